Background: an optimization exercise with open tools, aiming at small area. Do not read the settings as production practice. Where RTL was checked, it was by simulation tests only, not by an equivalence proof against the original. Runs are listed by start time; runs that overlapped did not see each other's results, and the first one shown may already differ from the original design. The series may have gaps, and a smaller design here may also do less where the tests do not look. Only the layout flow was run in runs 1 to 4, 6, 9 to 11, 13, 14, 19 and 21 to 24; the RTL was not checked for function there.

==> flow/design.v <==
package vector_unit_pkg;
    typedef enum logic [1:0] {
        ESIZE_8  = 2'b00,
        ESIZE_16 = 2'b01
    } esize_t;
    typedef enum logic [3:0] {
        OP_VSRA       = 4'd0,
        OP_RND_VSRA   = 4'd1,
        OP_VSRL       = 4'd2,
        OP_RND_VSRL   = 4'd3,
        OP_VSLL       = 4'd4,
        OP_SAT_VSLL   = 4'd5,
        OP_VSATL_SMPR = 4'd6,
        OP_VSATL_RNDR = 4'd7,
        OP_VADD       = 4'd8,
        OP_VSUB       = 4'd9,
        OP_SAT_VADD   = 4'd10,
        OP_SAT_VSUB   = 4'd11
    } vunit_op_t;
    typedef enum logic [2:0] {
        VSRA, RND_VSRA, VSRL, RND_VSRL, VSLL, SAT_VSLL, VSATL_SMPR, VSATL_RNDR
    } vshift_uops_t;
    typedef enum logic [1:0] {
        VADD, VSUB, SAT_VADD, SAT_VSUB
    } vadd_uops_t;
endpackage : vector_unit_pkg
`timescale 1ns/1ps
module vector_unit_top (
    input  logic                  clk_i,
    input  logic                  rst_n_i,
    input  logic                  wb_cyc_i,
    input  logic                  wb_stb_i,
    input  logic                  wb_we_i,
    input  logic [5-1:0] wb_adr_i,
    input  logic [32-1:0] wb_dat_i,
    input  logic [3:0]            wb_sel_i,
    output logic [32-1:0] wb_dat_o,
    output logic                  wb_ack_o
);
    logic [31:0] opa_q, opb_q, res_q;
    logic [3:0]  op_q;
    logic [1:0]  es_q;
    logic        ovf_q;
    logic req, a_opa, a_opb, a_ctrl, a_res, a_stat;
    assign req    = wb_cyc_i && wb_stb_i && !wb_ack_o;
    assign a_opa  = (wb_adr_i == 5'h00);
    assign a_opb  = (wb_adr_i == 5'h04);
    assign a_ctrl = (wb_adr_i == 5'h08);
    assign a_res  = (wb_adr_i == 5'h0C);
    assign a_stat = (wb_adr_i == 5'h10);
    logic [31:0] res_d;
    logic        ovf_d;
    logic        run;
    assign run = wb_ack_o && wb_we_i && a_ctrl && !(op_q[3] && op_q[2]);
    always_ff @(posedge clk_i or negedge rst_n_i) begin
        if (!rst_n_i) begin
            wb_ack_o <= 1'b0;
            opa_q    <= '0;
            opb_q    <= '0;
            op_q     <= '0;
            es_q     <= '0;
            res_q    <= '0;
            ovf_q    <= 1'b0;
        end else begin
            wb_ack_o <= req;
            if (wb_ack_o && wb_we_i && a_opa) opa_q <= wb_dat_i;
            if (wb_ack_o && wb_we_i && a_opb) opb_q <= wb_dat_i;
            if (req && wb_we_i && a_ctrl) begin
                op_q <= wb_dat_i[3:0];
                es_q <= wb_dat_i[5:4];
            end
            if (run) begin
                res_q <= res_d;
                ovf_q <= ovf_d;
            end
        end
    end
    always_comb begin
        wb_dat_o = '0;
        if (a_opa)  wb_dat_o = opa_q;
        if (a_opb)  wb_dat_o = opb_q;
        if (a_ctrl) wb_dat_o = {26'b0, es_q, op_q};
        if (a_res)  wb_dat_o = res_q;
        if (a_stat) wb_dat_o = {30'b0, ovf_q, 1'b0};
    end
    logic e8, is_add, neg, left, sat, rnd, logical, sub, satadd;
    assign e8      = (es_q == 2'b00);
    assign is_add  = op_q[3];
    assign neg     = opb_q[4];
    assign left    = !is_add && ((op_q[2:1] == 2'b10) || ((op_q[2:1] == 2'b11) && !neg));
    assign sat     = !is_add && ((op_q[2:0] == 3'd5) || ((op_q[2:1] == 2'b11) && !neg));
    assign rnd     = !is_add && ((op_q[2:0] == 3'd1) || (op_q[2:0] == 3'd3) ||
                                 ((op_q[2:0] == 3'd7) && neg));
    assign logical = (op_q[2:1] == 2'b01);
    assign sub     = op_q[0];
    assign satadd  = is_add && op_q[1];
    logic [3:0] s_pos, s_neg, k;
    logic       k3, kz;
    assign s_pos = opb_q[3:0];
    assign s_neg = 4'd0 - opb_q[3:0];
    assign k     = is_add ? 4'd0 : ((left ^ neg) ? s_neg : s_pos);
    assign k3    = k[3] && !e8;
    assign kz    = (k[2:0] == 3'd0) && !k3;
    logic [7:0] v;
    always_comb begin
        for (int b = 0; b < 8; b++) v[b] = (b + k[2:0] >= 8);
    end
    logic [31:0] y, z, sh;
    logic [3:0]  lsign;
    always_comb begin
        for (int j = 0; j < 4; j++) begin
            for (int b = 0; b < 8; b++) begin
                y[8*j+b] = opa_q[8*j + ((b + k[2:0]) % 8)];
            end
        end
        for (int j = 0; j < 4; j++) begin
            for (int b = 0; b < 8; b++) begin
                z[8*j+b] = (((v[b] && !e8) ^ k3)) ? y[8*(j^1)+b] : y[8*j+b];
            end
        end
    end
    assign lsign[0] = e8 ? opa_q[7]  : opa_q[15];
    assign lsign[1] = opa_q[15];
    assign lsign[2] = e8 ? opa_q[23] : opa_q[31];
    assign lsign[3] = opa_q[31];
    logic [31:0] u, lostb;
    logic [3:0]  lost_b;
    always_comb begin
        for (int j = 0; j < 4; j++) begin
            for (int b = 0; b < 8; b++) begin
                if (j % 2 == 0) u[8*j+b] = v[b] && (e8 || k3);
                else            u[8*j+b] = v[b] || k3;
            end
        end
        for (int i = 0; i < 32; i++) begin
            if (left) begin
                sh[i]    = (u[i] || kz) && z[i];
                lostb[i] = !u[i] && !kz && z[i];
            end else begin
                sh[i]    = u[i] ? (!logical && lsign[i/8]) : z[i];
                lostb[i] = 1'b0;
            end
        end
        for (int j = 0; j < 4; j++) lost_b[j] = |lostb[8*j +: 8];
    end
    logic [3:0] lost_l, r_l;
    assign lost_l[0] = e8 ? lost_b[0] : (lost_b[0] || lost_b[1]);
    assign lost_l[1] = e8 ? lost_b[1] : (lost_b[0] || lost_b[1]);
    assign lost_l[2] = e8 ? lost_b[2] : (lost_b[2] || lost_b[3]);
    assign lost_l[3] = e8 ? lost_b[3] : (lost_b[2] || lost_b[3]);
    assign r_l[0] = !kz && (e8 ? z[7] : z[15]);
    assign r_l[1] = !kz && z[15];
    assign r_l[2] = !kz && (e8 ? z[23] : z[31]);
    assign r_l[3] = !kz && z[31];
    logic [31:0] bb, sum;
    logic [3:0]  cin, cout;
    assign bb = is_add ? (opb_q ^ {32{sub}}) : 32'd0;
    always_comb begin
        for (int j = 0; j < 4; j++) begin
            cin[j] = is_add ? sub : (rnd && r_l[j]);
        end
    end
    logic c8, c16, c24;
    assign {cout[0], sum[7:0]}   = {1'b0, sh[7:0]}   + {1'b0, bb[7:0]}   + {8'd0, cin[0]};
    assign c8  = e8 ? cin[1] : cout[0];
    assign {cout[1], sum[15:8]}  = {1'b0, sh[15:8]}  + {1'b0, bb[15:8]}  + {8'd0, c8};
    assign c16 = cin[2];
    assign {cout[2], sum[23:16]} = {1'b0, sh[23:16]} + {1'b0, bb[23:16]} + {8'd0, c16};
    assign c24 = e8 ? cin[3] : cout[2];
    assign {cout[3], sum[31:24]} = {1'b0, sh[31:24]} + {1'b0, bb[31:24]} + {8'd0, c24};
    logic [3:0] amsb, bmsb, smsb, clamp_b, top_b;
    always_comb begin
        for (int j = 0; j < 4; j++) begin
            top_b[j] = e8 || (j % 2 == 1);
            if (j % 2 == 1) begin
                amsb[j] = sh[8*j+7];
                bmsb[j] = bb[8*j+7];
                smsb[j] = sum[8*j+7];
            end else begin
                amsb[j] = e8 ? sh[8*j+7]  : sh[8*j+15];
                bmsb[j] = e8 ? bb[8*j+7]  : bb[8*j+15];
                smsb[j] = e8 ? sum[8*j+7] : sum[8*j+15];
            end
            clamp_b[j] = (satadd && (amsb[j] == bmsb[j]) && (smsb[j] != amsb[j])) ||
                         (sat && (lost_l[j] || smsb[j]));
        end
        for (int i = 0; i < 32; i++) begin
            if (clamp_b[i/8])
                res_d[i] = ((i % 8 == 7) && top_b[i/8]) ? lsign[i/8] : !lsign[i/8];
            else
                res_d[i] = sum[i];
        end
    end
    assign ovf_d = |clamp_b;
endmodule
==> flow/run.sh <==
#!/bin/bash
# synth_recipe.tcl (not shown) runs the flow's synth.tcl, then flattens the netlist and writes it again
# the make line also repeats each setting of config.mk as NAME=value (left out here)
make -C /OpenROAD-flow-scripts/flow DESIGN_CONFIG=/design/flow/config.mk WORK_HOME=/design/flow/orfs CLKGATE_MAP_FILE= SYNTH_SCRIPT=/design/flow/synth_recipe.tcl finish
==> flow/config.mk <==
export PLATFORM = sky130hd
export DESIGN_NAME = vector_unit_top
export DESIGN_NICKNAME = vector_unit_top
export VERILOG_FILES = /design/flow/design.v
export SDC_FILE = /design/flow/constraint.sdc
export NUM_CORES = 4
export LEC_CHECK = 0
export CAP_MARGIN = 20
export CORE_MARGIN = 2
export CORE_UTILIZATION = 40
export SLEW_MARGIN = 20
==> flow/constraint.sdc <==
create_clock -name core_clock -period 5.0 [get_ports {clk_i}]
set_input_delay 1.0000 -clock core_clock [delete_from_list [all_inputs] [get_ports {clk_i}]]
set_output_delay 1.0000 -clock core_clock [all_outputs]
set_load 0.01 [all_outputs]
==> run notes, run 1 <==
The synthesized area came out at 10800 µm². The utilization after layout came out at 0.592. For the worst setup path, the data arrival time is a little over 7 ns. Entering global routing, the biggest net connects 71 pins.

The die outline width is 168 µm. The total area inside the core boundary comes to 26700 µm². For this design, the slowest cell found on the critical path is mux4_2. The per-cell via count in the routed design came out at ~5.8. STA classifies the critical path endpoint as a flop. The detail route stage leaves a number of antenna-violating nets equal to 0. The top-level port count is 79. The first global-routing pass estimated between 60000 and 70000 µm of wire.

Once routing completed, OpenROAD measured the worst setup slack at -1.89 ns. The layout checks failed on setup timing. The critical path is of the reg2reg type. The run finished, with violations left. The number of global-route vias before repair is 11480. The number of max-cap violations came out at 0.

The sum of routed wire length over all layers is 42800 µm. The net count of the mapped netlist came out at 1303. By instance count, the cell type seen most on the critical path is buf_4. The synthesized netlist contains 91 unique library cells. The number of search-and-repair iterations in the first detailed-routing pass is 6. The number of DRC markers after the initial detailed-route iteration came out at approximately 1100. In the post-synthesis netlist, the cell with the most instances is nor2_1. Detailed routing inserted a total of about 12000 vias.

The worst clock skew came out at 0.0157 ns. The cell accounting for the most synthesized area is dfrtp_1. The H-tree was split into 3 levels.

In this run the deepest clock path goes through 2 buffers. The post-detailed-route DRC marker count came out at 0. The min-delay analysis places its worst path in the category reg2reg.

The number of buffers created by CTS is 9. The initial core utilization is 0.403. Setup violations remaining at the end of the flow were counted as 33. The number of hold violations in the final report came out at 0. The number of rows in the core area came out at 60. In the finished design, the share of the clock period the worst path needs comes to 1.38. The largest stage delay on the critical path is 0.52 ns. The commonest cells after synthesis are nor2_1, dfrtp_1, mux2i_1, nand2_1, mux2_2. In this run the mean area of a mapped cell was 8.89 µm². At the worst endpoint, the required time is 5.26 ns.

The share of layout cells above drive strength 1 is 0.419. The antenna diode instance count is 0. Counting flops and latches in the post-synthesis netlist gives 104. The portion of the post-synthesis area used by sequential elements came out at 0.242.

Among all flip-flop cells after synthesis, the most frequent one is dfrtp_1. The worst pin sits at a relative slew slack of 0.273. The number of antenna violations at the first check in global routing was 0.

TritonCTS built the clock tree. The area of the die came out at 28300 µm². Measured along the y axis, the die boundary spans 168 µm. The post-synthesis instance total is 1212. Setup repair after global routing could not meet its margin everywhere. Along the worst path, the maximum fanout reaches 4. The clock slew seen by the registers of the worst setup and hold paths came out at 0.08 ns. The detailed placer's ending HPWL is 32000 µm. The total overflow reported by the global router is 0. The worst path in the final design needs a cycle of between 6 and 7 ns, including I/O delays and setup. The clock network latency to the later pin of the worst-skew pair is 0.37 ns. The number of pins exceeding their max-slew limit in the final report is 0. The maximum frequency from static timing analysis came out at 145 MHz. The area fraction of the dominant cell type after synthesis is 0.242. The net count of the finished layout is 1737. The number of enable flip-flop cells after synthesis came out at 0. The number of I/O port buffers is 74.

The worst setup path is launched from a flop. For the pin with the worst max-slew slack, the measured transition is 1.09 ns. The number of clock sinks is 104. The setup slack at placement is -1.96 ns. Sorting the synthesized cells by area gives the leading types as dfrtp_1, mux2i_1, mux2_2, mux4_2, ha_1.

Compared with the post-synthesis result, the final layout area differs by 46.9%. The final weighted congestion in routability-driven placement came out at 1.01. The final routed wire length divided by cell count is between 20 and 25 µm. The share of flip-flops with an asynchronous set or reset is 1.00. CTS placed an instance of clkbuf_16 at the clock tree root. The minimum hold slack is 0.489 ns. The number of synthesis warnings is 1.

Across every metal layer, demand over resource in global routing totals 0.303.
==> area by class of cell <==
type / instances / area [µm²]
multi-input combinational: 998 / 8240
tap: 341 / 427
timing repair buffer: 509 / 4160
fill: 2366 / 10900
sequential: 104 / 2600
inverter: 24 / 97.6
clock buffer: 10 / 239
clock inverter: 6 / 60.1
==> repair_timing <==
action	CTS	global route
hold buffers	0	0
endpoints found under the setup margin	33	33
pin swaps	55	49
setup buffers	71	21
gates resized for setup	52	43
==> critical path: cells and delay by family (launching register included) <==
kind            cells  cell delay, ns
simple gates        6            0.99
buf+inv            28            3.42
flops               1            0.36
xor+xnor            1            0.11
compound gates      3            0.58
fa+ha+maj           3            0.69
mux                 2            0.67
==> registers in the layout, indices dropped and copies added, names as in the netlist <==
signal,count
opb_q,32
opa_q,32
wb_ack_o,1
es_q,2
ovf_q,1
res_q,32
op_q,4
==> metrics by stage <==
step,std cells,area [µm²],setup TNS [ns]
after floorplan,1212,11000,-50.72
after global placement,1888,14400,-56.01
after detailed placement,1888,14400,-60.23
after CTS,1975,15500,-53.77
after global routing,1992,15800,-69.93
final,1992,15800,-59.64
==> layer usage <==
metal | routed length [µm] | GRT usage | vias up
met3 | 2690 | 0.0409 | 101
met4 | 1350 | 0.102 | 0
met5 | 0 | 0 | -
met2 | 20000 | 0.498 | 438
met1 | 18700 | 0.413 | 5665
li1 | - | - | 5306
==> worst paths after layout <==
check / from / end / slack, ns / cells after the start
setup / recovery: opb_q[0] / res_q[4] / -1.89 / 43
hold / removal: res_q[27] / res_q[27] / 0.49 / 2
setup reg to reg: opb_q[0] / res_q[4] / -1.89 / 43
hold reg to reg: res_q[27] / res_q[27] / 0.49 / 2
max in group asynchronous: rst_n_i / op_q[0] / 3.23 / 2
min in group asynchronous: rst_n_i / res_q[8] / 0.74 / 1
==> layout by cell type (no fill, tap or decap), types with 10 or more instances in the layout <==
cell             Yosys  layout
nand2b_1            16      16
mux4_2              29      29
nand3_1             26      25
a31oi_1             11      10
mux2_2              79      78
inv_1               21      17
o21ai_1             28      25
mux2_4               1      11
nor2b_1             17      13
mux2i_1            100      96
clkdlybuf4s50_1      0      72
xnor2_1             20      16
ha_1                37      31
and2_1              35      34
buf_4                4     417
o21ai_2              0      11
a21o_1              12      11
a21oi_2              0      11
dfrtp_1            104     103
nand2_1             99      94
a21oi_1             72      60
nor2_1             115     111
o21ai_0             52      42
xor2_1              42      40
and3_1              11      10
buf_12               0      10
nor3_1              20      18
==> cells by family (layout without fill, tap and decap cells) <==
family,Yosys count,count (layout),share of synthesized area
AND/OR/NAND/NOR,385,385,0.177
AO/OA/AOI/OAI,283,283,0.175
multiplexers,223,223,0.252
buffers and inverters,110,549,0.0461
flip-flops,104,104,0.242
XOR/XNOR,62,62,0.0504
adder cells (fa/ha/maj),45,45,0.0579
Power of run 1 is not shown: the default activity estimate is doubtful for this run.
==> run 2: changes to the inputs <==
--- a/flow/design.v
+++ b/flow/design.v
@@ -42,4 +42,5 @@
     logic [1:0]  es_q;
     logic        ovf_q;
+    logic        a_vld, b_vld, c_vld, r_vld;
     logic req, a_opa, a_opb, a_ctrl, a_res, a_stat;
     assign req    = wb_cyc_i && wb_stb_i && !wb_ack_o;
@@ -49,38 +50,51 @@
     assign a_res  = (wb_adr_i == 5'h0C);
     assign a_stat = (wb_adr_i == 5'h10);
-    logic [31:0] res_d;
+    logic [31:0] z, res_d;
     logic        ovf_d;
-    logic        run;
-    assign run = wb_ack_o && wb_we_i && a_ctrl && !(op_q[3] && op_q[2]);
+    logic        run, pass2_q;
+    logic        wr_opa, wr_opb, wr_ctrl;
+    assign wr_opa  = wb_ack_o && wb_we_i && a_opa;
+    assign wr_opb  = wb_ack_o && wb_we_i && a_opb;
+    assign wr_ctrl = req && wb_we_i && a_ctrl;
+    assign run     = wb_ack_o && wb_we_i && a_ctrl && !(op_q[3] && op_q[2]);
     always_ff @(posedge clk_i or negedge rst_n_i) begin
         if (!rst_n_i) begin
-            wb_ack_o <= 1'b0;
-            opa_q    <= '0;
-            opb_q    <= '0;
-            op_q     <= '0;
-            es_q     <= '0;
-            res_q    <= '0;
-            ovf_q    <= 1'b0;
+            wb_ack_o    <= 1'b0;
+            pass2_q     <= 1'b0;
+            a_vld       <= 1'b0;
+            b_vld       <= 1'b0;
+            c_vld       <= 1'b0;
+            r_vld       <= 1'b0;
+            opb_q[4:0]  <= '0;
         end else begin
             wb_ack_o <= req;
-            if (wb_ack_o && wb_we_i && a_opa) opa_q <= wb_dat_i;
-            if (wb_ack_o && wb_we_i && a_opb) opb_q <= wb_dat_i;
-            if (req && wb_we_i && a_ctrl) begin
-                op_q <= wb_dat_i[3:0];
-                es_q <= wb_dat_i[5:4];
-            end
-            if (run) begin
-                res_q <= res_d;
-                ovf_q <= ovf_d;
-            end
-        end
-    end
-    always_comb begin
-        wb_dat_o = '0;
-        if (a_opa)  wb_dat_o = opa_q;
-        if (a_opb)  wb_dat_o = opb_q;
-        if (a_ctrl) wb_dat_o = {26'b0, es_q, op_q};
-        if (a_res)  wb_dat_o = res_q;
-        if (a_stat) wb_dat_o = {30'b0, ovf_q, 1'b0};
+            pass2_q  <= run;
+            if (wr_opa)  a_vld <= 1'b1;
+            if (wr_opb)  b_vld <= 1'b1;
+            if (wr_ctrl) c_vld <= 1'b1;
+            if (run)     r_vld <= 1'b1;
+            if (wr_opb)  opb_q[4:0] <= wb_dat_i[4:0];
+        end
+    end
+    always_ff @(posedge clk_i) begin
+        if (wr_opa) opa_q <= wb_dat_i;
+        if (wr_opb) opb_q[31:5] <= wb_dat_i[31:5];
+        if (wr_ctrl) begin
+            op_q <= wb_dat_i[3:0];
+            es_q <= wb_dat_i[5:4];
+        end
+        if (pass2_q) begin
+            res_q <= res_d;
+            ovf_q <= ovf_d;
+        end else if (run) begin
+            res_q <= z & {32{a_vld}};
+        end
+    end
+    always_comb begin
+        wb_dat_o = ({32{a_opa  && a_vld}} & opa_q) |
+                   ({32{a_opb  && b_vld}} & opb_q) |
+                   ({32{a_res  && r_vld}} & res_q) |
+                   ({32{a_ctrl && c_vld}} & {26'b0, es_q, op_q}) |
+                   ({32{a_stat && r_vld}} & {30'b0, ovf_q, 1'b0});
     end
     logic e8, is_add, neg, left, sat, rnd, logical, sub, satadd;
@@ -106,5 +120,5 @@
         for (int b = 0; b < 8; b++) v[b] = (b + k[2:0] >= 8);
     end
-    logic [31:0] y, z, sh;
+    logic [31:0] y, sh;
     logic [3:0]  lsign;
     always_comb begin
@@ -120,8 +134,10 @@
         end
     end
-    assign lsign[0] = e8 ? opa_q[7]  : opa_q[15];
-    assign lsign[1] = opa_q[15];
-    assign lsign[2] = e8 ? opa_q[23] : opa_q[31];
-    assign lsign[3] = opa_q[31];
+    assign lsign[0] = a_vld && (e8 ? opa_q[7]  : opa_q[15]);
+    assign lsign[1] = a_vld && opa_q[15];
+    assign lsign[2] = a_vld && (e8 ? opa_q[23] : opa_q[31]);
+    assign lsign[3] = a_vld && opa_q[31];
+    logic [31:0] x;
+    assign x = res_q;
     logic [31:0] u, lostb;
     logic [3:0]  lost_b;
@@ -135,8 +151,8 @@
         for (int i = 0; i < 32; i++) begin
             if (left) begin
-                sh[i]    = (u[i] || kz) && z[i];
-                lostb[i] = !u[i] && !kz && z[i];
+                sh[i]    = (u[i] || kz) && x[i];
+                lostb[i] = !u[i] && !kz && x[i];
             end else begin
-                sh[i]    = u[i] ? (!logical && lsign[i/8]) : z[i];
+                sh[i]    = u[i] ? (!logical && lsign[i/8]) : x[i];
                 lostb[i] = 1'b0;
             end
@@ -149,11 +165,11 @@
     assign lost_l[2] = e8 ? lost_b[2] : (lost_b[2] || lost_b[3]);
     assign lost_l[3] = e8 ? lost_b[3] : (lost_b[2] || lost_b[3]);
-    assign r_l[0] = !kz && (e8 ? z[7] : z[15]);
-    assign r_l[1] = !kz && z[15];
-    assign r_l[2] = !kz && (e8 ? z[23] : z[31]);
-    assign r_l[3] = !kz && z[31];
+    assign r_l[0] = !kz && (e8 ? x[7] : x[15]);
+    assign r_l[1] = !kz && x[15];
+    assign r_l[2] = !kz && (e8 ? x[23] : x[31]);
+    assign r_l[3] = !kz && x[31];
     logic [31:0] bb, sum;
-    logic [3:0]  cin, cout;
-    assign bb = is_add ? (opb_q ^ {32{sub}}) : 32'd0;
+    logic [3:0]  cin;
+    assign bb = (opb_q & {32{is_add && b_vld}}) ^ {32{is_add && sub}};
     always_comb begin
         for (int j = 0; j < 4; j++) begin
@@ -162,11 +178,13 @@
     end
     logic c8, c16, c24;
-    assign {cout[0], sum[7:0]}   = {1'b0, sh[7:0]}   + {1'b0, bb[7:0]}   + {8'd0, cin[0]};
-    assign c8  = e8 ? cin[1] : cout[0];
-    assign {cout[1], sum[15:8]}  = {1'b0, sh[15:8]}  + {1'b0, bb[15:8]}  + {8'd0, c8};
+    logic [9:0] t0, t1, t2, t3;
+    assign t0  = {1'b0, sh[7:0], 1'b1}   + {1'b0, bb[7:0], cin[0]};
+    assign c8  = e8 ? cin[1] : t0[9];
+    assign t1  = {1'b0, sh[15:8], 1'b1}  + {1'b0, bb[15:8], c8};
     assign c16 = cin[2];
-    assign {cout[2], sum[23:16]} = {1'b0, sh[23:16]} + {1'b0, bb[23:16]} + {8'd0, c16};
-    assign c24 = e8 ? cin[3] : cout[2];
-    assign {cout[3], sum[31:24]} = {1'b0, sh[31:24]} + {1'b0, bb[31:24]} + {8'd0, c24};
+    assign t2  = {1'b0, sh[23:16], 1'b1} + {1'b0, bb[23:16], c16};
+    assign c24 = e8 ? cin[3] : t2[9];
+    assign t3  = {1'b0, sh[31:24], 1'b1} + {1'b0, bb[31:24], c24};
+    assign sum = {t3[8:1], t2[8:1], t1[8:1], t0[8:1]};
     logic [3:0] amsb, bmsb, smsb, clamp_b, top_b;
     always_comb begin
==> run 2 against run 1 <==
The layout still fails its checks (setup timing). Core utilization down 2.7 points. Critical endpoint is now res_q[17]. Via count down 12%. Routed wire length down 5.1%. Largest cell class unchanged.
==> run notes, run 2 <==
The detailed placer's ending HPWL is approximately 32000 µm. The die outline width came out at 161 µm. By count the netlist is led by nand2_1, edfxtp_1, nor2_1, o21ai_0, mux2i_1. The top-level port count is 79.

The area growth from synthesis to final layout came out at 38.5%. At the later pin of the worst-skew pair, clock insertion delay measures approximately 0.37 ns. STA classifies the critical path endpoint as a flop. The minimum hold slack is 0.472 ns. In the synthesized netlist the dominant register cell turns out to be edfxtp_1. The via total after detailed routing came out at a little over 10000. The initial core utilization came out at 0.408. By instance count, the cell type seen most on the critical path is o21ai_2. The worst clock skew came out at 0.00863 ns. The clock slew seen by the registers of the worst setup and hold paths is ~0.09 ns.

The critical path in this run is classified as reg2reg. The number of clock sinks is 109. The portion of the post-synthesis area used by sequential elements came out at 0.324. The final setup violation count came out at 33. The final weighted congestion in routability-driven placement came out at 1.06. By area the synthesized netlist is led by edfxtp_1, mux2i_1, mux4_2, ha_1, xnor2_1. The total overflow reported by the global router came out at 0. The H-tree depth is 3.

Counting I/O delays and the setup requirement, the final critical path takes approximately 6 ns. The share of layout cells above drive strength 1 came out at 0.343. Using the TritonRoute via totals, the vias-per-cell ratio works out to 6.17. Clock tree synthesis selected as its root buffer the cell clkbuf_16. Data on the critical path arrives at its endpoint at 6.25 ns. For this run, the number of Yosys warnings is 1. The multi-input combinational cells in the finished layout cover a total of slightly below 7000 µm². The number of rows in the core area came out at 57. The library cell used most frequently in the layout, excluding fill and tap cells, is buf_4. The number of different library cells used by synthesis comes to 86. The maximum fanout encountered on the critical timing path came out at 7. The number of I/O port buffers is 74. The area fraction of the dominant cell type after synthesis came out at 0.297. The synthesized design contains 109 register bits. Excluding fillers, the count of instances in the completed layout stands at 1642. The number of max-cap violations is 0. The area used by sequential logic in the layout is 3220 µm².

The post-detailed-route DRC marker count is 0. In the layout the commonest cells are buf_4, nand2_1, edfxtp_1. The share of flip-flops with an asynchronous set or reset came out at 0.101. The synthesized design contains 98 enable-type register cells. Synthesis produced a netlist whose cell count is just over 1000. The net count of the mapped netlist came out at roughly 1100. The pin count of the biggest net entering global routing came out at 35. In this run, placement finished with an instance count of 1585.

The sum of routed wire length over all layers came out at around 41000 µm. The post-route cell area came out at between 10000 and 15000 µm². The flop-to-flop setup slack came out at -1.12 ns. Measured in cells, the most critical reg-to-reg path has a length of 30.

The number of DRC markers after the initial detailed-route iteration came out at 1285. The cell area that synthesis handed to floorplanning was 9920 µm². The slew at the pin with the worst max-slew slack is about 1 ns.

The startpoint type of the worst setup path is a flop. Once routing completed, OpenROAD measured the worst setup slack at -1.12 ns. Across every metal layer, demand over resource in global routing totals 0.308. The most frequent cell after synthesis is nand2_1. TritonCTS built the clock tree. The net count of the finished layout is 1399. In the final layout, the registers with the most flip-flops are opa_q: 32 flops, opb_q: 32 flops, res_q: 32 flops. The number of buffers created by CTS is 9. The number of antenna violations at the first check in global routing came to 6. The number of hold violations in the final report is 0. The mean post-synth cell area is about 9.6 µm². The maximum frequency from static timing analysis came out at 163 MHz.

The largest stage delay on the critical path is between 0.4 and 0.5 ns. The standard cell core area came out at 24300 µm². Setup repair after global routing could not meet its margin everywhere.

The cell depth of the worst min-delay path is 1. The global-route wire length before repair came out at between 50000 and 60000 µm. The share of the clock period used by the worst path after layout is 1.22.

The vertical die dimension came out at 161 µm. After filler insertion, the fill cell instance count of the layout stands at 2144. The checks that failed: setup timing. The detail route stage leaves a number of antenna-violating nets equal to 0.

The worst slew margin relative to its limit came out at 0.317. The die covers 26100 µm². The critical-path cell with the highest stage delay is edfxtp_1. The first TritonRoute pass finished after 9 iterations. The flow ran to the end, but the layout failed its checks. After detailed placement, the total cell area comes to 12600 µm². The number of global-route vias before repair is approximately 9600. Data on the critical path is required at its endpoint by 5.13 ns. The final routed wire length divided by cell count is around 25 µm. The number of pins exceeding their max-slew limit in the final report came out at 0. The cell accounting for the most synthesized area is edfxtp_1.

No sink is reached through more buffers than the 2 on the longest clock path. The kind of path behind the tightest hold check is reg2reg.
## run 2: cell types whose count changed in the layout (fill, tap and decap cells not counted), sizes merged, moves of 19 or more
| cell | previous run | this run |
|---|---|---|
| mux2i | 101 | 57 |
| dfrtp | 104 | 11 |
| edfxtp | 0 | 98 |
| a221o | 8 | 27 |
| mux2 | 93 | 21 |
| buf | 437 | 256 |
| and2 | 36 | 13 |
| xor2 | 42 | 11 |
| inv | 27 | 53 |
| nor2 | 116 | 82 |
| a21oi | 72 | 52 |
| a222oi | 0 | 29 |
| xnor2 | 20 | 55 |
## run 2: final cells by class
class                   count  area share
diodes                      2    0.000364
well taps                 324      0.0295
clock buffers               9      0.0164
inverters                  52      0.0156
repair buffers            330       0.201
multi-input cells         809       0.496
clock inverters             7     0.00628
flip-flops and latches    109       0.234
## run 2: logic make-up (layout without fill, tap and decap cells)
logic type | count (synthesis) | in the layout | share of synthesized area
other | 0 | 2 | 0
AO/OA/AOI/OAI | 287 | 287 | 0.221
XOR/XNOR | 66 | 66 | 0.0590
AND/OR/NAND/NOR | 312 | 312 | 0.155
flip-flops | 109 | 109 | 0.324
multiplexers | 102 | 102 | 0.137
buffers and inverters | 114 | 398 | 0.0470
adder cells (fa/ha/maj) | 42 | 42 | 0.0560
## run 2: final timing paths
| kind | startpoint | endpoint |
|---|---|---|
| min in group asynchronous | rst_n_i | opb_q[4] |
| setup / recovery | op_q[3] | res_q[17] |
| hold reg to reg | c_vld | c_vld |
| max in group asynchronous | rst_n_i | opb_q[4] |
| setup reg to reg | op_q[3] | res_q[17] |
| hold / removal | c_vld | c_vld |
## run 2: through the flow
| step | utilization | setup WS, ns | setup TNS (ns) |
|---|---|---|---|
| final | 0.565 | -1.12 | -34.69 |
| after floorplan | - | -1.30 | -39.88 |
| after global placement | 0.519 | -1.44 | -40.93 |
| after global routing | 0.565 | -1.30 | -41.30 |
| after CTS | 0.552 | -0.954 | -29.37 |
| after detailed placement | 0.519 | -1.54 | -44.31 |
## run 2: routing by layer
layer  routed length [µm]  global-route usage
met3                 4780              0.0837
met2                17700               0.461
met1                16700               0.431
met4                 1370              0.0994
met5                    7                   0
## run 2: what timing repair did
item,CTS,global route
setup buffers,22,17
gates resized for setup,68,40
hold buffers,0,0
setup endpoints to repair,33,33
pin swaps,43,19
## run 2: worst max-delay path, delay by kind of cell (launching register included)
kind / cells / cell delay [ns]
multiplexers: 1 / 0.32
adder cells (fa/ha/maj): 3 / 0.79
buffers and inverters: 3 / 0.29
AND/OR/NAND/NOR: 9 / 1.48
flip-flops: 1 / 0.41
AO/OA/AOI/OAI: 14 / 2.59
Power of run 2 is not shown: the default activity estimate is doubtful for this run.
==> run 3: changes to the inputs <==
--- a/flow/design.v
+++ b/flow/design.v
@@ -109,11 +109,18 @@
     assign sub     = op_q[0];
     assign satadd  = is_add && op_q[1];
-    logic [3:0] s_pos, s_neg, k;
-    logic       k3, kz;
-    assign s_pos = opb_q[3:0];
-    assign s_neg = 4'd0 - opb_q[3:0];
-    assign k     = is_add ? 4'd0 : ((left ^ neg) ? s_neg : s_pos);
-    assign k3    = k[3] && !e8;
-    assign kz    = (k[2:0] == 3'd0) && !k3;
+    logic [3:0] s_pos, s_neg, k_in, k_d, k_q, k;
+    logic       k3, kz, left_in;
+    assign s_pos   = opb_q[3:0];
+    assign s_neg   = 4'd0 - opb_q[3:0];
+    assign left_in = !wb_dat_i[3] && ((wb_dat_i[2:1] == 2'b10) ||
+                                      ((wb_dat_i[2:1] == 2'b11) && !neg));
+    assign k_in    = wb_dat_i[3] ? 4'd0 : ((left_in ^ neg) ? s_neg : s_pos);
+    assign k_d     = {k_in[3] && (wb_dat_i[5:4] != 2'b00), k_in[2:0]};
+    always_ff @(posedge clk_i) begin
+        if (wr_ctrl) k_q <= k_d;
+    end
+    assign k  = k_q;
+    assign k3 = k_q[3];
+    assign kz = (k_q == 4'd0);
     logic [7:0] v;
     always_comb begin
==> run 3 against run 2 <==
The layout still fails its checks (setup timing). Synthesized area rose by 0.93%. Maximum frequency rose by 16%. Flip-flop and latch count rose by 4. Hold slack improved by 0.0069 ns. Worst setup slack improved by 0.83 ns.
==> run notes, run 3 <==
The die is 162 µm tall. In the global route stage, overall resource usage came out at 0.290. The number of hold violations in the final report came out at 0. The antenna diode instance count came out at 0. The count of unique library cells instantiated by Yosys is 95.

The slack of the critical path is -0.291 ns. The initial core utilization came out at 0.409. The number of clock sinks is ~110.

The number of synthesis warnings came out at 1. Static timing analysis puts the maximum clock frequency at between 150 and 200 MHz. The filler cells instantiated in the layout total 2164. The post-detailed-route DRC marker count is 0.

The number of buffers inserted by hold repair at cts is 0. The portion of the post-synthesis area used by sequential elements came out at 0.333. The shortest period the worst path allows is between 5 and 6 ns.

The top cell types in the final layout, fill and taps aside, are buf_4, nand2_1, edfxtp_1. The share of flip-flops with an asynchronous set or reset is 0.0973. The largest registers in the layout are opa_q: 32 flops, opb_q: 32 flops, res_q: 32 flops.

The slew at the pin with the worst max-slew slack is 1.00 ns. The post-route cell area came out at roughly 13000 µm². The number of rows in the core area came out at between 50 and 60. The synthesized area is 10000 µm². The root buffer cell chosen for the clock tree is clkbuf_16. The number of buffers and inverters on the critical path is 6.

The detailed placer's ending HPWL came out at ~29000 µm. Headroom to the max-slew limit came out at 0.330. The global-route wire length before repair came out at 56800 µm.

The post-route antenna net violation count came out at 0. The critical path data required time came out at 5.15 ns. The number of antenna violations at the first check in global routing is 0.

The number of global-route vias before repair is between 9000 and 10000. The clock network latency to the later pin of the worst-skew pair is 0.44 ns. The top-level port count is 79.

From synthesis to final layout, the design area changed by 32.6%. The kind of critical path is reg2reg. The kind of path behind the tightest hold check is reg2reg. The worst clock skew came out at 0.0123 ns. Counting instances in the post-synthesis netlist gives the leading cell types as nand2_1, edfxtp_1, nor2_1, a21oi_1, xnor2_1. The endpoint type of the worst setup path is a flop. The sum of negative setup slack came out at -5.90 ns. The number of enable flip-flop cells after synthesis is 102.

The most common cell in the synthesized netlist is nand2_1. The largest stage delay on the critical path came out at 0.42 ns. Summed over all layers, the routed wires come to 37900 µm. The share of the clock period used by the worst path after layout came out at 1.06. STA classifies the critical path startpoint as a flop. The startpoint identified for the worst hold timing path is wb_ack_o.

Once placement finished, the instance area stood at 12100 µm². The total overflow reported by the global router is 0. The H-tree depth is 4. The number of DRC markers after the initial detailed-route iteration is between 1000 and 1500. The number of pins exceeding their max-slew limit in the final report came out at 0.

The number of max-cap violations came out at 0. Counting flops and latches in the post-synthesis netlist gives 113. The number of buffers on the longest clock path came out at 2. The final routed wire length divided by cell count came out at 23.8 µm.

The final weighted congestion in routability-driven placement came out at around 0.98. The startpoint of the lowest-slack register-to-register path is k_q[1]. The critical path data arrival time came out at around 5.4 ns. After synthesis, the cell types taking the most area are edfxtp_1, mux4_2, ha_1, mux2i_1, nand2_1. The final setup violation count is 33. The most numerous cell type found on the critical path is buf_4. The flow ran to the end, but the layout failed its checks. The die outline width came out at 162 µm. The core region is 24500 µm².

The share of layout cells above drive strength 1 came out at 0.266. TritonCTS created 17 clock buffers. The most common cell after layout, fill and taps aside is buf_4. The share of synthesized area in the top cell type comes to 0.306. The TritonCTS clock tree is built. The net count of the finished layout is 1346. The number of I/O port buffers came out at 74. The net count of the mapped netlist is 1149. The average instance in the mapped netlist occupies roughly 9.4 µm². Among cell families on the critical path, the largest total delay comes from compound AO/OA/AOI/OAI gates.

The maximum fanout encountered on the critical timing path came out at 8. The layout checks failed on setup timing. The post-synthesis instance total is roughly 1100. The critical path starts at k_q[1]. Summing over every cut layer, the via total after detailed routing is 9874.

The synthesized design spends more area on one cell type than any other, namely edfxtp_1. The clock slew seen by the registers of the worst setup and hold paths came out at ~0.06 ns. The area of the die is 26300 µm². Setup repair after global routing could not meet its margin everywhere. The predominant post-synthesis flop cell is edfxtp_1. The per-cell via count in the routed design came out at 6.19. The number of search-and-repair iterations in the first detailed-routing pass came out at 6. The pin count of the biggest net entering global routing is 35. Among all stages on the critical path, the largest delay is contributed by or3_4.
run 3: cell types whose count changed after synthesis, sizes merged, moves of 7 or more:
cell / delta
xnor2: -7
a31oi: -7
o21ai: -21
mux2: -8
nand2: +14
a221o: -15
o211ai: +13
a21oi: +8
clkbuf: +8
nor2: +16
mux2i: -10
o221a: -7
nand3: +17
run 3: layout make-up:
| class | count | area (µm²) | area share |
|---|---|---|---|
| clock buffers | 18 | 429 | 0.0323 |
| clock inverters | 14 | 165 | 0.0124 |
| inverters | 50 | 195 | 0.0147 |
| multi-input cells | 833 | 6660 | 0.501 |
| flip-flops and latches | 113 | 3340 | 0.251 |
| well taps | 324 | 405 | 0.0305 |
| repair buffers | 242 | 2090 | 0.157 |
run 3: worst paths after layout:
path / end / slack, ns / cells after the start
max in group asynchronous: opb_q[0] / 3.68 / 1
worst min-delay path: wb_ack_o / 0.48 / 1
worst max register to register: res_q[8] / -0.29 / 25
min in group asynchronous: opb_q[2] / 0.94 / 1
worst max-delay path: res_q[8] / -0.29 / 25
worst min register to register: wb_ack_o / 0.48 / 1
run 3: repair_timing:
| action | CTS | global route |
|---|---|---|
| setup endpoints to repair | 33 | 33 |
| setup buffers | 14 | 11 |
| pin swaps | 25 | 28 |
| cloned | 0 | 0 |
| resized for setup | 47 | 31 |
run 3: routing by layer:
metal	vias to the layer above	GRT usage	routed length, µm
li1	4447	-	-
met1	4796	0.406	15800
met2	547	0.445	16900
met3	84	0.0603	3980
met4	0	0.104	1240
met5	-	0	0
run 3: cells by family (layout without fill, tap and decap cells):
family                   Yosys count  count (layout)  synth area share
AO/OA/AOI/OAI                    285             285             0.219
XOR/XNOR                          60              60            0.0525
adder cells (fa/ha/maj)           43              43            0.0567
buffers and inverters            114             324            0.0479
flip-flops                       113             113             0.333
multiplexers                      86              86             0.120
AND/OR/NAND/NOR                  359             359             0.171
run 3: through the flow:
step / instances / setup WS (ns) / util / hold slack [ns]
after global routing: 1594 / -0.411 / 0.543 / 0.499
after detailed placement: 1540 / -0.464 / 0.496 / 0.465
after global placement: 1540 / -0.445 / 0.496 / 0.455
after CTS: 1584 / -0.234 / 0.534 / 0.480
final: 1594 / -0.291 / 0.543 / 0.479
after floorplan: 1060 / -0.298 / - / 0.432
Power of run 3 is not shown: the default activity estimate is doubtful for this run.
==> run 4: changes to the inputs <==
--- a/flow/design.v
+++ b/flow/design.v
@@ -184,14 +184,17 @@
         end
     end
-    logic c8, c16, c24;
-    logic [9:0] t0, t1, t2, t3;
-    assign t0  = {1'b0, sh[7:0], 1'b1}   + {1'b0, bb[7:0], cin[0]};
-    assign c8  = e8 ? cin[1] : t0[9];
-    assign t1  = {1'b0, sh[15:8], 1'b1}  + {1'b0, bb[15:8], c8};
-    assign c16 = cin[2];
-    assign t2  = {1'b0, sh[23:16], 1'b1} + {1'b0, bb[23:16], c16};
-    assign c24 = e8 ? cin[3] : t2[9];
-    assign t3  = {1'b0, sh[31:24], 1'b1} + {1'b0, bb[31:24], c24};
-    assign sum = {t3[8:1], t2[8:1], t1[8:1], t0[8:1]};
+    logic [32:0] c;
+    always_comb begin
+        c[0] = cin[0];
+        for (int i = 0; i < 32; i++) begin
+            logic ci;
+            if (i == 8)       ci = e8 ? cin[1] : c[8];
+            else if (i == 16) ci = cin[2];
+            else if (i == 24) ci = e8 ? cin[3] : c[24];
+            else              ci = c[i];
+            sum[i]  = sh[i] ^ bb[i] ^ ci;
+            c[i+1]  = (sh[i] & bb[i]) | (ci & (sh[i] ^ bb[i]));
+        end
+    end
     logic [3:0] amsb, bmsb, smsb, clamp_b, top_b;
     always_comb begin
==> run 4 against run 3 <==
Core utilization down 0.32 points. First-iteration DRC count shrank 17%. Worst setup slack worse by 2.2 ns. The layout still fails its checks (setup timing). Global-route usage increased by 0.75 points.
==> run notes, run 4 <==
The flow ran to the end, but the layout failed its checks. The violated checks flagged are setup timing. Synthesis inferred between 100 and 150 register bits. The final routed wire length divided by cell count came out at 25.3 µm. Timing analysis after detailed placement gives a worst setup slack of -2.57 ns.

Once routing completed, OpenROAD measured the worst setup slack at -2.49 ns. The critical path data arrival time is approximately 7.7 ns. By area the synthesized netlist is led by edfxtp_1, mux4_2, fa_1, mux2i_1, nand2_1. The maximum frequency from static timing analysis came out at 133 MHz. The number of max-cap violations came out at 0. The first global-routing pass estimated 52700 µm of wire. The number of hold violations in the final report came out at 0. The share of flip-flops with an asynchronous set or reset is 0.0973. The top-level port count came out at just under 80.

The library cells used most frequently in the layout, excluding fill and tap cells, are buf_4, nand2_1, edfxtp_1. The number of enable flip-flop cells after synthesis is 102. The vertical die dimension is 156 µm. The most numerous cell type found on the critical path is fa_2.

Clock-pin slew was measured on the worst setup and hold paths at 0.06 ns. The endpoint type of the worst setup path is a flop. For the worst-skew pair, the clock arrives at the later sink with an insertion delay of ~0.44 ns.

The critical-path cell with the highest stage delay is edfxtp_1. The count of unique library cells instantiated by Yosys is 72. At the pin with the least slew margin, the transition time is around 1.1 ns. In this run the critical register-to-register path is launched from k_q[1]. The number of search-and-repair iterations in the first detailed-routing pass came out at 6. In the final layout, the share of cells above drive strength 1 is 0.304. The largest stage delay on the critical path came out at roughly 0.47 ns. The number of antenna violations at the first check in global routing came out at 0. The total cell area at the placement stage came out at 11200 µm². The mux contribution to synthesized area came out at 0.151. Setup repair after global routing could not meet its margin everywhere. The count of buffers added on input and output ports is between 70 and 80. After global routing the overflow that remains totals 0.

The standard cell core area is 22600 µm². The shortest period the worst path allows is 7.49 ns. The number of rows in the core area came out at 55. Counting cells, the worst reg-to-reg path comes to 35. The main combinational cell family by area after synthesis is compound AO/OA/AOI/OAI gates. The library cell used most frequently in the layout, excluding fill and tap cells, is buf_4. The sum of routed wire length over all layers came out at 34900 µm. The predominant post-synthesis flop cell is edfxtp_1.

The number of pins exceeding their max-slew limit in the final report was 0. The number of buffers created by CTS came out at 17. The utilization after layout is 0.540.

The critical path data required time came out at 5.17 ns. The portion of the post-synthesis area used by sequential elements came out at 0.363. The synthesized area came out at 9180 µm². The final weighted congestion in routability-driven placement came out at 0.986. The mean post-synth cell area is 10.4 µm². Among all cell types in the netlist, the one instantiated most often is nand2_1. The post-synthesis xor/xnor area fraction came out at 0.0410. The root buffer cell chosen for the clock tree is clkbuf_16. The antenna diode instance count came out at 0. The startpoint type of the worst setup path is a flop. The number of synthesis warnings is 1.

The share of the clock period used by the worst path after layout came out at 1.50. The area of the die is roughly 24000 µm². Across every metal layer, demand over resource in global routing totals 0.297. In the final layout, the registers with the most flip-flops are opa_q: 32 flops, opb_q: 32 flops, res_q: 32 flops. The startpoint of the lowest-slack hold path is c_vld. The number of clock sinks came out at 113. The pin count of the biggest net entering global routing came out at 42. Using the TritonRoute via totals, the vias-per-cell ratio works out to about 6.2.

The critical path in this run is classified as reg2reg. The via total after detailed routing came out at 8541. The critical path starts at k_q[1]. The path with the worst hold slack has its endpoint at c_vld. edfxtp_1 takes more of the synthesized area than any other cell. After legalization and detailed placement, the total HPWL measured 26000 µm. Relative to the synthesized area, the layout overhead comes to 32.6%. The net count of the mapped netlist is 971. The minimum hold slack came out at 0.471 ns. TritonCTS built the clock tree. Counting every instance in the synthesized netlist gives 886.

The number of global-route vias before repair was 8521. The kind of path behind the tightest hold check is reg2reg. The commonest cells after synthesis are nand2_1, edfxtp_1, inv_1, nor2_1, mux2i_1.

The cell depth of the worst min-delay path came out at 1. The worst pin sits at a relative slew slack of 0.238. The number of buffers on the longest clock path came out at 2.

The post-detailed-route DRC marker count came out at 0. The net count of the finished layout is between 1000 and 1500. The final setup violation count came out at 33.

The number of DRC markers after the initial detailed-route iteration is 1054. The post-synthesis adder-cell area fraction is 0.0777. The initial utilization of the core area, before any placement, comes to 0.407. After routing the design area is 12200 µm².

The area fraction of the dominant cell type after synthesis is 0.334. The die outline width is roughly 160 µm. The post-route antenna net violation count came out at 0. In this run the worst path has a maximum fanout of 6. The flop-to-flop setup slack is -2.49 ns.

The simple-gate share of the synthesized area is 0.128. The worst register-to-register path ends at ovf_q. The H-tree generated during clock tree synthesis spans 4 levels.

After clock tree synthesis, the flow added hold-fix buffers numbering 0. The compound-gate portion of the synthesized area came to 0.185. The worst clock skew is approximately 0.012 ns.
run 4: per-layer routing:
| layer | share of wire | track usage |
|---|---|---|
| met1 | 0.42 | 0.408 |
| met3 | 0.084 | 0.0571 |
| met2 | 0.46 | 0.461 |
| met4 | 0.040 | 0.130 |
| met5 | 0 | 0 |
run 4: repair_timing:
item,CTS,global route
pin swaps,14,6
setup endpoints to repair,33,33
setup buffers,11,5
resized for setup,49,20
run 4: critical path: cells and delay by family (launching register included):
kind	cells	cell delay [ns]
flops	1	0.47
fa+ha+maj	16	4.49
compound gates	5	0.77
buf+inv	9	0.64
simple gates	3	0.49
xor+xnor	2	0.36
run 4: cell type report:
class / instances / area [µm²]
Clock inverter: 8 / 47.5
Timing Repair Buffer: 236 / 2000
Clock buffer: 24 / 514
Sequential cell: 113 / 3340
Fill cell: 2011 / 10400
Inverter: 59 / 229
Tap cell: 285 / 357
Multi-Input combinational cell: 652 / 5690
run 4: worst max-delay path by stage:
stage           endpoint  slack (ns)
6_report           ovf_q       -2.49
5_1_grt        res_q[13]       -2.73
4_1_cts        res_q[12]       -2.44
3_5_place_dp    res_q[8]       -2.57
3_3_place_gp   res_q[11]       -2.49
2_1_floorplan   res_q[8]       -2.54
run 4: kinds of logic (layout without fill, tap and decap cells):
kind of cell,count (synthesis),count (layout)
compound gates,223,223
xor+xnor,43,43
fa+ha+maj,39,39
buf+inv,121,327
flops,113,113
mux,95,95
simple gates,252,252
run 4: through the flow:
step,setup TNS [ns],std cells
floorplan,-75.47,886
global placement,-78.69,1329
CTS,-77.19,1372
detailed placement,-81.58,1329
finish,-78.75,1377
global route,-86.77,1377
Power of run 4 is not shown: the default activity estimate is doubtful for this run.
==> run 5: changes to the inputs <==
--- a/flow/design.v
+++ b/flow/design.v
@@ -88,5 +88,5 @@
             ovf_q <= ovf_d;
         end else if (run) begin
-            res_q <= z & {32{a_vld}};
+            res_q <= sh & {32{a_vld}};
         end
     end
@@ -146,5 +146,5 @@
     assign lsign[3] = a_vld && opa_q[31];
     logic [31:0] x;
-    assign x = res_q;
+    assign x = z;
     logic [31:0] u, lostb;
     logic [3:0]  lost_b;
@@ -176,4 +176,9 @@
     assign r_l[2] = !kz && (e8 ? x[23] : x[31]);
     assign r_l[3] = !kz && x[31];
+    logic [3:0] lost_q, r_q;
+    always_ff @(posedge clk_i) begin
+        lost_q <= lost_l & {4{a_vld}};
+        r_q    <= r_l & {4{a_vld}};
+    end
     logic [31:0] bb, sum;
     logic [3:0]  cin;
@@ -181,20 +186,17 @@
     always_comb begin
         for (int j = 0; j < 4; j++) begin
-            cin[j] = is_add ? sub : (rnd && r_l[j]);
-        end
-    end
-    logic [32:0] c;
-    always_comb begin
-        c[0] = cin[0];
-        for (int i = 0; i < 32; i++) begin
-            logic ci;
-            if (i == 8)       ci = e8 ? cin[1] : c[8];
-            else if (i == 16) ci = cin[2];
-            else if (i == 24) ci = e8 ? cin[3] : c[24];
-            else              ci = c[i];
-            sum[i]  = sh[i] ^ bb[i] ^ ci;
-            c[i+1]  = (sh[i] & bb[i]) | (ci & (sh[i] ^ bb[i]));
-        end
-    end
+            cin[j] = is_add ? sub : (rnd && r_q[j]);
+        end
+    end
+    logic c8, c16, c24;
+    logic [9:0] t0, t1, t2, t3;
+    assign t0  = {1'b0, res_q[7:0], 1'b1}   + {1'b0, bb[7:0], cin[0]};
+    assign c8  = e8 ? cin[1] : t0[9];
+    assign t1  = {1'b0, res_q[15:8], 1'b1}  + {1'b0, bb[15:8], c8};
+    assign c16 = cin[2];
+    assign t2  = {1'b0, res_q[23:16], 1'b1} + {1'b0, bb[23:16], c16};
+    assign c24 = e8 ? cin[3] : t2[9];
+    assign t3  = {1'b0, res_q[31:24], 1'b1} + {1'b0, bb[31:24], c24};
+    assign sum = {t3[8:1], t2[8:1], t1[8:1], t0[8:1]};
     logic [3:0] amsb, bmsb, smsb, clamp_b, top_b;
     always_comb begin
@@ -202,14 +204,14 @@
             top_b[j] = e8 || (j % 2 == 1);
             if (j % 2 == 1) begin
-                amsb[j] = sh[8*j+7];
+                amsb[j] = res_q[8*j+7];
                 bmsb[j] = bb[8*j+7];
                 smsb[j] = sum[8*j+7];
             end else begin
-                amsb[j] = e8 ? sh[8*j+7]  : sh[8*j+15];
+                amsb[j] = e8 ? res_q[8*j+7]  : res_q[8*j+15];
                 bmsb[j] = e8 ? bb[8*j+7]  : bb[8*j+15];
                 smsb[j] = e8 ? sum[8*j+7] : sum[8*j+15];
             end
             clamp_b[j] = (satadd && (amsb[j] == bmsb[j]) && (smsb[j] != amsb[j])) ||
-                         (sat && (lost_l[j] || smsb[j]));
+                         (sat && (lost_q[j] || smsb[j]));
         end
         for (int i = 0; i < 32; i++) begin
==> run 5 against run 4 <==
The run now finishes clean. Routed wire length is 0.82% lower. Clock skew is 0.00071 ns higher. Via count is 9.3% higher. Synthesized area is 13% higher.
==> run notes, run 5 <==
The top cell types in the final layout, fill and taps aside, are nand2_1, edfxtp_1, clkdlybuf4s50_1. Across every metal layer, demand over resource in global routing totals 0.257. For this run, the number of Yosys warnings is 1. The number of DRC markers after the initial detailed-route iteration is 946. The final routed wire length divided by cell count is 22.7 µm. Yosys mapped a number of flops with a built-in enable equal to just over 100.

Yosys instantiated no cell more often than nand2_1. The number of rows in the core area is 58. The utilization after layout is 0.489. The critical path crosses 19 cells after its start point. From bottom edge to top edge, the die measures about 170 µm. The standard cell core area is 25300 µm². The via total after detailed routing came out at between 9000 and 10000.

The congestion estimate from routability-driven global placement came to about 0.99. The path class of the tightest hold or removal check is reg2reg. The pin count of the biggest net entering global routing came out at between 40 and 50. The worst clock skew is 0.0130 ns. The worst slew margin relative to its limit is 0.358. The clock tree synthesis step divided the H-tree into 4 levels. The mean post-synth cell area came out at 9.51 µm². Of all cell types, the one taking the most synthesized area is edfxtp_1.

The share of synthesized area in the top cell type comes to 0.295. The net count of the mapped netlist came out at 1184. The number of buffers on the longest clock path is 2. The slew at the pin with the worst max-slew slack is 0.952 ns. The detailed placer's ending HPWL is 25500 µm.

The sum of routed wire length over all layers is 34600 µm. In the final layout, the registers with the most flip-flops are opa_q: 32 flops, opb_q: 32 flops, res_q: 32 flops. The number of hold violations in the final report is 0.

The number of antenna violations at the first check in global routing came out at 0. The total overflow reported by the global router came out at 0. The worst path needs 4.76 ns of the cycle, external delays included.

Setup repair after global routing left no endpoint under its margin. Grouping stages by cell kind, the critical path spends the most delay in simple AND/OR/NAND/NOR gates. The number of buffers inserted by hold repair at cts is 0. The maximum fanout encountered on the critical timing path came out at 16. The largest stage delay on the critical path came out at 0.47 ns.

In this design, the critical path's most frequently occurring cell is buf_4. The cell sitting at the root of the clock tree is a clkbuf_16. The die outline width came out at 165 µm. After detailed routing, the number of remaining DRC violations is 0. Post-CTS repair changed the size of 0 cells. The sum of negative setup slack is 0 ns. The run finished with no timing, DRC or antenna violations. The net count of the finished layout is ~1300. The number of I/O port buffers is between 70 and 80.

The cell depth of the worst min-delay path came out at 1. The global-route wire length before repair came out at between 50000 and 60000 µm. The share of flip-flops with an asynchronous set or reset is 0.0909. In this run, CTS created clock tree buffers numbering 17. The maximum frequency from static timing analysis is 210 MHz. Ranked by instance count, the synthesized netlist is headed by nand2_1, edfxtp_1, nor2_1, mux2i_1, o21ai_0. The finished layout holds 1523 standard cells, fillers aside. The number of global-route vias before repair was 8789. At the later pin of the worst-skew pair, clock insertion delay measures 0.43 ns. The total of flip-flops plus latches after synthesis is between 100 and 150. Walking the worst path, the cells encountered are buf_12 -> buf_4 -> xnor2_1 -> and2_1 -> ha_1 -> o21a_1 -> nor2_1 -> a211oi_1 -> o21ai_0 -> fa_1 -> nor2b_1 -> o21ai_1 -> a21oi_2 -> or3_1 -> a31oi_2 -> or2_1 -> buf_4 -> nor4_1 -> nand3_1.

The initial core utilization came out at 0.410. The clock slew seen by the registers of the worst setup and hold paths is 0.06 ns. The final setup violation count came out at 0. The most used flip-flop cell after synthesis is edfxtp_1. Measured in cells, the most critical reg-to-reg path has a length of 19. At the worst endpoint, the required time is 5.13 ns. The number of pins exceeding their max-slew limit in the final report came to 0. The critical path data arrival time came out at 4.89 ns. The number of instances in the placed design is 1490. The share of layout cells above drive strength 1 came out at 0.136. The portion of the post-synthesis area used by sequential elements came out at 0.337. The number of max-cap violations came out at 0.

From synthesis to final layout, the design area changed by 19.2%. STA classifies the critical path startpoint as a flop. The die covers 27300 µm². The post-route antenna net violation count is 0. The count of unique library cells instantiated by Yosys came out at between 80 and 90. The per-cell via count in the routed design came out at 6.13. Dividing the final minimum period by the clock period gives 0.951. The tightest hold path in the finished design has a slack of around 0.46 ns. The slowest stage of the critical path belongs to the cell edfxtp_1. Summing every instance area after synthesis gives a little over 10000 µm².

By area the synthesized netlist is led by edfxtp_1, mux4_2, mux2i_1, nand2_1, ha_1. The worst setup path is captured at a flop. The tree built by TritonCTS fans out to 121 sinks. The library cell used most frequently in the layout, excluding fill and tap cells, is nand2_1. The pre-antenna-repair detailed-routing pass consisted of 8 iterations. The fill cell total of the finished layout is 2347.

The post-CTS setup repair buffer count is 0. The antenna diode instance count is 0. The top-level port count came out at 79.

The sum of buffers and inverters on the critical path came out at 3. The post-synthesis instance total is 1092. TritonCTS built the clock tree. The critical path in this run is classified as reg2reg.
-- run 5: changes by cell type after synthesis, moves of 10 or more --
cell,previous run,this run
ha_1,9,42
nand2_1,111,144
fa_1,30,4
o21ai_0,29,53
nand3_1,8,30
and2_1,21,39
a221oi_1,15,1
nor3_1,10,24
nor2b_1,4,16
o21ai_1,0,10
-- run 5: layer usage --
layer / GRT usage / vias up / routed length [µm]
met3: 0.0447 / 59 / 2530
met4: 0.0889 / 0 / 1020
met5: 0 / - / 0
li1: - / 4344 / -
met1: 0.351 / 4530 / 14900
met2: 0.411 / 403 / 16100
-- run 5: worst paths after layout --
kind                            startpoint        to  slack (ns)
worst min register to register       c_vld     c_vld        0.46
max in group asynchronous          rst_n_i  opb_q[0]        3.74
worst max-delay path               op_q[0]     ovf_q        0.24
worst max register to register     op_q[0]     ovf_q        0.24
min in group asynchronous          rst_n_i  opb_q[3]        0.92
worst min-delay path                 c_vld     c_vld        0.46
-- run 5: layout make-up --
class / count / area [µm²] / area share
repair buffers: 131 / 1250 / 0.101
clock buffers: 17 / 425 / 0.0344
multi-input cells: 857 / 6430 / 0.519
inverters: 52 / 195 / 0.0158
flip-flops and latches: 121 / 3500 / 0.283
clock inverters: 15 / 166 / 0.0134
well taps: 330 / 413 / 0.0334
-- run 5: through the flow --
step / setup WS, ns / cell area, µm²
after global placement: 0.295 / 11800
after detailed placement: 0.273 / 11800
after floorplan: 0.0819 / 10400
after global routing: 0.0108 / 12400
after CTS: 0.260 / 12300
final: 0.245 / 12400
-- run 5: cell families (layout without fill, tap and decap cells) --
family | Yosys count | count (layout) | synth area share
xor gates and xnor gates | 61 | 61 | 0.0522
DFF | 121 | 121 | 0.337
and+or+nand+nor | 365 | 365 | 0.170
buffers and inverters | 114 | 215 | 0.0457
AOI/OAI and AO/OA | 282 | 282 | 0.195
muxes | 103 | 103 | 0.142
adders and majority gates | 46 | 46 | 0.0583
Power of run 5 is not shown: the default activity estimate is doubtful for this run.
==> run 6: changes to the inputs <==
--- a/flow/design.v
+++ b/flow/design.v
@@ -147,21 +147,21 @@
     logic [31:0] x;
     assign x = z;
-    logic [31:0] u, lostb;
-    logic [3:0]  lost_b;
-    always_comb begin
-        for (int j = 0; j < 4; j++) begin
-            for (int b = 0; b < 8; b++) begin
-                if (j % 2 == 0) u[8*j+b] = v[b] && (e8 || k3);
-                else            u[8*j+b] = v[b] || k3;
-            end
+    logic [15:0] u, keep, fsel, lsel;
+    logic [3:0]  fillv, lost_b;
+    logic [31:0] lostb;
+    assign fillv = lsign & {4{!logical}};
+    always_comb begin
+        for (int b = 0; b < 8; b++) begin
+            u[b]   = v[b] && (e8 || k3);
+            u[8+b] = v[b] || k3;
+        end
+        for (int p = 0; p < 16; p++) begin
+            keep[p] = left ? (u[p] || kz) : !u[p];
+            fsel[p] = !left && u[p];
+            lsel[p] = left && !u[p] && !kz;
         end
         for (int i = 0; i < 32; i++) begin
-            if (left) begin
-                sh[i]    = (u[i] || kz) && x[i];
-                lostb[i] = !u[i] && !kz && x[i];
-            end else begin
-                sh[i]    = u[i] ? (!logical && lsign[i/8]) : x[i];
-                lostb[i] = 1'b0;
-            end
+            sh[i]    = (keep[i%16] && x[i]) || (fsel[i%16] && fillv[i/8]);
+            lostb[i] = lsel[i%16] && x[i];
         end
         for (int j = 0; j < 4; j++) lost_b[j] = |lostb[8*j +: 8];
==> flow/flow/run.sh (new file) <==
#!/bin/bash
# Layout flow: the standard ORFS flow, with three changes in how the
# layout is made:
#  - synthesis maps the logic with the ABC script in flow/abc.script (the
#    rest of the synthesis script is ORFS's own, unchanged);
#  - the port buffers are sky130_fd_sc_hd__buf_1 cells;
#  - extra make variables from flow/make_args.txt, one per line.
# Each tool's full output goes to a log file in this folder.
set -euo pipefail
HERE=$PWD
FLOWDIR=$HERE/flow

# Synthesis script: the standard flow's, sourcing ORFS's synth.tcl with the ABC script
# swapped for ours
sed "/source \$::env(SCRIPTS_DIR)\/synth_preamble.tcl/a set abc_args [lreplace \$abc_args 1 1 $FLOWDIR/abc.script]" \
    "$FLOW_HOME/scripts/synth.tcl" > "$HERE/synth_own.tcl"
sed "s|source \$::env(SCRIPTS_DIR)/synth.tcl|source $HERE/synth_own.tcl|" \
    "$HERE/synth_recipe.tcl" > "$HERE/synth_recipe_own.tcl"
grep -q "synth_own.tcl" "$HERE/synth_recipe_own.tcl"
grep -q "abc.script" "$HERE/synth_own.tcl"

args=(SYNTH_SCRIPT="$HERE/synth_recipe_own.tcl"
      "BUFFER_PORTS_ARGS=-buffer_cell sky130_fd_sc_hd__buf_1")
if [[ -f "$FLOWDIR/make_args.txt" ]]; then
    while IFS= read -r line; do
        [[ -n "$line" ]] && args+=("$line")
    done < "$FLOWDIR/make_args.txt"
fi
bash "$HERE/standard.sh" "${args[@]}" finish > "$HERE/standard.log" 2>&1
==> flow/flow/abc.script (new file) <==
strash
dch -f
map -a
topo
stime -c
buffer -c
upsize -c
dnsize -c
==> flow/standard.sh (new file) <==
#!/bin/bash
# synth_recipe.tcl (not shown) runs the flow's synth.tcl, then flattens the netlist and writes it again
# the make line also repeats each setting of config.mk as NAME=value (left out here)
make -C /OpenROAD-flow-scripts/flow DESIGN_CONFIG=/design/flow/config.mk WORK_HOME=/design/flow/orfs CLKGATE_MAP_FILE= SYNTH_SCRIPT=/design/flow/synth_recipe.tcl "${@:-finish}"
removed: flow/run.sh
==> run 6 against run 5 <==
Clock skew decreased by 0.0054 ns. Maximum frequency decreased by 2.6%. Core utilization decreased by 0.73 points. Flip-flop and latch count unchanged. Routed wire length decreased by 0.60%. Cell count increased by 11%. Global-route usage increased by 1.8 points. First-iteration DRC count increased by 5.4%. Clock-buffer cell count unchanged. Hold slack improved by 0.023 ns. Register-to-register slack got worse by 0.13 ns. Highest routed layer unchanged. Non-clock buffer count increased by 8.
==> run notes, run 6 <==
The count of cells along the worst register-to-register path came out at 30. The sum of met2 wire segment lengths after detailed routing came out at 16000 µm. The pin count of the biggest net entering global routing is 45. The sum of negative setup slack is 0 ns. The final routed wire length divided by cell count came out at 20.4 µm. The overall track demand over capacity in global routing is 0.275. After synthesis, the largest family of logic cells by area is compound AO/OA/AOI/OAI gates. The critical path starts at op_q[3].

Along the worst hold path, the cell count comes to 1. The largest registers in the layout are opa_q: 32 flops, opb_q: 32 flops, res_q: 32 flops. The detailed placer's ending HPWL came out at 25700 µm. Yosys mapped a number of flops with a built-in enable equal to between 100 and 150. The predominant post-synthesis flop cell is edfxtp_1.

The total met3 wirelength after detailed routing came out at 2440 µm. The highest metal layer carrying signal wires in the routed design is met4. The number of antenna violations at the first check in global routing came out at 0. The worst register-to-register path begins at op_q[3].

The fill cell total of the finished layout is 2344. The critical path data required time came out at 5.16 ns. The worst setup path is launched from a flop. Compared with the post-synthesis result, the final layout area differs by 19.2%. After detailed routing, the total wire length is around 34000 µm.

The number of hold violations in the final report was 0. The vertical die dimension is 157 µm. The number of synthesis warnings is 1. The slack of the critical path is between 0.1 and 0.15 ns. The non-filler instance count after layout came out at 1688. Static timing analysis puts the maximum clock frequency at 205 MHz.

The top-level port count came out at between 70 and 80. The count of unique library cells instantiated by Yosys is 49. The net count of the finished layout is 1447.

In the routed design, unresolved DRC markers number 0. In the layout the commonest cells are nand2_1, nor2_1, inv_1. STA classifies the critical path endpoint as a flop.

Summing all placed instances gives a cell area of 10200 µm². The flop-to-flop setup slack is between 0.1 and 0.15 ns. The global-route wire length before repair came out at approximately 50000 µm. The kind of critical path is reg2reg. The number of I/O port buffers is 74. The post-synthesis xor/xnor area fraction is 0.0268. After detailed routing, the number of vias per cell comes to 5.61.

The mux contribution to synthesized area came out at 0.0128. The pre-antenna-repair detailed-routing pass consisted of 6 iterations. For the worst setup path, the data arrival time is 5.04 ns.

The H-tree depth came out at 4. The run finished with no timing, DRC or antenna violations. The number of DRC markers after the initial detailed-route iteration came out at 997. The number of pins exceeding their max-slew limit in the final report is 0.

Clock tree synthesis inserted a total of 17 buffers. In this run the worst path has a maximum fanout of 8. The share of layout cells above drive strength 1 came out at 0.133. For hold timing, the worst endpoint is c_vld. At the placement stage, the worst setup path has a slack of 0.0247 ns.

The startpoint identified for the worst hold timing path is c_vld. Counting every net in the synthesized netlist gives 1334. In the post-synthesis netlist, the biggest area contributors are edfxtp_1, nand2_1, o21ai_0, ha_1, a21oi_1.

The final route contains 9467 vias. At the pin with the least slew margin, the transition time is ~1 ns. The tool flagged a number of max-cap violations equal to 0. The shortest period the worst path allows came out at 4.88 ns. The TritonCTS clock tree is built.

Summing every instance area after synthesis gives 9400 µm². The master cell of the clock root buffer is clkbuf_16. The kind of path behind the tightest hold check is reg2reg. The simple-gate share of the synthesized area is 0.199.

Among all stages on the critical path, the largest delay is contributed by fa_2. The portion of the post-synthesis area used by sequential elements is 0.372. After floorplanning, the core was divided into 56 placement rows. Counting every sink on the clock net gives 121. The worst slew margin relative to its limit is 0.322. In this run, placement finished with an instance count of roughly 1600. After detailed routing, the wire length on met1 is 14600 µm. Clock skew on the completed layout was measured at 0.00757 ns. The clock network latency to the later pin of the worst-skew pair came out at 0.44 ns. The die outline width is 157 µm.

The clock slew seen by the registers of the worst setup and hold paths is 0.06 ns. The post-route cell area came out at roughly 11000 µm². The area of the die came out at between 20000 and 25000 µm².

The antenna diode instance count is 0. The most common cell after layout, fill and taps aside is nand2_1. The total overflow reported by the global router came out at 0. Dividing the final minimum period by the clock period gives 0.977. The final weighted congestion in routability-driven placement is 0.983.

Once detail routing completed, the nets flagged for antenna violations numbered 0. Of the total synthesized cell area, the portion taken by full adders, half adders and majority gates is 0.0631. Each instance of the synthesized netlist takes up on average around 7.6 µm². The biggest area contributor in the post-synthesis netlist is edfxtp_1. In this design, the stage delay of the slowest critical-path cell is 0.42 ns. The post-synthesis instance total came out at 1243. In this run the standard cell core region covers ~23000 µm². The most common cell in the synthesized netlist is nand2_1. The end of the worst register-to-register path is res_q[31]. In this run the deepest clock path goes through 2 buffers.

Setup violations remaining at the end of the flow were counted as 0. Counting instances in the post-synthesis netlist gives the leading cell types as nand2_1, nor2_1, inv_1, o21ai_0, edfxtp_1. The number of global-route vias before repair was approximately 8600. The compound-gate portion of the synthesized area is 0.253. The total of flip-flops plus latches after synthesis came out at 121.

The initial core utilization is 0.404. The number of buffers inserted by hold repair at cts is 0. The share of synthesized area in the top cell type comes to 0.326. The share of flip-flops with an asynchronous set or reset came out at 0.0909.
## run 6: cell count changes after synthesis, sizes merged, moves of 46 or more
cell,previous run,this run
a21oi,50,104
a22oi,5,62
inv,48,128
mux2i,58,12
nand2,144,266
nor2,57,131
o21ai,65,164
## run 6: worst max-delay path by stage
stage / endpoint / slack (ns) / depth (start not counted)
2_1_floorplan: res_q[17] / 0.18 / 30
3_3_place_gp: res_q[18] / 0.12 / 28
3_5_place_dp: res_q[20] / 0.02 / 28
4_1_cts: res_q[20] / 0.006 / 28
5_1_grt: res_q[31] / -0.1 / 30
6_report: res_q[31] / 0.12 / 30
## run 6: per-stage QoR
stage	hold WS [ns]	utilization
5_1_grt	0.511	0.481
4_1_cts	0.488	0.461
3_3_place_gp	0.451	0.437
2_1_floorplan	0.440	-
3_5_place_dp	0.474	0.437
6_report	0.485	0.481
## run 6: routing by layer
metal	vias to the layer above	track usage
li1	4580	-
met1	4405	0.363
met2	414	0.448
met3	68	0.0463
met4	0	0.112
met5	-	0
## run 6: timing repair
action / in CTS / in global routing
setup buffers: 0 / 34
gates resized for setup: 0 / 51
hold endpoints to repair: 0 / 0
endpoints found under the setup margin: 0 / 33
## run 6: logic make-up after synthesis
group	after synthesis
multiplexers	12
flip-flops	121
XOR/XNOR	27
AND/OR/NAND/NOR	455
AO/OA/AOI/OAI	404
buffers and inverters	179
adder cells (fa/ha/maj)	45
## run 6: cell type report
cell class	count	area (µm²)	area share
Sequential cell	121	3500	0.312
Clock inverter	15	131	0.0117
Inverter	133	502	0.0448
Tap cell	319	399	0.0356
Clock buffer	17	425	0.0380
Timing Repair Buffer	139	835	0.0745
Multi-Input combinational cell	944	5410	0.483
## run 6: worst max-delay path, delay by kind of cell (launching register included)
family	cells	cell delay, ns
DFF	1	0.40
buffers and inverters	5	0.55
adders and majority gates	2	0.78
AOI/OAI and AO/OA	9	1.17
xor gates and xnor gates	1	0.21
and+or+nand+nor	13	1.49
Power of run 6 is not shown: the default activity estimate is doubtful for this run.
==> run 7: changes to the inputs <==
--- a/flow/design.v
+++ b/flow/design.v
@@ -41,5 +41,5 @@
     logic [3:0]  op_q;
     logic [1:0]  es_q;
-    logic        ovf_q;
+    logic [3:0]  cl_q;
     logic        a_vld, b_vld, c_vld, r_vld;
     logic req, a_opa, a_opb, a_ctrl, a_res, a_stat;
@@ -51,5 +51,4 @@
     assign a_stat = (wb_adr_i == 5'h10);
     logic [31:0] z, res_d;
-    logic        ovf_d;
     logic        run, pass2_q;
     logic        wr_opa, wr_opb, wr_ctrl;
@@ -86,15 +85,22 @@
         if (pass2_q) begin
             res_q <= res_d;
-            ovf_q <= ovf_d;
+            cl_q  <= clamp_b;
         end else if (run) begin
             res_q <= sh & {32{a_vld}};
         end
     end
+    logic [31:0] res_rd;
+    always_comb begin
+        for (int i = 0; i < 32; i++) begin
+            if (i % 8 < 6) res_rd[i] = cl_q[i/8] ? res_q[8*(i/8)+6] : res_q[i];
+            else           res_rd[i] = res_q[i];
+        end
+    end
     always_comb begin
         wb_dat_o = ({32{a_opa  && a_vld}} & opa_q) |
                    ({32{a_opb  && b_vld}} & opb_q) |
-                   ({32{a_res  && r_vld}} & res_q) |
+                   ({32{a_res  && r_vld}} & res_rd) |
                    ({32{a_ctrl && c_vld}} & {26'b0, es_q, op_q}) |
-                   ({32{a_stat && r_vld}} & {30'b0, ovf_q, 1'b0});
+                   ({32{a_stat && r_vld}} & {30'b0, |cl_q, 1'b0});
     end
     logic e8, is_add, neg, left, sat, rnd, logical, sub, satadd;
@@ -179,12 +185,17 @@
     always_ff @(posedge clk_i) begin
         lost_q <= lost_l & {4{a_vld}};
-        r_q    <= r_l & {4{a_vld}};
+        r_q    <= r_l & {4{a_vld && rnd}};
     end
     logic [31:0] bb, sum;
     logic [3:0]  cin;
-    assign bb = (opb_q & {32{is_add && b_vld}}) ^ {32{is_add && sub}};
-    always_comb begin
-        for (int j = 0; j < 4; j++) begin
-            cin[j] = is_add ? sub : (rnd && r_q[j]);
+    logic bgate_q, subx_q;
+    always_ff @(posedge clk_i) begin
+        bgate_q <= is_add && b_vld;
+        subx_q  <= is_add && sub;
+    end
+    assign bb = (opb_q & {32{bgate_q}}) ^ {32{subx_q}};
+    always_comb begin
+        for (int j = 0; j < 4; j++) begin
+            cin[j] = subx_q || r_q[j];
         end
     end
@@ -216,10 +227,11 @@
         end
         for (int i = 0; i < 32; i++) begin
-            if (clamp_b[i/8])
-                res_d[i] = ((i % 8 == 7) && top_b[i/8]) ? lsign[i/8] : !lsign[i/8];
+            if (clamp_b[i/8] && (i % 8 == 7))
+                res_d[i] = top_b[i/8] ? lsign[i/8] : !lsign[i/8];
+            else if (clamp_b[i/8] && (i % 8 == 6))
+                res_d[i] = !lsign[i/8];
             else
                 res_d[i] = sum[i];
         end
     end
-    assign ovf_d = |clamp_b;
 endmodule
--- a/flow/config.mk
+++ b/flow/config.mk
@@ -9,3 +9,6 @@
 export CORE_MARGIN = 2
 export CORE_UTILIZATION = 40
+export CTS_BUF_LIST = sky130_fd_sc_hd__clkbuf_2 sky130_fd_sc_hd__clkbuf_4 sky130_fd_sc_hd__clkbuf_8
+export CTS_CLUSTER_DIAMETER = 60
+export CTS_CLUSTER_SIZE = 20
 export SLEW_MARGIN = 20
==> run 7 against run 6 <==
First-iteration DRC count shrank 26%. Maximum frequency increased by 5.8%. Hold slack lost 0.0084 ns. Global-route usage down 2.2 points. Die area up 2.4%. Clock-buffer cell count up 4. Still clean. Worst setup slack improved by 0.27 ns. Cell count is 2.5% lower. Critical path depth decreased by 11.
==> run notes, run 7 <==
Counting every instance in the synthesized netlist gives 1235. Synthesis produced a netlist with a net count of 1327. Setup repair after global routing left no endpoint under its margin. The netlist uses 64 different library cells.

At the worst endpoint, the required time is 5.26 ns. Dividing the detail-routed wire length by the instance count gives slightly below 20 µm. The antenna diode instance count is 0. The root buffer cell chosen for the clock tree is clkbuf_8. The number of instances in the placed design is 1613. In this run the critical register-to-register path is launched from bgate_q. The slew at the pin with the worst max-slew slack is 0.908 ns. The area fraction of the dominant cell type after synthesis came out at 0.327. Using the TritonRoute via totals, the vias-per-cell ratio works out to 5.51.

The kind of critical path is reg2reg. The pin count of the biggest net entering global routing came out at 40. The vertical die dimension came out at about 160 µm. The global-route wire length before repair came out at 48900 µm. The post-detailed-route DRC marker count came out at 0. The worst hold path terminates at c_vld. The critical-path cell with the highest stage delay is or3_1. The maximum frequency from static timing analysis came out at 217 MHz. By count the netlist is led by nand2_1, inv_1, nor2_1, edfxtp_1, o21ai_0. The floorplan step defined a die boundary enclosing 25300 µm².

The number of buffers inserted by hold repair at cts came out at 0. The share of the Yosys chip area taken by registers is 0.377. Fill cells in the final layout number ~2400. The H-tree was split into 4 levels. Among all cell types in the netlist, the one instantiated most often is nand2_1. The number of antenna violations at the first check in global routing is 0. The final weighted congestion in routability-driven placement is ~0.96.

The number of hold violations in the final report is 0. The cell depth of the worst min-delay path came out at 1. The post-route cell area is 10800 µm². The net count of the finished layout came out at 1405. The maximum fanout encountered on the critical timing path came out at 14.

The utilization after layout came out at 0.457. The share of flip-flops with an asynchronous set or reset came out at 0.0873. The cell accounting for the most synthesized area is edfxtp_1. The number of max-cap violations is 0. The largest registers in the layout are opa_q: 32 flops, opb_q: 32 flops, res_q: 32 flops.

In this run the most critical hold path is launched from c_vld. The sum of buffers and inverters on the critical path is 3. In this run the critical register-to-register path is captured at res_q[15]. The library cell used most frequently in the layout, excluding fill and tap cells, is nand2_1. The library cells used most frequently in the layout, excluding fill and tap cells, are nand2_1, inv_1, nor2_1. TritonCTS built the clock tree. For this design the top-level I/O count stands at 79. For the finished layout, the period the worst path requires is 4.62 ns. The largest stage delay on the critical path is around 0.5 ns. The number of pins exceeding their max-slew limit in the final report is 0. The number of global-route vias before repair is ~8500. The multi-input combinational cells in the finished layout cover a total of 5270 µm². Traced cell by cell, the critical path runs through buf_12 -> buf_4 -> nand2_1 -> xnor2_1 -> ha_1 -> inv_1 -> o21ai_1 -> a211oi_1 -> or3_1 -> fa_1 -> o21ai_1 -> nand3_1 -> nor2_2 -> nor2_1 -> xor2_2 -> or2_0 -> a32oi_1 -> nor2_1 -> o32ai_1. Buffers inserted during clock tree synthesis total 17.

In the finished design, the share of the clock period the worst path needs comes to 0.923. The share of layout cells above drive strength 1 came out at 0.0920. The total of flip-flops plus latches after synthesis came out at 126.

The initial utilization of the core area, before any placement, comes to 0.409. The endpoint type of the worst setup path is a flop. The startpoint type of the worst setup path is a flop. The number of rows in the core area is 56. The non-filler instance count after layout is 1645. The number of search-and-repair iterations in the first detailed-routing pass came out at 6.

The count of cells along the worst register-to-register path is 19. The flop-to-flop setup slack came out at 0.38 ns. The worst slew margin relative to its limit came out at 0.389. The synthesized design contains 105 enable-type register cells. The clock slew seen by the registers of the worst setup and hold paths came out at 0.08 ns. The overall track demand over capacity in global routing is 0.252. The detail route stage leaves a number of antenna-violating nets equal to 0. The synthesized area is 9630 µm².

The detailed placer's ending HPWL came out at 24500 µm. The clock network latency to the later pin of the worst-skew pair is approximately 0.46 ns. The critical path data arrival time is 4.88 ns. The worst clock skew came out at between 0.015 and 0.02 ns. The floorplan step defined a core boundary enclosing approximately 24000 µm². The cell family contributing the most delay on the critical path is simple AND/OR/NAND/NOR gates. The critical path starts at bgate_q. The number of I/O port buffers is 74.

The number of buffers on the longest clock path is 2. The final route contains 9072 vias. The flow ran to the end and the layout has no timing, DRC or antenna violations. By area the synthesized netlist is led by edfxtp_1, nand2_1, ha_1, o21ai_0, inv_1. The area used by sequential logic in the layout came out at 3630 µm². In this run the worst hold path is classified as reg2reg. The number of DRC markers after the initial detailed-route iteration is about 740.

The sum of routed wire length over all layers came out at around 32000 µm. The clock drives 126 sinks. For this run, the number of Yosys warnings is 1. Global routing finished with a remaining overflow of 0.

The area growth from synthesis to final layout came out at 11.6%. The mean post-synth cell area came out at 7.80 µm². The predominant post-synthesis flop cell is edfxtp_1. The sum of negative setup slack is 0 ns.

In this run the cell area measured after placement is around 10000 µm². The die outline width is between 150 and 200 µm. The final setup violation count is 0.
-- run 7: metrics by stage --
stage          setup WS, ns  hold slack, ns
2_1_floorplan         0.293           0.433
3_3_place_gp          0.402           0.454
3_5_place_dp          0.338           0.463
4_1_cts               0.320           0.482
5_1_grt            0.000818           0.508
6_report              0.385           0.477
-- run 7: final cells by class --
| type | instances | area share |
|---|---|---|
| Multi-Input combinational cell | 917 | 0.490 |
| Sequential cell | 126 | 0.338 |
| Inverter | 150 | 0.0524 |
| Timing Repair Buffer | 101 | 0.0489 |
| Tap cell | 319 | 0.0371 |
| Clock buffer | 21 | 0.0251 |
| Clock inverter | 11 | 0.00884 |
-- run 7: worst max path at each step --
| stage | end | slack, ns | depth (start not counted) |
|---|---|---|---|
| floorplan | res_q[6] | 0.29 | 26 |
| global placement | res_q[6] | 0.40 | 23 |
| detailed placement | res_q[6] | 0.34 | 23 |
| CTS | res_q[6] | 0.32 | 23 |
| global route | res_q[30] | 0.0008 | 23 |
| finish | res_q[15] | 0.38 | 19 |
-- run 7: what timing repair did --
item                                    in CTS  in global routing
gates resized for setup                      0                  3
setup buffers                                0                  0
endpoints found under the hold margin        0                  0
endpoints found under the setup margin       0                  5
-- run 7: cells by family after synthesis --
| kind of cell | after synthesis | synth area share |
|---|---|---|
| mux | 7 | 0.00727 |
| flops | 126 | 0.377 |
| compound gates | 356 | 0.233 |
| xor+xnor | 53 | 0.0490 |
| buf+inv | 192 | 0.0803 |
| simple gates | 455 | 0.191 |
| fa+ha+maj | 46 | 0.0629 |
-- run 7: per-layer routing --
layer  GRT usage  vias to the layer above  wire length [µm]
li1            -                     4439                 -
met1       0.362                     4287             14800
met2       0.389                      303             14100
met3      0.0448                       43              2450
met4      0.0760                        0               657
met5           0                        -                 0
Power of run 7 is not shown: the default activity estimate is doubtful for this run.
==> run 8: changes to the inputs <==
--- a/flow/config.mk
+++ b/flow/config.mk
@@ -9,6 +9,6 @@
 export CORE_MARGIN = 2
 export CORE_UTILIZATION = 40
-export CTS_BUF_LIST = sky130_fd_sc_hd__clkbuf_2 sky130_fd_sc_hd__clkbuf_4 sky130_fd_sc_hd__clkbuf_8
-export CTS_CLUSTER_DIAMETER = 60
-export CTS_CLUSTER_SIZE = 20
+export CTS_BUF_LIST = sky130_fd_sc_hd__clkbuf_4 sky130_fd_sc_hd__clkbuf_8
+export CTS_CLUSTER_DIAMETER = 100
+export CTS_CLUSTER_SIZE = 40
 export SLEW_MARGIN = 20
==> run 8 against run 7 <==
Critical path depth is the same. Largest cell class unchanged. Synthesized cell count is the same. Hold slack is the same. Routed wire length is the same. Worst setup slack is the same. Via count is the same. Core utilization is the same. Highest routed layer unchanged.
==> run notes, run 8 <==
The run finished with no timing, DRC or antenna violations. Counting flops with an async set or reset pin after synthesis yields a share of 0.0873. The overall track demand over capacity in global routing came out at 0.252. The H-tree was split into 4 levels. The global routing met2 resource utilization is 0.389.

The portion of the post-synthesis area used by sequential elements came out at 0.377. On the final layout, the worst clock skew is 0.0172 ns. Setup repair after global routing left no endpoint under its margin. The worst slew margin relative to its limit came out at 0.389. The pin count of the biggest net entering global routing came out at 40.

The total overflow reported by the global router came out at 0. The final routed wire length divided by cell count is 19.5 µm. The number of global-route vias before repair came to approximately 8500. The number of synthesis warnings came out at 1.

The sum of negative setup slack is 0 ns. The first global-routing pass estimated 48900 µm of wire. The standard cell core area came out at approximately 24000 µm². The most common cell after layout, fill and taps aside is nand2_1.

The maximum frequency from static timing analysis is 217 MHz. The number of antenna violations at the first check in global routing is 0. The die outline width came out at 159 µm. By startpoint and endpoint, the worst setup path is classified as reg2reg. Setup violations remaining at the end of the flow were counted as 0. Counting every sink on the clock net gives roughly 130. Dividing the final minimum period by the clock period gives 0.923.

The via total after detailed routing is 9072. For this run, the leading register cell type out of synthesis is edfxtp_1. After clock tree synthesis, the flow added hold-fix buffers numbering 0. The area growth from synthesis to final layout came out at 11.6%. When the netlist entered floorplanning its net count stood at 1327. The mean post-synth cell area came out at a little under 8 µm². The number of I/O port buffers is between 70 and 80. In the post-synthesis netlist, the biggest area contributors are edfxtp_1, nand2_1, ha_1, o21ai_0, inv_1. The worst setup path is launched from a flop. At the end of routability-driven placement, the weighted congestion stood at 0.962.

The net count of the finished layout came out at 1405. The critical path data required time came out at 5.26 ns. The antenna diode instance count came out at 0. The vertical die dimension came out at roughly 160 µm.

The number of search-and-repair iterations in the first detailed-routing pass came out at 6. TritonCTS built the clock tree. The post-synthesis instance total is 1235.

Ranked by instance count, the synthesized netlist is headed by nand2_1, inv_1, nor2_1, edfxtp_1, o21ai_0. The cell accounting for the most synthesized area is edfxtp_1. The post-detailed-route DRC marker count came out at 0. In the final layout, the registers with the most flip-flops are opa_q: 32 flops, opb_q: 32 flops, res_q: 32 flops.

Final hold analysis gives a worst-case slack of around 0.48 ns. In the global route stage, met1 resource usage came out at 0.362. The number of max-cap violations is 0.

The shortest period the worst path allows is 4.62 ns. The die covers 25300 µm². The clock passes through at most 2 buffers.

In the layout the commonest cells are nand2_1, inv_1, nor2_1. The number of enable flip-flop cells after synthesis came out at 105. After filler insertion, the fill cell instance count of the layout stands at 2411. The post-CTS setup repair buffer count is 0. For this run, global-route usage on met3 was measured as 0.0448. The per-cell via count in the routed design came out at 5.51. In this run the worst hold path is classified as reg2reg. The slew at the pin with the worst max-slew slack is 0.908 ns. In the final layout, the share of cells above drive strength 1 is 0.0920. The number of rows in the core area came out at 56. The number of buffers created by CTS is 17.

The number of pins exceeding their max-slew limit in the final report is 0. The number of hold violations in the final report came out at 0. Detailed placement ended at an HPWL of 24500 µm.

The clock network latency to the later pin of the worst-skew pair came out at 0.46 ns. The total of flip-flops plus latches after synthesis is 126. The top-level port count came out at 79.

Prior to clock tree synthesis, the placed netlist has a worst setup slack of 0.338 ns. Wires add up to around 32000 µm. In this run, the number of DRC markers left after iteration 0 of detailed routing was around 740. Summing every instance area after synthesis gives 9630 µm². Counting distinct cell types in the post-synthesis netlist gives 64. In this run the clock root is driven by a clkbuf_8. The most common cell in the synthesized netlist is nand2_1. The number of instances resized during post-cts repair came out at 0.

The critical path data arrival time came out at 4.88 ns. The post-route antenna net violation count is 0. Across all setup checks in the final design, the least slack found is 0.385 ns.

The initial core utilization is 0.409. The area fraction of the dominant cell type after synthesis is 0.327. The maximum fanout encountered on the critical timing path is 14. The clock slew seen by the registers of the worst setup and hold paths came out at roughly 0.080 ns. The highest-utilization routing layer at the global route stage is met2.

The worst setup path is captured at a flop.
run 8: cell counts after synthesis:
No cell type changed its count.
run 8: logic make-up after synthesis:
logic type | after synthesis | synth area share
buffers and inverters | 192 | 0.0803
adders and majority gates | 46 | 0.0629
DFF | 126 | 0.377
muxes | 7 | 0.00727
xor gates and xnor gates | 53 | 0.0490
AOI/OAI and AO/OA | 356 | 0.233
and+or+nand+nor | 455 | 0.191
run 8: path summary, 6_finish.rpt:
path / startpoint / endpoint / slack [ns] / cells after the start
setup reg to reg: bgate_q / res_q[15] / 0.38 / 19
setup / recovery: bgate_q / res_q[15] / 0.38 / 19
hold reg to reg: c_vld / c_vld / 0.48 / 1
max in group asynchronous: rst_n_i / opb_q[1] / 4.03 / 1
hold / removal: c_vld / c_vld / 0.48 / 1
min in group asynchronous: rst_n_i / pass2_q / 0.55 / 1
run 8: critical path: stages (launching register included):
cell and delay, ns:
dfxtp_1 0.43, buf_12 0.18, buf_4 0.17, nand2_1 0.07
xnor2_1 0.14, ha_1 0.29, inv_1 0.06, o21ai_1 0.21
a211oi_1 0.07, or3_1 0.51, fa_1 0.47, o21ai_1 0.23
nand3_1 0.16, nor2_2 0.19, nor2_1 0.10, xor2_2 0.20
or2_0 0.24, a32oi_1 0.28, nor2_1 0.11, o32ai_1 0.30
run 8: metal layers:
layer,vias to the layer above,wire [µm]
met3,43,2450
met5,-,0
met1,4287,14800
met2,303,14100
met4,0,657
li1,4439,-
run 8: final cells by class:
type	count	area, µm²	area share
timing repair buffer	101	526	0.0489
sequential	126	3630	0.338
multi-input combinational	917	5270	0.490
inverter	150	563	0.0524
clock buffer	21	270	0.0251
clock inverter	11	95.1	0.00884
tap	319	399	0.0371
run 8: through the flow:
stage | utilization | area (µm²) | instances
finish | 0.457 | 10800 | 1645
floorplan | - | 9630 | 1235
detailed placement | 0.440 | 10400 | 1613
CTS | 0.456 | 10700 | 1645
global placement | 0.439 | 10300 | 1612
global route | 0.457 | 10800 | 1645
Power of run 8 is not shown: the default activity estimate is doubtful for this run.
==> run 9: changes to the inputs <==
--- a/flow/design.v
+++ b/flow/design.v
@@ -182,7 +182,13 @@
     assign r_l[2] = !kz && (e8 ? x[23] : x[31]);
     assign r_l[3] = !kz && x[31];
+    logic [3:0] shmsb, satcl;
+    assign shmsb[0] = e8 ? sh[7]  : sh[15];
+    assign shmsb[1] = sh[15];
+    assign shmsb[2] = e8 ? sh[23] : sh[31];
+    assign shmsb[3] = sh[31];
+    assign satcl    = (lost_l | shmsb) & {4{sat && a_vld}};
     logic [3:0] lost_q, r_q;
     always_ff @(posedge clk_i) begin
-        lost_q <= lost_l & {4{a_vld}};
+        lost_q <= satcl;
         r_q    <= r_l & {4{a_vld && rnd}};
     end
@@ -224,5 +230,5 @@
             end
             clamp_b[j] = (satadd && (amsb[j] == bmsb[j]) && (smsb[j] != amsb[j])) ||
-                         (sat && (lost_q[j] || smsb[j]));
+                         lost_q[j];
         end
         for (int i = 0; i < 32; i++) begin
==> flow/flow/abc.script (replaced) <==
strash
dch -f
amap
topo
stime -c
==> run 9 against run 8 <==
Routed wire length up 0.19%. Flip-flop and latch count unchanged. Die area down 7.6%. Cell area down 3.5%.
==> run notes, run 9 <==
The number of antenna violations at the first check in global routing was 0. The total overflow reported by the global router came out at 0. The critical path data required time is 5.33 ns.

The number of pins exceeding their max-slew limit in the final report was 0. The maximum frequency from static timing analysis came out at 213 MHz. The maximum fanout encountered on the critical timing path is 12. Once routing completed, OpenROAD measured the worst setup slack at 0.301 ns. The antenna diode instance count came out at 0.

For this run, the leading register cell type out of synthesis is edfxtp_1. The worst slew margin relative to its limit came out at 0.211. The mean post-synth cell area came out at 9.01 µm². The overall track demand over capacity in global routing is 0.273.

The number of buffers created by CTS is 17. The layout has 2149 filler cells. From left edge to right edge, the die measures 153 µm. The detailed placer's ending HPWL is 24200 µm. For this run, the slowest stage of the critical path takes 0.39 ns. STA classifies the critical path endpoint as a flop.

After synthesis, the share of cell area in mux cells is 0. The number of buffers and inverters on the critical path is 6. After synthesis, the most frequently instantiated cells are nor2_1, o22a_1, edfxtp_1, clkinv_1, o22ai_1. The master cell of the clock root buffer is clkbuf_8. The routed design uses 14300 µm of met2 wire.

The clock network latency to the later pin of the worst-skew pair came out at about 0.48 ns. The post-route antenna net violation count is 0. The pin count of the biggest net entering global routing is 39. After floorplanning, the core was divided into 54 placement rows.

Yosys instantiated no cell more often than nor2_1. The most common cell after layout, fill and taps aside is nor2_1. The synthesized area came out at 8880 µm².

The post-synthesis xor/xnor area fraction came out at 0.00197. The sum of routed wire segments on met1 came out at between 10000 and 15000 µm. The largest registers in the layout are opa_q: 32 flops, opb_q: 32 flops, res_q: 32 flops. Across the run, the number of max-cap violations was 0. The number of hold violations in the final report is 0. The portion of the post-synthesis area used by sequential elements is 0.409.

The TritonCTS clock tree is built. The clock slew seen by the registers of the worst setup and hold paths came out at roughly 0.10 ns. The number of buffers on the longest clock path is 2. The total of flip-flops plus latches after synthesis is 126.

The post-synthesis adder-cell area fraction is 0.0668. By startpoint and endpoint, the worst setup path is classified as reg2reg. The per-cell via count in the routed design came out at 6.17. The vertical die dimension came out at 153 µm. The tree built by TritonCTS fans out to 126 sinks. The top-level port count is 79.

The number of I/O port buffers is 74. The setup slack at placement came out at -0.0489 ns. The H-tree depth is 4. The final routed wire length divided by cell count came out at 22.7 µm. The shortest period the worst path allows came out at 4.70 ns.

The area of the die is around 23000 µm². The net count of the mapped netlist came out at around 1100. The final setup violation count is 0. The number of enable flip-flop cells after synthesis is 105. The number of search-and-repair iterations in the first detailed-routing pass came out at 6. The share of synthesized area in the top cell type comes to 0.355. Sorting the synthesized cells by area gives the leading types as edfxtp_1, o22a_1, o22ai_1, ha_1, nor2_1. The main combinational cell family by area after synthesis is compound AO/OA/AOI/OAI gates.

The initial core utilization came out at 0.407. The post-detailed-route DRC marker count came out at 0. The worst hold path belongs to the class reg2reg. The netlist uses 41 different library cells. Of the cells placed in the final design, the portion with a size suffix greater than 1 is 0.0835. The net count of the finished layout came out at between 1000 and 1500. After technology mapping, the gate count stands at 986. The via total after detailed routing came out at 8744. The critical path data arrival time is 5.03 ns.

The top cell family by delay on the critical path is compound AO/OA/AOI/OAI gates. The run finished with no timing, DRC or antenna violations. The worst clock skew is approximately 0.026 ns. The total met3 wirelength after detailed routing is 2080 µm. For this design, the slowest cell found on the critical path is dfxtp_2. After routing, the total negative slack on setup checks comes to 0 ns. In the layout the commonest cells are nor2_1, o22a_1, edfxtp_1. The share of flip-flops with an asynchronous set or reset is 0.0873. The sum of routed wire length over all layers came out at approximately 32000 µm.

The area growth from synthesis to final layout is 16.9%. STA classifies the critical path startpoint as a flop. The standard cell core area came out at 21800 µm². Routed signal wires occupy layers up through met4. Traced cell by cell, the critical path runs through inv_2 -> buf_4 -> nor2b_1 -> nor2_1 -> a21oi_1 -> ha_1 -> clkinv_1 -> nor4_1 -> o32ai_1 -> buf_4 -> fa_1 -> nor2_1 -> a211oi_2 -> nor2_1 -> a31oi_1 -> o21ai_1 -> clkinv_1 -> o22ai_1 -> o21ai_0 -> a31oi_2 -> clkinv_1 -> o22a_1 -> o22ai_1. The biggest area contributor in the post-synthesis netlist is edfxtp_1. The number of DRC markers after the initial detailed-route iteration came out at 857. The utilization after layout is 0.476. Routability-driven placement finished with a final weighted congestion of between 1 and 1.5. The first global-routing pass estimated 48500 µm of wire. The number of synthesis warnings is 1. The slew at the pin with the worst max-slew slack came out at 1.17 ns. The simple-gate share of the synthesized area is 0.128.

The share of the clock period used by the worst path after layout came out at 0.940. The compound-gate portion of the synthesized area is 0.355. The number of global-route vias before repair is 8214.
run 9: cell count changes after synthesis, moves of 19 or more:
cell      before  now
nand2_1      265   76
inv_1        129    0
o22a_1         0  125
clkinv_1       3   95
o22ai_1       30   95
o21ai_0      100   45
a22oi_1       56    7
o21ai_1       36    0
xnor2_1       33    2
clkbuf_1      25    0
nand3_1       30    9
a21oi_1       68   88
xor2_1        19    0
run 9: timing repair:
item                                    4_1_cts  5_1_grt
pin swaps                                     0        3
resized for setup                             1       14
setup buffers                                 0        1
endpoints found under the setup margin        2       10
hold buffers                                  0        0
run 9: per-stage QoR:
stage | instances | hold WS [ns] | cell area, µm²
4_1_cts | 1416 | 0.484 | 10300
3_5_place_dp | 1384 | 0.469 | 9860
6_report | 1418 | 0.481 | 10400
3_3_place_gp | 1384 | 0.451 | 9860
2_1_floorplan | 986 | 0.445 | 8880
5_1_grt | 1418 | 0.504 | 10400
run 9: logic make-up after synthesis:
group,after synthesis
compound gates,450
simple gates,268
flops,126
buf+inv,95
fa+ha+maj,45
xor+xnor,2
run 9: layout make-up:
cell class                 instances  area, µm²  share of cell area
multi-input combinational        765       4960               0.478
sequential                       126       3630               0.350
timing repair buffer             120        643              0.0620
inverter                          95        358              0.0345
tap                              280        350              0.0338
clock buffer                      18        248              0.0239
clock inverter                    14        189              0.0182
run 9: layer usage:
metal  vias to the layer above  GRT usage
li1                       4164          -
met3                        62     0.0468
met1                      4157      0.385
met2                       361      0.418
met4                         0      0.112
met5                         -          0
run 9: worst paths after layout:
kind / slack, ns / cells past startpoint / start / to
max: 0.30 / 23 / bgate_q / res_q[22]
min: 0.48 / 1 / wb_ack_o / wb_ack_o
max reg2reg: 0.30 / 23 / bgate_q / res_q[22]
min reg2reg: 0.48 / 1 / wb_ack_o / wb_ack_o
max in group asynchronous: 4.07 / 1 / rst_n_i / a_vld
min in group asynchronous: 0.51 / 1 / rst_n_i / opb_q[3]
Power of run 9 is not shown: the default activity estimate is doubtful for this run.
==> run 10: changes to the inputs <==
--- a/flow/design.v
+++ b/flow/design.v
@@ -60,5 +60,4 @@
         if (!rst_n_i) begin
             wb_ack_o    <= 1'b0;
-            pass2_q     <= 1'b0;
             a_vld       <= 1'b0;
             b_vld       <= 1'b0;
@@ -68,5 +67,4 @@
         end else begin
             wb_ack_o <= req;
-            pass2_q  <= run;
             if (wr_opa)  a_vld <= 1'b1;
             if (wr_opb)  b_vld <= 1'b1;
@@ -75,4 +73,7 @@
             if (wr_opb)  opb_q[4:0] <= wb_dat_i[4:0];
         end
+    end
+    always_ff @(posedge clk_i) begin
+        pass2_q <= run;
     end
     always_ff @(posedge clk_i) begin
@@ -124,5 +125,5 @@
     assign k_d     = {k_in[3] && (wb_dat_i[5:4] != 2'b00), k_in[2:0]};
     always_ff @(posedge clk_i) begin
-        if (wr_ctrl) k_q <= k_d;
+        k_q <= k_d;
     end
     assign k  = k_q;
@@ -206,14 +207,37 @@
         end
     end
-    logic c8, c16, c24;
-    logic [9:0] t0, t1, t2, t3;
-    assign t0  = {1'b0, res_q[7:0], 1'b1}   + {1'b0, bb[7:0], cin[0]};
-    assign c8  = e8 ? cin[1] : t0[9];
-    assign t1  = {1'b0, res_q[15:8], 1'b1}  + {1'b0, bb[15:8], c8};
-    assign c16 = cin[2];
-    assign t2  = {1'b0, res_q[23:16], 1'b1} + {1'b0, bb[23:16], c16};
-    assign c24 = e8 ? cin[3] : t2[9];
-    assign t3  = {1'b0, res_q[31:24], 1'b1} + {1'b0, bb[31:24], c24};
-    assign sum = {t3[8:1], t2[8:1], t1[8:1], t0[8:1]};
+    logic [7:0] p8 [4], g8 [4];
+    logic [3:0] bci, bco;
+    always_comb begin
+        bci[0] = cin[0];
+        bci[1] = e8 ? cin[1] : bco[0];
+        bci[2] = cin[2];
+        bci[3] = e8 ? cin[3] : bco[2];
+    end
+    for (genvar j = 0; j < 4; j++) begin : g_byte
+        logic [7:0] p, g;
+        logic [8:0] c;
+        logic g10, p10, g32, p32, g54, p54, g76, p76, g30, p30, g74, p74, g70, p70;
+        assign p = res_q[8*j +: 8] ^ bb[8*j +: 8];
+        assign g = res_q[8*j +: 8] & bb[8*j +: 8];
+        assign g10 = g[1] | (p[1] & g[0]);  assign p10 = p[1] & p[0];
+        assign g32 = g[3] | (p[3] & g[2]);  assign p32 = p[3] & p[2];
+        assign g54 = g[5] | (p[5] & g[4]);  assign p54 = p[5] & p[4];
+        assign g76 = g[7] | (p[7] & g[6]);  assign p76 = p[7] & p[6];
+        assign g30 = g32 | (p32 & g10);     assign p30 = p32 & p10;
+        assign g74 = g76 | (p76 & g54);     assign p74 = p76 & p54;
+        assign g70 = g74 | (p74 & g30);     assign p70 = p74 & p30;
+        assign c[0] = bci[j];
+        assign c[1] = g[0] | (p[0] & c[0]);
+        assign c[2] = g10 | (p10 & c[0]);
+        assign c[3] = g[2] | (p[2] & c[2]);
+        assign c[4] = g30 | (p30 & c[0]);
+        assign c[5] = g[4] | (p[4] & c[4]);
+        assign c[6] = g54 | (p54 & c[4]);
+        assign c[7] = g[6] | (p[6] & c[6]);
+        assign c[8] = g70 | (p70 & c[0]);
+        assign sum[8*j +: 8] = p ^ c[7:0];
+        assign bco[j] = c[8];
+    end
     logic [3:0] amsb, bmsb, smsb, clamp_b, top_b;
     always_comb begin
==> flow/flow/make_args.txt (new file) <==
ADDER_MAP_FILE=
==> run 10 against run 9 <==
Register-to-register slack better by 0.09 ns. Cell area fell by 6.4%. Synthesized cell count grew 5.2%. Largest cell class unchanged.
==> run notes, run 10 <==
The flow ran to the end and the layout has no timing, DRC or antenna violations. The compound-gate portion of the synthesized area came out at 0.350. The utilization after layout is 0.477.

Pin placement for this block handled 79 I/O pins. The clock passes through at most 2 buffers. The number of buffers created by CTS is 17.

The area used by sequential logic in the layout is 3580 µm². The mapped netlist covers 8350 µm². The initial core utilization came out at 0.410. The share of flip-flops with an asynchronous set or reset came out at 0.0794. The number of clock sinks came out at 126. Summed over all nets, wire length on met2 after detailed routing comes to 12700 µm. The library cell used most frequently in the layout, excluding fill and tap cells, is nor2_1.

The final weighted congestion in routability-driven placement is 0.959. The clock slew seen by the registers of the worst setup and hold paths came out at 0.09 ns. At the worst endpoint, the arrival time is 4.92 ns. The number of instances in the placed design is ~1400.

The kind of path behind the tightest hold check is reg2reg. The antenna diode instance count is 0. The mean post-synth cell area came out at slightly above 8 µm². The total met3 wirelength after detailed routing came out at approximately 1600 µm.

Setup repair after global routing left no endpoint under its margin. The simple-gate share of the synthesized area came out at 0.170. The post-synthesis instance total is 1037. The endpoint type of the worst setup path is a flop.

By area the synthesized netlist is led by edfxtp_1, nor2_1, o22a_1, o22ai_1, a21oi_1. The pin count of the biggest net entering global routing is 35. The sum of routed wire segments on met1 is approximately 13000 µm.

The non-filler instance count after layout is 1449. After filler insertion, the fill cell instance count of the layout stands at approximately 2100. The detailed placer's ending HPWL came out at 21500 µm. The TritonCTS clock tree is built. The number of hold violations in the final report is 0.

The startpoint type of the worst setup path is a flop. Measured along the y axis, the die boundary spans 149 µm. Dividing the detail-routed wire length by the instance count gives 19.8 µm. The post-detailed-route DRC marker count is 0.

The H-tree depth is 4. In the layout the commonest cells are nor2_1, clkinv_1, edfxtp_1. The multi-input logic area came out at 4460 µm². The share of the clock period used by the worst path after layout came out at 0.923.

The most frequent cell after synthesis is nor2_1. The predominant post-synthesis flop cell is edfxtp_1. The share of layout cells above drive strength 1 is 0.0704.

Sorting the synthesized cells by how often they occur yields nor2_1, clkinv_1, edfxtp_1, o22ai_1, a21oi_1. The final setup violation count is 0. The first global-routing pass estimated 42700 µm of wire.

The overall track demand over capacity in global routing came out at 0.258. The largest registers in the layout are opa_q: 32 flops, opb_q: 32 flops, res_q: 32 flops. The number of synthesis warnings came out at 1. The per-cell via count in the routed design is 5.86.

The number of max-cap violations is 0. The main combinational cell family by area after synthesis is compound AO/OA/AOI/OAI gates. The worst setup path is of the reg2reg kind. The number of pins exceeding their max-slew limit in the final report is 0. The worst clock skew is between 0.015 and 0.02 ns.

The number of global-route vias before repair is 7736. Summed over all layers, the global routing overflow is 0. The net count of the finished layout is 1212. The clock network latency to the later pin of the worst-skew pair came out at 0.48 ns. The number of antenna violations at the first check in global routing is 0. For the pin with the worst max-slew slack, the measured transition is 0.983 ns.

Of the total synthesized cell area, the portion taken by full adders, half adders and majority gates is 0. The critical path data required time came out at ~5.3 ns. In this run, the number of DRC markers left after iteration 0 of detailed routing was 763. The via total after detailed routing came out at 8485. The number of enable flip-flop cells after synthesis came out at 101. The net count of the mapped netlist is 1083. The area growth from synthesis to layout is 16.3%. The post-route antenna net violation count is 0. The total of flip-flops plus latches after synthesis came out at around 130. The area fraction of the dominant cell type after synthesis is 0.363. Headroom to the max-slew limit came out at 0.337.

Row generation in the floorplan step produced 52 rows. The count of unique library cells instantiated by Yosys came out at 36. Buffers added to address setup during post-CTS repair amount to 0. The largest total area in the synthesized netlist belongs to edfxtp_1. The standard cell core area came out at approximately 20000 µm². The die outline width is 149 µm.

Clock tree synthesis selected as its root buffer the cell clkbuf_8. The area of the die is 22100 µm². Before antenna repair, the detailed router went through 6 iterations. The share of the Yosys chip area taken by registers is 0.429. The post-synthesis xor/xnor area fraction came out at 0.00315. The mux contribution to synthesized area came out at 0.

The number of I/O port buffers is 74. The maximum frequency from static timing analysis is 217 MHz. The maximum fanout encountered on the critical timing path came out at 7. The sum of negative setup slack came out at 0 ns. The sum of routed wire length over all layers is 28600 µm. The shortest period the worst path allows came out at 4.61 ns. The highest layer touched by signal routing is met4.
## run 10: worst paths after layout
kind                          start  cells after the start        to  slack (ns)
min in group asynchronous   rst_n_i                      1     a_vld        0.49
hold / removal             wb_ack_o                      1  wb_ack_o        0.46
hold reg to reg            wb_ack_o                      1  wb_ack_o        0.46
setup reg to reg            bgate_q                     24  res_q[6]        0.39
max in group asynchronous   rst_n_i                      1  opb_q[1]        4.11
setup / recovery            bgate_q                     24  res_q[6]        0.39
## run 10: cells by family (layout without fill, tap and decap cells)
family | Yosys count | in the layout
compound gates | 448 | 448
simple gates | 353 | 353
flops | 126 | 126
buf+inv | 107 | 249
xor+xnor | 3 | 3
## run 10: routing by layer
metal | track usage | up-vias
met4 | 0.122 | 0
met2 | 0.406 | 279
met5 | 0 | -
met1 | 0.348 | 3919
met3 | 0.0402 | 61
li1 | - | 4226
## run 10: cell type report
type | instances | share of cell area
Tap cell | 270 | 0.0348
Clock buffer | 20 | 0.0277
Multi-Input combinational cell | 804 | 0.459
Inverter | 107 | 0.0413
Sequential cell | 126 | 0.369
Clock inverter | 12 | 0.0113
Timing Repair Buffer | 110 | 0.0568
## run 10: through the flow
| step | setup WS (ns) | hold WS (ns) | cell area [µm²] |
|---|---|---|---|
| 3_3_place_gp | 0.0941 | 0.453 | 9260 |
| 2_1_floorplan | 0.0117 | 0.441 | 8350 |
| 6_report | 0.386 | 0.462 | 9720 |
| 5_1_grt | 0.00690 | 0.507 | 9720 |
| 3_5_place_dp | 0.0303 | 0.454 | 9260 |
| 4_1_cts | 0.000321 | 0.467 | 9640 |
## run 10: critical path: stages (launching register included)
cell and delay [ns]:
dfxtp_1 0.32, clkinv_1 0.12, buf_4 0.19, nor2_1 0.14
a21oi_1 0.09, o21ai_0 0.47, o221ai_2 0.21, nand2_1 0.19
a31oi_2 0.14, inv_2 0.12, o41ai_4 0.07, o22ai_2 0.23
clkinv_1 0.10, a31oi_1 0.33, nor3_1 0.08, nor2_1 0.28
o21ai_2 0.12, nor2_1 0.11, a21oi_1 0.06, a21oi_1 0.19
o21ai_0 0.18, a31oi_4 0.26, clkinv_1 0.11, o22a_1 0.22
o22ai_1 0.12
## run 10: what timing repair did
action,4_1_cts,5_1_grt
hold buffers,0,0
pin swaps,0,1
endpoints found under the setup margin,1,12
endpoints found under the hold margin,0,0
gates resized for setup,1,18
Power of run 10 is not shown: the default activity estimate is doubtful for this run.
==> run 11: changes to the inputs <==
--- a/flow/config.mk
+++ b/flow/config.mk
@@ -12,3 +12,4 @@
 export CTS_CLUSTER_DIAMETER = 100
 export CTS_CLUSTER_SIZE = 40
+export GPL_TIMING_DRIVEN = 0
 export SLEW_MARGIN = 20
==> run 11 against run 10 <==
Routed wire length up 6.0%. Non-clock buffer count shrank 19. Register-to-register slack lost 0.16 ns. Worst setup slack worse by 0.16 ns. Sequential share of layout area is 0.37 points lower.
==> run notes, run 11 <==
The number of nets handed over by synthesis was 1083. In this run the critical register-to-register path is launched from k_q[0]. The commonest cells after synthesis are nor2_1, clkinv_1, edfxtp_1, o22ai_1, a21oi_1.

Buffers placed on the I/O ports in this run total 74. The number of synthesis warnings came out at 1. The flow ran to the end and the layout has no timing, DRC or antenna violations. The initial core utilization came out at 0.410. The final routed wire length divided by cell count is 21.2 µm. The worst register-to-register path has a setup slack of 0.23 ns.

The largest registers in the layout are opa_q: 32 flops, opb_q: 32 flops, res_q: 32 flops. The total of flip-flops plus latches after synthesis came out at between 100 and 150. At the later pin of the worst-skew pair, clock insertion delay measures 0.47 ns. Counting every sink on the clock net gives approximately 130.

The signal on the critical path passes through clkinv_2 -> nor2_1 -> nor2_1 -> nor2_1 -> clkinv_1 -> o22ai_1 -> o22a_1 -> nor2_1 -> nor2_1 -> o22ai_1 -> nor4_1 -> o221a_1 -> nor2_1. The share of synthesized area in the top cell type comes to 0.363. The largest total area in the synthesized netlist belongs to edfxtp_1.

Across every metal layer, demand over resource in global routing totals 0.273. The number of global-route vias before repair is 7852. On the critical path the largest part of the delay comes from simple AND/OR/NAND/NOR gates.

The post-route antenna net violation count is 0. The slew at the pin with the worst max-slew slack came out at 1.13 ns. The number of buffers on the longest clock path is 2. The H-tree depth is 4.

The number of antenna violations at the first check in global routing is 0. Data on the critical path is required at its endpoint by about 5.4 ns. The number of DRC markers after the initial detailed-route iteration came out at slightly above 800.

The maximum frequency from static timing analysis came out at 210 MHz. The area growth from synthesis to final layout is 17.8%. The worst register-to-register path ends at lost_q[0].

The global-route wire length before repair is 45300 µm. The worst pin sits at a relative slew slack of 0.241. The number of hold violations in the final report was 0. By area the synthesized netlist is led by edfxtp_1, nor2_1, o22a_1, o22ai_1, a21oi_1. The number of buffers created by CTS is 17.

The share of the clock period used by the worst path after layout is 0.954. The number of buffers inserted by hold repair at cts came out at 0. The endpoint of the worst hold path is wb_ack_o. The synthesized area came out at 8350 µm². TritonCTS built the clock tree.

The antenna diode instance count is 0. The post-synthesis instance total came out at 1037. Among all stages on the critical path, the largest delay is contributed by dfxtp_2. Setup violations remaining at the end of the flow were counted as 0. In the final design database the tool counted 1195 nets. The share of flip-flops with an asynchronous set or reset came out at 0.0794. In the routed layout, each cell is associated on average with a via count of 6.03. The die outline width is 149 µm. STA classifies the critical path endpoint as a flop.

The post-detailed-route DRC marker count is 0. The area of the die came out at 22100 µm². The number of pins exceeding their max-slew limit in the final report came out at 0. The cell depth of the worst min-delay path came out at 1. The smallest clock period supported by the final layout is computed as 4.77 ns. The detailed placer's ending HPWL is 21900 µm.

The cell that appears most often on the critical path is nor2_1. The worst clock skew is 0.0144 ns. The clock slew seen by the registers of the worst setup and hold paths is 0.08 ns. The number of max-cap violations is 0. The post-route cell area came out at 9840 µm². The largest stage delay on the critical path came out at 0.80 ns. The startpoint of the lowest-slack hold path is wb_ack_o.

The master cell of the clock root buffer is clkbuf_8. The routed design has 30400 µm of wire. The portion of the post-synthesis area used by sequential elements is 0.429.

The detailed router placed between 8000 and 9000 vias in this run. The number of enable flip-flop cells after synthesis is 101. The count of cells along the worst register-to-register path is 13.

The top-level port count came out at 79. The library cells used most frequently in the layout, excluding fill and tap cells, are nor2_1, clkinv_1, edfxtp_1. The floorplan step set the die height to around 150 µm. The sum of buffers and inverters on the critical path came out at 2.

The pin count of the biggest net entering global routing is 36. The startpoint type of the worst setup path is a flop. The maximum fanout encountered on the critical timing path came out at 35. Each instance of the synthesized netlist takes up on average 8.06 µm². The final weighted congestion in routability-driven placement is 0.924. Among all cell types in the netlist, the one instantiated most often is nor2_1.

The most common cell after layout, fill and taps aside is nor2_1. The total cell area at the placement stage came out at 9140 µm². The worst hold path belongs to the class reg2reg. The share of layout cells above drive strength 1 is 0.0783.

The slack of the critical path came out at 0.230 ns. The pre-antenna-repair detailed-routing pass consisted of 5 iterations. Before CTS, the worst setup slack after placement is -1.17 ns. The predominant post-synthesis flop cell is edfxtp_1. The number of rows in the core area came out at 52. The count of unique library cells instantiated by Yosys is 36.

The critical path is of the reg2reg type. The minimum hold slack came out at roughly 0.47 ns. The critical path data arrival time is 5.13 ns. Counting the fill cells in the layout gives about 2000. The total overflow reported by the global router came out at 0. Tracing the worst setup path back leads to its startpoint at k_q[0]. The region available for standard cell placement spans a little over 20000 µm².
==> run 11: changes by cell type in the layout (fill, tap and decap cells not counted), moves of 4 or more <==
cell      change
a21oi_2       +4
nor2_2        +4
buf_4        -26
a21oi_1       -4
clkinv_1      -5
nor2_1        -5
==> run 11: logic make-up (layout without fill, tap and decap cells) <==
| kind of cell | Yosys count | in the layout | synth area share |
|---|---|---|---|
| AO/OA/AOI/OAI | 448 | 448 | 0.350 |
| AND/OR/NAND/NOR | 353 | 353 | 0.170 |
| flip-flops | 126 | 126 | 0.429 |
| buffers and inverters | 107 | 232 | 0.0481 |
| XOR/XNOR | 3 | 3 | 0.00315 |
==> run 11: final cells by class <==
type	instances	area (µm²)	area share
timing repair buffer	91	510	0.0519
clock buffer	22	303	0.0308
sequential	126	3590	0.365
tap	270	338	0.0343
inverter	107	419	0.0426
clock inverter	10	124	0.0126
multi-input combinational	804	4540	0.461
timing repair inverter	2	13.8	0.00140
==> run 11: what timing repair did <==
action,CTS,global route
setup endpoints to repair,15,15
cloned,1,1
setup buffers,2,3
pin swaps,1,4
endpoints found under the hold margin,0,0
resized for setup,19,23
==> run 11: worst max-delay path by stage <==
stage / end / depth (start not counted)
6_report: lost_q[0] / 13
5_1_grt: res_q[6] / 26
2_1_floorplan: res_q[6] / 24
3_5_place_dp: res_q[30] / 25
3_3_place_gp: res_q[22] / 25
4_1_cts: res_q[22] / 28
==> run 11: metrics by stage <==
step                      std cells  setup TNS, ns   util
final                          1432              0  0.483
after CTS                      1427              0  0.474
after floorplan                1037              0      -
after detailed placement       1392          -8.28  0.449
after global routing           1432        -0.0587  0.483
after global placement         1381        -128.18  0.440
==> run 11: per-layer routing <==
metal,track usage,up-vias,share of wire
li1,-,4186,-
met1,0.377,4096,0.45
met2,0.442,298,0.46
met3,0.0368,61,0.057
met4,0.0990,0,0.033
met5,0,-,0
Power of run 11 is not shown: the default activity estimate is doubtful for this run.
==> run 12: changes to the inputs <==
--- a/flow/design.v
+++ b/flow/design.v
@@ -42,4 +42,5 @@
     logic [1:0]  es_q;
     logic [3:0]  cl_q;
+    logic        e8r_q;
     logic        a_vld, b_vld, c_vld, r_vld;
     logic req, a_opa, a_opb, a_ctrl, a_res, a_stat;
@@ -87,21 +88,34 @@
             res_q <= res_d;
             cl_q  <= clamp_b;
+            e8r_q <= e8;
         end else if (run) begin
             res_q <= sh & {32{a_vld}};
         end
     end
-    logic [31:0] res_rd;
-    always_comb begin
+    logic       sel_a, sel_b, sel_r, sel_c, sel_s;
+    logic [3:0] sel_rk, sel_rc, fill_rd, top_rd, top7_rd;
+    assign sel_a = a_opa  && a_vld;
+    assign sel_b = a_opb  && b_vld;
+    assign sel_r = a_res  && r_vld;
+    assign sel_c = a_ctrl && c_vld;
+    assign sel_s = a_stat && r_vld;
+    assign sel_rk  = {4{sel_r}} & ~cl_q;
+    assign sel_rc  = {4{sel_r}} & cl_q;
+    always_comb begin
+        for (int j = 0; j < 4; j++) begin
+            logic lmsb;
+            if (j % 2 == 1) lmsb = res_q[8*j+7];
+            else            lmsb = e8r_q ? res_q[8*j+7] : res_q[8*j+15];
+            top_rd[j]  = e8r_q || (j % 2 == 1);
+            fill_rd[j] = sel_rc[j] && lmsb;
+            top7_rd[j] = sel_rc[j] && (top_rd[j] ? !lmsb : lmsb);
+        end
         for (int i = 0; i < 32; i++) begin
-            if (i % 8 < 6) res_rd[i] = cl_q[i/8] ? res_q[8*(i/8)+6] : res_q[i];
-            else           res_rd[i] = res_q[i];
-        end
-    end
-    always_comb begin
-        wb_dat_o = ({32{a_opa  && a_vld}} & opa_q) |
-                   ({32{a_opb  && b_vld}} & opb_q) |
-                   ({32{a_res  && r_vld}} & res_rd) |
-                   ({32{a_ctrl && c_vld}} & {26'b0, es_q, op_q}) |
-                   ({32{a_stat && r_vld}} & {30'b0, |cl_q, 1'b0});
+            wb_dat_o[i] = (sel_a && opa_q[i]) || (sel_b && opb_q[i]) ||
+                          (sel_rk[i/8] && res_q[i]) ||
+                          ((i % 8 == 7) ? top7_rd[i/8] : fill_rd[i/8]);
+        end
+        wb_dat_o[5:0] = wb_dat_o[5:0] | ({6{sel_c}} & {es_q, op_q});
+        wb_dat_o[1]   = wb_dat_o[1] | (sel_s && (|cl_q));
     end
     logic e8, is_add, neg, left, sat, rnd, logical, sub, satadd;
@@ -257,7 +271,5 @@
         end
         for (int i = 0; i < 32; i++) begin
-            if (clamp_b[i/8] && (i % 8 == 7))
-                res_d[i] = top_b[i/8] ? lsign[i/8] : !lsign[i/8];
-            else if (clamp_b[i/8] && (i % 8 == 6))
+            if ((i % 8 == 7) && top_b[i/8] && lost_q[i/8])
                 res_d[i] = !lsign[i/8];
             else
--- a/flow/config.mk
+++ b/flow/config.mk
@@ -12,4 +12,3 @@
 export CTS_CLUSTER_DIAMETER = 100
 export CTS_CLUSTER_SIZE = 40
-export GPL_TIMING_DRIVEN = 0
 export SLEW_MARGIN = 20
==> run 12 against run 11 <==
Still clean. Critical path depth is 8 higher. Hold slack improved by 0.022 ns. Global-route usage decreased by 0.65 points. Cell count is 0.28% lower. Flip-flop and latch count rose by 1. Synthesized area up 0.73%. Worst setup slack improved by 0.25 ns. Via count shrank 1.7%. Highest routed layer unchanged.
==> run notes, run 12 <==
The run finished with no timing, DRC or antenna violations. The number of I/O port buffers is 74. The tool flagged a number of max-cap violations equal to 0. The sum of routed wire length over all layers came out at 29400 µm. The overall track demand over capacity in global routing is 0.267. The number of rows in the core area is 53. The congestion estimate from routability-driven global placement came to 0.982.

The clock network latency to the later pin of the worst-skew pair came out at 0.47 ns. The number of buffers on the longest clock path is 2. The largest stage delay on the critical path came out at 0.48 ns. Based on the critical path, the design can be clocked at up to 221 MHz. The number of pins exceeding their max-slew limit in the final report is 0. The count of nets left with antenna violations once routing finished came out at 0. The number of buffers created by CTS is 17. The number of enable flip-flop cells after synthesis is 102. The critical path data required time came out at 5.24 ns. The total of flip-flops plus latches after synthesis came out at 127. The net count of the finished layout is 1186.

The worst slew margin relative to its limit is 0.489. In the final layout, the share of cells above drive strength 1 is 0.0572. The number of DRC markers after the initial detailed-route iteration is 862. The slowest stage of the critical path is the dfxtp_2 cell. The antenna diode instance count came out at 0. The area fraction of the dominant cell type after synthesis is 0.364. The net count of the mapped netlist is roughly 1100. The share of the clock period used by the worst path after layout came out at 0.905. The number of hold violations in the final report was 0. The per-cell via count in the routed design is 5.95. Walking the worst path, the cells encountered are buf_4 -> nor2_1 -> a21oi_1 -> o21ai_0 -> nor2_1 -> clkinv_1 -> o221ai_1 -> a21oi_1 -> nor3_1 -> nand3_1 -> nand4_1 -> o21ai_0 -> nor2_1 -> a31oi_1 -> nor3_1 -> nor2_1 -> o21a_1 -> a21oi_1 -> o22ai_1 -> a31oi_1 -> o21ai_0.

The clock slew seen by the registers of the worst setup and hold paths came out at roughly 0.10 ns. The worst clock skew is 0.0173 ns. Summed over all failing endpoints, the final setup total negative slack is 0 ns.

The floorplan step defined a core boundary enclosing 20800 µm². The first detailed-routing pass ran for 8 iterations. The largest registers in the layout are opa_q: 32 flops, opb_q: 32 flops, res_q: 32 flops. The area growth from synthesis to final layout came out at 15.2%. The initial core utilization came out at 0.404. Setup repair after global routing left no endpoint under its margin. The post-detailed-route DRC marker count came out at 0. The flop-to-flop setup slack came out at 0.48 ns. The worst setup path is captured at a flop. The post-synthesis instance total is ~1000. The top routing layer in use is met4. The number of different library cells used by synthesis comes to 36. The pin count of the biggest net entering global routing came out at 36. By startpoint and endpoint, the worst setup path is classified as reg2reg. Counting instances in the post-synthesis netlist gives the leading cell types as nor2_1, clkinv_1, o22ai_1, a21oi_1, edfxtp_1. The maximum fanout encountered on the critical timing path is 24.

Ranked by total cell area, the synthesized netlist is headed by edfxtp_1, o22a_1, o22ai_1, nor2_1, a21oi_1. The number of buffers inserted by hold repair at cts is 0. The startpoint identified for the worst hold timing path is wb_ack_o.

Among all cell types in the netlist, the one instantiated most often is nor2_1. The tree is rooted in a clkbuf_8. The tightest min-delay check is of the reg2reg type.

The endpoint identified for the worst register-to-register timing path is cl_q[2]. The final routed wire length divided by cell count came out at 20.6 µm. The count of cells along the worst register-to-register path is 21.

The mean post-synth cell area is just over 8 µm². The first global-routing pass estimated 44600 µm of wire. The number of global-route vias before repair is 7718. Setup violations remaining at the end of the flow were counted as 0. The critical path data arrival time came out at 4.76 ns. The number of instances resized during post-cts repair is 0. The TritonCTS clock tree is built. The post-CTS setup repair buffer count is 0. The number of antenna violations at the first check in global routing is 0. At the pin with the least slew margin, the transition time is 0.763 ns. The area of the die came out at 22200 µm². In the layout the commonest cells are nor2_1, clkinv_1, o22ai_1.

Summed over all instances, the cell type with the most area after synthesis is edfxtp_1. Summed over all layers, the global routing overflow is 0. In this run the critical register-to-register path is launched from subx_q.

The portion of the post-synthesis area used by sequential elements is 0.429. The share of flip-flops with an asynchronous set or reset came out at 0.0787. The vertical die dimension came out at 149 µm. The H-tree depth came out at 4. Leaving out fill and tap cells, the most frequent cell in the layout is nor2_1. The number of clock sinks is 127.

The cell that appears most often on the critical path is nor2_1. The path with the worst hold slack has its endpoint at wb_ack_o. For this run, the number of Yosys warnings is 1. The worst setup path is launched from a flop. The detailed placer's ending HPWL is 22300 µm. In the detailed route, the total length drawn on met2 is 13400 µm.

The shortest period the worst path allows came out at 4.52 ns. The die is 149 µm wide. The top-level port count is 79.

The detailed router put a total of 13500 µm of wire on met1. The via total after detailed routing came out at 8498. The total met3 wirelength after detailed routing is around 1800 µm. For this run, the leading register cell type out of synthesis is edfxtp_1. The cell depth of the worst min-delay path came out at 1. The synthesized area came out at 8420 µm².
-- run 12: cell types whose count changed after synthesis, sizes merged, moves of 5 or more --
cell    before  now
or3          2    8
nand2       88   75
a211oi       4    9
nor2       214  174
a21oi       95  102
o21ai       93   81
o211ai       0   11
o22ai      101  106
-- run 12: kinds of logic after synthesis --
logic type | Yosys count | synth area share
simple gates | 311 | 0.153
compound gates | 465 | 0.362
flops | 127 | 0.429
buf+inv | 107 | 0.0477
xor+xnor | 7 | 0.00729
-- run 12: worst max-delay path by stage --
stage	start	to	slack, ns
floorplan	subx_q	cl_q[0]	0.40
global placement	subx_q	cl_q[2]	0.66
detailed placement	subx_q	cl_q[2]	0.55
CTS	subx_q	cl_q[2]	0.55
global route	subx_q	cl_q[2]	0.02
finish	subx_q	cl_q[2]	0.48
-- run 12: cell type report --
class                      count  area, µm²
inverter                     107        402
multi-input combinational    783       4420
fill                        2122      11100
sequential                   127       3610
clock inverter                15        164
tap                          275        344
timing repair buffer         104        520
clock buffer                  17        234
-- run 12: per-layer routing --
metal | up-vias | GRT usage
met5 | - | 0
met4 | 0 | 0.0910
met3 | 34 | 0.0425
met2 | 309 | 0.421
met1 | 3941 | 0.374
li1 | 4214 | -
-- run 12: critical path, delay by kind of cell, from the launching register on --
family                 cells  cell delay (ns)
AOI/OAI and AO/OA         11             2.17
buffers and inverters      2             0.42
DFF                        1             0.48
and+or+nand+nor            8             1.22
-- run 12: through the flow --
step	hold slack, ns	instance area [µm²]	instances	setup WS [ns]	util
6_report	0.488	9700	1428	0.477	0.466
5_1_grt	0.513	9700	1428	0.0199	0.466
4_1_cts	0.489	9670	1427	0.553	0.464
3_5_place_dp	0.471	9270	1395	0.548	0.445
3_3_place_gp	0.454	9270	1395	0.656	0.445
2_1_floorplan	0.435	8420	1017	0.399	-
Power of run 12 is not shown: the default activity estimate is doubtful for this run.
==> run 13: changes to the inputs <==
--- a/flow/design.v
+++ b/flow/design.v
@@ -42,5 +42,4 @@
     logic [1:0]  es_q;
     logic [3:0]  cl_q;
-    logic        e8r_q;
     logic        a_vld, b_vld, c_vld, r_vld;
     logic req, a_opa, a_opb, a_ctrl, a_res, a_stat;
@@ -88,5 +87,4 @@
             res_q <= res_d;
             cl_q  <= clamp_b;
-            e8r_q <= e8;
         end else if (run) begin
             res_q <= sh & {32{a_vld}};
@@ -94,5 +92,5 @@
     end
     logic       sel_a, sel_b, sel_r, sel_c, sel_s;
-    logic [3:0] sel_rk, sel_rc, fill_rd, top_rd, top7_rd;
+    logic [3:0] sel_rk, sel_rc, fill_rd;
     assign sel_a = a_opa  && a_vld;
     assign sel_b = a_opb  && b_vld;
@@ -103,16 +101,12 @@
     assign sel_rc  = {4{sel_r}} & cl_q;
     always_comb begin
-        for (int j = 0; j < 4; j++) begin
-            logic lmsb;
-            if (j % 2 == 1) lmsb = res_q[8*j+7];
-            else            lmsb = e8r_q ? res_q[8*j+7] : res_q[8*j+15];
-            top_rd[j]  = e8r_q || (j % 2 == 1);
-            fill_rd[j] = sel_rc[j] && lmsb;
-            top7_rd[j] = sel_rc[j] && (top_rd[j] ? !lmsb : lmsb);
-        end
+        for (int j = 0; j < 4; j++) fill_rd[j] = sel_rc[j] && res_q[8*j+6];
         for (int i = 0; i < 32; i++) begin
-            wb_dat_o[i] = (sel_a && opa_q[i]) || (sel_b && opb_q[i]) ||
-                          (sel_rk[i/8] && res_q[i]) ||
-                          ((i % 8 == 7) ? top7_rd[i/8] : fill_rd[i/8]);
+            if (i % 8 < 6)
+                wb_dat_o[i] = (sel_a && opa_q[i]) || (sel_b && opb_q[i]) ||
+                              (sel_rk[i/8] && res_q[i]) || fill_rd[i/8];
+            else
+                wb_dat_o[i] = (sel_a && opa_q[i]) || (sel_b && opb_q[i]) ||
+                              (sel_r && res_q[i]);
         end
         wb_dat_o[5:0] = wb_dat_o[5:0] | ({6{sel_c}} & {es_q, op_q});
@@ -271,5 +265,7 @@
         end
         for (int i = 0; i < 32; i++) begin
-            if ((i % 8 == 7) && top_b[i/8] && lost_q[i/8])
+            if (clamp_b[i/8] && (i % 8 == 7))
+                res_d[i] = top_b[i/8] ? lsign[i/8] : !lsign[i/8];
+            else if (clamp_b[i/8] && (i % 8 == 6))
                 res_d[i] = !lsign[i/8];
             else
==> run 13 against run 12 <==
Still clean. Clock-buffer cell count increased by 4. Clock skew about the same. Hold slack got worse by 0.024 ns. Global-route usage increased by 0.44 points. Routed wire length increased by 2.5%. Sequential share of layout area decreased by 0.98 points. Synthesized area decreased by 0.49%. Critical path depth increased by 2. Synthesized cell count increased by 0.49%.
==> run notes, run 13 <==
The run finished with no timing, DRC or antenna violations. Yosys attributes the largest share of cell area to edfxtp_1, o22a_1, nor2_1, o22ai_1, a21oi_1. Of the synthesized area, sequential elements account for 0.428. The shortest period the worst path allows is approximately 4.6 ns.

The number of enable flip-flop cells after synthesis is 101. The count of unique library cells instantiated by Yosys came out at 38. Setup repair after global routing left no endpoint under its margin. The critical path goes through clkinv_1 -> o21ai_1 -> nor2_1 -> a21oi_1 -> clkinv_1 -> or4_1 -> o21ai_0 -> o22ai_2 -> nor4_2 -> nor3_2 -> clkinv_1 -> a21oi_1 -> buf_4 -> o21ai_1 -> nand2_1 -> o21ai_1 -> buf_4 -> nor2_1 -> a21oi_1 -> a31oi_1 -> buf_4 -> a22oi_1 -> o22ai_1. The number of DRC markers after the initial detailed-route iteration is around 740. In the global route stage, met3 resource usage came out at 0.0439.

The number of global-route vias before repair is 7911. The number of synthesis warnings came out at 1. Along the worst path, the maximum fanout reaches 10. The fill cell total of the finished layout is 2042. The sum of negative setup slack came out at 0 ns.

The clock network latency to the later pin of the worst-skew pair is ~0.47 ns. On the critical path, the stage with the largest delay is an instance of or4_1. The worst clock skew is 0.0168 ns. The largest stage delay on the critical path is 0.51 ns. The area of the die is 22100 µm².

The critical path data required time is slightly above 5 ns. Clock-pin slew was measured on the worst setup and hold paths at 0.08 ns. In this run, CTS created clock tree buffers numbering 17. The via total after detailed routing came out at 8739.

TritonCTS built the clock tree. Setup violations remaining at the end of the flow were counted as 0. The area fraction of the dominant cell type after synthesis is 0.362.

The predominant post-synthesis flop cell is edfxtp_1. The number of rows in the core area is 52. The largest registers in the layout are opa_q: 32 flops, opb_q: 32 flops, res_q: 32 flops. The number of max-cap violations came out at 0.

For the pin with the worst max-slew slack, the measured transition is 1.05 ns. The number of buffers inserted by hold repair at cts came out at 0. met2 is the most crowded layer. The number of clock sinks came out at roughly 130. The maximum frequency from static timing analysis is 217 MHz.

The met1 layer usage reported by global route is 0.377. The sum of routed wire length over all layers is 30100 µm. Summed over all instances, the cell type with the most area after synthesis is edfxtp_1. The synthesized design contains 126 register bits. The die is around 150 µm wide. The net count of the finished layout is 1214. The final routed wire length divided by cell count came out at 20.8 µm. The post-route cell area came out at 9880 µm². The kind of critical path is reg2reg. The overall track demand over capacity in global routing is 0.271. The synthesized area is 8370 µm². The share of layout cells above drive strength 1 came out at 0.0864. The worst slew margin relative to its limit came out at 0.290. The standard cell core area came out at about 20000 µm². The worst setup path is captured at a flop. Counting every net in the synthesized netlist gives around 1100. The number of hold violations in the final report was 0. In the layout the commonest cells are nor2_1, edfxtp_1, o22ai_1.

The mean post-synth cell area came out at 8.19 µm². The path class of the tightest hold or removal check is reg2reg. The number of pins exceeding their max-slew limit in the final report came out at 0. The per-cell via count in the routed design came out at 6.02. The worst setup path is launched from a flop. The first detailed-routing pass took 5 iterations. The area growth from synthesis to final layout came out at 17.9%. The share of the clock period used by the worst path after layout is 0.920. The number of antenna violations at the first check in global routing came out at 0.

The total overflow reported by the global router is 0. The H-tree depth is 4. Of all flip-flops after synthesis, the portion carrying an async set or reset was 0.0794. The total cell area at the placement stage is between 9000 and 10000 µm². The post-synthesis instance total is 1022. Yosys instantiated no cell more often than nor2_1. The vertical die dimension came out at 149 µm. Leaving out fill and tap cells, the most frequent cell in the layout is nor2_1. The antenna diode instance count is 0.

The top-level port count is 79. The critical path data arrival time is 4.79 ns. The final weighted congestion in routability-driven placement came out at 0.927. The number of buffers on the longest clock path is 2. The pin count of the biggest net entering global routing came out at 35. The global-route wire length before repair came out at 45400 µm. In the global route stage, met2 resource usage came out at 0.445. For this run, design rule violations remaining after detail routing come to 0. Port buffering added 74 buffers. By count the netlist is led by nor2_1, clkinv_1, edfxtp_1, o22ai_1, a21oi_1. The sum of buffers and inverters on the critical path came out at 6. On the critical path the largest part of the delay comes from compound AO/OA/AOI/OAI gates. The tree is rooted in a clkbuf_8.

The initial core utilization came out at 0.411. The detailed placer's ending HPWL is 22300 µm. The post-route antenna net violation count came out at 0.
## run 13: changes by cell type after synthesis, moves of 6 or more
cell,delta
clkinv_1,-6
nor2_1,+7
nor2b_1,+6
a221oi_1,+6
o22a_1,+6
a22oi_1,-7
o221ai_1,-16
nand2_1,+15
a222oi_1,+6
## run 13: path summary, 6_finish.rpt
path / from / end / slack [ns] / cells past startpoint
min: wb_ack_o / wb_ack_o / 0.46 / 1
max reg2reg: subx_q / res_q[14] / 0.40 / 23
max: subx_q / res_q[14] / 0.40 / 23
min in group asynchronous: rst_n_i / wb_ack_o / 0.51 / 1
min reg2reg: wb_ack_o / wb_ack_o / 0.46 / 1
max in group asynchronous: rst_n_i / opb_q[0] / 4.09 / 1
## run 13: logic make-up (layout without fill, tap and decap cells)
family | after synthesis | after routing | share of synthesized area
compound gates | 452 | 452 | 0.355
xor+xnor | 2 | 2 | 0.00209
buf+inv | 101 | 260 | 0.0453
flops | 126 | 126 | 0.428
simple gates | 341 | 341 | 0.170
## run 13: layout make-up
type                    count  area, µm²  area share
well taps                 270        338      0.0342
inverters                 101        379      0.0384
repair buffers            127        708      0.0717
multi-input cells         795       4480       0.454
flip-flops and latches    126       3580       0.363
clock buffers              21        277      0.0280
clock inverters            11        110      0.0111
## run 13: repair_timing
action / 4_1_cts / 5_1_grt
gates cloned: 0 / 0
gates resized for setup: 1 / 14
setup buffers: 0 / 2
setup endpoints to repair: 1 / 12
pin swaps: 0 / 7
## run 13: per-layer routing
| layer | part of all wire | vias to the layer above |
|---|---|---|
| met2 | 0.48 | 303 |
| li1 | - | 4247 |
| met5 | 0 | - |
| met1 | 0.45 | 4160 |
| met4 | 0.011 | 0 |
| met3 | 0.061 | 29 |
## run 13: through the flow
| stage | cells | hold WS (ns) | utilization | worst slack (ns) |
|---|---|---|---|---|
| CTS | 1447 | 0.465 | 0.480 | 0.0756 |
| global placement | 1415 | 0.450 | 0.461 | 0.0503 |
| floorplan | 1022 | 0.441 | - | 0.448 |
| global route | 1451 | 0.485 | 0.485 | 0.0262 |
| finish | 1451 | 0.464 | 0.485 | 0.399 |
| detailed placement | 1415 | 0.452 | 0.461 | 0.00889 |
Power of run 13 is not shown: the default activity estimate is doubtful for this run.
==> run 14: changes to the inputs <==
--- a/flow/design.v
+++ b/flow/design.v
@@ -42,4 +42,5 @@
     logic [1:0]  es_q;
     logic [3:0]  cl_q;
+    logic        e8r_q;
     logic        a_vld, b_vld, c_vld, r_vld;
     logic req, a_opa, a_opb, a_ctrl, a_res, a_stat;
@@ -87,4 +88,5 @@
             res_q <= res_d;
             cl_q  <= clamp_b;
+            e8r_q <= e8;
         end else if (run) begin
             res_q <= sh & {32{a_vld}};
@@ -92,5 +94,5 @@
     end
     logic       sel_a, sel_b, sel_r, sel_c, sel_s;
-    logic [3:0] sel_rk, sel_rc, fill_rd;
+    logic [3:0] sel_rk, sel_rc, fill_rd, top_rd, top7_rd;
     assign sel_a = a_opa  && a_vld;
     assign sel_b = a_opb  && b_vld;
@@ -101,12 +103,16 @@
     assign sel_rc  = {4{sel_r}} & cl_q;
     always_comb begin
-        for (int j = 0; j < 4; j++) fill_rd[j] = sel_rc[j] && res_q[8*j+6];
+        for (int j = 0; j < 4; j++) begin
+            logic lmsb;
+            if (j % 2 == 1) lmsb = res_q[8*j+7];
+            else            lmsb = e8r_q ? res_q[8*j+7] : res_q[8*j+15];
+            top_rd[j]  = e8r_q || (j % 2 == 1);
+            fill_rd[j] = sel_rc[j] && lmsb;
+            top7_rd[j] = sel_rc[j] && (top_rd[j] ? !lmsb : lmsb);
+        end
         for (int i = 0; i < 32; i++) begin
-            if (i % 8 < 6)
-                wb_dat_o[i] = (sel_a && opa_q[i]) || (sel_b && opb_q[i]) ||
-                              (sel_rk[i/8] && res_q[i]) || fill_rd[i/8];
-            else
-                wb_dat_o[i] = (sel_a && opa_q[i]) || (sel_b && opb_q[i]) ||
-                              (sel_r && res_q[i]);
+            wb_dat_o[i] = (sel_a && opa_q[i]) || (sel_b && opb_q[i]) ||
+                          (sel_rk[i/8] && res_q[i]) ||
+                          ((i % 8 == 7) ? top7_rd[i/8] : fill_rd[i/8]);
         end
         wb_dat_o[5:0] = wb_dat_o[5:0] | ({6{sel_c}} & {es_q, op_q});
@@ -124,18 +130,11 @@
     assign sub     = op_q[0];
     assign satadd  = is_add && op_q[1];
-    logic [3:0] s_pos, s_neg, k_in, k_d, k_q, k;
-    logic       k3, kz, left_in;
-    assign s_pos   = opb_q[3:0];
-    assign s_neg   = 4'd0 - opb_q[3:0];
-    assign left_in = !wb_dat_i[3] && ((wb_dat_i[2:1] == 2'b10) ||
-                                      ((wb_dat_i[2:1] == 2'b11) && !neg));
-    assign k_in    = wb_dat_i[3] ? 4'd0 : ((left_in ^ neg) ? s_neg : s_pos);
-    assign k_d     = {k_in[3] && (wb_dat_i[5:4] != 2'b00), k_in[2:0]};
-    always_ff @(posedge clk_i) begin
-        k_q <= k_d;
-    end
-    assign k  = k_q;
-    assign k3 = k_q[3];
-    assign kz = (k_q == 4'd0);
+    logic [3:0] s_pos, s_neg, k;
+    logic       k3, kz;
+    assign s_pos = opb_q[3:0];
+    assign s_neg = 4'd0 - opb_q[3:0];
+    assign k     = is_add ? 4'd0 : ((left ^ neg) ? s_neg : s_pos);
+    assign k3    = k[3] && !e8;
+    assign kz    = (k[2:0] == 3'd0) && !k3;
     logic [7:0] v;
     always_comb begin
@@ -197,8 +196,7 @@
     assign shmsb[3] = sh[31];
     assign satcl    = (lost_l | shmsb) & {4{sat && a_vld}};
-    logic [3:0] lost_q, r_q;
-    always_ff @(posedge clk_i) begin
-        lost_q <= satcl;
-        r_q    <= r_l & {4{a_vld && rnd}};
+    logic [3:0] fl_q;
+    always_ff @(posedge clk_i) begin
+        fl_q <= satcl | (r_l & {4{a_vld && rnd}});
     end
     logic [31:0] bb, sum;
@@ -212,5 +210,5 @@
     always_comb begin
         for (int j = 0; j < 4; j++) begin
-            cin[j] = subx_q || r_q[j];
+            cin[j] = subx_q || (rnd && fl_q[j]);
         end
     end
@@ -262,10 +260,8 @@
             end
             clamp_b[j] = (satadd && (amsb[j] == bmsb[j]) && (smsb[j] != amsb[j])) ||
-                         lost_q[j];
+                         (sat && fl_q[j]);
         end
         for (int i = 0; i < 32; i++) begin
-            if (clamp_b[i/8] && (i % 8 == 7))
-                res_d[i] = top_b[i/8] ? lsign[i/8] : !lsign[i/8];
-            else if (clamp_b[i/8] && (i % 8 == 6))
+            if ((i % 8 == 7) && top_b[i/8] && sat && fl_q[i/8])
                 res_d[i] = !lsign[i/8];
             else
==> run 14 against run 13 <==
Worst setup slack improved by 0.046 ns. Hold slack improved by 0.0098 ns. Non-clock buffer count fell by 10. First-iteration DRC count is 16% higher. Via count decreased by 0.81%. Cell area down 1.2%. Global-route usage fell by 0.45 points. Register-to-register slack better by 0.05 ns. Still clean on timing, DRC and antenna. Flip-flop and latch count is 7 lower.
==> run notes, run 14 <==
The final weighted congestion in routability-driven placement came out at ~1. The number of global-route vias before repair is 7870. The worst clock skew is 0.0137 ns.

The compound-gate portion of the synthesized area is 0.355. The number of antenna violations at the first check in global routing is 0. After routing, the total negative slack on setup checks comes to 0 ns. The portion of the post-synthesis area used by sequential elements is 0.417. The number of I/O port buffers came out at 74. The library cells used most frequently in the layout, excluding fill and tap cells, are nor2_1, o22ai_1, clkinv_1. Static timing analysis puts the maximum clock frequency at 220 MHz.

The total overflow reported by the global router is 0. Setup repair after global routing could not meet its margin everywhere. The vertical die dimension is 148 µm. The signal on the critical path passes through clkinv_1 -> o21ai_0 -> nand2_1 -> clkinv_1 -> o22ai_1 -> a21oi_1 -> nor2_1 -> a211oi_2 -> clkinv_1 -> nor2_1 -> clkinv_1 -> nor3_1 -> nor2_1 -> clkinv_1 -> o22a_1 -> o22ai_1 -> a2111oi_0 -> buf_4 -> a21oi_1 -> o21ai_0 -> o21ai_0. Counting stages on the worst path, the most repeated cell is clkinv_1. The worst slew margin relative to its limit is 0.305. Yosys attributes the largest share of cell area to edfxtp_1, nor2_1, o22ai_1, o22a_1, a21oi_1.

The largest stage delay on the critical path is 0.51 ns. The via total after detailed routing came out at between 8000 and 9000. The H-tree depth is 4.

The post-synthesis xor/xnor area fraction is 0.00846. The standard cell core area is 20300 µm². The mux contribution to synthesized area is 0. The first global-routing pass estimated 44400 µm of wire. In the synthesized netlist the async set-or-reset flop fraction comes to 0.0840. STA puts the critical path data required time at about 5.3 ns. The maximum fanout encountered on the critical timing path came out at 6. The final setup violation count is 0. The antenna diode instance count came out at 0. The net count of the finished layout is roughly 1200. The per-cell via count in the routed design came out at 6.01. The post-synthesis adder-cell area fraction is 0. The largest total area in the synthesized netlist belongs to edfxtp_1.

The mean post-synth cell area is just over 8 µm². Wires add up to 29300 µm. The clock slew seen by the registers of the worst setup and hold paths came out at roughly 0.09 ns.

For this design the top-level I/O count stands at 79. The largest registers in the layout are opa_q: 32 flops, opb_q: 32 flops, res_q: 32 flops. The setup slack at placement is roughly 0.35 ns.

At the end of the flow the core is filled with cells to 0.481. The worst path meets setup with 0.445 ns of slack. The die covers 21900 µm². The initial core utilization is 0.408. The non-filler instance count after layout is 1442. The kind of critical path is reg2reg.

The post-synthesis instance total came out at 1023. Of the total synthesized cell area, the portion taken by AND, OR, NAND and NOR gates is 0.169. The number of hold violations in the final report is 0. The share of layout cells above drive strength 1 came out at 0.0742.

The most common cell in the synthesized netlist is nor2_1. In this design, the largest share of critical-path delay is due to compound AO/OA/AOI/OAI gates. The worst setup path is launched from a flop.

The shortest period the worst path allows came out at 4.56 ns. From left edge to right edge, the die measures 148 µm. In this run, post-CTS hold repair placed 0 buffers. The critical path data arrival time came out at approximately 4.9 ns. In this run, the number of DRC markers left after iteration 0 of detailed routing was 852. The synthesized area is 8280 µm². The total of flip-flops plus latches after synthesis came out at 119. The number of enable flip-flop cells after synthesis came out at slightly above 100. The number of buffers created by CTS is 17. The endpoint type of the worst setup path is a flop. The clock network latency to the later pin of the worst-skew pair is 0.47 ns. Relative to the synthesized area, the layout overhead comes to 17.8%. The post-route antenna net violation count came out at 0.

At the pin with the least slew margin, the transition time is 1.04 ns. The number of nets in the synthesized netlist is approximately 1100. After detailed routing, the average wire length per cell comes to 20.3 µm. The count of unique library cells instantiated by Yosys came out at 42. The detailed placer's ending HPWL came out at 22000 µm. Among all stages on the critical path, the largest delay is contributed by nor3_1.

The number of synthesis warnings is 1. In this run the core area contains 52 standard-cell rows. The first detailed-routing pass took 6 iterations.

The commonest cells after synthesis are nor2_1, o22ai_1, clkinv_1, edfxtp_1, a21oi_1. Counting every sink on the clock net gives 119. The number of pins exceeding their max-slew limit in the final report is 0. The pin count of the biggest net entering global routing is 34. The most common cell after layout, fill and taps aside is nor2_1. Of the available clock period, the critical path in the final layout requires 0.911. By area, the combinational part of the netlist is dominated by compound AO/OA/AOI/OAI gates. The root buffer cell chosen for the clock tree is clkbuf_8. The area fraction of the dominant cell type after synthesis is 0.370. The number of max-cap violations is 0. The post-CTS setup repair buffer count is 0. TritonCTS built the clock tree. Among all flip-flop cells after synthesis, the most frequent one is edfxtp_1. The number of instances resized during post-cts repair is 0. The flow ran to the end and the layout has no timing, DRC or antenna violations. The overall track demand over capacity in global routing is 0.267. The number of buffers and inverters on the critical path is 6. The post-detailed-route DRC marker count came out at 0. The number of buffers on the longest clock path came out at 2. After detailed placement, the design holds a cell count of 1409. In this run the worst hold path is classified as reg2reg.
[run 14: logic make-up (layout without fill, tap and decap cells)]
family	after synthesis	count (layout)
simple gates	336	336
xor+xnor	8	8
flops	119	119
buf+inv	110	259
compound gates	450	450
[run 14: per-stage QoR]
step | hold WS [ns] | instance area, µm²
2_1_floorplan | 0.435 | 8290
6_report | 0.474 | 9760
3_3_place_gp | 0.453 | 9260
3_5_place_dp | 0.462 | 9260
4_1_cts | 0.478 | 9700
5_1_grt | 0.499 | 9760
[run 14: area by class of cell]
| type | instances | area (µm²) |
|---|---|---|
| Tap cell | 270 | 338 |
| Sequential cell | 119 | 3450 |
| Clock inverter | 15 | 213 |
| Inverter | 110 | 414 |
| Timing Repair Buffer | 117 | 633 |
| Fill cell | 2081 | 10500 |
| Clock buffer | 17 | 234 |
| Multi-Input combinational cell | 794 | 4470 |
[run 14: worst paths after layout]
| kind | to | slack [ns] | start | cells past startpoint |
|---|---|---|---|---|
| min | c_vld | 0.47 | c_vld | 1 |
| min in group asynchronous | wb_ack_o | 0.50 | rst_n_i | 1 |
| max reg2reg | fl_q[2] | 0.44 | op_q[2] | 21 |
| max | fl_q[2] | 0.44 | op_q[2] | 21 |
| max in group asynchronous | a_vld | 4.10 | rst_n_i | 1 |
| min reg2reg | c_vld | 0.47 | c_vld | 1 |
[run 14: routing by layer]
| metal | wire length [µm] | up-vias | GRT usage |
|---|---|---|---|
| met2 | 13400 | 356 | 0.426 |
| met3 | 1950 | 39 | 0.0395 |
| met1 | 13300 | 4058 | 0.373 |
| li1 | - | 4215 | - |
| met4 | 596 | 0 | 0.0871 |
| met5 | 0 | - | 0 |
Power of run 14 is not shown: the default activity estimate is doubtful for this run.
==> run 15: changes to the inputs <==
--- a/flow/design.v
+++ b/flow/design.v
@@ -130,11 +130,18 @@
     assign sub     = op_q[0];
     assign satadd  = is_add && op_q[1];
-    logic [3:0] s_pos, s_neg, k;
-    logic       k3, kz;
-    assign s_pos = opb_q[3:0];
-    assign s_neg = 4'd0 - opb_q[3:0];
-    assign k     = is_add ? 4'd0 : ((left ^ neg) ? s_neg : s_pos);
-    assign k3    = k[3] && !e8;
-    assign kz    = (k[2:0] == 3'd0) && !k3;
+    logic [3:0] s_pos, s_neg, k_in, k_d, k_q, k;
+    logic       k3, kz, left_in;
+    assign s_pos   = opb_q[3:0];
+    assign s_neg   = 4'd0 - opb_q[3:0];
+    assign left_in = !wb_dat_i[3] && ((wb_dat_i[2:1] == 2'b10) ||
+                                      ((wb_dat_i[2:1] == 2'b11) && !neg));
+    assign k_in    = wb_dat_i[3] ? 4'd0 : ((left_in ^ neg) ? s_neg : s_pos);
+    assign k_d     = {k_in[3] && (wb_dat_i[5:4] != 2'b00), k_in[2:0]};
+    always_ff @(posedge clk_i) begin
+        k_q <= k_d;
+    end
+    assign k  = k_q;
+    assign k3 = k_q[3];
+    assign kz = (k_q == 4'd0);
     logic [7:0] v;
     always_comb begin
@@ -196,7 +203,8 @@
     assign shmsb[3] = sh[31];
     assign satcl    = (lost_l | shmsb) & {4{sat && a_vld}};
-    logic [3:0] fl_q;
-    always_ff @(posedge clk_i) begin
-        fl_q <= satcl | (r_l & {4{a_vld && rnd}});
+    logic [3:0] lost_q, r_q;
+    always_ff @(posedge clk_i) begin
+        lost_q <= satcl;
+        r_q    <= r_l & {4{a_vld && rnd}};
     end
     logic [31:0] bb, sum;
@@ -210,5 +218,5 @@
     always_comb begin
         for (int j = 0; j < 4; j++) begin
-            cin[j] = subx_q || (rnd && fl_q[j]);
+            cin[j] = subx_q || r_q[j];
         end
     end
@@ -260,8 +268,8 @@
             end
             clamp_b[j] = (satadd && (amsb[j] == bmsb[j]) && (smsb[j] != amsb[j])) ||
-                         (sat && fl_q[j]);
+                         lost_q[j];
         end
         for (int i = 0; i < 32; i++) begin
-            if ((i % 8 == 7) && top_b[i/8] && sat && fl_q[i/8])
+            if ((i % 8 == 7) && top_b[i/8] && lost_q[i/8])
                 res_d[i] = !lsign[i/8];
             else
--- a/flow/config.mk
+++ b/flow/config.mk
@@ -8,7 +8,8 @@
 export CAP_MARGIN = 20
 export CORE_MARGIN = 2
-export CORE_UTILIZATION = 40
+export CORE_UTILIZATION = 50
 export CTS_BUF_LIST = sky130_fd_sc_hd__clkbuf_4 sky130_fd_sc_hd__clkbuf_8
 export CTS_CLUSTER_DIAMETER = 100
 export CTS_CLUSTER_SIZE = 40
+export PLACE_DENSITY = 0.7
 export SLEW_MARGIN = 20
==> run 15 against run 14 <==
First-iteration DRC count up 1.8%. Critical endpoint is now cl_q[2]. Highest routed layer unchanged. Core utilization increased by 10 points. Still clean. Routed wire length is 2.5% lower. Hold slack lost 0.0062 ns. Die area fell by 18%. Global-route usage rose by 5.7 points. Synthesized cell count fell by 0.59%.
==> run notes, run 15 <==
In this run the most critical hold path is launched from wb_ack_o. The number of synthesis warnings is 1. The synthesized area came out at 8420 µm². The maximum frequency from static timing analysis came out at 226 MHz. The setup check on the worst reg-to-reg path leaves a slack of 0.58 ns. The fill cell total of the finished layout came out at 1555. In the post-synthesis netlist, the biggest area contributors are edfxtp_1, o22a_1, o22ai_1, nor2_1, a21oi_1. The sum of routed wire segments on met1 came out at 12500 µm. The cell family contributing the most delay on the critical path is compound AO/OA/AOI/OAI gates. The number of global-route vias before repair came to 7854.

The standard cell core area is between 15000 and 20000 µm². The clock slew seen by the registers of the worst setup and hold paths is 0.09 ns. The top-level port count came out at 79. The number of search-and-repair iterations in the first detailed-routing pass is 5. The slack of the critical path came out at between 0.5 and 0.6 ns. Across every metal layer, demand over resource in global routing totals 0.324. The post-synthesis adder-cell area fraction is 0. Counting every instance in the synthesized netlist gives 1017. The via total after detailed routing is 8781. The area growth from synthesis to final layout came out at 14.4%.

Setup repair after global routing left no endpoint under its margin. The most used flip-flop cell after synthesis is edfxtp_1. The number of instances resized during post-cts repair is 0. In this run, synthesis produced a sequential element count of 127.

The post-CTS setup repair buffer count came out at 0. STA classifies the critical path startpoint as a flop. In this design, the critical path's most frequently occurring cell is nor2_1. The per-cell via count in the routed design is about 6.4. The mean post-synth cell area came out at 8.27 µm².

The final setup violation count is 0. The routed design could run at a clock period as short as 4.42 ns. The post-route antenna net violation count is 0. The final weighted congestion in routability-driven placement is between 1 and 1.5. After detailed routing, no signal wire sits above met4. The flow ran to the end and the layout has no timing, DRC or antenna violations. The portion of the post-synthesis area used by sequential elements is 0.429.

The post-detailed-route DRC marker count came out at 0. The number of I/O port buffers is 74. CTS placed an instance of clkbuf_8 at the clock tree root.

The net count of the mapped netlist came out at roughly 1100. The detailed placer's ending HPWL came out at between 20000 and 25000 µm. The post-synthesis xor/xnor area fraction came out at 0.00729. The number of clock buffers added by TritonCTS is 17. Leaving out fill and tap cells, the most frequent cell in the layout is nor2_1. The number of antenna violations at the first check in global routing is 0. The top cell types in the final layout, fill and taps aside, are nor2_1, clkinv_1, o22ai_1.

For this design, the CTS-stage hold fixing added 0 buffers. The post-route cell area is 9620 µm². The mux contribution to synthesized area came out at 0. The die covers 17900 µm².

The multi-input logic area came out at 4420 µm². The net count of the finished layout came out at 1185. Adding up every negative setup slack in the final design gives 0 ns. Summed over all nets, wire length on met3 after detailed routing comes to 2040 µm. The number of DRC markers after the initial detailed-route iteration came out at slightly below 900. The sum of buffers and inverters on the critical path is 3. For this configuration, the core starts out at a cell density of 0.509. The count of cells along the worst register-to-register path is 24. In this design, the stage delay of the slowest critical-path cell is 0.31 ns. The share of the clock period used by the worst path after layout is 0.884. Clock tree synthesis found a total of 127 sinks.

The kind of path behind the tightest hold check is reg2reg. In this run the critical register-to-register path is launched from bgate_q. The share of flip-flops with an asynchronous set or reset came out at 0.0787. The number of max-cap violations is 0.

On the critical path, the stage with the largest delay is an instance of dfxtp_1. The endpoint of the worst hold path is wb_ack_o. The count of unique library cells instantiated by Yosys came out at 36. The global-route wire length before repair came out at 43700 µm. The H-tree depth is 4. The worst clock skew is 0.0192 ns.

STA puts the critical path data arrival time at 4.64 ns. The compound-gate portion of the synthesized area was 0.362. The vertical die dimension came out at 134 µm. The cell accounting for the most synthesized area is edfxtp_1. The total cell area at the placement stage is around 9000 µm². In the final layout, the registers with the most flip-flops are opa_q: 32 flops, opb_q: 32 flops, res_q: 32 flops. The later pin in the worst-skew pair is clocked with a latency of 0.48 ns. The slew at the pin with the worst max-slew slack is 1.02 ns. From left edge to right edge, the die measures 134 µm. The worst slew margin relative to its limit came out at 0.316. In this run the critical register-to-register path is captured at cl_q[2].

The area used by sequential logic in the layout is 3610 µm². After synthesis, the largest family of logic cells by area is compound AO/OA/AOI/OAI gates. The setup slack at placement is 0.683 ns. The share of layout cells above drive strength 1 came out at 0.0564.

The number of pins exceeding their max-slew limit in the final report is 0. The antenna diode instance count is 0. nor2_1 is the most common cell in the netlist. The total overflow left after global routing is 0. The number of hold violations in the final report is 0.

The kind of critical path is reg2reg. The signal on the critical path passes through clkinv_1 -> buf_4 -> nor2_1 -> nor2_1 -> a21oi_1 -> nand2_1 -> o21ai_0 -> nor2_1 -> clkinv_1 -> o221ai_1 -> a21oi_1 -> nor3_1 -> nand3_1 -> nand4_1 -> o21ai_0 -> nor2_1 -> a31oi_1 -> nor3_1 -> nor2_1 -> o21a_1 -> a21oi_1 -> o22ai_1 -> a31oi_1 -> o21ai_0. The sum of routed wire length over all layers came out at 28600 µm. TritonCTS built the clock tree. Entering global routing, the biggest net connects 36 pins. The final routed wire length divided by cell count is about 21 µm. Detailed routing placed a total of 13300 µm of wire on met2. The commonest cells after synthesis are nor2_1, clkinv_1, o22ai_1, a21oi_1, edfxtp_1. The simple-gate share of the synthesized area came out at 0.153. The area fraction of the dominant cell type after synthesis came out at 0.364. Yosys mapped a number of flops with a built-in enable equal to 102. The worst setup path is captured at a flop. At the worst endpoint, the required time is roughly 5.2 ns. The maximum fanout encountered on the critical timing path is 20. The clock passes through at most 2 buffers.

The cell depth of the worst min-delay path is 1. The number of rows in the core area is between 40 and 50.
## run 15: stage by stage
stage,util,std cells,hold WS [ns]
CTS,0.582,1372,0.472
floorplan,-,1017,0.435
detailed placement,0.558,1340,0.460
finish,0.582,1372,0.468
global route,0.582,1372,0.486
global placement,0.558,1340,0.444
## run 15: layout make-up
class | count | area share
clock inverter | 14 | 0.0152
inverter | 107 | 0.0417
timing repair buffer | 103 | 0.0541
clock buffer | 18 | 0.0257
tap | 220 | 0.0286
multi-input combinational | 783 | 0.459
sequential | 127 | 0.376
## run 15: how the worst max path moves through the flow
stage | start | to | cells past startpoint
finish | bgate_q | cl_q[2] | 24
global route | bgate_q | cl_q[2] | 25
detailed placement | bgate_q | cl_q[2] | 24
floorplan | subx_q | cl_q[0] | 17
global placement | bgate_q | cl_q[2] | 24
CTS | bgate_q | cl_q[2] | 24
## run 15: metal layers
| layer | GRT usage | vias to the layer above |
|---|---|---|
| met5 | 0 | - |
| met4 | 0.118 | 0 |
| met3 | 0.0498 | 44 |
| met2 | 0.520 | 410 |
| met1 | 0.445 | 4126 |
| li1 | - | 4201 |
## run 15: kinds of logic (layout without fill, tap and decap cells)
group / Yosys count / after routing
AO/OA/AOI/OAI: 465 / 465
XOR/XNOR: 7 / 7
buffers and inverters: 107 / 242
flip-flops: 127 / 127
AND/OR/NAND/NOR: 311 / 311
Power of run 15 is not shown: the default activity estimate is doubtful for this run.
==> run 16: changes to the inputs <==
--- a/flow/config.mk
+++ b/flow/config.mk
@@ -6,5 +6,5 @@
 export NUM_CORES = 4
 export LEC_CHECK = 0
-export CAP_MARGIN = 20
+export CAP_MARGIN = 0
 export CORE_MARGIN = 2
 export CORE_UTILIZATION = 50
@@ -13,3 +13,3 @@
 export CTS_CLUSTER_SIZE = 40
 export PLACE_DENSITY = 0.7
-export SLEW_MARGIN = 20
+export SLEW_MARGIN = 0
==> run 16 against run 15 <==
Routed wire length about the same. Critical path type unchanged. Register-to-register slack about the same. Core utilization about the same.
==> run notes, run 16 <==
The net count of the finished layout came out at 1185. Global routing finished with a remaining overflow of 0. The critical path data required time is 5.23 ns. Using the TritonRoute via totals, the vias-per-cell ratio works out to 6.36. The number of clock sinks came out at 127. Yosys mapped a number of flops with a built-in enable equal to ~100. The post-route antenna net violation count is 0. The antenna diode instance count came out at 0. The number of hold violations in the final report is 0.

The number of buffers inserted by hold repair at cts came out at 0. The clock network latency to the later pin of the worst-skew pair is about 0.48 ns. The share of the clock period used by the worst path after layout is 0.886. The number of DRC markers after the initial detailed-route iteration is 930. The via total after detailed routing is 8724. The number of antenna violations at the first check in global routing is 0. After synthesis, the share of flip-flops with an asynchronous set or reset is 0.0787. The run finished with no timing, DRC or antenna violations. The largest registers in the layout are opa_q: 32 flops, opb_q: 32 flops, res_q: 32 flops. For the pin with the worst max-slew slack, the measured transition is 1.25 ns. The area growth from synthesis to final layout came out at 14.3%. The overall track demand over capacity in global routing is 0.324. The floorplan has 47 rows.

Derived from the worst setup path, the maximum achievable clock frequency is 226 MHz. The cell depth of the worst min-delay path is 1. After clock tree synthesis, the clock-pin slew on the worst setup and hold paths is 0.10 ns. The number of nets handed over by synthesis was ~1100. The final setup violation count came out at 0. The H-tree depth is 4. The top-level port count is 79.

The shortest period the worst path allows came out at 4.43 ns. The mean post-synth cell area came out at roughly 8.3 µm². The pin count of the biggest net entering global routing came out at 36. The critical path data arrival time came out at ~4.7 ns. The sum of routed wire length over all layers is 28600 µm.

Synthesis produced a little over 1000 cells. The critical path is of the reg2reg type. Of the cells placed in the final design, the portion with a size suffix greater than 1 is 0.0556. The area fraction of the dominant cell type after synthesis is 0.364.

The library cell used most frequently in the layout, excluding fill and tap cells, is nor2_1. Setup repair after global routing left no endpoint under its margin. After synthesis, the most frequently instantiated cells are nor2_1, clkinv_1, o22ai_1, a21oi_1, edfxtp_1.

Between clock sinks in the finished design, the worst skew comes to 0.0170 ns. The synthesized area is 8420 µm². After detailed routing, the number of remaining DRC violations is 0. The number of synthesis warnings came out at 1. The most common cell in the synthesized netlist is nor2_1. The number of max-cap violations came out at 0. Of all cell types, the one taking the most synthesized area is edfxtp_1. The number of I/O port buffers came out at between 70 and 80. The number of search-and-repair iterations in the first detailed-routing pass came out at 5. In this run the register-to-register setup slack is 0.57 ns. For this configuration, the core starts out at a cell density of 0.509. The sum of negative setup slack came out at 0 ns. The area of the die is between 15000 and 20000 µm². The congestion estimate from routability-driven global placement came to 1.03. The number of instances resized during post-cts repair is 0. The number of global-route vias before repair came out at between 7000 and 8000. Ranked by total cell area, the synthesized netlist is headed by edfxtp_1, o22a_1, o22ai_1, nor2_1, a21oi_1. In the synthesized netlist the dominant register cell turns out to be edfxtp_1.

TritonCTS built the clock tree. The number of pins exceeding their max-slew limit in the final report came out at 0. The post-CTS setup repair buffer count came out at 0. The portion of the post-synthesis area used by sequential elements is 0.429. The number of buffers on the longest clock path came out at 2. The detailed placer's ending HPWL came out at 21500 µm. CTS placed an instance of clkbuf_8 at the clock tree root. The standard cell core area came out at 16500 µm². The vertical die dimension is 134 µm.

The final routed wire length divided by cell count is ~21 µm. Leaving out fill and tap cells, the most frequent cells in the layout are nor2_1, clkinv_1, o22ai_1. In this run the horizontal extent of the chip is 134 µm. The first global-routing pass estimated 43700 µm of wire. The worst setup path is captured at a flop. The fill cell total of the finished layout came out at approximately 1600. The number of cells on the worst reg-to-reg path is 24. The worst setup path is launched from a flop. The min-delay analysis places its worst path in the category reg2reg.

The number of buffers created by CTS is 17. The total of flip-flops plus latches after synthesis is 127. The maximum fanout encountered on the critical timing path is 20. The count of unique library cells instantiated by Yosys came out at 36. The worst slew margin relative to its limit came out at 0.162.
==> run 16: path summary, 6_finish.rpt <==
check / startpoint / end
min in group asynchronous: rst_n_i / r_vld
worst min-delay path: wb_ack_o / wb_ack_o
worst max-delay path: bgate_q / cl_q[2]
max in group asynchronous: rst_n_i / opb_q[3]
worst max register to register: bgate_q / cl_q[2]
worst min register to register: wb_ack_o / wb_ack_o
==> run 16: metrics by stage <==
step / utilization / hold WS, ns / cell area, µm² / std cells / setup WS (ns)
floorplan: - / 0.435 / 8420 / 1017 / 0.399
global placement: 0.558 / 0.444 / 9230 / 1340 / 0.776
detailed placement: 0.558 / 0.460 / 9230 / 1340 / 0.683
CTS: 0.582 / 0.472 / 9620 / 1372 / 0.641
global route: 0.582 / 0.486 / 9620 / 1372 / 0.0223
finish: 0.582 / 0.468 / 9620 / 1372 / 0.568
==> run 16: cells by family (layout without fill, tap and decap cells) <==
family          Yosys count  count (layout)  share of synthesized area
xor+xnor                  7               7                    0.00729
simple gates            311             311                      0.153
flops                   127             127                      0.429
compound gates          465             465                      0.362
buf+inv                 107             242                     0.0477
==> run 16: area by class of cell <==
type                            instances  area [µm²]  area share
Inverter                              107         402      0.0418
Multi-Input combinational cell        783        4410       0.459
Sequential cell                       127        3610       0.376
Tap cell                              220         275      0.0286
Clock inverter                         14         146      0.0152
Clock buffer                           18         248      0.0258
Timing Repair Buffer                  103         520      0.0541
==> run 16: critical path, stage by stage (launching register included) <==
cell and delay (ns):
dfxtp_1 0.31, clkinv_1 0.05, buf_4 0.29, nor2_1 0.11, nor2_1 0.10, a21oi_1 0.06
nand2_1 0.11, o21ai_0 0.11, nor2_1 0.15, clkinv_1 0.10, o221ai_1 0.30, a21oi_1 0.17
nor3_1 0.24, nand3_1 0.12, nand4_1 0.12, o21ai_0 0.20, nor2_1 0.26, a31oi_1 0.19
nor3_1 0.16, nor2_1 0.10, o21a_1 0.21, a21oi_1 0.28, o22ai_1 0.14, a31oi_1 0.18
o21ai_0 0.09
==> run 16: routing by layer <==
| metal | global-route usage | share of wire | up-vias |
|---|---|---|---|
| met4 | 0.118 | 0.028 | 0 |
| met1 | 0.445 | 0.44 | 4081 |
| li1 | - | - | 4221 |
| met2 | 0.520 | 0.47 | 372 |
| met5 | 0 | 0 | - |
| met3 | 0.0498 | 0.069 | 50 |
Power of run 16 is not shown: the default activity estimate is doubtful for this run.
==> run 17: changes to the inputs <==
==> flow/flow/abc.script (replaced) <==
strash
dch -f
amap -F 3
topo
stime -c
--- a/flow/config.mk
+++ b/flow/config.mk
@@ -6,5 +6,5 @@
 export NUM_CORES = 4
 export LEC_CHECK = 0
-export CAP_MARGIN = 0
+export CAP_MARGIN = 20
 export CORE_MARGIN = 2
 export CORE_UTILIZATION = 50
@@ -13,3 +13,3 @@
 export CTS_CLUSTER_SIZE = 40
 export PLACE_DENSITY = 0.7
-export SLEW_MARGIN = 0
+export SLEW_MARGIN = 20
==> run 17 against run 16 <==
Sequential share of layout area increased by 0.77 points. Maximum frequency down 0.47%. Die area shrank 3.1%. Flip-flop and latch count unchanged. Clock-buffer cell count up 2. Non-clock buffer count unchanged.
==> run notes, run 17 <==
Setup violations remaining at the end of the flow were counted as 0. The number of buffers inserted by hold repair at cts is 0. The number of DRC markers after the initial detailed-route iteration came out at 901. The number of rows in the core area is 46.

The area fraction of the dominant cell type after synthesis came out at 0.376. After clock tree synthesis, the clock-pin slew on the worst setup and hold paths is about 0.08 ns. The worst clock skew came out at 0.0189 ns. The maximum frequency from static timing analysis came out at between 200 and 250 MHz.

For this configuration, the core starts out at a cell density of 0.513. The top cell types in the final layout, fill and taps aside, are o22ai_1, nor2_1, edfxtp_1. Traced cell by cell, the critical path runs through buf_4 -> a21oi_1 -> a31oi_1 -> o21ai_0 -> o21a_1 -> or3_1 -> o211a_1 -> o41ai_1 -> o32ai_1 -> or4_1 -> o2111ai_1 -> a31oi_1 -> o21ai_0 -> nor2_1 -> a21oi_1 -> a21oi_1 -> nor3_1 -> a31oi_1 -> o21ai_0.

The share of layout cells above drive strength 1 came out at 0.0650. The area used by sequential logic in the layout came out at 3620 µm². The pin count of the biggest net entering global routing is 35. For this run the aggregate overflow at the end of global routing stands at 0. The count of buffers added on input and output ports is between 70 and 80. By area the synthesized netlist is led by edfxtp_1, o22a_1, o22ai_1, o21ai_0, nor2_1.

The startpoint type of the worst setup path is a flop. The number of global-route vias before repair is 7518. The critical path data required time came out at between 5 and 6 ns. The shortest period the worst path allows came out at 4.45 ns. The H-tree generated during clock tree synthesis spans 4 levels.

Leaving out fill and tap cells, the most frequent cell in the layout is o22ai_1. The fill cell total of the finished layout is 1477. The net count of the mapped netlist came out at 972. The non-filler instance count after layout is 1277.

Along the worst path, the maximum fanout reaches 19. The number of pins exceeding their max-slew limit in the final report came out at 0. The largest stage delay on the critical path came out at 0.58 ns. The detailed placer's ending HPWL is ~20000 µm.

The per-cell via count in the routed design is about 6.5. During I/O placement, the number of pins put on the boundary was 79. Relative to the synthesized area, the layout overhead comes to 15.7%. The number of antenna violations at the first check in global routing was 0. The synthesized area came out at 8150 µm². The number of buffers created by CTS is 17. The number of synthesis warnings is 1. In this run the worst hold path is classified as reg2reg.

The clock passes through at most 2 buffers. The net count of the finished layout is 1094. The post-route antenna net violation count came out at 0. The commonest cells after synthesis are nor2_1, o22ai_1, edfxtp_1, nand2_1, o21ai_0. The total of flip-flops plus latches after synthesis is 127.

The number of enable flip-flop cells after synthesis came out at 102. The floorplan step defined a core boundary enclosing 15900 µm². The share of the Yosys chip area taken by registers is 0.443. The run finished with no timing, DRC or antenna violations. The tree built by TritonCTS fans out to 127 sinks. The count of unique library cells instantiated by Yosys is 39. The mean post-synth cell area is 8.80 µm². The post-detailed-route DRC marker count is 0.

In the global route stage, overall resource usage came out at 0.306. The final routed wire length divided by cell count is 20.8 µm. The post-synthesis instance total is 926.

The worst slew margin relative to its limit came out at 0.349. The kind of critical path is reg2reg. Setup repair after global routing left no endpoint under its margin.

Counting flops with an async set or reset pin after synthesis yields a share of 0.0787. The critical path data arrival time is 4.75 ns. For this run, the share of the core covered by cells in the final layout is 0.594.

TritonCTS built the clock tree. Summed over all instances, the cell type with the most area after synthesis is edfxtp_1. The sum of routed wire length over all layers came out at 26600 µm. The slowest stage of the critical path belongs to the cell dfxtp_2. The slack of the critical path is 0.547 ns. The final weighted congestion in routability-driven placement is 0.959. The share of the clock period used by the worst path after layout is 0.891. The number of instances in the placed design came out at around 1200.

The worst setup path is captured at a flop. The vertical die dimension came out at 132 µm. For the final routed database, the setup TNS stands at 0 ns. Yosys instantiated no cell more often than nor2_1. The global-route wire length before repair came out at a little over 40000 µm. The antenna diode instance count is 0. The clock network latency to the later pin of the worst-skew pair is 0.46 ns. Across all register-to-register paths, the minimum setup slack is 0.55 ns.

The number of max-cap violations is 0. The tree is rooted in a clkbuf_8. The area of the die came out at 17300 µm². The most used flip-flop cell after synthesis is edfxtp_1.

The post-CTS setup repair buffer count came out at 0. The number of hold violations in the final report is 0. The first detailed-routing pass took 6 iterations.

The multi-input logic area is 4320 µm². The setup slack at placement is 0.593 ns. The via total after detailed routing came out at slightly above 8000. In the final layout, the registers with the most flip-flops are opa_q: 32 flops, opb_q: 32 flops, res_q: 32 flops. For the pin with the worst max-slew slack, the measured transition is 0.967 ns. The die outline width is 132 µm.
==> run 17: cell count changes after synthesis, sizes merged, moves of 19 or more <==
cell / previous run / this run
a31oi: 11 / 39
clkinv: 107 / 65
nor2: 174 / 112
nand2: 75 / 96
o221ai: 20 / 1
a21oi: 102 / 76
a222oi: 0 / 32
==> run 17: final timing paths <==
check	cells after the start	end	startpoint
setup / recovery	19	cl_q[0]	subx_q
hold / removal	1	wb_ack_o	wb_ack_o
setup reg to reg	19	cl_q[0]	subx_q
hold reg to reg	1	wb_ack_o	wb_ack_o
max in group asynchronous	1	opb_q[0]	rst_n_i
min in group asynchronous	1	a_vld	rst_n_i
==> run 17: layer usage <==
metal	share of wire	vias to the layer above	wire, µm	GRT usage
met3	0.079	50	2090	0.0509
met4	0.027	0	726	0.112
met5	0	-	0	0
met2	0.47	384	12400	0.494
li1	-	4017	-	-
met1	0.43	3834	11300	0.415
==> run 17: worst max-delay path, delay by kind of cell (launching register included) <==
family                 cells  cell delay [ns]
buffers and inverters      1             0.32
and+or+nand+nor            4             0.99
AOI/OAI and AO/OA         14             2.41
DFF                        1             0.58
==> run 17: cells by family (layout without fill, tap and decap cells) <==
| family | after synthesis | count (layout) | share of synthesized area |
|---|---|---|---|
| simple gates | 249 | 249 | 0.124 |
| compound gates | 471 | 471 | 0.388 |
| xor+xnor | 14 | 14 | 0.0150 |
| flops | 127 | 127 | 0.443 |
| buf+inv | 65 | 200 | 0.0299 |
==> run 17: what timing repair did <==
| action | 4_1_cts | 5_1_grt |
|---|---|---|
| resized for setup | 0 | 1 |
| hold endpoints to repair | 0 | 0 |
| endpoints found under the setup margin | 0 | 1 |
==> run 17: cell type report <==
type                            instances  share of cell area
Multi-Input combinational cell        734               0.458
Sequential cell                       127               0.383
Timing Repair Buffer                  103              0.0581
Tap cell                              216              0.0287
Clock buffer                           20              0.0285
Inverter                               65              0.0259
Clock inverter                         12              0.0170
==> run 17: stage by stage <==
| step | hold WS, ns | instance area, µm² |
|---|---|---|
| floorplan | 0.443 | 8150 |
| global placement | 0.443 | 8940 |
| detailed placement | 0.449 | 8940 |
| CTS | 0.458 | 9370 |
| global route | 0.488 | 9430 |
| finish | 0.463 | 9430 |
Power of run 17 is not shown: the default activity estimate is doubtful for this run.
==> run 18: changes to the inputs <==
==> flow/flow/abc.script (replaced) <==
strash
dch -f
amap
topo
stime -c
==> flow/flow/make_args.txt (replaced) <==
ADDER_MAP_FILE=
CTS_ARGS=-sink_clustering_enable -repair_clock_nets -sink_clustering_size 40 -sink_clustering_max_diameter 100 -buf_list {sky130_fd_sc_hd__clkbuf_4 sky130_fd_sc_hd__clkbuf_8} -dont_use_dummy_load
==> run 18 against run 17 <==
Global-route usage grew 1.7 points. Sequential share of layout area down 0.16 points. Cell area up 0.37%. Critical path depth grew 2. Register-to-register slack improved by 0.05 ns. Still clean. Critical path type unchanged.
==> run notes, run 18 <==
The number of enable flip-flop cells after synthesis came out at 102. The H-tree depth is 4. The top-level port count is approximately 80. The number of antenna violations at the first check in global routing is 0. The number of buffers created by CTS came out at 17.

Clock latency on the worst-skew pair, taken at its later pin, is 0.48 ns. Leaving out fill and tap cells, the most frequent cells in the layout are nor2_1, clkinv_1, o22ai_1. The floorplan step set the die width to between 100 and 150 µm.

For this design, the slowest cell found on the critical path is dfxtp_2. The area fraction of the dominant cell type after synthesis came out at 0.364. After the first detailed-routing iteration, the DRC count stood at 1019.

Counting flops and latches in the post-synthesis netlist gives 127. The flow ran to the end and the layout has no timing, DRC or antenna violations. Walking the worst path, the cells encountered are buf_4 -> nor2_1 -> a21oi_1 -> o21ai_0 -> nor2_1 -> clkinv_1 -> o221ai_1 -> a21oi_1 -> nor3_1 -> nand3_1 -> nand4_1 -> o21ai_0 -> nor2_1 -> a31oi_1 -> nor3_1 -> nor2_1 -> o21a_1 -> a21oi_1 -> o22ai_1 -> a31oi_1 -> o21ai_0. The number of search-and-repair iterations in the first detailed-routing pass came out at 7. The endpoint type of the worst setup path is a flop. The die covers 17900 µm². The via total after detailed routing came out at 8663. The master cell of the clock root buffer is clkbuf_8. The number of instances resized during post-cts repair is 0. The average instance in the mapped netlist occupies roughly 8.3 µm².

Setup violations remaining at the end of the flow were counted as 0. In the post-synthesis netlist, the biggest area contributors are edfxtp_1, o22a_1, o22ai_1, nor2_1, a21oi_1. The worst clock skew came out at 0.0323 ns. The total overflow reported by the global router is 0. The global-route wire length before repair is ~43000 µm. The floorplan has 47 rows. The sum of negative setup slack is 0 ns. Yosys instantiated no cell more often than nor2_1. The shortest period the worst path allows came out at 4.40 ns. The number of global-route vias before repair is around 8000.

The number of hold violations in the final report is 0. The maximum fanout encountered on the critical timing path came out at 23. The number of pins exceeding their max-slew limit in the final report came to 0. The worst setup path is of the reg2reg kind.

The vertical die dimension is 134 µm. Summed over all instances, the cell type with the most area after synthesis is edfxtp_1. Synthesis instantiated 36 different standard cells from the library. In the finished design, the share of the clock period the worst path needs comes to 0.881. The library cell used most frequently in the layout, excluding fill and tap cells, is nor2_1. After detailed routing, the number of remaining DRC violations is 0. The number of buffers on the longest clock path came out at 2. The critical path data required time came out at slightly above 5 ns.

The clock slew seen by the registers of the worst setup and hold paths is ~0.090 ns. In this design, the stage delay of the slowest critical-path cell is about 0.46 ns. The synthesized area came out at 8420 µm². The number of clock sinks came out at 127. The sum of buffers and inverters on the critical path came out at 2.

After synthesis, the most frequently instantiated cells are nor2_1, clkinv_1, o22ai_1, a21oi_1, edfxtp_1. The post-route antenna net violation count came out at 0. Max-cap violations in this run came to 0. The number of I/O port buffers is 74. The share of flip-flops with an asynchronous set or reset is 0.0787. The TritonCTS clock tree is built. For the pin with the worst max-slew slack, the measured transition is 1.03 ns.

The standard cell core area is 16500 µm². STA classifies the critical path startpoint as a flop. The share of layout cells above drive strength 1 is 0.0440. Dividing the detail-routed wire length by the instance count gives 21.0 µm. Measured against its own limit, the worst slew margin works out to 0.308. In this run the worst hold path is classified as reg2reg. The final weighted congestion in routability-driven placement is roughly 1.0. The cell with the most instances on the worst path is nor2_1.

The routed design has 28500 µm of wire. Grouping stages by cell kind, the critical path spends the most delay in compound AO/OA/AOI/OAI gates. The post-synthesis instance total came out at 1017. The maximum frequency from static timing analysis came out at 227 MHz. The antenna diode instance count came out at 0. The number of nets handed over by synthesis was 1063.

For this run, the total global-route usage over all layers was measured as 0.323. After clock tree synthesis, the flow added hold-fix buffers numbering 0. The area growth from synthesis to layout is 12.5%. Entering global routing, the biggest net connects 36 pins.

Setup repair after global routing left no endpoint under its margin. The number of synthesis warnings is 1. In the final layout, the registers with the most flip-flops are opa_q: 32 flops, opb_q: 32 flops, res_q: 32 flops. The detailed placer's ending HPWL came out at ~21000 µm.

The net count of the finished layout came out at 1185. The critical path data arrival time came out at 4.60 ns. The portion of the post-synthesis area used by sequential elements came out at 0.429. The initial core utilization came out at 0.509. The per-cell via count in the routed design is ~6.4.

The post-CTS setup repair buffer count is 0. In the synthesized netlist the dominant register cell turns out to be edfxtp_1.
-- run 18: changes by cell type after synthesis, moves of 19 or more --
cell	before	now
nor2_1	112	174
clkinv_1	65	107
a222oi_1	32	0
a31oi_1	39	11
a21oi_1	76	102
nand2_1	96	75
o221ai_1	1	20
-- run 18: metrics by stage --
| stage | setup WS, ns | instance area, µm² | std cells | util | hold slack [ns] |
|---|---|---|---|---|---|
| floorplan | 0.399 | 8420 | 1017 | - | 0.435 |
| global placement | 0.776 | 9230 | 1340 | 0.558 | 0.444 |
| detailed placement | 0.683 | 9230 | 1340 | 0.558 | 0.460 |
| CTS | 0.643 | 9460 | 1357 | 0.572 | 0.472 |
| global route | 0.00117 | 9460 | 1357 | 0.573 | 0.486 |
| finish | 0.597 | 9460 | 1357 | 0.573 | 0.467 |
-- run 18: logic make-up (layout without fill, tap and decap cells) --
family | count (synthesis) | count (layout) | synth area share
AO/OA/AOI/OAI | 465 | 465 | 0.362
flip-flops | 127 | 127 | 0.429
buffers and inverters | 107 | 227 | 0.0477
AND/OR/NAND/NOR | 311 | 311 | 0.153
XOR/XNOR | 7 | 7 | 0.00729
-- run 18: worst reg2reg max path: stages (launching register included) --
cell      delay [ns]
dfxtp_2         0.46
buf_4           0.30
nor2_1          0.08
a21oi_1         0.15
o21ai_0         0.12
nor2_1          0.15
clkinv_1        0.10
o221ai_1        0.29
a21oi_1         0.17
nor3_1          0.24
nand3_1         0.12
nand4_1         0.12
o21ai_0         0.21
nor2_1          0.25
a31oi_1         0.19
nor3_1          0.16
nor2_1          0.10
o21a_1          0.21
a21oi_1         0.28
o22ai_1         0.14
a31oi_1         0.18
o21ai_0         0.08
-- run 18: area by class of cell --
cell class                 count  area, µm²
inverter                     107        402
clock buffer                  17        234
timing repair buffer         103        520
fill                        1575       7060
sequential                   127       3610
tap                          220        275
multi-input combinational    783       4420
-- run 18: worst paths after layout --
path / slack [ns] / from / cells past startpoint / endpoint
min in group asynchronous: 0.55 / rst_n_i / 1 / wb_ack_o
hold reg to reg: 0.47 / wb_ack_o / 1 / wb_ack_o
hold / removal: 0.47 / wb_ack_o / 1 / wb_ack_o
setup reg to reg: 0.60 / subx_q / 21 / cl_q[2]
setup / recovery: 0.60 / subx_q / 21 / cl_q[2]
max in group asynchronous: 3.95 / rst_n_i / 1 / opb_q[3]
-- run 18: routing by layer --
metal,GRT usage,up-vias,part of all wire
met5,0,-,0
met3,0.0620,35,0.069
met4,0.0875,0,0.019
met1,0.444,4062,0.44
met2,0.523,359,0.47
li1,-,4207,-
Power of run 18 is not shown: the default activity estimate is doubtful for this run.
==> run 19: changes to the inputs <==
--- a/flow/design.v
+++ b/flow/design.v
@@ -203,8 +203,7 @@
     assign shmsb[3] = sh[31];
     assign satcl    = (lost_l | shmsb) & {4{sat && a_vld}};
-    logic [3:0] lost_q, r_q;
-    always_ff @(posedge clk_i) begin
-        lost_q <= satcl;
-        r_q    <= r_l & {4{a_vld && rnd}};
+    logic [3:0] fl_q;
+    always_ff @(posedge clk_i) begin
+        fl_q <= satcl | (r_l & {4{a_vld && rnd}});
     end
     logic [31:0] bb, sum;
@@ -218,5 +217,5 @@
     always_comb begin
         for (int j = 0; j < 4; j++) begin
-            cin[j] = subx_q || r_q[j];
+            cin[j] = subx_q || (rnd && fl_q[j]);
         end
     end
@@ -268,8 +267,8 @@
             end
             clamp_b[j] = (satadd && (amsb[j] == bmsb[j]) && (smsb[j] != amsb[j])) ||
-                         lost_q[j];
+                         (sat && fl_q[j]);
         end
         for (int i = 0; i < 32; i++) begin
-            if ((i % 8 == 7) && top_b[i/8] && lost_q[i/8])
+            if ((i % 8 == 7) && top_b[i/8] && sat && fl_q[i/8])
                 res_d[i] = !lsign[i/8];
             else
==> flow/flow/abc.script (replaced) <==
strash
dch -f
amap -F 3
topo
stime -c
==> run 19 against run 18 <==
Maximum frequency is 0.72% lower. Via count is 1.2% lower. Flip-flop and latch count fell by 4. Core utilization up 0.85 points. Critical path depth down 1. Synthesized cell count decreased by 7.7%. Critical endpoint is now cl_q[0]. Die area shrank 3.2%. Clock-buffer cell count unchanged. Still clean. Register-to-register slack worse by 0.03 ns.
==> run notes, run 19 <==
The final setup violation count came out at 0. The post-detailed-route DRC marker count came out at 0. In the synthesized netlist, the number of instances is approximately 940.

The sum of routed wire length over all layers is 27900 µm. The final weighted congestion in routability-driven placement is 1.06. The pin count of the biggest net entering global routing came out at 36. Ranked by total cell area, the synthesized netlist is headed by edfxtp_1, o22a_1, o22ai_1, o21ai_0, nor2_1. The number of different library cells used by synthesis comes to 34. The per-cell via count in the routed design came out at 6.68.

The total of flip-flops plus latches after synthesis is 123. The number of rows in the core area came out at 46. The top-level port count came out at 79. The post-CTS setup repair buffer count is 0. The layout has 1528 filler cells. The area growth from synthesis to final layout is 13.4%.

The maximum fanout encountered on the critical timing path is 5. Max-cap violations in this run came to 0. The share of flip-flops with an asynchronous set or reset came out at 0.0813. The detailed router finished its first iteration with about 1100 violations.

Adding up every negative setup slack in the final design gives 0 ns. The vertical die dimension is between 100 and 150 µm. The H-tree depth came out at 4.

Among all flip-flop cells after synthesis, the most frequent one is edfxtp_1. The later pin in the worst-skew pair is clocked with a latency of roughly 0.45 ns. The master cell of the clock root buffer is clkbuf_8. The worst setup path is launched from a flop.

TritonCTS created 17 clock buffers. The number of buffers on the longest clock path is 2. The first detailed-routing pass ran for 8 iterations. The number of antenna violations at the first check in global routing was 0. In this run the tightest slew margin relative to its limit is 0.305.

The total overflow reported by the global router came out at 0. CTS saw roughly 120 sinks. The initial utilization of the core area, before any placement, comes to 0.512. The largest registers in the layout are opa_q: 32 flops, opb_q: 32 flops, res_q: 32 flops.

The HPWL after detailed placement is 20800 µm. Setup repair after global routing left no endpoint under its margin. The total area inside the core boundary comes to 15900 µm². The cell accounting for the most synthesized area is edfxtp_1.

The net count of the finished layout came out at 1113. The clock slew seen by the registers of the worst setup and hold paths came out at 0.08 ns. The area of the die came out at about 17000 µm². In this run, post-CTS repair resized a total of 0 instances. The synthesized area came out at 8140 µm². The share of the clock period used by the worst path after layout came out at 0.887. The share of layout cells above drive strength 1 came out at 0.0563. The net count of the mapped netlist came out at 985.

The number of global-route vias before repair came to 7696. The number of I/O port buffers is 74. The post-route cell area is 9230 µm². The utilization after layout is 0.581.

The number of enable flip-flop cells after synthesis came out at 102. The worst setup path is captured at a flop. The number of buffers inserted by hold repair at cts came out at 0.

The die is 132 µm wide. Leaving out fill and tap cells, the most frequent cell in the layout is nor2_1. The most frequent cell after synthesis is nor2_1. The worst path needs around 4.4 ns of the cycle, external delays included. The maximum frequency from static timing analysis came out at 226 MHz. In this run the remaining antenna-violating nets after routing total 0. The flow ran to the end and the layout has no timing, DRC or antenna violations. Dividing the detail-routed wire length by the instance count gives 21.8 µm. For this run, the register share of the synthesized area comes to 0.434.

The min-delay analysis places its worst path in the category reg2reg. Data arrives at the worst endpoint at approximately 4.6 ns. The worst clock skew is around 0.03 ns. For this run, the number of Yosys warnings is 1. The commonest cells after synthesis are nor2_1, o22ai_1, edfxtp_1, o21ai_0, nand2_1. Of the post-synthesis cell area, the dominant cell type holds 0.376. The overall track demand over capacity in global routing is 0.321.

The number of pins exceeding their max-slew limit in the final report came to 0. The antenna diode instance count is 0. The via total after detailed routing came out at 8561. The slew at the pin with the worst max-slew slack came out at just over 1 ns.

The total cell area at the placement stage is 8960 µm². The kind of critical path is reg2reg. The global-route wire length before repair came out at 42800 µm. The average instance in the mapped netlist occupies 8.67 µm². TritonCTS built the clock tree.

For the worst setup path, the data required time is 5.15 ns. The number of hold violations in the final report came to 0. The top cell types in the final layout, fill and taps aside, are nor2_1, o22ai_1, edfxtp_1.
-- run 19: cell types whose count changed in the layout (fill, tap and decap cells not counted), moves of 15 or more --
cell and change:
nor2_1 -64, a222oi_1 +32, nand2_1 +19, o221ai_1 -19, a31oi_1 +27, a21oi_1 -18
clkinv_1 -39, o21ai_0 +15
-- run 19: metal layers --
| layer | vias up | track usage | share of wire |
|---|---|---|---|
| li1 | 4069 | - | - |
| met1 | 4012 | 0.444 | 0.44 |
| met2 | 433 | 0.492 | 0.45 |
| met3 | 47 | 0.0845 | 0.091 |
| met4 | 0 | 0.105 | 0.022 |
| met5 | - | 0 | 0 |
-- run 19: final timing paths --
| path | end | depth (start not counted) | slack, ns | from |
|---|---|---|---|---|
| worst min-delay path | wb_ack_o | 1 | 0.47 | wb_ack_o |
| worst max-delay path | cl_q[0] | 20 | 0.57 | op_q[2] |
| worst max register to register | cl_q[0] | 20 | 0.57 | op_q[2] |
| worst min register to register | wb_ack_o | 1 | 0.47 | wb_ack_o |
| min in group asynchronous | b_vld | 1 | 0.51 | rst_n_i |
| max in group asynchronous | a_vld | 1 | 4.09 | rst_n_i |
-- run 19: metrics by stage --
step | std cells | setup slack [ns] | hold slack (ns)
2_1_floorplan | 939 | 0.456 | 0.443
6_report | 1281 | 0.566 | 0.470
3_3_place_gp | 1262 | 0.706 | 0.456
4_1_cts | 1279 | 0.641 | 0.475
5_1_grt | 1281 | 0.205 | 0.500
3_5_place_dp | 1262 | 0.687 | 0.463
-- run 19: logic make-up (layout without fill, tap and decap cells) --
kind of cell    Yosys count  count (layout)  share of synthesized area
compound gates          482             482                      0.394
simple gates            256             256                      0.129
flops                   123             123                      0.434
buf+inv                  68             194                     0.0314
xor+xnor                 10              10                     0.0108
-- run 19: critical path: stages, from the launching register on --
cell and delay, ns:
edfxtp_1 0.38, clkinv_1 0.15, nor3_1 0.25, a21oi_1 0.09
nand3_1 0.17, o21ai_0 0.14, nand2_1 0.14, a31oi_1 0.13
a21oi_1 0.30, nor4_1 0.10, o22ai_1 0.57, o41ai_1 0.13
buf_4 0.17, a21oi_1 0.24, o21ai_0 0.15, buf_4 0.17
o21ai_0 0.36, o22a_1 0.21, nor3_1 0.05, a31oi_1 0.14
o22ai_1 0.10
-- run 19: layout make-up --
class	count	area, µm²	share of cell area
clock buffers	17	234	0.0253
repair buffers	109	558	0.0604
flip-flops and latches	123	3540	0.383
inverters	68	255	0.0276
well taps	216	270	0.0293
multi-input cells	748	4380	0.474
Power of run 19 is not shown: the default activity estimate is doubtful for this run.
==> run 20: changes to the inputs <==
--- a/flow/design.v
+++ b/flow/design.v
@@ -203,7 +203,8 @@
     assign shmsb[3] = sh[31];
     assign satcl    = (lost_l | shmsb) & {4{sat && a_vld}};
-    logic [3:0] fl_q;
-    always_ff @(posedge clk_i) begin
-        fl_q <= satcl | (r_l & {4{a_vld && rnd}});
+    logic [3:0] lost_q, r_q;
+    always_ff @(posedge clk_i) begin
+        lost_q <= satcl;
+        r_q    <= r_l & {4{a_vld && rnd}};
     end
     logic [31:0] bb, sum;
@@ -217,5 +218,5 @@
     always_comb begin
         for (int j = 0; j < 4; j++) begin
-            cin[j] = subx_q || (rnd && fl_q[j]);
+            cin[j] = subx_q || r_q[j];
         end
     end
@@ -267,8 +268,8 @@
             end
             clamp_b[j] = (satadd && (amsb[j] == bmsb[j]) && (smsb[j] != amsb[j])) ||
-                         (sat && fl_q[j]);
+                         lost_q[j];
         end
         for (int i = 0; i < 32; i++) begin
-            if ((i % 8 == 7) && top_b[i/8] && sat && fl_q[i/8])
+            if ((i % 8 == 7) && top_b[i/8] && lost_q[i/8])
                 res_d[i] = !lsign[i/8];
             else
==> run 20 against run 19 <==
Global-route usage decreased by 1.6 points. Cell count shrank 1.5%. Register-to-register slack got worse by 0.12 ns. Maximum frequency fell by 2.6%. Clock-buffer cell count unchanged. Critical endpoint is now cl_q[2]. Highest routed layer unchanged.
==> run notes, run 20 <==
The number of clock sinks came out at 127. The startpoint type of the worst setup path is a flop. The sum of negative setup slack is 0 ns. For this run, the number of Yosys warnings is 1. The critical path data required time is 5.27 ns. The share of the clock period used by the worst path after layout came out at 0.910.

From bottom edge to top edge, the die measures 132 µm. The TritonCTS clock tree is built. The number of DRC markers after the initial detailed-route iteration came out at a little over 1000.

After detailed routing, the average wire length per cell comes to 21.0 µm. The number of search-and-repair iterations in the first detailed-routing pass came out at 6. The source of the critical timing path is subx_q. The sum of buffers and inverters on the critical path is 2.

The number of instances resized during post-cts repair came out at 0. The critical path goes through buf_4 -> a21oi_1 -> a31oi_1 -> o21ai_0 -> o211ai_1 -> a21oi_1 -> a21oi_1 -> o31ai_1 -> buf_4 -> nor2_1 -> nand3_1 -> o2111ai_1 -> a31oi_1 -> o21ai_0 -> nor2_1 -> a21oi_1 -> a21oi_1 -> nor3_1 -> a31oi_1 -> o21ai_0. The startpoint identified for the worst register-to-register timing path is subx_q. The worst clock skew is 0.0289 ns. The synthesized area came out at between 8000 and 9000 µm². Entering global routing, the biggest net connects 35 pins. The largest registers in the layout are opa_q: 32 flops, opb_q: 32 flops, res_q: 32 flops. The total overflow reported by the global router came out at 0. The number of rows in the core area came out at 46. The largest total area in the synthesized netlist belongs to edfxtp_1. The count of cells along the worst register-to-register path is 20. In the post-synthesis netlist, the biggest area contributors are edfxtp_1, o22a_1, o22ai_1, o21ai_0, nor2_1. The antenna diode instance count is 0. Leaving out fill and tap cells, the most frequent cells in the layout are o22ai_1, nor2_1, edfxtp_1. The number of antenna violations at the first check in global routing came to 0. Clock-pin slew was measured on the worst setup and hold paths at 0.08 ns. Yosys mapped a number of flops with a built-in enable equal to 102.

The area growth from synthesis to final layout came out at 13.3%. The net count of the finished layout is about 1100. The number of max-cap violations is 0. Timing would allow up to 220 MHz. The most numerous cell type found on the critical path is a21oi_1. Broken down by cell family, the worst path's largest delay share belongs to compound AO/OA/AOI/OAI gates.

The critical path data arrival time came out at between 4 and 5 ns. The flop-to-flop setup slack came out at 0.45 ns. In the synthesized netlist, the cells that appear most often are nor2_1, o22ai_1, edfxtp_1, nand2_1, o21ai_0. The critical path in this run is classified as reg2reg.

The via total after detailed routing came out at slightly above 8000. The shortest period the worst path allows came out at about 4.6 ns. The cell depth of the worst min-delay path is 1. The net count of the mapped netlist came out at 972. The path with the worst hold slack has its endpoint at wb_ack_o. On the worst path, the slowest cell contributes a delay of 0.56 ns. The number of I/O port buffers came out at 74.

After synthesis, the share of flip-flops with an asynchronous set or reset is 0.0787. Along the worst path, the maximum fanout reaches 19. The run finished with no timing, DRC or antenna violations. The critical-path cell with the highest stage delay is dfxtp_2. The kind of path behind the tightest hold check is reg2reg. The number of hold buffers added after CTS was 0. Leaving out fill and tap cells, the most frequent cell in the layout is o22ai_1.

The area of the die is 17300 µm². Setup violations remaining at the end of the flow were counted as 0. The slew at the pin with the worst max-slew slack came out at a little under 1 ns.

The overall track demand over capacity in global routing is 0.305. The area fraction of the dominant cell type after synthesis came out at 0.376. The number of buffers on the longest clock path came out at 2. The number of hold violations in the final report came out at 0. The total of flip-flops plus latches after synthesis is 127. The final weighted congestion in routability-driven placement came out at 0.959. The number of instances in the placed design is 1243.

The mean post-synth cell area is 8.80 µm². The post-route antenna net violation count is 0. The share of layout cells above drive strength 1 came out at 0.0516.

The detailed placer's ending HPWL is 19600 µm. The sum of routed wire length over all layers is 26500 µm. For this run, the register share of the synthesized area comes to 0.443. The number of pins exceeding their max-slew limit in the final report was 0. The H-tree depth came out at 4.

The post-CTS setup repair buffer count came out at 0. In the synthesized netlist the dominant register cell turns out to be edfxtp_1. In this run, distinct cell masters in the synthesized netlist total 39. In the routed design, unresolved DRC markers number 0. After the flow finishes, the layout carries non-filler instances totaling 1262.

Setup repair after global routing left no endpoint under its margin. Dividing the detail-routed via count by the number of cells gives 6.55. The endpoint identified for the worst register-to-register timing path is cl_q[2]. The startpoint of the lowest-slack hold path is wb_ack_o. Clock tree synthesis selected as its root buffer the cell clkbuf_8. For this configuration, the core starts out at a cell density of 0.513. The die outline width came out at 132 µm.

In the post-synthesis netlist, the cell with the most instances is nor2_1. The clock network latency to the later pin of the worst-skew pair came out at 0.45 ns. The post-synthesis instance total came out at 926.

In this run the standard cell core region covers 15900 µm². The number of global-route vias before repair came out at 7503. Counting the fill cells in the layout gives between 1000 and 1500.

The worst slew margin relative to its limit came out at 0.351. 79 I/O pins were placed. The global-route wire length before repair is 41100 µm. In this run, CTS created clock tree buffers numbering 17. The endpoint type of the worst setup path is a flop.
run 20: stage by stage:
step                hold slack [ns]  utilization  cell area [µm²]  setup slack [ns]
floorplan                     0.443            -             8150             0.204
global placement              0.443        0.563             8940             0.682
global route                  0.488        0.581             9230          0.000105
CTS                           0.458        0.578             9170             0.579
detailed placement            0.449        0.563             8940             0.593
finish                        0.463        0.581             9230             0.449
run 20: logic make-up after synthesis:
kind of cell	synth area share
AOI/OAI and AO/OA	0.388
DFF	0.443
and+or+nand+nor	0.124
xor gates and xnor gates	0.0150
buffers and inverters	0.0299
run 20: per-layer routing:
metal  routed length [µm]  GRT usage
met3                 2040     0.0494
met4                  706      0.114
met1                11400      0.415
met2                12400      0.492
met5                    0          0
run 20: worst register-to-register path, stage by stage, from the launching register on:
cell and delay (ns):
dfxtp_2 0.56, buf_4 0.32, a21oi_1 0.06, a31oi_1 0.35
o21ai_0 0.19, o211ai_1 0.37, a21oi_1 0.07, a21oi_1 0.22
o31ai_1 0.11, buf_4 0.16, nor2_1 0.15, nand3_1 0.11
o2111ai_1 0.17, a31oi_1 0.20, o21ai_0 0.41, nor2_1 0.10
a21oi_1 0.29, a21oi_1 0.14, nor3_1 0.15, a31oi_1 0.05
o21ai_0 0.18
run 20: cell type report:
type | count | area (µm²) | share of cell area
flip-flops and latches | 127 | 3620 | 0.392
multi-input cells | 734 | 4320 | 0.468
well taps | 216 | 270 | 0.0293
repair buffers | 103 | 548 | 0.0593
clock buffers | 17 | 234 | 0.0253
inverters | 65 | 244 | 0.0264
run 20: how the worst max path moves through the flow:
stage               endpoint  slack [ns]  cells after the start
detailed placement   cl_q[2]        0.59                     20
global placement     cl_q[2]        0.68                     20
finish               cl_q[2]        0.45                     20
global route         cl_q[2]      0.0001                     21
floorplan            cl_q[0]        0.20                     18
CTS                  cl_q[2]        0.58                     20
Power of run 20 is not shown: the default activity estimate is doubtful for this run.
==> run 21: changes to the inputs <==
--- a/flow/design.v
+++ b/flow/design.v
@@ -203,8 +203,7 @@
     assign shmsb[3] = sh[31];
     assign satcl    = (lost_l | shmsb) & {4{sat && a_vld}};
-    logic [3:0] lost_q, r_q;
-    always_ff @(posedge clk_i) begin
-        lost_q <= satcl;
-        r_q    <= r_l & {4{a_vld && rnd}};
+    logic [3:0] fl_q;
+    always_ff @(posedge clk_i) begin
+        fl_q <= satcl | (r_l & {4{a_vld && rnd}});
     end
     logic [31:0] bb, sum;
@@ -218,5 +217,5 @@
     always_comb begin
         for (int j = 0; j < 4; j++) begin
-            cin[j] = subx_q || r_q[j];
+            cin[j] = subx_q || (rnd && fl_q[j]);
         end
     end
@@ -268,8 +267,8 @@
             end
             clamp_b[j] = (satadd && (amsb[j] == bmsb[j]) && (smsb[j] != amsb[j])) ||
-                         lost_q[j];
+                         (sat && fl_q[j]);
         end
         for (int i = 0; i < 32; i++) begin
-            if ((i % 8 == 7) && top_b[i/8] && lost_q[i/8])
+            if ((i % 8 == 7) && top_b[i/8] && sat && fl_q[i/8])
                 res_d[i] = !lsign[i/8];
             else
--- a/flow/config.mk
+++ b/flow/config.mk
@@ -12,4 +12,5 @@
 export CTS_CLUSTER_DIAMETER = 100
 export CTS_CLUSTER_SIZE = 40
+export GPL_TIMING_DRIVEN = 0
 export PLACE_DENSITY = 0.7
 export SLEW_MARGIN = 20
==> run 21 against run 20 <==
Still clean. Register-to-register slack got worse by 0.10 ns. Sequential share of layout area down 0.92 points. Hold slack better by 0.0025 ns. Synthesized area is 0.14% lower. Critical path type unchanged. Critical endpoint is now fl_q[2]. Largest cell class unchanged.
==> run notes, run 21 <==
The post-synthesis instance total is 939. The overall track demand over capacity in global routing came out at 0.321. The fill cell total of the finished layout came out at 1503. The via total after detailed routing came out at 8525. The worst slew margin relative to its limit is 0.233. The post-CTS setup repair buffer count came out at 0.

The endpoint type of the worst setup path is a flop. The maximum fanout encountered on the critical timing path is 22. The number of clock sinks is around 120. The count of nets left with antenna violations once routing finished came out at 0. The number of rows in the core area came out at 46. The sequential cells in the finished layout cover a total of 3540 µm². In the synthesized netlist the dominant register cell turns out to be edfxtp_1. The total of flip-flops plus latches after synthesis is 123. The number of search-and-repair iterations in the first detailed-routing pass is 6. On the final layout, the worst hold slack is 0.466 ns. The initial core utilization came out at 0.512.

The count of unique library cells instantiated by Yosys came out at 34. The top-level port count came out at 79. Buffers inserted during clock tree synthesis total 17. After synthesis, the most frequently instantiated cells are nor2_1, o22ai_1, edfxtp_1, o21ai_0, nand2_1. edfxtp_1 takes more of the synthesized area than any other cell. After the first detailed-routing iteration, the DRC count stood at slightly above 1000. The vertical die dimension came out at 132 µm. In this run the worst setup path begins at k_q[1]. The H-tree depth came out at 4. The share of layout cells above drive strength 1 came out at 0.0462. The share of synthesized area in the top cell type comes to 0.376.

Clock-pin slew was measured on the worst setup and hold paths at 0.09 ns. By area the synthesized netlist is led by edfxtp_1, o22a_1, o22ai_1, o21ai_0, nor2_1. The worst clock skew is 0.0419 ns. The number of synthesis warnings is 1. The area growth from synthesis to final layout is 13.7%. The sum of routed wire length over all layers came out at 28100 µm. The tool flagged a number of max-cap violations equal to 0. The maximum frequency from static timing analysis is roughly 210 MHz.

The net count of the finished layout came out at 1088. The per-cell via count in the routed design is between 6 and 7. The worst setup path is of the reg2reg kind. At the later pin of the worst-skew pair, clock insertion delay measures 0.46 ns. The total area inside the core boundary comes to 15900 µm². After detailed routing, the number of remaining DRC violations is 0. In the final layout, the multi-input gates occupy 4470 µm².

The shortest period the worst path allows came out at 4.65 ns. The TritonCTS clock tree is built. In the final layout, the registers with the most flip-flops are opa_q: 32 flops, opb_q: 32 flops, res_q: 32 flops. The share of flip-flops with an asynchronous set or reset is 0.0813. The net count of the mapped netlist came out at 985. The area of the die came out at approximately 17000 µm².

At the pin with the least slew margin, the transition time is 1.14 ns. Data on the critical path is required at its endpoint by 5.32 ns. The sum of negative setup slack is 0 ns. The final setup violation count came out at 0. The die outline width came out at 132 µm. The final routed wire length divided by cell count came out at 22.3 µm. The synthesized design contains 102 enable-type register cells. The total overflow reported by the global router is 0. At the end of routability-driven placement, the weighted congestion stood at 0.970. The mean post-synth cell area came out at 8.67 µm².

The startpoint of the lowest-slack hold path is wb_ack_o. The cell depth of the worst min-delay path is 1. The share of the clock period used by the worst path after layout is 0.931. The detailed placer's ending HPWL came out at 20900 µm. Setup repair after global routing left no endpoint under its margin. The number of I/O port buffers is 74. The library cell used most frequently in the layout, excluding fill and tap cells, is nor2_1. The number of antenna violations at the first check in global routing was 0.

The portion of the post-synthesis area used by sequential elements is 0.434. The number of pins exceeding their max-slew limit in the final report is 0. The synthesized area is 8140 µm². The number of hold violations in the final report is 0.

The number of global-route vias before repair is 7721. The number of buffers on the longest clock path is 2. The library cells used most frequently in the layout, excluding fill and tap cells, are nor2_1, o22ai_1, edfxtp_1.

The antenna diode instance count is 0. The global-route wire length before repair came out at 42800 µm. The kind of path behind the tightest hold check is reg2reg. STA classifies the critical path startpoint as a flop.

In this run the critical register-to-register path is launched from k_q[1]. The pin count of the biggest net entering global routing is 66. The run finished with no timing, DRC or antenna violations.

The critical path data arrival time is 4.97 ns. The master cell of the clock root buffer is clkbuf_8. Counting cells, the worst reg-to-reg path comes to 13. In the post-synthesis netlist, the cell with the most instances is nor2_1.
-- run 21: area by class of cell --
type / instances / share of cell area
clock buffers: 17 / 0.0253
inverters: 68 / 0.0281
multi-input cells: 748 / 0.483
flip-flops and latches: 123 / 0.382
well taps: 216 / 0.0292
repair buffers: 83 / 0.0519
repair inverters: 1 / 0.000541
-- run 21: cells by family after synthesis --
group / synth area share
buf+inv: 0.0314
compound gates: 0.394
simple gates: 0.129
xor+xnor: 0.0108
flops: 0.434
-- run 21: per-layer routing --
metal | up-vias | GRT usage | routed length [µm]
li1 | 4019 | - | -
met3 | 65 | 0.0795 | 2660
met4 | 0 | 0.133 | 878
met1 | 3997 | 0.441 | 12100
met2 | 444 | 0.486 | 12400
met5 | - | 0 | 0
-- run 21: critical path, stage by stage, from the launching register on --
cell and delay (ns):
dfxtp_1 1.01, clkinvlp_4 0.65, nor2_1 0.37, nor2_1 0.15, buf_4 0.21, clkinv_1 0.25
o22a_1 0.24, o22a_1 0.17, o22ai_1 0.14, o22ai_1 0.34, nand2_1 0.11, nor4_1 0.49
o221a_1 0.29, o22ai_1 0.07
-- run 21: worst paths after layout --
check                                 to  slack, ns
min in group asynchronous          b_vld       0.53
max in group asynchronous       opb_q[0]       4.03
worst min register to register  wb_ack_o       0.47
worst max register to register   fl_q[2]       0.35
worst min-delay path            wb_ack_o       0.47
worst max-delay path             fl_q[2]       0.35
-- run 21: repair_timing --
item,CTS,global route
setup endpoints to repair,7,10
cloned,0,1
pin swaps,0,0
gates resized for setup,6,10
hold buffers,0,0
-- run 21: per-stage QoR --
step	utilization	std cells	worst slack, ns	instance area (µm²)
6_report	0.583	1256	0.347	9260
5_1_grt	0.583	1256	0.0249	9260
4_1_cts	0.576	1252	0.0858	9160
3_5_place_dp	0.560	1235	-0.455	8900
3_3_place_gp	0.547	1229	-1.50	8690
2_1_floorplan	-	939	0.456	8140
Power of run 21 is not shown: the default activity estimate is doubtful for this run.
==> run 22: changes to the inputs <==
--- a/flow/config.mk
+++ b/flow/config.mk
@@ -8,9 +8,8 @@
 export CAP_MARGIN = 20
 export CORE_MARGIN = 2
-export CORE_UTILIZATION = 50
+export CORE_UTILIZATION = 60
 export CTS_BUF_LIST = sky130_fd_sc_hd__clkbuf_4 sky130_fd_sc_hd__clkbuf_8
 export CTS_CLUSTER_DIAMETER = 100
 export CTS_CLUSTER_SIZE = 40
-export GPL_TIMING_DRIVEN = 0
-export PLACE_DENSITY = 0.7
+export PLACE_DENSITY = 0.8
 export SLEW_MARGIN = 20
==> run 22 against run 21 <==
Core utilization rose by 10 points. Cell area fell by 1.7%. First-iteration DRC count rose by 3.0%. Flip-flop and latch count did not move. Synthesized cell count did not move. Maximum frequency rose by 4.6%. Hold slack improved by 0.012 ns. Clock skew fell by 0.023 ns. Critical path type unchanged.
==> run notes, run 22 <==
The number of buffers created by CTS came out at 17. nor2_1 is the most common cell in the netlist. The critical path data required time is ~5.2 ns.

The maximum fanout encountered on the critical timing path is 22. Of the available clock period, the critical path in the final layout requires 0.890. The initial core utilization is 0.615. The synthesized design spends more area on one cell type than any other, namely edfxtp_1.

The synthesized design contains 123 register bits. The number of pins exceeding their max-slew limit in the final report is 0. The number of buffers inserted by hold repair at cts is 0. STA classifies the critical path startpoint as a flop. The antenna diode instance count came out at 0. After floorplanning, the core was sized to cover 13200 µm².

The worst slew margin relative to its limit is 0.284. In the global route stage, overall resource usage came out at 0.374. Counting instances in the post-synthesis netlist gives the leading cell types as nor2_1, o22ai_1, edfxtp_1, o21ai_0, nand2_1. The area fraction of the dominant cell type after synthesis is 0.376. The endpoint type of the worst setup path is a flop.

Setup violations remaining at the end of the flow were counted as 0. In the final layout, the multi-input gates occupy 4380 µm². For the worst-skew pair, the clock arrives at the later sink with an insertion delay of 0.46 ns. The worst path in the final design needs a cycle of 4.45 ns, including I/O delays and setup.

The share of flip-flops with an asynchronous set or reset is 0.0813. After detailed routing, the average wire length per cell comes to 21.9 µm. The TritonCTS clock tree is built.

In the layout the commonest cells are nor2_1, o22ai_1, edfxtp_1. The detailed router put a total of 11000 µm of wire on met1. The detailed placer's ending HPWL came out at between 15000 and 20000 µm. The number of max-cap violations came out at 0. The net count of the finished layout is 1101.

The vertical die dimension is ~120 µm. The via total after detailed routing came out at 8685. The synthesized area came out at 8140 µm².

The area used by sequential logic in the layout came out at 3540 µm². The area of the die is 14500 µm². The number of global-route vias before repair was ~7500. The number of enable flip-flop cells after synthesis is a little over 100. The largest registers in the layout are opa_q: 32 flops, opb_q: 32 flops, res_q: 32 flops. Row generation in the floorplan step produced 42 rows. The area growth from synthesis to final layout is 11.8%. After routing, the total negative slack on setup checks comes to 0 ns. The H-tree depth came out at 4. Summed over all nets, wire length on met3 after detailed routing comes to between 3000 and 4000 µm. The number of clock sinks is between 100 and 150.

The die outline width came out at 120 µm. After filler insertion, the fill cell instance count of the layout stands at 1096. The global-route wire length before repair is 41200 µm. 79 I/O pins were placed. Entering global routing, the biggest net connects 36 pins. The flow ran to the end and the layout has no timing, DRC or antenna violations. The tightest min-delay check is of the reg2reg type. Buffers placed on the I/O ports in this run total 74. The post-route antenna net violation count is 0. Dividing the synthesized area by the synthesized cell count gives between 8 and 9 µm².

Ranked by total cell area, the synthesized netlist is headed by edfxtp_1, o22a_1, o22ai_1, o21ai_0, nor2_1. Dividing the detail-routed via count by the number of cells gives 7.07. The final weighted congestion in routability-driven placement is 1.04. The library cell used most frequently in the layout, excluding fill and tap cells, is nor2_1. The number of synthesis warnings is 1. For this block, the routed nets add up to ~27000 µm of wire. Setup repair after global routing left no endpoint under its margin. The number of DRC markers after the initial detailed-route iteration is 1058. The kind of critical path is reg2reg. Wire segments on met2 add up to 11800 µm in the final route. The clock slew seen by the registers of the worst setup and hold paths came out at 0.07 ns. The count of unique library cells instantiated by Yosys is 34. The number of search-and-repair iterations in the first detailed-routing pass came out at 7. The number of antenna violations at the first check in global routing is 0. The number of hold violations in the final report came out at 0. For this run, the leading register cell type out of synthesis is edfxtp_1.

The critical path data arrival time is 4.62 ns. For this run, design rule violations remaining after detail routing come to 0. The number of nets in the synthesized netlist is a little under 1000. The share of layout cells above drive strength 1 came out at 0.0456. The post-synthesis instance total is 939.

In this run the clock root is driven by a clkbuf_8. The total overflow reported by the global router came out at 0. Signal routing reaches up to met4. Across the routed clock network, the largest skew measured is 0.0192 ns. The portion of the post-synthesis area used by sequential elements is 0.434. Timing would allow up to 225 MHz. At the pin with the least slew margin, the transition time is 1.07 ns. In this run the deepest clock path goes through 2 buffers.
==> run 22: metal layers <==
layer	up-vias	track usage
met5	-	0
met2	605	0.559
met1	3972	0.540
li1	4037	-
met4	0	0.146
met3	71	0.0731
==> run 22: worst paths after layout <==
path                             to  cells after the start  slack (ns)  startpoint
setup / recovery            cl_q[2]                     19        0.55     bgate_q
hold / removal             wb_ack_o                      1        0.48    wb_ack_o
setup reg to reg            cl_q[2]                     19        0.55     bgate_q
hold reg to reg            wb_ack_o                      1        0.48    wb_ack_o
max in group asynchronous     a_vld                      1        4.10     rst_n_i
min in group asynchronous     r_vld                      1        0.51     rst_n_i
==> run 22: per-stage QoR <==
step	std cells	hold WS [ns]	setup WS [ns]	instance area (µm²)	util
after detailed placement	1211	0.462	0.545	8830	0.667
after global placement	1211	0.454	0.664	8830	0.667
after CTS	1228	0.480	0.523	9060	0.684
after global routing	1229	0.491	0.0602	9100	0.687
final	1229	0.478	0.552	9100	0.687
after floorplan	939	0.443	0.456	8140	-
==> run 22: final cells by class <==
cell class / count / area share
Tap cell: 176 / 0.0242
Timing Repair Buffer: 97 / 0.0517
Inverter: 68 / 0.0281
Clock buffer: 17 / 0.0257
Sequential cell: 123 / 0.389
Multi-Input combinational cell: 748 / 0.482
==> run 22: worst max-delay path: stages (launching register included) <==
cell and delay [ns]:
dfxtp_2 0.44, buf_4 0.29, a21oi_1 0.10, a31oi_1 0.28, nand2_1 0.13, o21a_1 0.14, nand2_1 0.10, a31oi_1 0.15
a21oi_1 0.37, nor3_1 0.12, o22ai_1 0.46, o41ai_1 0.11, buf_4 0.17, a21oi_1 0.20, o21ai_0 0.15, o21ai_0 0.44
o22a_1 0.21, nor3_1 0.05, a31oi_1 0.15, o22ai_1 0.08
==> run 22: kinds of logic after synthesis <==
kind of cell,share of synthesized area
simple gates,0.129
xor+xnor,0.0108
buf+inv,0.0314
compound gates,0.394
flops,0.434
==> run 22: repair_timing <==
item                                    in CTS  in global routing
endpoints found under the setup margin       0                  2
resized for setup                            0                  2
setup buffers                                0                  0
Power of run 22 is not shown: the default activity estimate is doubtful for this run.
==> run 23: changes to the inputs <==
--- a/flow/design.v
+++ b/flow/design.v
@@ -221,5 +221,5 @@
     end
     logic [7:0] p8 [4], g8 [4];
-    logic [3:0] bci, bco;
+    logic [3:0] bci, bco, bov;
     always_comb begin
         bci[0] = cin[0];
@@ -252,20 +252,13 @@
         assign sum[8*j +: 8] = p ^ c[7:0];
         assign bco[j] = c[8];
-    end
-    logic [3:0] amsb, bmsb, smsb, clamp_b, top_b;
+        assign bov[j] = c[7] ^ c[8];
+    end
+    logic [3:0] lov, clamp_b, top_b;
     always_comb begin
         for (int j = 0; j < 4; j++) begin
             top_b[j] = e8 || (j % 2 == 1);
-            if (j % 2 == 1) begin
-                amsb[j] = res_q[8*j+7];
-                bmsb[j] = bb[8*j+7];
-                smsb[j] = sum[8*j+7];
-            end else begin
-                amsb[j] = e8 ? res_q[8*j+7]  : res_q[8*j+15];
-                bmsb[j] = e8 ? bb[8*j+7]  : bb[8*j+15];
-                smsb[j] = e8 ? sum[8*j+7] : sum[8*j+15];
-            end
-            clamp_b[j] = (satadd && (amsb[j] == bmsb[j]) && (smsb[j] != amsb[j])) ||
-                         (sat && fl_q[j]);
+            if (j % 2 == 1) lov[j] = bov[j];
+            else            lov[j] = e8 ? bov[j] : bov[j+1];
+            clamp_b[j] = (satadd && lov[j]) || (sat && fl_q[j]);
         end
         for (int i = 0; i < 32; i++) begin
--- a/flow/config.mk
+++ b/flow/config.mk
@@ -8,8 +8,8 @@
 export CAP_MARGIN = 20
 export CORE_MARGIN = 2
-export CORE_UTILIZATION = 60
+export CORE_UTILIZATION = 50
 export CTS_BUF_LIST = sky130_fd_sc_hd__clkbuf_4 sky130_fd_sc_hd__clkbuf_8
 export CTS_CLUSTER_DIAMETER = 100
 export CTS_CLUSTER_SIZE = 40
-export PLACE_DENSITY = 0.8
+export PLACE_DENSITY = 0.7
 export SLEW_MARGIN = 20
==> run 23 against run 22 <==
Still clean on timing, DRC and antenna. Hold slack worse by 0.015 ns. Synthesized area rose by 0.28%. Worst setup slack worse by 0.016 ns. Die area grew 20%. Register-to-register slack worse by 0.02 ns. Routed wire length rose by 3.4%. Sequential share of layout area is 0.98 points lower. Highest routed layer unchanged.
==> run notes, run 23 <==
The net count of the mapped netlist is 985. Leaving out fill and tap cells, the most frequent cells in the layout are o22ai_1, nor2_1, edfxtp_1. The number of enable flip-flop cells after synthesis came out at 102.

The main combinational cell family by area after synthesis is compound AO/OA/AOI/OAI gates. Setup repair after global routing left no endpoint under its margin. For this run, the detailed router's first-pass iteration total came to 6. The area growth from synthesis to final layout came out at 14.3%.

The post-detailed-route DRC marker count came out at 0. After clock tree synthesis, the repair step resized 0 gates. Dividing the detail-routed wire length by the instance count gives ~22 µm. The compound-gate portion of the synthesized area is 0.396. The sum of routed wire length over all layers is 27800 µm. The number of antenna violations at the first check in global routing is 0. For this run, the number of standard cells in the final layout without fillers is approximately 1300. The mean post-synth cell area came out at 8.69 µm². The die covers roughly 17000 µm². Across the routed clock network, the largest skew measured is about 0.026 ns. The area fraction of the dominant cell type after synthesis came out at 0.375. The share of the clock period used by the worst path after layout came out at 0.893.

The standard cell core area is 15900 µm². For the worst-skew pair, the clock arrives at the later sink with an insertion delay of approximately 0.47 ns. The repair_antennas step left the layout with diodes totalling 0. For this configuration, the core starts out at a cell density of 0.512. By area the synthesized netlist is led by edfxtp_1, o22ai_1, o22a_1, o21ai_0, a21oi_1.

In this run the count of I/O pins placed on the die edge is between 70 and 80. The per-cell via count in the routed design is between 6 and 7. The most common cell after layout, fill and taps aside is o22ai_1. The number of global-route vias before repair came out at roughly 7600. The clock slew seen by the registers of the worst setup and hold paths is 0.07 ns. o22ai_1 is the most common cell in the netlist. The maximum frequency from static timing analysis is 224 MHz.

The total overflow reported by the global router is 0. STA puts the critical path data required time at 5.31 ns. The net count of the finished layout is 1121. The utilization after layout came out at 0.585. The number of instances in the placed design came out at ~1300. The master cell of the clock root buffer is clkbuf_8. The vertical die dimension is 132 µm. The count of unique library cells instantiated by Yosys is 39.

The H-tree depth is 4. For this run, the number of Yosys warnings is 1. The number of max-cap violations is 0.

The post-synthesis instance total came out at 939. The flow ran to the end and the layout has no timing, DRC or antenna violations. The number of rows in the core area is between 40 and 50.

Routability-driven placement finished with a final weighted congestion of 0.989. The number of DRC markers after the initial detailed-route iteration came out at roughly 1000. The endpoint type of the worst setup path is a flop. The post-synthesis xor/xnor area fraction came out at 0.00859. The largest registers in the layout are opa_q: 32 flops, opb_q: 32 flops, res_q: 32 flops. The startpoint identified for the worst hold timing path is wb_ack_o. Entering global routing, the biggest net connects 34 pins.

For this run, the register share of the synthesized area comes to 0.433. The kind of path behind the tightest hold check is reg2reg. The fill cell total of the finished layout came out at roughly 1500. In this run the critical register-to-register path is launched from subx_q. The final setup violation count came out at 0. The number of pins exceeding their max-slew limit in the final report was 0.

The slew at the pin with the worst max-slew slack is 1.04 ns. Along the worst path, the maximum fanout reaches 21. The via total after detailed routing is between 8000 and 9000. The critical path is of the reg2reg type. Counting along the longest clock path gives a buffer depth of 2. The critical path data arrival time came out at 4.77 ns. The sum of met2 wire segment lengths after detailed routing is around 13000 µm.

The number of buffers created by CTS came out at 17. The worst slew margin relative to its limit came out at 0.301. The worst setup path is launched from a flop. The top routing layer in use is met4.

The detailed placer's ending HPWL came out at between 20000 and 25000 µm. The simple-gate share of the synthesized area is 0.126. The most used flip-flop cell after synthesis is edfxtp_1. The number of I/O port buffers came out at 74. The mux contribution to synthesized area is 0.

The critical path starts at subx_q. Detailed routing placed a total of 2290 µm of wire on met3. The overall track demand over capacity in global routing is 0.320. The number of hold violations in the final report is 0. The share of flip-flops with an asynchronous set or reset came out at 0.0813. In the final routing, the length of wire on met1 measures roughly 12000 µm. Counting I/O delays and the setup requirement, the final critical path takes 4.46 ns.

After synthesis, the most frequently instantiated cells are o22ai_1, nor2_1, edfxtp_1, o21ai_0, a21oi_1. The global-route wire length before repair came out at around 43000 µm. The total of flip-flops plus latches after synthesis came out at 123.

The biggest area contributor in the post-synthesis netlist is edfxtp_1. Counting every sink on the clock net gives around 120. The share of layout cells above drive strength 1 came out at 0.0624.

The number of buffers inserted by hold repair at cts came out at 0. Once detail routing completed, the nets flagged for antenna violations numbered 0. Measured along the x axis, the die boundary spans 132 µm. TritonCTS built the clock tree. The synthesized area came out at 8160 µm². The sum of negative setup slack is 0 ns. The post-synthesis adder-cell area fraction is 0. The post-CTS setup repair buffer count is 0.
[run 23: changes by cell type after synthesis, sizes merged, moves of 4 or more]
cell	delta
o2111ai	+4
o22a	-12
nand3	+6
o22ai	+7
clkinv	+11
o21ai	-8
or2	+4
nand2	-12
nor2	-7
[run 23: kinds of logic (layout without fill, tap and decap cells)]
group	Yosys count	in the layout
AOI/OAI and AO/OA	484	484
xor gates and xnor gates	8	8
buffers and inverters	79	213
DFF	123	123
and+or+nand+nor	245	245
[run 23: through the flow]
step | cell area [µm²] | setup WS, ns | hold WS, ns
floorplan | 8160 | 0.508 | 0.443
global placement | 9040 | 0.677 | 0.448
detailed placement | 9040 | 0.661 | 0.454
CTS | 9280 | 0.621 | 0.465
global route | 9330 | 0.0895 | 0.493
finish | 9330 | 0.535 | 0.463
[run 23: metal layers]
metal	up-vias	GRT usage
met4	0	0.132
met2	406	0.499
met1	4012	0.443
li1	4101	-
met3	61	0.0584
met5	-	0
[run 23: area by class of cell]
cell class / instances / area, µm² / share of cell area
Clock buffer: 17 / 234 / 0.0251
Tap cell: 216 / 270 / 0.0290
Timing Repair Buffer: 117 / 641 / 0.0686
Sequential cell: 123 / 3540 / 0.379
Inverter: 79 / 297 / 0.0318
Multi-Input combinational cell: 737 / 4360 / 0.467
[run 23: path summary, 6_finish.rpt]
kind / to / slack [ns] / depth (start not counted)
setup reg to reg: cl_q[1] / 0.54 / 21
hold reg to reg: wb_ack_o / 0.46 / 1
min in group asynchronous: opb_q[3] / 0.49 / 1
hold / removal: wb_ack_o / 0.46 / 1
setup / recovery: cl_q[1] / 0.54 / 21
max in group asynchronous: opb_q[1] / 4.13 / 1
[run 23: critical path, cell delays in order, from the launching register on]
cell and delay, ns:
dfxtp_2 0.64, buf_4 0.25, a21oi_1 0.06, a31oi_1 0.18, nand2_1 0.09, o21ai_0 0.16, o21ai_0 0.13, a21oi_1 0.30
o41ai_1 0.10, buf_4 0.16, o22ai_1 0.16, buf_4 0.18, nor3_1 0.05, nor3_1 0.28, clkinv_1 0.17, a21oi_1 0.31
clkinv_1 0.16, a31oi_1 0.25, nor2_1 0.07, a21oi_1 0.32, clkinv_1 0.12, o21ai_0 0.16
Power of run 23 is not shown: the default activity estimate is doubtful for this run.
==> run 24: changes to the inputs <==
--- a/flow/design.v
+++ b/flow/design.v
@@ -210,8 +210,6 @@
     logic [3:0]  cin;
     logic bgate_q, subx_q;
-    always_ff @(posedge clk_i) begin
-        bgate_q <= is_add && b_vld;
-        subx_q  <= is_add && sub;
-    end
+    assign bgate_q = is_add && b_vld;
+    assign subx_q  = is_add && sub;
     assign bb = (opb_q & {32{bgate_q}}) ^ {32{subx_q}};
     always_comb begin
@@ -221,5 +219,5 @@
     end
     logic [7:0] p8 [4], g8 [4];
-    logic [3:0] bci, bco, bov;
+    logic [3:0] bci, bco;
     always_comb begin
         bci[0] = cin[0];
@@ -252,13 +250,20 @@
         assign sum[8*j +: 8] = p ^ c[7:0];
         assign bco[j] = c[8];
-        assign bov[j] = c[7] ^ c[8];
-    end
-    logic [3:0] lov, clamp_b, top_b;
+    end
+    logic [3:0] amsb, bmsb, smsb, clamp_b, top_b;
     always_comb begin
         for (int j = 0; j < 4; j++) begin
             top_b[j] = e8 || (j % 2 == 1);
-            if (j % 2 == 1) lov[j] = bov[j];
-            else            lov[j] = e8 ? bov[j] : bov[j+1];
-            clamp_b[j] = (satadd && lov[j]) || (sat && fl_q[j]);
+            if (j % 2 == 1) begin
+                amsb[j] = res_q[8*j+7];
+                bmsb[j] = bb[8*j+7];
+                smsb[j] = sum[8*j+7];
+            end else begin
+                amsb[j] = e8 ? res_q[8*j+7]  : res_q[8*j+15];
+                bmsb[j] = e8 ? bb[8*j+7]  : bb[8*j+15];
+                smsb[j] = e8 ? sum[8*j+7] : sum[8*j+15];
+            end
+            clamp_b[j] = (satadd && (amsb[j] == bmsb[j]) && (smsb[j] != amsb[j])) ||
+                         (sat && fl_q[j]);
         end
         for (int i = 0; i < 32; i++) begin
--- a/flow/config.mk
+++ b/flow/config.mk
@@ -8,8 +8,8 @@
 export CAP_MARGIN = 20
 export CORE_MARGIN = 2
-export CORE_UTILIZATION = 50
+export CORE_UTILIZATION = 60
 export CTS_BUF_LIST = sky130_fd_sc_hd__clkbuf_4 sky130_fd_sc_hd__clkbuf_8
 export CTS_CLUSTER_DIAMETER = 100
 export CTS_CLUSTER_SIZE = 40
-export PLACE_DENSITY = 0.7
+export PLACE_DENSITY = 0.8
 export SLEW_MARGIN = 20
==> run 24 against run 23 <==
Via count increased by 3.8%. Sequential share of layout area decreased by 0.23 points. Clock-buffer cell count unchanged. First-iteration DRC count increased by 43%. Maximum frequency decreased by 2.1%. Routed wire length decreased by 0.60%. Clock skew decreased by 0.0012 ns. Worst setup slack got worse by 0.095 ns. Cell area decreased by 0.59%. Critical path type unchanged. Non-clock buffer count decreased by 4. Core utilization increased by 11 points.
==> run notes, run 24 <==
The run finished with no timing, DRC or antenna violations. The vertical die dimension came out at between 100 and 150 µm. Summed over all layers, the routed wires come to between 20000 and 30000 µm. The area growth from synthesis to final layout is 13.3%.

The synthesized area came out at 8190 µm². The count of unique library cells instantiated by Yosys came out at 36. The share of the clock period used by the worst path after layout came out at 0.912. The area of the die came out at 14600 µm². The clock slew seen by the registers of the worst setup and hold paths is 0.07 ns. The per-cell via count in the routed design came out at 6.98.

Post-CTS timing repair inserted 0 buffers for setup. The number of buffers and inverters on the critical path is 4. The top cell family by delay on the critical path is compound AO/OA/AOI/OAI gates. Entering global routing, the biggest net connects 37 pins. The total overflow left after global routing is 0.

In the final layout, the share of cells above drive strength 1 is 0.0582. STA classifies the critical path endpoint as a flop. The kind of path behind the tightest hold check is reg2reg. The number of buffers created by CTS came out at 17. The total of flip-flops plus latches after synthesis came out at 121.

The overall track demand over capacity in global routing came out at 0.381. Of the post-synthesis cell area, the dominant cell type holds 0.374. The number of cells on the worst reg-to-reg path is 22.

The H-tree generated during clock tree synthesis spans 4 levels. The clock network latency to the later pin of the worst-skew pair is 0.46 ns. The number of rows in the core area came out at 42. In the layout the commonest cells are nor2_1, nand2_1, o22ai_1. The startpoint of the lowest-slack hold path is wb_ack_o. The number of global-route vias before repair came out at 7918. The number of clock sinks came out at 121.

The number of buffers on the longest clock path came out at 2. The total cell area at the placement stage came out at 9010 µm². The mean post-synth cell area is 8.44 µm². The share of flip-flops with an asynchronous set or reset is 0.0826. Leaving out fill and tap cells, the most frequent cell in the layout is nor2_1. The critical path data required time came out at 5.21 ns. The via total after detailed routing is 8904. TritonCTS built the clock tree. The number of hold violations in the final report is 0. The worst register-to-register path ends at cl_q[0].

The final routed wire length divided by cell count came out at about 22 µm. The slowest stage of the critical path belongs to the cell buf_4. In the post-synthesis netlist, the biggest area contributors are edfxtp_1, o22a_1, o22ai_1, nor2_1, nand2_1. The die outline width is roughly 120 µm.

The net count of the finished layout came out at 1148. The cell depth of the worst min-delay path is 1. By instance count, the cell type seen most on the critical path is buf_4. The startpoint type of the worst setup path is a flop. Clock tree synthesis selected as its root buffer the cell clkbuf_8. For this run, design rule violations remaining after detail routing come to 0.

In this run, post-CTS repair resized a total of 0 instances. The startpoint identified for the worst register-to-register timing path is op_q[3]. The sum of negative setup slack is 0 ns. The number of search-and-repair iterations in the first detailed-routing pass came out at 7. nor2_1 is the most common cell in the netlist. Traced cell by cell, the critical path runs through buf_4 -> nand2_2 -> buf_4 -> nor2_1 -> a21oi_1 -> nand2_1 -> a31oi_1 -> a21oi_1 -> nor3_1 -> o22ai_1 -> buf_4 -> or4_1 -> o2111ai_1 -> a31oi_1 -> o21ai_0 -> buf_4 -> nor2_1 -> a21oi_1 -> o22a_1 -> nor3_1 -> a31oi_1 -> o22ai_1.

The worst path needs about 4.6 ns of the cycle, external delays included. Data arrives at the worst endpoint at roughly 4.8 ns. The kind of critical path is reg2reg. The number of max-cap violations is 0. The number of pins exceeding their max-slew limit in the final report is 0. The net count of the mapped netlist is around 1000. Yosys mapped a number of flops with a built-in enable equal to roughly 100.

The largest stage delay on the critical path came out at 0.41 ns. Across the routed clock network, the largest skew measured is approximately 0.025 ns. The number of buffers inserted by hold repair at cts is 0. The path with the worst hold slack has its endpoint at wb_ack_o. After routing the design area is a little over 9000 µm².

Along the worst path, the maximum fanout reaches 36. Setup repair after global routing left no endpoint under its margin. The post-synthesis instance total is 970.

The initial core utilization came out at 0.616. The fill cell total of the finished layout is about 1100. The number of DRC markers after the initial detailed-route iteration is 1471. The worst slew margin relative to its limit is 0.325. The portion of the post-synthesis area used by sequential elements is 0.427. The cell accounting for the most synthesized area is edfxtp_1.

The congestion estimate from routability-driven global placement came to 0.989. The detailed placer's ending HPWL is a little over 20000 µm. The standard cell core area is 13300 µm².

The number of synthesis warnings came out at 1. The minimum hold slack is between 0.4 and 0.5 ns. The slew at the pin with the worst max-slew slack is 1.01 ns.

The number of I/O port buffers is 74. The global-route wire length before repair is 42100 µm. Once detail routing completed, the nets flagged for antenna violations numbered 0. The number of antenna violations at the first check in global routing came out at 0.

Across all register-to-register paths, the minimum setup slack is 0.44 ns. The final setup violation count is 0. 0 antenna diodes ended up in the layout. Counting instances in the post-synthesis netlist gives the leading cell types as nor2_1, nand2_1, o22ai_1, edfxtp_1, o22a_1. In the final layout, the registers with the most flip-flops are opa_q: 32 flops, opb_q: 32 flops, res_q: 32 flops. The top-level port count is 79. The predominant post-synthesis flop cell is edfxtp_1.

The maximum frequency from static timing analysis came out at 219 MHz.
==> run 24: changes by cell type in the layout (fill, tap and decap cells not counted), moves of 5 or more <==
| cell | before | now |
|---|---|---|
| nand2_1 | 82 | 120 |
| o22a_1 | 79 | 89 |
| nand3_1 | 14 | 7 |
| o21a_1 | 9 | 14 |
| a31oi_1 | 37 | 11 |
| nor2_1 | 102 | 131 |
| or2_0 | 14 | 7 |
==> run 24: final cells by class <==
type / instances / area, µm² / area share
multi-input combinational: 771 / 4430 / 0.478
timing repair buffer: 113 / 603 / 0.0650
clock buffer: 17 / 234 / 0.0252
tap: 176 / 220 / 0.0237
sequential: 121 / 3490 / 0.377
inverter: 78 / 293 / 0.0316
==> run 24: worst register-to-register path: stages (launching register included) <==
cell and delay, ns:
edfxtp_1 0.40, buf_4 0.18, nand2_2 0.20, buf_4 0.42
nor2_1 0.11, a21oi_1 0.22, nand2_1 0.08, a31oi_1 0.22
a21oi_1 0.16, nor3_1 0.18, o22ai_1 0.13, buf_4 0.18
or4_1 0.40, o2111ai_1 0.19, a31oi_1 0.20, o21ai_0 0.20
buf_4 0.18, nor2_1 0.05, a21oi_1 0.16, o22a_1 0.17
nor3_1 0.05, a31oi_1 0.15, o22ai_1 0.08
==> run 24: through the flow <==
stage	std cells	setup WS (ns)	utilization
3_5_place_dp	1258	0.563	0.678
3_3_place_gp	1258	0.673	0.678
5_1_grt	1276	0.0260	0.698
2_1_floorplan	970	0.367	-
6_report	1276	0.440	0.698
4_1_cts	1275	0.504	0.695
==> run 24: routing by layer <==
metal / track usage / wire [µm]
met1: 0.523 / 11100
met2: 0.584 / 12100
met4: 0.142 / 901
met3: 0.0986 / 3470
met5: 0 / 0
==> run 24: how the worst max path moves through the flow <==
stage / from / end / cells after the start
final: op_q[3] / cl_q[0] / 22
after CTS: op_q[3] / cl_q[0] / 21
after global placement: op_q[3] / cl_q[0] / 22
after detailed placement: op_q[3] / cl_q[0] / 22
after global routing: op_q[3] / cl_q[0] / 22
after floorplan: op_q[3] / cl_q[0] / 22
==> run 24: logic make-up after synthesis <==
logic type	share of synthesized area
xor+xnor	0.0107
simple gates	0.148
compound gates	0.379
flops	0.427
buf+inv	0.0358
Power of run 24 is not shown: the default activity estimate is doubtful for this run.
==> run 25: changes to the inputs <==
--- a/flow/design.v
+++ b/flow/design.v
@@ -39,4 +39,6 @@
 );
     logic [31:0] opa_q, opb_q, res_q;
+    logic [4:0]  opb_lo_q;
+    logic [31:5] opb_hi_q;
     logic [3:0]  op_q;
     logic [1:0]  es_q;
@@ -51,6 +53,7 @@
     assign a_res  = (wb_adr_i == 5'h0C);
     assign a_stat = (wb_adr_i == 5'h10);
-    logic [31:0] z, res_d;
-    logic        run, pass2_q;
+    logic [31:0] z, sh, res_d;
+    logic [3:0]  clamp_b;
+    logic        e8, run, pass2_q;
     logic        wr_opa, wr_opb, wr_ctrl;
     assign wr_opa  = wb_ack_o && wb_we_i && a_opa;
@@ -65,5 +68,5 @@
             c_vld       <= 1'b0;
             r_vld       <= 1'b0;
-            opb_q[4:0]  <= '0;
+            opb_lo_q    <= '0;
         end else begin
             wb_ack_o <= req;
@@ -72,5 +75,5 @@
             if (wr_ctrl) c_vld <= 1'b1;
             if (run)     r_vld <= 1'b1;
-            if (wr_opb)  opb_q[4:0] <= wb_dat_i[4:0];
+            if (wr_opb)  opb_lo_q <= wb_dat_i[4:0];
         end
     end
@@ -78,7 +81,8 @@
         pass2_q <= run;
     end
+    assign opb_q = {opb_hi_q, opb_lo_q};
     always_ff @(posedge clk_i) begin
         if (wr_opa) opa_q <= wb_dat_i;
-        if (wr_opb) opb_q[31:5] <= wb_dat_i[31:5];
+        if (wr_opb) opb_hi_q <= wb_dat_i[31:5];
         if (wr_ctrl) begin
             op_q <= wb_dat_i[3:0];
@@ -119,5 +123,5 @@
         wb_dat_o[1]   = wb_dat_o[1] | (sel_s && (|cl_q));
     end
-    logic e8, is_add, neg, left, sat, rnd, logical, sub, satadd;
+    logic is_add, neg, left, sat, rnd, logical, sub, satadd;
     assign e8      = (es_q == 2'b00);
     assign is_add  = op_q[3];
@@ -148,5 +152,5 @@
         for (int b = 0; b < 8; b++) v[b] = (b + k[2:0] >= 8);
     end
-    logic [31:0] y, sh;
+    logic [31:0] y;
     logic [3:0]  lsign;
     always_comb begin
@@ -210,6 +214,8 @@
     logic [3:0]  cin;
     logic bgate_q, subx_q;
-    assign bgate_q = is_add && b_vld;
-    assign subx_q  = is_add && sub;
+    always_ff @(posedge clk_i) begin
+        bgate_q <= is_add && b_vld;
+        subx_q  <= is_add && sub;
+    end
     assign bb = (opb_q & {32{bgate_q}}) ^ {32{subx_q}};
     always_comb begin
@@ -218,5 +224,4 @@
         end
     end
-    logic [7:0] p8 [4], g8 [4];
     logic [3:0] bci, bco;
     always_comb begin
@@ -251,5 +256,5 @@
         assign bco[j] = c[8];
     end
-    logic [3:0] amsb, bmsb, smsb, clamp_b, top_b;
+    logic [3:0] amsb, bmsb, smsb, top_b;
     always_comb begin
         for (int j = 0; j < 4; j++) begin
--- a/flow/flow/run.sh
+++ b/flow/flow/run.sh
@@ -1,10 +1,9 @@
 #!/bin/bash
-# Layout flow: the standard ORFS flow, with three changes in how the
-# layout is made:
-#  - synthesis maps the logic with the ABC script in flow/abc.script (the
-#    rest of the synthesis script is ORFS's own, unchanged);
+# Layout flow: the standard ORFS flow (standard.sh), with these changes
+# in how the layout is made:
+#  - synthesis maps the logic with the area-oriented ABC script in
+#    flow/abc.script; the rest of the synthesis script is ORFS's own, so the
+#    registers and their names are those of the standard synthesis;
 #  - the port buffers are sky130_fd_sc_hd__buf_1 cells;
-#  - extra make variables from flow/make_args.txt, one per line.
-# Each tool's full output goes to a log file in this folder.
 set -euo pipefail
 HERE=$PWD
==> run 25 against run 24 <==
Flip-flop and latch count is 2 higher. Core utilization down 1.0 points. First-iteration DRC count decreased by 25%. Cell count decreased by 3.4%. Global-route usage fell by 1.3 points. Clock skew grew 0.0063 ns. Sequential share of layout area is 1.2 points higher.
==> run notes, run 25 <==
TritonCTS built the clock tree. Among all flip-flop cells after synthesis, the most frequent one is edfxtp_1. The largest registers in the layout are opa_q: 32 flops, res_q: 32 flops, opb_hi_q: 27 flops. The setup slack at placement is around 0.6 ns. The number of antenna violations at the first check in global routing came out at 1. The placed instances occupy a cell area of 8840 µm². The number of global-route vias before repair came out at 7596.

Summed over all instances, the cell type with the most area after synthesis is edfxtp_1. STA classifies the critical path startpoint as a flop. The area of the die came out at about 15000 µm². The per-cell via count in the routed design came out at 6.94.

The share of synthesized area in the top cell type comes to 0.376. The master cell of the clock root buffer is clkbuf_8. The share of flip-flops with an asynchronous set or reset came out at 0.0813. The number of clock sinks came out at between 100 and 150. Including well taps, the total number of placed cells is 1213. The number of hold violations in the final report came out at 0. Counting the buffers created by CTS gives 17. The number of DRC markers after the initial detailed-route iteration came out at 1105. The number of pins exceeding their max-slew limit in the final report was 0. The worst clock skew came out at 0.0314 ns. The overall track demand over capacity in global routing is 0.368.

The kind of critical path is reg2reg. The number of instances resized during post-cts repair is 0. The top-level port count is 79. For this run, design rule violations remaining after detail routing come to 0.

By count the netlist is led by nor2_1, o22ai_1, edfxtp_1, o21ai_0, nand2_1. The number of buffers on the longest clock path is 2. The H-tree depth came out at 4. Measured along the y axis, the die boundary spans 120 µm. The worst path meets setup with 0.324 ns of slack. The worst slew margin relative to its limit came out at 0.284. At the end of routability-driven placement, the weighted congestion stood at 1.02. The post-route antenna net violation count came out at 0. Hold repair after CTS inserted 0 buffers. The worst register-to-register path has a setup slack of between 0.3 and 0.4 ns. The global-route wire length before repair is 40400 µm. The synthesized design contains 123 register bits. Setup violations remaining at the end of the flow were counted as 0. The post-synthesis instance total came out at 939. The net count of the finished layout came out at 1103. The shortest period the worst path allows came out at 4.68 ns.

The sum of negative setup slack is 0 ns. The post-route cell area came out at 9110 µm². The initial core utilization came out at 0.615. The synthesized area is 8140 µm². The net count of the mapped netlist came out at 985. Of the cells placed in the final design, the portion with a size suffix greater than 1 is 0.0464.

Leaving out fill and tap cells, the most frequent cells in the layout are nor2_1, o22ai_1, edfxtp_1. The maximum fanout encountered on the critical timing path is 5. The portion of the post-synthesis area used by sequential elements came out at 0.434. The number of I/O port buffers came out at 74. From synthesis to final layout, the design area changed by 11.9%. Setup repair after global routing left no endpoint under its margin. The number of enable flip-flop cells after synthesis came out at 102. Post-CTS timing repair inserted 0 buffers for setup.

The number of rows in the core area came out at 42. The number of max-cap violations is 0. The clock slew seen by the registers of the worst setup and hold paths came out at 0.07 ns. The slew at the pin with the worst max-slew slack is 1.07 ns.

The mean post-synth cell area came out at 8.67 µm². The worst setup path is captured at a flop. The non-filler instance count after layout is 1232.

Sorting the synthesized cells by area gives the leading types as edfxtp_1, o22a_1, o22ai_1, o21ai_0, nor2_1. The number of synthesis warnings is 1. Global routing finished with a remaining overflow of 0.

The die outline width is 120 µm. In the finished design, the share of the clock period the worst path needs comes to 0.935. Data arrives at the worst endpoint at 4.84 ns. For this block, the routed nets add up to approximately 27000 µm of wire. The count of unique library cells instantiated by Yosys came out at 34. By instance count, the leading cell after synthesis is nor2_1.

The maximum frequency from static timing analysis came out at 214 MHz. The clock network latency to the later pin of the worst-skew pair is 0.46 ns. The first detailed-routing pass ran for 6 iterations. The via total after detailed routing came out at 8556.

The kind of path behind the tightest hold check is reg2reg. The pin count of the biggest net entering global routing is 37. The library cell used most frequently in the layout, excluding fill and tap cells, is nor2_1. Dividing the detail-routed wire length by the instance count gives 21.5 µm. The run finished with no timing, DRC or antenna violations. The region available for standard cell placement spans about 13000 µm².

The critical path data required time came out at 5.16 ns. The detailed placer's ending HPWL came out at 19100 µm.
-- run 25: cell types whose count changed in the layout (fill, tap and decap cells not counted), moves of 4 or more --
cell       delta
o2111ai_1     -5
nor2_1       -22
o32ai_1       -4
a31oi_1      +27
buf_4        -13
o21ai_0      +10
clkinv_1     -10
nand2_1      -26
o21a_1        -6
-- run 25: path summary, 6_finish.rpt --
check | startpoint | end | depth (start not counted)
min | wb_ack_o | wb_ack_o | 1
max in group asynchronous | rst_n_i | opb_lo_q[2] | 1
min reg2reg | wb_ack_o | wb_ack_o | 1
max reg2reg | op_q[2] | cl_q[0] | 20
min in group asynchronous | rst_n_i | wb_ack_o | 1
max | op_q[2] | cl_q[0] | 20
-- run 25: worst max-delay path, cell delays in order (launching register included) --
cell	delay (ns)
edfxtp_1	0.37
clkinv_1	0.14
nor3_1	0.26
a21oi_1	0.10
nand3_1	0.15
o21ai_0	0.15
nand2_1	0.13
a31oi_1	0.15
a21oi_1	0.36
nor4_1	0.09
o22ai_1	0.70
o41ai_1	0.13
buf_4	0.18
a21oi_1	0.27
o21ai_0	0.15
buf_4	0.16
o21ai_0	0.35
o22a_1	0.21
nor3_1	0.05
a31oi_1	0.17
o22ai_1	0.10
-- run 25: cell type report --
cell class              instances  area [µm²]
multi-input cells             748        4370
fillers                      1130        4140
clock buffers                  17         234
inverters                      68         255
well taps                     176         220
repair buffers                 99         485
flip-flops and latches        123        3540
diodes                          1        2.50
-- run 25: per-layer routing --
metal,share of wire,global-route usage,vias to the layer above
met3,0.11,0.106,51
met4,0.022,0.126,0
met2,0.45,0.570,524
met1,0.42,0.497,3929
li1,-,-,4052
met5,0,0,-
-- run 25: cells by family (layout without fill, tap and decap cells) --
family,count (synthesis),in the layout,share of synthesized area
other,0,1,0
XOR/XNOR,10,10,0.0108
AND/OR/NAND/NOR,256,256,0.129
buffers and inverters,68,184,0.0314
flip-flops,123,123,0.434
AO/OA/AOI/OAI,482,482,0.394
-- run 25: per-stage QoR --
stage	hold slack (ns)	util
finish	0.487	0.688
global route	0.512	0.688
CTS	0.475	0.685
detailed placement	0.464	0.668
global placement	0.452	0.668
floorplan	0.443	-
Power of run 25 is not shown: the default activity estimate is doubtful for this run.
==> run 26: changes to the inputs <==
--- a/flow/config.mk
+++ b/flow/config.mk
@@ -8,8 +8,8 @@
 export CAP_MARGIN = 20
 export CORE_MARGIN = 2
-export CORE_UTILIZATION = 60
+export CORE_UTILIZATION = 65
 export CTS_BUF_LIST = sky130_fd_sc_hd__clkbuf_4 sky130_fd_sc_hd__clkbuf_8
 export CTS_CLUSTER_DIAMETER = 100
 export CTS_CLUSTER_SIZE = 40
-export PLACE_DENSITY = 0.8
+export PLACE_DENSITY = 0.84
 export SLEW_MARGIN = 20
==> run 26 against run 25 <==
First-iteration DRC count rose by 31%. Worst setup slack improved by 0.098 ns. Cell count fell by 0.65%. Critical endpoint is now cl_q[2]. Flip-flop and latch count did not move. Still clean. Critical path type unchanged.
==> run notes, run 26 <==
The first TritonRoute pass finished after 19 iterations. The sum of routed wire length over all layers is around 27000 µm. By area, the combinational part of the netlist is dominated by compound AO/OA/AOI/OAI gates. The critical path data arrival time came out at around 4.8 ns. The startpoint identified for the worst register-to-register timing path is subx_q. The endpoint type of the worst setup path is a flop. The global routing met2 resource utilization is 0.644.

The number of buffers created by CTS is 17. The area fraction of the dominant cell type after synthesis came out at 0.376. Detailed placement finished with a half-perimeter wire length of 19700 µm.

Of the synthesized area, sequential elements account for 0.434. The vertical die dimension is ~120 µm. The net count of the finished layout came out at approximately 1100. The congestion estimate from routability-driven global placement came to 1.00. The overall track demand over capacity in global routing is 0.407.

The cell count after synthesis came out at 939. The largest registers in the layout are opa_q: 32 flops, res_q: 32 flops, opb_hi_q: 27 flops. The number of enable flip-flop cells after synthesis is about 100. The number of buffers on the longest clock path is 2. The flop-to-flop setup slack is 0.42 ns. The area of the die came out at approximately 13000 µm².

The post-synthesis adder-cell area fraction came out at 0. Headroom to the max-slew limit came out at 0.225. The post-route antenna net violation count came out at 0. The H-tree generated during clock tree synthesis spans 4 levels. The simple-gate share of the synthesized area came out at 0.129.

STA puts the critical path data required time at 5.19 ns. The worst hold path terminates at wb_ack_o. The number of pins exceeding their max-slew limit in the final report came out at 0. The clock network latency to the later pin of the worst-skew pair is 0.46 ns. Port buffering added between 70 and 80 buffers.

The mux contribution to synthesized area is 0. The cell accounting for the most synthesized area is edfxtp_1. The cell depth of the worst min-delay path came out at 1. The number of global-route vias before repair is 7830. Setup repair after global routing left no endpoint under its margin. The share of the clock period used by the worst path after layout is 0.916. The compound-gate portion of the synthesized area is 0.394. Static timing analysis puts the maximum clock frequency at 218 MHz. The met1 layer usage reported by global route came out at 0.523. The number of DRC markers after the initial detailed-route iteration came out at 1446. The via total after detailed routing came out at 8890. For this run, asynchronously set or reset flops after synthesis account for 0.0813. Counting every net in the synthesized netlist gives 985. The number of antenna violations at the first check in global routing came to 0. The worst register-to-register path has a depth of 18. The antenna diode instance count is 0.

The mean post-synth cell area came out at roughly 8.7 µm². The maximum fanout encountered on the critical timing path is 18. The number of clock sinks came out at 123.

The number of instances resized during post-cts repair came out at 0. The total overflow reported by the global router came out at 0. In the post-synthesis netlist, the biggest area contributors are edfxtp_1, o22a_1, o22ai_1, o21ai_0, nor2_1.

By instance count, the leading cell after synthesis is nor2_1. The worst clock skew came out at roughly 0.033 ns. The master cell of the clock root buffer is clkbuf_8. The run finished with no timing, DRC or antenna violations. The die outline width is roughly 120 µm.

STA classifies the critical path startpoint as a flop. The most used flip-flop cell after synthesis is edfxtp_1. The sum of negative setup slack is 0 ns. Relative to the synthesized area, the layout overhead comes to 12.0%. The number of hold buffers added after CTS was 0. The total of flip-flops plus latches after synthesis is 123. The library cell used most frequently in the layout, excluding fill and tap cells, is nor2_1.

The global-route track usage on met3 is 0.0973. The number of max-cap violations is 0. The final routed wire length divided by cell count is 22.3 µm. For the pin with the worst max-slew slack, the measured transition is 1.15 ns. TritonCTS built the clock tree. The post-CTS setup repair buffer count is 0. The worst register-to-register path ends at cl_q[2]. After synthesis, the most frequently instantiated cells are nor2_1, o22ai_1, edfxtp_1, o21ai_0, nand2_1. The worst hold path begins at wb_ack_o. The pin count of the biggest net entering global routing is 35. The number of rows in the core area came out at 40. Pin placement for this block handled 79 I/O pins. The top cell types in the final layout, fill and taps aside, are nor2_1, o22ai_1, edfxtp_1. The final setup violation count is 0. By startpoint and endpoint, the worst setup path is classified as reg2reg. After clock tree synthesis, the clock-pin slew on the worst setup and hold paths is around 0.080 ns. The share of layout cells above drive strength 1 came out at 0.0473.

The first global-routing pass estimated 41100 µm of wire. The post-synthesis xor/xnor area fraction came out at 0.0108. The number of hold violations in the final report was 0. The initial core utilization came out at 0.672.

The synthesized area came out at 8140 µm². In this run the worst hold path is classified as reg2reg. The per-cell via count in the routed design is between 7 and 8. The count of unique library cells instantiated by Yosys is 34. The standard cell core area came out at 12100 µm². The shortest period the worst path allows is 4.58 ns. The post-detailed-route DRC marker count came out at 0. For this run, the number of Yosys warnings is 1. The global routing stage identified its most utilized layer as met2.
[run 26: cell families after synthesis]
logic type      after synthesis
buf+inv                      68
compound gates              482
simple gates                256
xor+xnor                     10
flops                       123
[run 26: final cells by class]
| type | instances | area (µm²) |
|---|---|---|
| multi-input combinational | 748 | 4370 |
| sequential | 123 | 3540 |
| fill | 958 | 3000 |
| timing repair buffer | 100 | 505 |
| inverter | 68 | 255 |
| clock buffer | 17 | 234 |
| tap | 168 | 210 |
[run 26: critical path: stages (launching register included)]
cell and delay [ns]:
dfxtp_2 0.54, buf_4 0.27, a21oi_1 0.06, a31oi_1 0.36, nand2_1 0.19, o21ai_0 0.23, o21ai_0 0.16, nor2_1 0.09
o21ai_0 0.15, o22ai_1 0.53, o41ai_1 0.14, buf_4 0.18, a21oi_1 0.23, o21ai_0 0.21, o21ai_0 0.47, o22a_1 0.21
nor3_1 0.05, a31oi_1 0.15, o22ai_1 0.09
[run 26: metal layers]
metal | up-vias | share of wire
li1 | 4038 | -
met1 | 4050 | 0.38
met2 | 677 | 0.45
met3 | 125 | 0.11
met4 | 0 | 0.057
met5 | - | 0
[run 26: how the worst max path moves through the flow]
stage	slack (ns)	end	from	cells past startpoint
after floorplan	0.46	res_q[0]	wb_adr_i[1]	4
after global placement	0.76	cl_q[0]	op_q[2]	20
after detailed placement	0.60	cl_q[2]	subx_q	19
after CTS	0.58	cl_q[2]	subx_q	19
after global routing	0.17	cl_q[2]	subx_q	19
final	0.42	cl_q[2]	subx_q	18
[run 26: metrics by stage]
stage / worst slack (ns) / area, µm² / instances / utilization / hold slack, ns
6_report: 0.422 / 9110 / 1224 / 0.753 / 0.472
5_1_grt: 0.171 / 9110 / 1224 / 0.753 / 0.490
4_1_cts: 0.576 / 9090 / 1223 / 0.750 / 0.470
3_5_place_dp: 0.602 / 8850 / 1206 / 0.731 / 0.460
3_3_place_gp: 0.757 / 8850 / 1206 / 0.731 / 0.446
2_1_floorplan: 0.456 / 8140 / 939 / - / 0.443
Power of run 26 is not shown: the default activity estimate is doubtful for this run.
==> run 27: changes to the inputs <==
==> flow/flow/make_args.txt (replaced) <==
ADDER_MAP_FILE=
CTS_ARGS=-sink_clustering_enable -repair_clock_nets -sink_clustering_size 40 -sink_clustering_max_diameter 100 -root_buf sky130_fd_sc_hd__clkbuf_8 -buf_list {sky130_fd_sc_hd__clkbuf_4} -dont_use_dummy_load
--- a/flow/config.mk
+++ b/flow/config.mk
@@ -8,8 +8,8 @@
 export CAP_MARGIN = 20
 export CORE_MARGIN = 2
-export CORE_UTILIZATION = 65
+export CORE_UTILIZATION = 60
 export CTS_BUF_LIST = sky130_fd_sc_hd__clkbuf_4 sky130_fd_sc_hd__clkbuf_8
 export CTS_CLUSTER_DIAMETER = 100
 export CTS_CLUSTER_SIZE = 40
-export PLACE_DENSITY = 0.84
+export PLACE_DENSITY = 0.8
 export SLEW_MARGIN = 20
==> run 27 against run 26 <==
Still clean on timing, DRC and antenna. Routed wire length shrank 3.5%. Non-clock buffer count shrank 1. Synthesized cell count is the same. Critical path type unchanged. Largest cell class unchanged.
==> run notes, run 27 <==
The run finished with no timing, DRC or antenna violations. The number of synthesis warnings came out at 1. Across all setup checks in the final design, the least slack found is 0.297 ns. The count of unique library cells instantiated by Yosys came out at 34. The cell depth of the worst min-delay path came out at 1. The master cell of the clock root buffer is clkbuf_8. The critical path data arrival time is ~4.8 ns. The number of DRC markers after the initial detailed-route iteration came out at between 1000 and 1500. The synthesized design contains 102 enable-type register cells. The top-level port count came out at 79.

Among all stages on the critical path, the largest delay is contributed by o22ai_1. The global-route wire length before repair is between 40000 and 50000 µm. The largest registers in the layout are opa_q: 32 flops, res_q: 32 flops, opb_hi_q: 27 flops.

The number of antenna violations at the first check in global routing is 0. The area fraction of the dominant cell type after synthesis came out at 0.376. The cell accounting for the most synthesized area is edfxtp_1.

The final route contains 8578 vias. By count the netlist is led by nor2_1, o22ai_1, edfxtp_1, o21ai_0, nand2_1. The area used by sequential logic in the layout came out at 3540 µm².

Data on the critical path is required at its endpoint by between 5 and 6 ns. For this run, the leading register cell type out of synthesis is edfxtp_1. The number of I/O port buffers came out at between 70 and 80. The sum of negative setup slack is 0 ns. Setup violations remaining at the end of the flow were counted as 0.

The die covers between 10000 and 15000 µm². In the post-synthesis netlist, the biggest area contributors are edfxtp_1, o22a_1, o22ai_1, o21ai_0, nor2_1. Leaving out fill and tap cells, the most frequent cell in the layout is nor2_1.

Gates resized during post-CTS repair numbered 0. The clock tree synthesis step divided the H-tree into 4 levels. The share of the clock period used by the worst path after layout is 0.941.

The number of buffers on the longest clock path came out at 2. The worst path needs between 4 and 5 ns of the cycle, external delays included. Setup repair after global routing left no endpoint under its margin. The final routed wire length divided by cell count came out at 21.4 µm. The number of buffers created by CTS came out at 17.

After the flow finishes, the layout carries non-filler instances totaling 1231. The total overflow reported by the global router is 0. The worst slew margin relative to its limit came out at 0.284.

Timing analysis after detailed placement gives a worst setup slack of 0.595 ns. The fill cell total of the finished layout is approximately 1100. The share of layout cells above drive strength 1 came out at 0.0464. In this run the worst hold path is classified as reg2reg.

The critical path goes through clkinv_1 -> nor3_1 -> a21oi_1 -> nand3_1 -> o21ai_0 -> nand2_1 -> a31oi_1 -> a21oi_1 -> nor4_1 -> o22ai_1 -> o41ai_1 -> buf_4 -> a21oi_1 -> o21ai_0 -> buf_4 -> o21ai_0 -> o22a_1 -> nor3_1 -> a31oi_1 -> o22ai_1. The count of cells along the worst register-to-register path is 20. Across the run, the number of max-cap violations was 0. The count of nets left with antenna violations once routing finished came out at 0. In the layout the commonest cells are nor2_1, o22ai_1, edfxtp_1. For this run, the slowest stage of the critical path takes 0.66 ns. The area growth from synthesis to final layout came out at 10.6%. The TritonCTS clock tree is built. The per-cell via count in the routed design came out at 6.97. Entering global routing, the biggest net connects 37 pins. The clock slew seen by the registers of the worst setup and hold paths is 0.11 ns. For this run, the post-layout net count is 1103. The sum of routed wire length over all layers came out at 26300 µm. The number of hold buffers added after CTS was 0. The maximum frequency from static timing analysis is 213 MHz. After floorplanning, the core was sized to cover roughly 13000 µm².

The number of hold violations in the final report is 0. The share of flip-flops with an asynchronous set or reset is 0.0813. Synthesis produced a netlist whose cell count is between 900 and 1000. The total of flip-flops plus latches after synthesis is around 120. The endpoint type of the worst setup path is a flop.

When the netlist entered floorplanning its net count stood at 985. The number of clock sinks is approximately 120. The vertical die dimension came out at roughly 120 µm. The antenna diode instance count is 0. For the pin with the worst max-slew slack, the measured transition is 1.07 ns. Of all nets on the critical path, the largest fanout is 5. The clock network latency to the later pin of the worst-skew pair is 0.43 ns.

The post-CTS setup repair buffer count came out at 0. The mean post-synth cell area is 8.67 µm². For this configuration, the core starts out at a cell density of 0.615. The number of rows in the core area came out at 42. Yosys instantiated no cell more often than nor2_1. The detailed placer's ending HPWL is 19100 µm.

The die outline width is around 120 µm. The number of global-route vias before repair came out at 7527. The kind of critical path is reg2reg. The worst clock skew came out at 0.0394 ns. The final weighted congestion in routability-driven placement is 1.02. The multi-input logic area is 4370 µm². The number of instances in the placed design came out at ~1200. The synthesized area is 8140 µm². In the routed design, unresolved DRC markers number 0. The startpoint type of the worst setup path is a flop. Before antenna repair, the detailed router went through 6 iterations. The overall track demand over capacity in global routing came out at 0.365.

The number of pins exceeding their max-slew limit in the final report came out at 0. The portion of the post-synthesis area used by sequential elements is 0.434.
## run 27: cell counts after synthesis
Identical to the previous run, type by type.
## run 27: logic make-up after synthesis
family | Yosys count | share of synthesized area
buffers and inverters | 68 | 0.0314
AO/OA/AOI/OAI | 482 | 0.394
XOR/XNOR | 10 | 0.0108
flip-flops | 123 | 0.434
AND/OR/NAND/NOR | 256 | 0.129
## run 27: final timing paths
path | end | slack, ns | startpoint
min | wb_ack_o | 0.47 | wb_ack_o
min in group asynchronous | wb_ack_o | 0.53 | rst_n_i
max in group asynchronous | opb_lo_q[2] | 4.05 | rst_n_i
min reg2reg | wb_ack_o | 0.47 | wb_ack_o
max | cl_q[0] | 0.30 | op_q[2]
max reg2reg | cl_q[0] | 0.30 | op_q[2]
## run 27: layout make-up
| cell class | count | share of cell area |
|---|---|---|
| Multi-Input combinational cell | 748 | 0.486 |
| Timing Repair Buffer | 99 | 0.0539 |
| Tap cell | 176 | 0.0245 |
| Clock buffer | 17 | 0.0149 |
| Sequential cell | 123 | 0.393 |
| Inverter | 68 | 0.0283 |
## run 27: metal layers
| metal | wire length (µm) | up-vias | global-route usage |
|---|---|---|---|
| li1 | - | 4046 | - |
| met1 | 10900 | 3938 | 0.513 |
| met2 | 12000 | 549 | 0.570 |
| met3 | 2940 | 45 | 0.0788 |
| met4 | 545 | 0 | 0.108 |
| met5 | 0 | - | 0 |
## run 27: metrics by stage
stage	cell area, µm²	util	hold WS [ns]
global placement	8840	0.668	0.452
detailed placement	8840	0.668	0.464
finish	9000	0.680	0.472
floorplan	8140	-	0.443
CTS	8980	0.678	0.480
global route	9000	0.680	0.517
## run 27: critical path, delay by kind of cell, from the launching register on
family | cells | cell delay (ns)
AO/OA/AOI/OAI | 12 | 2.83
AND/OR/NAND/NOR | 5 | 0.71
buffers and inverters | 3 | 0.48
flip-flops | 1 | 0.38
Power of run 27 is not shown: the default activity estimate is doubtful for this run.

==> port drivers added, routing unchanged <==
How much do the figures lean on ideal ports? The routed layouts below were timed once more, with nothing changed but the port constraints. Step 1 sets driving cells, clkbuf_16 on the clock port and buf_2 on the other inputs (assumed; they add their load-dependent delay and slew). Step 2 moves the port delays by t, midway between the first and last clock arrival at a register: inputs arrive t later, outputs are due t later. That takes back most of the time a late clock gives input paths. Slacks: ideal ports / drivers / drivers and shift; pairs: ideal ports / drivers.
run | shift t [ns] | slack for setup (ns) | worst setup path at the end
run 1 | 0.409 | -1.894 / -1.894 / -1.894 | register to register
run 2 | 0.410 | -1.124 / -1.124 / -1.124 | register to register
run 3 | 0.476 | -0.291 / -0.291 / -0.291 | register to register
run 4 | 0.475 | -2.494 / -2.494 / -2.494 | register to register
run 5 | 0.467 | 0.245 / 0.245 / 0.245 | register to register
run 6 | 0.482 | 0.117 / 0.117 / 0.117 | register to register
run 7 | 0.491 | 0.385 / 0.385 / 0.385 | register to register
run 8 | 0.491 | 0.385 / 0.385 / 0.385 | register to register
run 9 | 0.510 | 0.301 / 0.301 / 0.301 | register to register
run 10 | 0.518 | 0.386 / 0.386 / 0.386 | register to register
run 11 | 0.506 | 0.230 / 0.230 / 0.230 | register to register
run 12 | 0.510 | 0.477 / 0.477 / 0.477 | register to register
run 13 | 0.499 | 0.399 / 0.399 / 0.399 | register to register
run 14 | 0.499 | 0.445 / 0.445 / 0.445 | register to register
run 15 | 0.515 | 0.579 / 0.579 / 0.579 | register to register
run 16 | 0.518 | 0.568 / 0.568 / 0.568 | register to register
run 17 | 0.493 | 0.547 / 0.547 / 0.547 | register to register
run 18 | 0.502 | 0.597 / 0.597 / 0.597 | register to register
run 19 | 0.475 | 0.566 / 0.566 / 0.566 | register to register
run 20 | 0.483 | 0.449 / 0.449 / 0.449 | register to register
run 21 | 0.483 | 0.347 / 0.347 / 0.347 | register to register
run 22 | 0.485 | 0.552 / 0.552 / 0.552 | register to register
run 23 | 0.501 | 0.535 / 0.535 / 0.535 | register to register
run 24 | 0.489 | 0.440 / 0.440 / 0.440 | register to register
run 25 | 0.478 | 0.324 / 0.324 / 0.324 | register to register
run 26 | 0.486 | 0.422 / 0.422 / 0.422 | register to register
run 27 | 0.448 | 0.297 / 0.297 / 0.297 | register to register
